This is an optimization exercise on Yosys and OpenROAD, whose aim is small area, not a production implementation. The RTL was checked by simulation tests, not by an equivalence proof against the original design. The runs stand in the order in which they began. Some may have run side by side, so a run need not build on the results above it, and the first need not be the original design. The series may have gaps, and a smaller design here may also do less where the tests do not look. No activity file was given, so power comes from the tool's default toggle rates.

==> flow/design.v <==
typedef logic [9:0] coord_t;
typedef logic signed [6:0] vel_t;
typedef logic [11:0] rgb_t;
typedef logic [4-1:0] coin_mask_t;
localparam int NUM_MAPS = 2;
localparam logic [NUM_MAPS*6*10-1:0] PLAT_XS = {
    10'd250, 10'd250, 10'd430, 10'd540, 10'd400, 10'd600,
    10'd400, 10'(143), 10'd350, 10'd600, 10'd250, 10'd500
};
localparam logic [NUM_MAPS*6*10-1:0] PLAT_XE = {
    10'd300, 10'd400, 10'd470, 10'd700, 10'd540, 10'd640,
    10'd500, 10'd200, 10'd450, 10'd640, 10'd290, 10'd540
};
localparam logic [NUM_MAPS*6*10-1:0] PLAT_Y = {
    10'd300, 10'd200, 10'd200, 10'd240, 10'd340, 10'd400,
    10'd250, 10'd250, 10'd350, 10'd400, 10'd300, 10'd400
};
localparam logic [NUM_MAPS*4*10-1:0] COIN_XT = {
    10'd240, 10'd430, 10'd280, 10'd620,
    10'd360, 10'd600, 10'd250, 10'd400
};
localparam logic [NUM_MAPS*4*10-1:0] COIN_YT = {
    10'd444, 10'd184, 10'd284, 10'd384,
    10'd444, 10'd384, 10'd284, 10'd184
};
function automatic coord_t plat_xs(input logic map, input int i);
    plat_xs = map ? PLAT_XS[(6 + i) * 10 +: 10] : PLAT_XS[i * 10 +: 10];
endfunction
function automatic coord_t plat_xe(input logic map, input int i);
    plat_xe = map ? PLAT_XE[(6 + i) * 10 +: 10] : PLAT_XE[i * 10 +: 10];
endfunction
function automatic coord_t plat_y(input logic map, input int i);
    plat_y = map ? PLAT_Y[(6 + i) * 10 +: 10] : PLAT_Y[i * 10 +: 10];
endfunction
function automatic coord_t coin_x(input logic map, input int i);
    coin_x = map ? COIN_XT[(4 + i) * 10 +: 10] : COIN_XT[i * 10 +: 10];
endfunction
function automatic coord_t coin_y(input logic map, input int i);
    coin_y = map ? COIN_YT[(4 + i) * 10 +: 10] : COIN_YT[i * 10 +: 10];
endfunction
function automatic logic spans_x(input coord_t xs, input coord_t xe, input coord_t x);
    spans_x = ((x + 32 > xs) && (x + 32 < xe)) ||
           ((x > xs) && (x < xe));
endfunction
function automatic logic hero_hits_side(input logic map, input coord_t x, input coord_t y);
    logic hit;
    hit = 1'b0;
    for (int i = 0; i < 6; i++) begin
        if (spans_x(plat_xs(map, i), plat_xe(map, i), x) &&
            (y + 32 > plat_y(map, i)) &&
            (y < plat_y(map, i) + 24)) begin
            hit = 1'b1;
        end
    end
    hero_hits_side = hit;
endfunction
function automatic logic hero_hits_head(input logic map, input coord_t x, input coord_t y);
    logic hit;
    hit = 1'b0;
    for (int i = 0; i < 6; i++) begin
        if (spans_x(plat_xs(map, i), plat_xe(map, i), x) &&
            (y <= plat_y(map, i) + 24) &&
            (y > plat_y(map, i))) begin
            hit = 1'b1;
        end
    end
    hero_hits_head = hit;
endfunction
function automatic logic hero_on_platform(input logic map, input coord_t x, input coord_t y);
    logic hit;
    hit = 1'b0;
    for (int i = 0; i < 6; i++) begin
        if (spans_x(plat_xs(map, i), plat_xe(map, i), x) &&
            (y + 32 >= plat_y(map, i)) &&
            (y + 32 <= plat_y(map, i) + 20)) begin
            hit = 1'b1;
        end
    end
    hero_on_platform = hit;
endfunction
function automatic coord_t platform_top_under(input logic map, input coord_t x,
                                              input coord_t y);
    coord_t top;
    top = coord_t'(460);
    for (int i = 0; i < 6; i++) begin
        if (spans_x(plat_xs(map, i), plat_xe(map, i), x) &&
            (y + 32 >= plat_y(map, i)) &&
            (y + 32 <= plat_y(map, i) + 20)) begin
            top = plat_y(map, i);
        end
    end
    platform_top_under = top;
endfunction
function automatic logic hero_touches_coin(input logic map, input int idx, input coord_t x,
                                           input coord_t y);
    hero_touches_coin = !((x + 32 <= coin_x(map, idx)) ||
             (x >= coin_x(map, idx) + 16) ||
             (y + 32 <= coin_y(map, idx)) ||
             (y >= coin_y(map, idx) + 16));
endfunction
`default_nettype none
module hero_motion
#(
    parameter int STEP_DIV = 500000
) (
    input  logic    clk,
    input  logic    rst,
    input  logic    btn_left,
    input  logic    btn_right,
    input  logic    btn_jump,
    input  logic    map_sel,
    output logic [9:0] hero_x,
    output logic [9:0] hero_y,
    output logic    step
);
typedef logic [9:0] coord_t;
typedef logic signed [6:0] vel_t;
typedef logic [11:0] rgb_t;
typedef logic [4-1:0] coin_mask_t;
localparam int NUM_MAPS = 2;
localparam logic [NUM_MAPS*6*10-1:0] PLAT_XS = {
    10'd250, 10'd250, 10'd430, 10'd540, 10'd400, 10'd600,
    10'd400, 10'(143), 10'd350, 10'd600, 10'd250, 10'd500
};
localparam logic [NUM_MAPS*6*10-1:0] PLAT_XE = {
    10'd300, 10'd400, 10'd470, 10'd700, 10'd540, 10'd640,
    10'd500, 10'd200, 10'd450, 10'd640, 10'd290, 10'd540
};
localparam logic [NUM_MAPS*6*10-1:0] PLAT_Y = {
    10'd300, 10'd200, 10'd200, 10'd240, 10'd340, 10'd400,
    10'd250, 10'd250, 10'd350, 10'd400, 10'd300, 10'd400
};
localparam logic [NUM_MAPS*4*10-1:0] COIN_XT = {
    10'd240, 10'd430, 10'd280, 10'd620,
    10'd360, 10'd600, 10'd250, 10'd400
};
localparam logic [NUM_MAPS*4*10-1:0] COIN_YT = {
    10'd444, 10'd184, 10'd284, 10'd384,
    10'd444, 10'd384, 10'd284, 10'd184
};
function automatic coord_t plat_xs(input logic map, input int i);
    plat_xs = map ? PLAT_XS[(6 + i) * 10 +: 10] : PLAT_XS[i * 10 +: 10];
endfunction
function automatic coord_t plat_xe(input logic map, input int i);
    plat_xe = map ? PLAT_XE[(6 + i) * 10 +: 10] : PLAT_XE[i * 10 +: 10];
endfunction
function automatic coord_t plat_y(input logic map, input int i);
    plat_y = map ? PLAT_Y[(6 + i) * 10 +: 10] : PLAT_Y[i * 10 +: 10];
endfunction
function automatic coord_t coin_x(input logic map, input int i);
    coin_x = map ? COIN_XT[(4 + i) * 10 +: 10] : COIN_XT[i * 10 +: 10];
endfunction
function automatic coord_t coin_y(input logic map, input int i);
    coin_y = map ? COIN_YT[(4 + i) * 10 +: 10] : COIN_YT[i * 10 +: 10];
endfunction
function automatic logic spans_x(input coord_t xs, input coord_t xe, input coord_t x);
    spans_x = ((x + 32 > xs) && (x + 32 < xe)) ||
           ((x > xs) && (x < xe));
endfunction
function automatic logic hero_hits_side(input logic map, input coord_t x, input coord_t y);
    logic hit;
    hit = 1'b0;
    for (int i = 0; i < 6; i++) begin
        if (spans_x(plat_xs(map, i), plat_xe(map, i), x) &&
            (y + 32 > plat_y(map, i)) &&
            (y < plat_y(map, i) + 24)) begin
            hit = 1'b1;
        end
    end
    hero_hits_side = hit;
endfunction
function automatic logic hero_hits_head(input logic map, input coord_t x, input coord_t y);
    logic hit;
    hit = 1'b0;
    for (int i = 0; i < 6; i++) begin
        if (spans_x(plat_xs(map, i), plat_xe(map, i), x) &&
            (y <= plat_y(map, i) + 24) &&
            (y > plat_y(map, i))) begin
            hit = 1'b1;
        end
    end
    hero_hits_head = hit;
endfunction
function automatic logic hero_on_platform(input logic map, input coord_t x, input coord_t y);
    logic hit;
    hit = 1'b0;
    for (int i = 0; i < 6; i++) begin
        if (spans_x(plat_xs(map, i), plat_xe(map, i), x) &&
            (y + 32 >= plat_y(map, i)) &&
            (y + 32 <= plat_y(map, i) + 20)) begin
            hit = 1'b1;
        end
    end
    hero_on_platform = hit;
endfunction
function automatic coord_t platform_top_under(input logic map, input coord_t x,
                                              input coord_t y);
    coord_t top;
    top = coord_t'(460);
    for (int i = 0; i < 6; i++) begin
        if (spans_x(plat_xs(map, i), plat_xe(map, i), x) &&
            (y + 32 >= plat_y(map, i)) &&
            (y + 32 <= plat_y(map, i) + 20)) begin
            top = plat_y(map, i);
        end
    end
    platform_top_under = top;
endfunction
function automatic logic hero_touches_coin(input logic map, input int idx, input coord_t x,
                                           input coord_t y);
    hero_touches_coin = !((x + 32 <= coin_x(map, idx)) ||
             (x >= coin_x(map, idx) + 16) ||
             (y + 32 <= coin_y(map, idx)) ||
             (y >= coin_y(map, idx) + 16));
endfunction
    localparam int CNT_W = (STEP_DIV > 1) ? $clog2(STEP_DIV) : 1;
    localparam coord_t REST_Y = coord_t'(460 - 32);
    logic [CNT_W-1:0] step_cnt;
    logic             cnt_wrap;
    vel_t   speed;
    logic   jumping;
    logic   on_ground;
    logic   on_platform;
    logic   supported;
    logic   block_left;
    logic   block_right;
    coord_t land_y;
    assign cnt_wrap = (step_cnt == CNT_W'(STEP_DIV - 1));
    always_ff @(posedge clk or posedge rst) begin
        if (rst) begin
            step_cnt <= '0;
            step     <= 1'b0;
        end else begin
            step <= cnt_wrap;
            if (cnt_wrap) begin
                step_cnt <= '0;
            end else begin
                step_cnt <= step_cnt + 1'b1;
            end
        end
    end
    assign on_ground   = (hero_y + 32 >= 460);
    assign on_platform = hero_on_platform(map_sel, hero_x, hero_y);
    assign supported   = on_ground || on_platform;
    assign block_left  = (hero_x <= 143) ||
                         hero_hits_side(map_sel, hero_x - 1'b1, hero_y);
    assign block_right = (hero_x + 32 >= 734) ||
                         hero_hits_side(map_sel, hero_x + 1'b1, hero_y);
    assign land_y = on_ground ? REST_Y :
        coord_t'(platform_top_under(map_sel, hero_x, hero_y) - 32);
    always_ff @(posedge clk or posedge rst) begin
        if (rst) begin
            hero_x  <= coord_t'(300);
            hero_y  <= REST_Y;
            speed   <= '0;
            jumping <= 1'b0;
        end else if (step) begin
            if (btn_left) begin
                if (!block_left) begin
                    hero_x <= hero_x - 1'b1;
                end
            end else if (btn_right && !block_right) begin
                hero_x <= hero_x + 1'b1;
            end
            if (jumping) begin
                if (speed < 0 && hero_hits_head(map_sel, hero_x, hero_y)) begin
                    speed <= '0;
                end else if (speed > 0 && supported) begin
                    jumping <= 1'b0;
                    speed   <= '0;
                    hero_y  <= land_y;
                end else begin
                    speed  <= speed + vel_t'(1);
                    hero_y <= coord_t'($signed({1'b0, hero_y}) + speed);
                end
            end else if (!supported) begin
                jumping <= 1'b1;
                speed   <= vel_t'(1);
            end else if (btn_jump) begin
                jumping <= 1'b1;
                speed   <= vel_t'(-15);
            end
        end
    end
endmodule
`default_nettype wire
`default_nettype none
module coin_tracker
(
    input  logic        clk,
    input  logic        rst,
    input  logic        map_sel,
    input  logic [9:0] hero_x,
    input  logic [9:0] hero_y,
    input  logic        step,
    output logic [4-1:0] coin_mask,
    output logic [15:0] score
);
typedef logic [9:0] coord_t;
typedef logic signed [6:0] vel_t;
typedef logic [11:0] rgb_t;
typedef logic [4-1:0] coin_mask_t;
localparam int NUM_MAPS = 2;
localparam logic [NUM_MAPS*6*10-1:0] PLAT_XS = {
    10'd250, 10'd250, 10'd430, 10'd540, 10'd400, 10'd600,
    10'd400, 10'(143), 10'd350, 10'd600, 10'd250, 10'd500
};
localparam logic [NUM_MAPS*6*10-1:0] PLAT_XE = {
    10'd300, 10'd400, 10'd470, 10'd700, 10'd540, 10'd640,
    10'd500, 10'd200, 10'd450, 10'd640, 10'd290, 10'd540
};
localparam logic [NUM_MAPS*6*10-1:0] PLAT_Y = {
    10'd300, 10'd200, 10'd200, 10'd240, 10'd340, 10'd400,
    10'd250, 10'd250, 10'd350, 10'd400, 10'd300, 10'd400
};
localparam logic [NUM_MAPS*4*10-1:0] COIN_XT = {
    10'd240, 10'd430, 10'd280, 10'd620,
    10'd360, 10'd600, 10'd250, 10'd400
};
localparam logic [NUM_MAPS*4*10-1:0] COIN_YT = {
    10'd444, 10'd184, 10'd284, 10'd384,
    10'd444, 10'd384, 10'd284, 10'd184
};
function automatic coord_t plat_xs(input logic map, input int i);
    plat_xs = map ? PLAT_XS[(6 + i) * 10 +: 10] : PLAT_XS[i * 10 +: 10];
endfunction
function automatic coord_t plat_xe(input logic map, input int i);
    plat_xe = map ? PLAT_XE[(6 + i) * 10 +: 10] : PLAT_XE[i * 10 +: 10];
endfunction
function automatic coord_t plat_y(input logic map, input int i);
    plat_y = map ? PLAT_Y[(6 + i) * 10 +: 10] : PLAT_Y[i * 10 +: 10];
endfunction
function automatic coord_t coin_x(input logic map, input int i);
    coin_x = map ? COIN_XT[(4 + i) * 10 +: 10] : COIN_XT[i * 10 +: 10];
endfunction
function automatic coord_t coin_y(input logic map, input int i);
    coin_y = map ? COIN_YT[(4 + i) * 10 +: 10] : COIN_YT[i * 10 +: 10];
endfunction
function automatic logic spans_x(input coord_t xs, input coord_t xe, input coord_t x);
    spans_x = ((x + 32 > xs) && (x + 32 < xe)) ||
           ((x > xs) && (x < xe));
endfunction
function automatic logic hero_hits_side(input logic map, input coord_t x, input coord_t y);
    logic hit;
    hit = 1'b0;
    for (int i = 0; i < 6; i++) begin
        if (spans_x(plat_xs(map, i), plat_xe(map, i), x) &&
            (y + 32 > plat_y(map, i)) &&
            (y < plat_y(map, i) + 24)) begin
            hit = 1'b1;
        end
    end
    hero_hits_side = hit;
endfunction
function automatic logic hero_hits_head(input logic map, input coord_t x, input coord_t y);
    logic hit;
    hit = 1'b0;
    for (int i = 0; i < 6; i++) begin
        if (spans_x(plat_xs(map, i), plat_xe(map, i), x) &&
            (y <= plat_y(map, i) + 24) &&
            (y > plat_y(map, i))) begin
            hit = 1'b1;
        end
    end
    hero_hits_head = hit;
endfunction
function automatic logic hero_on_platform(input logic map, input coord_t x, input coord_t y);
    logic hit;
    hit = 1'b0;
    for (int i = 0; i < 6; i++) begin
        if (spans_x(plat_xs(map, i), plat_xe(map, i), x) &&
            (y + 32 >= plat_y(map, i)) &&
            (y + 32 <= plat_y(map, i) + 20)) begin
            hit = 1'b1;
        end
    end
    hero_on_platform = hit;
endfunction
function automatic coord_t platform_top_under(input logic map, input coord_t x,
                                              input coord_t y);
    coord_t top;
    top = coord_t'(460);
    for (int i = 0; i < 6; i++) begin
        if (spans_x(plat_xs(map, i), plat_xe(map, i), x) &&
            (y + 32 >= plat_y(map, i)) &&
            (y + 32 <= plat_y(map, i) + 20)) begin
            top = plat_y(map, i);
        end
    end
    platform_top_under = top;
endfunction
function automatic logic hero_touches_coin(input logic map, input int idx, input coord_t x,
                                           input coord_t y);
    hero_touches_coin = !((x + 32 <= coin_x(map, idx)) ||
             (x >= coin_x(map, idx) + 16) ||
             (y + 32 <= coin_y(map, idx)) ||
             (y >= coin_y(map, idx) + 16));
endfunction
    localparam int IDX_W = $clog2(4);
    logic [NUM_MAPS-1:0][4-1:0] collected;
    coin_mask_t                          cur_mask;
    logic                                hit;
    logic [IDX_W-1:0]                    hit_idx;
    assign cur_mask        = collected[map_sel];
    assign coin_mask = cur_mask;
    always_comb begin
        hit     = 1'b0;
        hit_idx = '0;
        for (int i = 4 - 1; i >= 0; i--) begin
            if (!cur_mask[i] &&
                hero_touches_coin(map_sel, i, hero_x, hero_y)) begin
                hit     = 1'b1;
                hit_idx = IDX_W'(i);
            end
        end
    end
    always_ff @(posedge clk or posedge rst) begin
        if (rst) begin
            collected <= '0;
            score     <= '0;
        end else if (step && hit) begin
            collected[map_sel][hit_idx] <= 1'b1;
            score <= score + 16'd1;
        end
    end
endmodule
`default_nettype wire
`default_nettype none
module scene_render
#(
    parameter int SHIMMER_DIV = 10000000
) (
    input  logic    clk,
    input  logic    rst,
    input  logic    bright,
    input  logic [9:0] h_count,
    input  logic [9:0] v_count,
    input  logic       map_sel,
    input  logic [9:0] hero_x,
    input  logic [9:0] hero_y,
    input  logic [4-1:0] coin_mask,
    output logic [11:0] rgb
);
typedef logic [9:0] coord_t;
typedef logic signed [6:0] vel_t;
typedef logic [11:0] rgb_t;
typedef logic [4-1:0] coin_mask_t;
localparam int NUM_MAPS = 2;
localparam logic [NUM_MAPS*6*10-1:0] PLAT_XS = {
    10'd250, 10'd250, 10'd430, 10'd540, 10'd400, 10'd600,
    10'd400, 10'(143), 10'd350, 10'd600, 10'd250, 10'd500
};
localparam logic [NUM_MAPS*6*10-1:0] PLAT_XE = {
    10'd300, 10'd400, 10'd470, 10'd700, 10'd540, 10'd640,
    10'd500, 10'd200, 10'd450, 10'd640, 10'd290, 10'd540
};
localparam logic [NUM_MAPS*6*10-1:0] PLAT_Y = {
    10'd300, 10'd200, 10'd200, 10'd240, 10'd340, 10'd400,
    10'd250, 10'd250, 10'd350, 10'd400, 10'd300, 10'd400
};
localparam logic [NUM_MAPS*4*10-1:0] COIN_XT = {
    10'd240, 10'd430, 10'd280, 10'd620,
    10'd360, 10'd600, 10'd250, 10'd400
};
localparam logic [NUM_MAPS*4*10-1:0] COIN_YT = {
    10'd444, 10'd184, 10'd284, 10'd384,
    10'd444, 10'd384, 10'd284, 10'd184
};
function automatic coord_t plat_xs(input logic map, input int i);
    plat_xs = map ? PLAT_XS[(6 + i) * 10 +: 10] : PLAT_XS[i * 10 +: 10];
endfunction
function automatic coord_t plat_xe(input logic map, input int i);
    plat_xe = map ? PLAT_XE[(6 + i) * 10 +: 10] : PLAT_XE[i * 10 +: 10];
endfunction
function automatic coord_t plat_y(input logic map, input int i);
    plat_y = map ? PLAT_Y[(6 + i) * 10 +: 10] : PLAT_Y[i * 10 +: 10];
endfunction
function automatic coord_t coin_x(input logic map, input int i);
    coin_x = map ? COIN_XT[(4 + i) * 10 +: 10] : COIN_XT[i * 10 +: 10];
endfunction
function automatic coord_t coin_y(input logic map, input int i);
    coin_y = map ? COIN_YT[(4 + i) * 10 +: 10] : COIN_YT[i * 10 +: 10];
endfunction
function automatic logic spans_x(input coord_t xs, input coord_t xe, input coord_t x);
    spans_x = ((x + 32 > xs) && (x + 32 < xe)) ||
           ((x > xs) && (x < xe));
endfunction
function automatic logic hero_hits_side(input logic map, input coord_t x, input coord_t y);
    logic hit;
    hit = 1'b0;
    for (int i = 0; i < 6; i++) begin
        if (spans_x(plat_xs(map, i), plat_xe(map, i), x) &&
            (y + 32 > plat_y(map, i)) &&
            (y < plat_y(map, i) + 24)) begin
            hit = 1'b1;
        end
    end
    hero_hits_side = hit;
endfunction
function automatic logic hero_hits_head(input logic map, input coord_t x, input coord_t y);
    logic hit;
    hit = 1'b0;
    for (int i = 0; i < 6; i++) begin
        if (spans_x(plat_xs(map, i), plat_xe(map, i), x) &&
            (y <= plat_y(map, i) + 24) &&
            (y > plat_y(map, i))) begin
            hit = 1'b1;
        end
    end
    hero_hits_head = hit;
endfunction
function automatic logic hero_on_platform(input logic map, input coord_t x, input coord_t y);
    logic hit;
    hit = 1'b0;
    for (int i = 0; i < 6; i++) begin
        if (spans_x(plat_xs(map, i), plat_xe(map, i), x) &&
            (y + 32 >= plat_y(map, i)) &&
            (y + 32 <= plat_y(map, i) + 20)) begin
            hit = 1'b1;
        end
    end
    hero_on_platform = hit;
endfunction
function automatic coord_t platform_top_under(input logic map, input coord_t x,
                                              input coord_t y);
    coord_t top;
    top = coord_t'(460);
    for (int i = 0; i < 6; i++) begin
        if (spans_x(plat_xs(map, i), plat_xe(map, i), x) &&
            (y + 32 >= plat_y(map, i)) &&
            (y + 32 <= plat_y(map, i) + 20)) begin
            top = plat_y(map, i);
        end
    end
    platform_top_under = top;
endfunction
function automatic logic hero_touches_coin(input logic map, input int idx, input coord_t x,
                                           input coord_t y);
    hero_touches_coin = !((x + 32 <= coin_x(map, idx)) ||
             (x >= coin_x(map, idx) + 16) ||
             (y + 32 <= coin_y(map, idx)) ||
             (y >= coin_y(map, idx) + 16));
endfunction
    typedef enum logic [2:0] {
        PIX_BLANK,
        PIX_SKY,
        PIX_GROUND,
        PIX_PLATFORM,
        PIX_COIN,
        PIX_HERO
    } pix_class_t;
    localparam int SHIM_W = (SHIMMER_DIV > 1) ? $clog2(SHIMMER_DIV) : 1;
    logic [SHIM_W-1:0] shim_cnt;
    logic [1:0]        shim_frame;
    logic       hero_px;
    logic       ground_px;
    logic       platform_px;
    logic       coin_px;
    pix_class_t pix_class;
    pix_class_t class_q;
    rgb_t       colour;
    function automatic logic in_rect(coord_t h, coord_t v, coord_t x0, coord_t y0,
                                     int w, int ht);
        in_rect = (h >= x0) && (h < x0 + w) && (v >= y0) && (v < y0 + ht);
    endfunction
    always_ff @(posedge clk or posedge rst) begin
        if (rst) begin
            shim_cnt   <= '0;
            shim_frame <= '0;
        end else if (shim_cnt == SHIM_W'(SHIMMER_DIV - 1)) begin
            shim_cnt   <= '0;
            shim_frame <= (shim_frame == 2'd2) ? 2'd0 : shim_frame + 2'd1;
        end else begin
            shim_cnt <= shim_cnt + 1'b1;
        end
    end
    assign hero_px = in_rect(h_count, v_count, hero_x, hero_y,
                             32, 32);
    assign ground_px = (v_count >= 460) && (v_count <= 516);
    always_comb begin
        platform_px = 1'b0;
        coin_px     = 1'b0;
        for (int i = 0; i < 6; i++) begin
            if (in_rect(h_count, v_count, plat_xs(map_sel, i),
                        plat_y(map_sel, i),
                        plat_xe(map_sel, i) -
                        plat_xs(map_sel, i), 24)) begin
                platform_px = 1'b1;
            end
        end
        for (int i = 0; i < 4; i++) begin
            if (!coin_mask[i] &&
                in_rect(h_count, v_count, coin_x(map_sel, i),
                        coin_y(map_sel, i), 16, 16)) begin
                coin_px = 1'b1;
            end
        end
    end
    always_comb begin
        if (!bright)          pix_class = PIX_BLANK;
        else if (hero_px)     pix_class = PIX_HERO;
        else if (ground_px)   pix_class = PIX_GROUND;
        else if (platform_px) pix_class = PIX_PLATFORM;
        else if (coin_px)     pix_class = PIX_COIN;
        else                  pix_class = PIX_SKY;
    end
    always_comb begin
        case (class_q)
            PIX_SKY:      colour = 12'h7AF;
            PIX_GROUND:   colour = 12'h952;
            PIX_PLATFORM: colour = 12'hC73;
            PIX_HERO:     colour = 12'hE11;
            PIX_COIN: begin
                case (shim_frame)
                    2'd0:    colour = 12'hA80;
                    2'd1:    colour = 12'hDB1;
                    default: colour = 12'hFF7;
                endcase
            end
            default:      colour = '0;
        endcase
    end
    always_ff @(posedge clk or posedge rst) begin
        if (rst) begin
            class_q <= PIX_BLANK;
            rgb     <= '0;
        end else begin
            class_q <= pix_class;
            rgb     <= colour;
        end
    end
endmodule
`default_nettype wire
`default_nettype none
module game_top
#(
    parameter int STEP_DIV    = 50,
    parameter int SHIMMER_DIV = 1500
) (
    input  logic        clk,
    input  logic        rst,
    input  logic        bright,
    input  logic        btn_left,
    input  logic        btn_right,
    input  logic        btn_jump,
    input  logic        map_sel,
    input  logic [9:0] h_count,
    input  logic [9:0] v_count,
    output logic [11:0] rgb,
    output logic [15:0] score
);
typedef logic [9:0] coord_t;
typedef logic signed [6:0] vel_t;
typedef logic [11:0] rgb_t;
typedef logic [4-1:0] coin_mask_t;
localparam int NUM_MAPS = 2;
localparam logic [NUM_MAPS*6*10-1:0] PLAT_XS = {
    10'd250, 10'd250, 10'd430, 10'd540, 10'd400, 10'd600,
    10'd400, 10'(143), 10'd350, 10'd600, 10'd250, 10'd500
};
localparam logic [NUM_MAPS*6*10-1:0] PLAT_XE = {
    10'd300, 10'd400, 10'd470, 10'd700, 10'd540, 10'd640,
    10'd500, 10'd200, 10'd450, 10'd640, 10'd290, 10'd540
};
localparam logic [NUM_MAPS*6*10-1:0] PLAT_Y = {
    10'd300, 10'd200, 10'd200, 10'd240, 10'd340, 10'd400,
    10'd250, 10'd250, 10'd350, 10'd400, 10'd300, 10'd400
};
localparam logic [NUM_MAPS*4*10-1:0] COIN_XT = {
    10'd240, 10'd430, 10'd280, 10'd620,
    10'd360, 10'd600, 10'd250, 10'd400
};
localparam logic [NUM_MAPS*4*10-1:0] COIN_YT = {
    10'd444, 10'd184, 10'd284, 10'd384,
    10'd444, 10'd384, 10'd284, 10'd184
};
function automatic coord_t plat_xs(input logic map, input int i);
    plat_xs = map ? PLAT_XS[(6 + i) * 10 +: 10] : PLAT_XS[i * 10 +: 10];
endfunction
function automatic coord_t plat_xe(input logic map, input int i);
    plat_xe = map ? PLAT_XE[(6 + i) * 10 +: 10] : PLAT_XE[i * 10 +: 10];
endfunction
function automatic coord_t plat_y(input logic map, input int i);
    plat_y = map ? PLAT_Y[(6 + i) * 10 +: 10] : PLAT_Y[i * 10 +: 10];
endfunction
function automatic coord_t coin_x(input logic map, input int i);
    coin_x = map ? COIN_XT[(4 + i) * 10 +: 10] : COIN_XT[i * 10 +: 10];
endfunction
function automatic coord_t coin_y(input logic map, input int i);
    coin_y = map ? COIN_YT[(4 + i) * 10 +: 10] : COIN_YT[i * 10 +: 10];
endfunction
function automatic logic spans_x(input coord_t xs, input coord_t xe, input coord_t x);
    spans_x = ((x + 32 > xs) && (x + 32 < xe)) ||
           ((x > xs) && (x < xe));
endfunction
function automatic logic hero_hits_side(input logic map, input coord_t x, input coord_t y);
    logic hit;
    hit = 1'b0;
    for (int i = 0; i < 6; i++) begin
        if (spans_x(plat_xs(map, i), plat_xe(map, i), x) &&
            (y + 32 > plat_y(map, i)) &&
            (y < plat_y(map, i) + 24)) begin
            hit = 1'b1;
        end
    end
    hero_hits_side = hit;
endfunction
function automatic logic hero_hits_head(input logic map, input coord_t x, input coord_t y);
    logic hit;
    hit = 1'b0;
    for (int i = 0; i < 6; i++) begin
        if (spans_x(plat_xs(map, i), plat_xe(map, i), x) &&
            (y <= plat_y(map, i) + 24) &&
            (y > plat_y(map, i))) begin
            hit = 1'b1;
        end
    end
    hero_hits_head = hit;
endfunction
function automatic logic hero_on_platform(input logic map, input coord_t x, input coord_t y);
    logic hit;
    hit = 1'b0;
    for (int i = 0; i < 6; i++) begin
        if (spans_x(plat_xs(map, i), plat_xe(map, i), x) &&
            (y + 32 >= plat_y(map, i)) &&
            (y + 32 <= plat_y(map, i) + 20)) begin
            hit = 1'b1;
        end
    end
    hero_on_platform = hit;
endfunction
function automatic coord_t platform_top_under(input logic map, input coord_t x,
                                              input coord_t y);
    coord_t top;
    top = coord_t'(460);
    for (int i = 0; i < 6; i++) begin
        if (spans_x(plat_xs(map, i), plat_xe(map, i), x) &&
            (y + 32 >= plat_y(map, i)) &&
            (y + 32 <= plat_y(map, i) + 20)) begin
            top = plat_y(map, i);
        end
    end
    platform_top_under = top;
endfunction
function automatic logic hero_touches_coin(input logic map, input int idx, input coord_t x,
                                           input coord_t y);
    hero_touches_coin = !((x + 32 <= coin_x(map, idx)) ||
             (x >= coin_x(map, idx) + 16) ||
             (y + 32 <= coin_y(map, idx)) ||
             (y >= coin_y(map, idx) + 16));
endfunction
    coord_t     hero_x;
    coord_t     hero_y;
    coin_mask_t coin_mask;
    logic       step;
    hero_motion #(
        .STEP_DIV (STEP_DIV)
    ) u_hero_motion (
        .clk       (clk),
        .rst       (rst),
        .btn_left  (btn_left),
        .btn_right (btn_right),
        .btn_jump  (btn_jump),
        .map_sel   (map_sel),
        .hero_x    (hero_x),
        .hero_y    (hero_y),
        .step      (step)
    );
    coin_tracker u_coin_tracker (
        .clk       (clk),
        .rst       (rst),
        .map_sel   (map_sel),
        .hero_x    (hero_x),
        .hero_y    (hero_y),
        .step      (step),
        .coin_mask (coin_mask),
        .score     (score)
    );
    scene_render #(
        .SHIMMER_DIV (SHIMMER_DIV)
    ) u_scene_render (
        .clk       (clk),
        .rst       (rst),
        .bright    (bright),
        .h_count   (h_count),
        .v_count   (v_count),
        .map_sel   (map_sel),
        .hero_x    (hero_x),
        .hero_y    (hero_y),
        .coin_mask (coin_mask),
        .rgb       (rgb)
    );
endmodule
`default_nettype wire
==> flow/run.sh <==
#!/bin/bash
# synth_recipe.tcl (not shown) runs the flow's synth.tcl, then flattens the netlist and writes it again
# the make line also repeats each setting of config.mk as NAME=value (left out here)
make -C /OpenROAD-flow-scripts/flow DESIGN_CONFIG=/design/flow/config.mk WORK_HOME=/design/flow/orfs CLKGATE_MAP_FILE= SYNTH_SCRIPT=/design/flow/synth_recipe.tcl finish
==> flow/config.mk <==
export PLATFORM = sky130hd
export DESIGN_NAME = game_top
export DESIGN_NICKNAME = game_top
export VERILOG_FILES = /design/flow/design.v
export SDC_FILE = /design/flow/constraint.sdc
export NUM_CORES = 4
export LEC_CHECK = 0
export CAP_MARGIN = 20
export CORE_MARGIN = 2
export CORE_UTILIZATION = 40
export SLEW_MARGIN = 20
==> flow/constraint.sdc <==
create_clock -name core_clock -period 10.0 [get_ports {clk}]
set_input_delay 2.0000 -clock core_clock [delete_from_list [all_inputs] [get_ports {clk}]]
set_output_delay 2.0000 -clock core_clock [all_outputs]
set_load 0.01 [all_outputs]
==> run summary, run 1 <==
pin count of the biggest net entering global routing 87; Detail Placement HPWL 45900 microns; Netlist cell types 113; Worst Path Class, Setup reg -> reg; Detail Route Antenna Nets 0; Initial Utilization 40.8%; hold buffers post-CTS 0; max cap viols 0; Die X approximately 200 microns; initial antenna violation count 0; Reg clk slew, reported paths ~0.070 ns; RD Place Congestion roughly 1.0; Period minus WS final 6.69 ns; 1st-iter DRT viols 1574; Post-synth EDFFs 0; cts bufs inserted 9; Total GRT Usage ~29%; Slew HR 20.1%; post-layout util 43.7%; Port-buffer cells 54; #FFs+latches synth 86; first-pass GRT wire length about 94000 microns; worst path required time 10.23 ns; synthesized area between 15000 and 20000 sq um; vias ~16000; fmax approximately 150 MHz; register area share after synthesis between 10% and 20%; post-CTS sizing 0; Hold Crit Class reg -> reg; asr flop ratio synth 100%; clk buf depth 2; Syn Inst Count around 2000; Setup crit start kind flip-flop; nets around 2200; final-report hold violation count 0; Slowest cell on crit path nor3b_2; crit-path max FO 28; crit-path max cell delay about 0.88 ns; Power Density 58.2 nW/um^2; H-Tree Depth 3; RSZ-0062 raised after global routing no; core area approximately 38000 sq um; most used flip-flop cell after synthesis dfrtp_1; fillcell total between 3000 and 4000; Critical Path End Type flip-flop; worst-path cell chain buf_4 -> inv_1 -> ha_1 -> nor3b_2 -> nand2_1 -> nand2_1 -> ha_1 -> nor2_1 -> o211ai_1 -> and2_1 -> inv_2 -> ha_1 -> o2111ai_1 -> nand4bb_1 -> nor4_1 -> a21o_1 -> a211oi_1 -> nand3_2 -> a21oi_4 -> mux2_4; vias per cell between 6 and 7; leakage between 6 and 7 nW; DRC Markers 0; number of global-route vias before repair roughly 16000; Worst Max-Slew Pin Slew around 1.2 ns; Congestion Overflow GR 0; num rows between 70 and 80; count of final setup violators 0; Crit path top cell by count ha_1; TritonCTS clock tree built; first-pass iteration count of the detailed router 6; setup_tns 0 ns; Seq. cell area approximately 2200 sq um; layout cell share with drive strength beyond 1 approximately 6.4%; multi-input logic area roughly 12000 sq um; io pins between 50 and 60; Area growth syn-to-layout 7.34%; mean post-synth cell area 7.62 sq um; Critical Path AT 6.92 ns; Root Buffer clkbuf_16; Tcrit/Tclk final 66.9%; Die ar. ~40000 sq um; crit-path leading delay family simple AND/OR/NAND/NOR gates; wire per inst ~24 microns; clock sinks 86; clock latency (worst-skew pair) between 0.3 and 0.4 ns; Die Ht ~200 microns; largest area contributor in the netlist ha_1; Warnings, synthesis 3; max-slew violations 0; Worst Skew roughly 0.010 ns; PnR worst setup slack 3.31 ns; Peak VDD IR 0.0000792 V; Routed WL around 61000 microns; sum of buffers and inverters on the critical path 3; synth top area cells ha_1, dfrtp_1, a21oi_1; DP Worst Slack between 3 and 4 ns; Post-CTS Setup Repair Bufs 0; Synth top area share around 18%; status no timing/DRC/antenna violations
sequential cells by signal (all words and copies together) (netlist names):
signal and flops:
u_coin_tracker.collected 8, u_coin_tracker.score 16, u_hero_motion.hero_x 10, u_hero_motion.hero_y 10, u_hero_motion.jumping 1, u_hero_motion.speed 7, u_hero_motion.step 1, u_hero_motion.step_cnt 6
u_scene_render.class_q 3, u_scene_render.rgb 11, u_scene_render.shim_cnt 11, u_scene_render.shim_frame 2
worst register-to-register path: cells and delay by family (launching register included):
family,cells,cell delay (ns)
buffers and inverters,3,0.79
adders and majority gates,3,1.24
AOI/OAI and AO/OA,5,1.34
and+or+nand+nor,8,2.51
muxes,1,0.33
DFF,1,0.36
layout make-up:
type | instances | area share, %
Sequential cell | 86 | 13.1
Inverter | 132 | 3.02
Tap cell | 511 | 3.87
Multi-Input combinational cell | 1699 | 74.2
Timing Repair Buffer | 73 | 4.14
Antenna cell | 1 | 0.0152
Clock inverter | 6 | 0.288
Clock buffer | 9 | 1.36
power breakdown:
group | total [mW] | switching [mW] | leakage (nW) | internal [mW]
Combinational | 0.286 | 0.182 | 5.66 | 0.104
Sequential | 0.356 | 0.00337 | 1.08 | 0.353
Clock | 0.319 | 0.149 | 0.138 | 0.170
Total | 0.962 | 0.335 | 6.87 | 0.627
worst paths after layout:
path                       slack (ns)                                     from  cells past startpoint                                       to
max                              3.31      u_hero_motion.hero_x[0]$_DFFE_PP0P_                     20      u_hero_motion.hero_x[9]$_DFFE_PP0P_
min                              0.45  u_coin_tracker.collected[5]$_DFFE_PP0P_                      1  u_coin_tracker.collected[5]$_DFFE_PP0P_
max reg2reg                      3.31      u_hero_motion.hero_x[0]$_DFFE_PP0P_                     20      u_hero_motion.hero_x[9]$_DFFE_PP0P_
min reg2reg                      0.45  u_coin_tracker.collected[5]$_DFFE_PP0P_                      1  u_coin_tracker.collected[5]$_DFFE_PP0P_
max in group asynchronous        7.26                                      rst                      3  u_coin_tracker.collected[0]$_DFFE_PP0P_
min in group asynchronous        2.17                                      rst                      3      u_coin_tracker.score[2]$_DFFE_PP0P_
cell usage in the layout, fill, tap and decap left out, drive strengths merged, types with 12 or more instances in the layout:
cell type / count
xnor2: 48
o21bai: 26
nor2b: 37
o211ai: 28
nor3b: 14
and3: 23
a31o: 15
o311ai: 18
mux2i: 17
clkdlybuf4s50: 53
xor2: 16
nand3: 81
nor4b: 12
a21o: 43
and2: 16
nand2: 122
a31oi: 32
o21a: 23
nor2: 158
nand2b: 42
buf: 20
dfrtp: 77
o31ai: 18
ha: 219
nor3: 55
a211oi: 32
nor4: 44
nand4: 27
o2111ai: 12
a21oi: 159
inv: 127
o21ai: 131
a211o: 17
cell usage after synthesis (10+ instances only):
cell,number
ha_1,219
nor2_1,158
a21oi_1,156
o21ai_0,128
nand2_1,122
inv_1,120
nand3_1,79
dfrtp_1,77
nor3_1,54
clkbuf_1,52
xnor2_1,46
a21o_1,43
nand2b_1,42
nor4_1,41
nor2b_1,37
a211oi_1,32
a31oi_1,32
buf_2,27
nand4_1,26
o211ai_1,26
o21bai_1,26
o21a_1,23
and3_1,22
a211o_1,17
mux2i_1,17
o31ai_1,17
and2_1,16
o311ai_0,15
xor2_1,15
a31o_2,14
nor3b_1,13
buf_4,12
o2111ai_1,12
a41oi_1,11
nor4b_1,11
nand4b_1,10
o22ai_1,10
metrics by stage:
stage / area [sq um] / instances / total power, mW / hold slack [ns]
2_1_floorplan: 15400 / 2018 / 0.543 / 0.422
3_3_place_gp: 16200 / 2501 / 0.644 / 0.439
3_5_place_dp: 16200 / 2501 / 0.642 / 0.445
4_1_cts: 16500 / 2516 / 0.965 / 0.459
5_1_grt: 16500 / 2516 / 1.01 / 0.481
6_report: 16500 / 2517 / 0.962 / 0.454
per-layer routing:
metal  track usage (%)  vias to the layer above  wire length (microns)
li1                  -                     7584                      -
met1              39.5                     7878                  26500
met2              46.5                      723                  27100
met3              3.58                      175                   3790
met4              15.2                        0                   3310
met5                 0                        -                      0
cells by family after synthesis:
group                      synth area share (%)
AOI/OAI and AO/OA                          31.3
xor gates and xnor gates                   3.94
adders and majority gates                  17.9
buffers and inverters                      6.39
DFF                                        14.1
muxes                                      1.98
and+or+nand+nor                            24.4
==> inputs of run 2 (changes only) <==
--- a/flow/design.v
+++ b/flow/design.v
@@ -217,8 +217,8 @@
     localparam coord_t REST_Y = coord_t'(460 - 32);
+    typedef logic signed [5:0] spd_t;
     logic [CNT_W-1:0] step_cnt;
     logic             cnt_wrap;
-    vel_t   speed;
+    spd_t   speed;
     logic   jumping;
     logic   on_ground;
-    logic   on_platform;
     logic   supported;
@@ -226,3 +226,55 @@
     logic   block_right;
+    logic   head_hit;
     coord_t land_y;
+    function automatic logic in_rng(input coord_t v, input int lo, input int hi);
+        in_rng = (int'(v) >= lo) && (int'(v) <= hi);
+    endfunction
+    function automatic logic span_at(input logic m, input int i, input coord_t x,
+                                     input int off);
+        span_at = in_rng(x, int'(plat_xs(m, i)) - 31 - off, int'(plat_xe(m, i)) - 1 - off);
+    endfunction
+    function automatic logic side_m(input logic m, input coord_t x, input coord_t y,
+                                    input int off);
+        logic hit;
+        hit = 1'b0;
+        for (int i = 0; i < 6; i++) begin
+            if (span_at(m, i, x, off) &&
+                in_rng(y, int'(plat_y(m, i)) - 31, int'(plat_y(m, i)) + 23)) begin
+                hit = 1'b1;
+            end
+        end
+        side_m = hit;
+    endfunction
+    function automatic logic head_m(input logic m, input coord_t x, input coord_t y);
+        logic hit;
+        hit = 1'b0;
+        for (int i = 0; i < 6; i++) begin
+            if (span_at(m, i, x, 0) &&
+                in_rng(y, int'(plat_y(m, i)) + 1, int'(plat_y(m, i)) + 24)) begin
+                hit = 1'b1;
+            end
+        end
+        head_m = hit;
+    endfunction
+    function automatic logic onp_m(input logic m, input coord_t x, input coord_t y);
+        logic hit;
+        hit = 1'b0;
+        for (int i = 0; i < 6; i++) begin
+            if (span_at(m, i, x, 0) &&
+                in_rng(y, int'(plat_y(m, i)) - 32, int'(plat_y(m, i)) - 12)) begin
+                hit = 1'b1;
+            end
+        end
+        onp_m = hit;
+    endfunction
+    function automatic coord_t land_m(input logic m, input coord_t y);
+        coord_t top;
+        top = '0;
+        for (int i = 0; i < 6; i++) begin
+            if (in_rng(y, int'(plat_y(m, i)) - 32, int'(plat_y(m, i)) - 12)) begin
+                top = coord_t'(plat_y(m, i) - 32);
+            end
+        end
+        land_m = top;
+    endfunction
     assign cnt_wrap = (step_cnt == CNT_W'(STEP_DIV - 1));
@@ -241,11 +293,14 @@
     end
-    assign on_ground   = (hero_y + 32 >= 460);
-    assign on_platform = hero_on_platform(map_sel, hero_x, hero_y);
-    assign supported   = on_ground || on_platform;
+    assign on_ground   = (hero_y >= REST_Y);
+    assign supported   = on_ground ||
+                         (map_sel ? onp_m(1'b1, hero_x, hero_y) : onp_m(1'b0, hero_x, hero_y));
     assign block_left  = (hero_x <= 143) ||
-                         hero_hits_side(map_sel, hero_x - 1'b1, hero_y);
-    assign block_right = (hero_x + 32 >= 734) ||
-                         hero_hits_side(map_sel, hero_x + 1'b1, hero_y);
-    assign land_y = on_ground ? REST_Y :
-        coord_t'(platform_top_under(map_sel, hero_x, hero_y) - 32);
+                         (map_sel ? side_m(1'b1, hero_x, hero_y, -1) :
+                                    side_m(1'b0, hero_x, hero_y, -1));
+    assign block_right = (hero_x >= 734 - 32) ||
+                         (map_sel ? side_m(1'b1, hero_x, hero_y, 1) :
+                                    side_m(1'b0, hero_x, hero_y, 1));
+    assign head_hit    = map_sel ? head_m(1'b1, hero_x, hero_y) : head_m(1'b0, hero_x, hero_y);
+    assign land_y      = on_ground ? REST_Y :
+                         (map_sel ? land_m(1'b1, hero_y) : land_m(1'b0, hero_y));
     always_ff @(posedge clk or posedge rst) begin
@@ -265,3 +320,3 @@
             if (jumping) begin
-                if (speed < 0 && hero_hits_head(map_sel, hero_x, hero_y)) begin
+                if (speed < 0 && head_hit) begin
                     speed <= '0;
@@ -272,4 +327,4 @@
                 end else begin
-                    speed  <= speed + vel_t'(1);
-                    hero_y <= coord_t'($signed({1'b0, hero_y}) + speed);
+                    speed  <= speed + spd_t'(1);
+                    hero_y <= hero_y + {{4{speed[5]}}, speed};
                 end
@@ -277,6 +332,6 @@
                 jumping <= 1'b1;
-                speed   <= vel_t'(1);
+                speed   <= spd_t'(1);
             end else if (btn_jump) begin
                 jumping <= 1'b1;
-                speed   <= vel_t'(-15);
+                speed   <= spd_t'(-15);
             end
@@ -405,2 +460,12 @@
     assign coin_mask = cur_mask;
+    function automatic logic in_rng(input coord_t v, input int lo, input int hi);
+        in_rng = (int'(v) >= lo) && (int'(v) <= hi);
+    endfunction
+    function automatic logic touch_m(input logic m, input int i, input coord_t x,
+                                     input coord_t y);
+        touch_m = in_rng(x, int'(coin_x(m, i)) - 32 + 1,
+                         int'(coin_x(m, i)) + 16 - 1) &&
+                  in_rng(y, int'(coin_y(m, i)) - 32 + 1,
+                         int'(coin_y(m, i)) + 16 - 1);
+    endfunction
     always_comb begin
@@ -410,3 +475,4 @@
             if (!cur_mask[i] &&
-                hero_touches_coin(map_sel, i, hero_x, hero_y)) begin
+                (map_sel ? touch_m(1'b1, i, hero_x, hero_y) :
+                            touch_m(1'b0, i, hero_x, hero_y))) begin
                 hit     = 1'b1;
@@ -576,24 +642,39 @@
     end
-    assign hero_px = in_rect(h_count, v_count, hero_x, hero_y,
-                             32, 32);
-    assign ground_px = (v_count >= 460) && (v_count <= 516);
-    always_comb begin
-        platform_px = 1'b0;
-        coin_px     = 1'b0;
+    function automatic logic in_rng(input coord_t v, input int lo, input int hi);
+        in_rng = (int'(v) >= lo) && (int'(v) <= hi);
+    endfunction
+    function automatic logic plat_px_m(input logic m, input coord_t h, input coord_t v);
+        logic hit;
+        hit = 1'b0;
         for (int i = 0; i < 6; i++) begin
-            if (in_rect(h_count, v_count, plat_xs(map_sel, i),
-                        plat_y(map_sel, i),
-                        plat_xe(map_sel, i) -
-                        plat_xs(map_sel, i), 24)) begin
-                platform_px = 1'b1;
+            if (in_rng(h, int'(plat_xs(m, i)), int'(plat_xe(m, i)) - 1) &&
+                in_rng(v, int'(plat_y(m, i)), int'(plat_y(m, i)) + 24 - 1)) begin
+                hit = 1'b1;
             end
         end
+        plat_px_m = hit;
+    endfunction
+    function automatic logic coin_px_m(input logic m, input coin_mask_t mask,
+                                       input coord_t h, input coord_t v);
+        logic hit;
+        hit = 1'b0;
         for (int i = 0; i < 4; i++) begin
-            if (!coin_mask[i] &&
-                in_rect(h_count, v_count, coin_x(map_sel, i),
-                        coin_y(map_sel, i), 16, 16)) begin
-                coin_px = 1'b1;
+            if (!mask[i] &&
+                in_rng(h, int'(coin_x(m, i)), int'(coin_x(m, i)) + 16 - 1) &&
+                in_rng(v, int'(coin_y(m, i)), int'(coin_y(m, i)) + 16 - 1)) begin
+                hit = 1'b1;
             end
         end
-    end
+        coin_px_m = hit;
+    endfunction
+    logic [10:0] hero_dh;
+    logic [10:0] hero_dv;
+    assign hero_dh = {1'b0, h_count} - {1'b0, hero_x};
+    assign hero_dv = {1'b0, v_count} - {1'b0, hero_y};
+    assign hero_px = (hero_dh[10:5] == '0) && (hero_dv[10:5] == '0);
+    assign ground_px = (v_count >= 460) && (v_count <= 516);
+    assign platform_px = map_sel ? plat_px_m(1'b1, h_count, v_count) :
+                                   plat_px_m(1'b0, h_count, v_count);
+    assign coin_px     = map_sel ? coin_px_m(1'b1, coin_mask, h_count, v_count) :
+                                   coin_px_m(1'b0, coin_mask, h_count, v_count);
     always_comb begin
==> run summary, run 2 <==
Critical Path End Type flip-flop; vias 8812; Clk pwr share 42.1%; Hold Crit Class reg -> reg; biggest regs u_coin_tracker.score (16), u_scene_render.rgb (11), u_scene_render.shim_cnt (11); Netlist cell types 105; top post-synthesis cells by count nor2_1, nand2_1, dfrtp_1; layout cell share with drive strength beyond 1 7.48%; Area growth syn-to-layout 9.30%; Worst Max-Slew Pin Slew between 1 and 1.5 ns; Reg clk slew, reported paths 0.07 ns; multi-input logic area around 6000 sq um; crit-path max cell delay approximately 1.2 ns; Power Density 83.1 nW/um^2; clock latency (worst-skew pair) 0.35 ns; #FFs+latches synth 85; Crit. Startpoint map_sel; DRC Markers 0; P_sw 0.218 mW; Congestion Overflow GR 0; fillcell total 2151; Gate power share roughly an eighth; crit-path leading delay family buffers and inverters; Root Buffer clkbuf_16; H-Tree Depth 3; switching portion of total power ~28%; vias per cell approximately 6.4; Initial Utilization 41.0%; synthesized area a little under 9000 sq um; Post-CTS Setup Repair Bufs 0; RD Place Congestion between 0.9 and 1; core area between 20000 and 25000 sq um; dpl cells 1368; Seq. cell area 2140 sq um; Die Ht approximately 150 microns; sum of buffers and inverters on the critical path 1; setup_tns 0 ns; cts bufs inserted 9; io pins 55; TritonCTS clock tree built; most frequent cells in the layout nor2_1, nand2_1, dfrtp_1; number of global-route vias before repair slightly above 8000; Non-Filler Instances ~1400; largest reg by FF count u_coin_tracker.score; Post-synth EDFFs 0; max FFs per register 16; Setup crit start kind primary input; status no timing/DRC/antenna violations; post-layout util about 45%; Final Total Pwr 0.790 mW; 1st-iter DRT viols 1078; clock sinks 85; Worst Skew ~0.010 ns; Peak VDD IR between 0.00006 and 0.00007 V; clk buf depth 2; Reg power frac between 40% and 50%; commonest non-fill, non-tap cell in the layout nor2_1; final-report hold violation count 0; asr flop ratio synth 100%; Routed WL 27100 microns; Die X 152 microns; register area share after synthesis approximately a quarter; Total GRT Usage 24.1%; Worst Path Class, Setup in -> reg; RSZ-0062 raised after global routing no; most used flip-flop cell after synthesis dfrtp_1; fmax 197 MHz; pin count of the biggest net entering global routing just under 60; Port-buffer cells 54; Slew HR roughly 30%; Warnings, synthesis 3; worst-path cell chain clkdlybuf4s50_1 -> mux2i_1 -> nor3b_1 -> o211a_4 -> nor2_1 -> ha_1 -> ha_1 -> nor3b_1 -> a31o_2; synth top area cells dfrtp_1, ha_1, nor2_1; num rows 53; leakage about 3.8 nW; Int Pwr 0.572 mW; largest area contributor in the netlist dfrtp_1; worst path required time between 10 and 15 ns; Die ar. between 20000 and 25000 sq um; max cap viols 0; initial antenna violation count 0; Tcrit/Tclk final 50.8%; most common cell in the synthesized netlist nor2_1; Detail Placement HPWL between 15000 and 20000 microns; crit-path max FO 26; Detail Route Antenna Nets 0; Syn Inst Count about 1100; wire per inst between 15 and 20 microns; nets between 1000 and 1500; Period minus WS final between 5 and 6 ns; Synth top area share 21.8%; hold buffers post-CTS 0; Critical Path AT roughly 5.4 ns; HP Start u_coin_tracker.collected[7]$_DFFE_PP0P_; reg2reg start u_hero_motion.hero_x[9]$_DFFE_PP0P_; count of final setup violators 0; max-slew violations 0; ANT cells 0; Slowest cell on crit path clkdlybuf4s50_1; first-pass GRT wire length about 44000 microns; post-CTS sizing 0; first-pass iteration count of the detailed router 6; mean post-synth cell area ~7.9 sq um
## run 2: changes by cell type after synthesis, moves of 24 or more
| cell | before | now |
|---|---|---|
| a21oi_1 | 156 | 70 |
| clkbuf_1 | 52 | 25 |
| ha_1 | 219 | 43 |
| inv_1 | 120 | 43 |
| nand2_1 | 122 | 89 |
| nand3_1 | 79 | 51 |
| nor2_1 | 158 | 105 |
| o21ai_0 | 128 | 67 |
| o21bai_1 | 26 | 2 |
## run 2: final cells by class
cell class,count,area share [%]
multi-input combinational,907,63.2
sequential,85,22.5
timing repair buffer,56,5.84
tap,275,3.62
clock buffer,10,2.51
inverter,45,1.79
clock inverter,6,0.565
## run 2: final timing paths
path                                                           end  slack, ns  cells past startpoint
min                        u_coin_tracker.collected[7]$_DFFE_PP0P_       0.46                      1
min reg2reg                u_coin_tracker.collected[7]$_DFFE_PP0P_       0.46                      1
max in group asynchronous      u_hero_motion.step_cnt[3]$_DFF_PP0_       6.90                      3
max reg2reg                u_coin_tracker.collected[1]$_DFFE_PP0P_       6.10                      9
max                        u_coin_tracker.collected[1]$_DFFE_PP0P_       4.92                      9
min in group asynchronous     u_coin_tracker.score[11]$_DFFE_PP0P_       1.98                      2
## run 2: metrics by stage
step	cell area (sq um)	hold WS (ns)	setup slack (ns)
final	9520	0.461	4.92
after detailed placement	9220	0.449	4.55
after global placement	9220	0.446	4.71
after floorplan	8710	0.428	5.81
after global routing	9520	0.478	4.66
after CTS	9520	0.462	4.89
## run 2: power groups by stage
stage          Sequential (mW)  Combinational (mW)  Clock, mW
3_5_place_dp             0.360               0.104          0
5_1_grt                  0.354               0.116      0.356
3_3_place_gp             0.360               0.104          0
6_report                 0.354               0.104      0.333
4_1_cts                  0.354               0.105      0.342
2_1_floorplan            0.361              0.0632          0
## run 2: layer usage
| metal | up-vias | global-route usage [%] | wire [microns] |
|---|---|---|---|
| li1 | 4172 | - | - |
| met1 | 4116 | 35.2 | 12400 |
| met2 | 451 | 34.6 | 11400 |
| met3 | 73 | 5.48 | 2420 |
| met4 | 0 | 8.38 | 965 |
| met5 | - | 0 | 0 |
## run 2: kinds of logic after synthesis
logic type               synth area share, %
adder cells (fa/ha/maj)                 6.64
flip-flops                              24.6
AO/OA/AOI/OAI                           27.6
AND/OR/NAND/NOR                         28.0
XOR/XNOR                                4.83
multiplexers                            1.97
buffers and inverters                   6.35
==> inputs of run 3 (changes only) <==
--- a/flow/design.v
+++ b/flow/design.v
@@ -100,2 +100,37 @@
 endfunction
+function automatic logic ge_const(input coord_t v, input int c);
+    logic r;
+    coord_t k;
+    if (c <= 0) begin
+        r = 1'b1;
+    end else if (c > 1023) begin
+        r = 1'b0;
+    end else begin
+        k = coord_t'(c);
+        r = 1'b1;
+        for (int b = 0; b < 10; b++) begin
+            r = k[b] ? (v[b] & r) : (v[b] | r);
+        end
+    end
+    ge_const = r;
+endfunction
+function automatic logic le_const(input coord_t v, input int c);
+    logic r;
+    coord_t k;
+    if (c >= 1023) begin
+        r = 1'b1;
+    end else if (c < 0) begin
+        r = 1'b0;
+    end else begin
+        k = coord_t'(c);
+        r = 1'b1;
+        for (int b = 0; b < 10; b++) begin
+            r = k[b] ? (!v[b] | r) : (!v[b] & r);
+        end
+    end
+    le_const = r;
+endfunction
+function automatic logic in_rng(input coord_t v, input int lo, input int hi);
+    in_rng = ge_const(v, lo) && le_const(v, hi);
+endfunction
 `default_nettype none
@@ -113,3 +148,4 @@
     output logic [9:0] hero_y,
-    output logic    step
+    output logic    step,
+    output logic    cnt_wrap
 );
@@ -215,2 +251,37 @@
 endfunction
+function automatic logic ge_const(input coord_t v, input int c);
+    logic r;
+    coord_t k;
+    if (c <= 0) begin
+        r = 1'b1;
+    end else if (c > 1023) begin
+        r = 1'b0;
+    end else begin
+        k = coord_t'(c);
+        r = 1'b1;
+        for (int b = 0; b < 10; b++) begin
+            r = k[b] ? (v[b] & r) : (v[b] | r);
+        end
+    end
+    ge_const = r;
+endfunction
+function automatic logic le_const(input coord_t v, input int c);
+    logic r;
+    coord_t k;
+    if (c >= 1023) begin
+        r = 1'b1;
+    end else if (c < 0) begin
+        r = 1'b0;
+    end else begin
+        k = coord_t'(c);
+        r = 1'b1;
+        for (int b = 0; b < 10; b++) begin
+            r = k[b] ? (!v[b] | r) : (!v[b] & r);
+        end
+    end
+    le_const = r;
+endfunction
+function automatic logic in_rng(input coord_t v, input int lo, input int hi);
+    in_rng = ge_const(v, lo) && le_const(v, hi);
+endfunction
     localparam int CNT_W = (STEP_DIV > 1) ? $clog2(STEP_DIV) : 1;
@@ -219,3 +290,3 @@
     logic [CNT_W-1:0] step_cnt;
-    logic             cnt_wrap;
+    logic [8:0] y9;
     spd_t   speed;
@@ -224,9 +295,4 @@
     logic   supported;
-    logic   block_left;
-    logic   block_right;
     logic   head_hit;
     coord_t land_y;
-    function automatic logic in_rng(input coord_t v, input int lo, input int hi);
-        in_rng = (int'(v) >= lo) && (int'(v) <= hi);
-    endfunction
     function automatic logic span_at(input logic m, input int i, input coord_t x,
@@ -293,11 +359,6 @@
     end
-    assign on_ground   = (hero_y >= REST_Y);
+    assign hero_y      = {1'b0, y9};
+    assign on_ground   = ge_const(hero_y, REST_Y);
     assign supported   = on_ground ||
                          (map_sel ? onp_m(1'b1, hero_x, hero_y) : onp_m(1'b0, hero_x, hero_y));
-    assign block_left  = (hero_x <= 143) ||
-                         (map_sel ? side_m(1'b1, hero_x, hero_y, -1) :
-                                    side_m(1'b0, hero_x, hero_y, -1));
-    assign block_right = (hero_x >= 734 - 32) ||
-                         (map_sel ? side_m(1'b1, hero_x, hero_y, 1) :
-                                    side_m(1'b0, hero_x, hero_y, 1));
     assign head_hit    = map_sel ? head_m(1'b1, hero_x, hero_y) : head_m(1'b0, hero_x, hero_y);
@@ -305,2 +366,8 @@
                          (map_sel ? land_m(1'b1, hero_y) : land_m(1'b0, hero_y));
+    coord_t x_next;
+    logic   block;
+    assign x_next = btn_left ? hero_x - 1'b1 : hero_x + 1'b1;
+    assign block  = !in_rng(x_next, 143, 734 - 32) ||
+                    (map_sel ? side_m(1'b1, x_next, hero_y, 0) :
+                               side_m(1'b0, x_next, hero_y, 0));
     always_ff @(posedge clk or posedge rst) begin
@@ -308,3 +375,3 @@
             hero_x  <= coord_t'(300);
-            hero_y  <= REST_Y;
+            y9      <= REST_Y[8:0];
             speed   <= '0;
@@ -312,8 +379,4 @@
         end else if (step) begin
-            if (btn_left) begin
-                if (!block_left) begin
-                    hero_x <= hero_x - 1'b1;
-                end
-            end else if (btn_right && !block_right) begin
-                hero_x <= hero_x + 1'b1;
+            if ((btn_left || btn_right) && !block) begin
+                hero_x <= x_next;
             end
@@ -325,6 +388,6 @@
                     speed   <= '0;
-                    hero_y  <= land_y;
+                    y9      <= land_y[8:0];
                 end else begin
                     speed  <= speed + spd_t'(1);
-                    hero_y <= hero_y + {{4{speed[5]}}, speed};
+                    y9     <= y9 + {{3{speed[5]}}, speed};
                 end
@@ -453,31 +516,54 @@
 endfunction
-    localparam int IDX_W = $clog2(4);
+function automatic logic ge_const(input coord_t v, input int c);
+    logic r;
+    coord_t k;
+    if (c <= 0) begin
+        r = 1'b1;
+    end else if (c > 1023) begin
+        r = 1'b0;
+    end else begin
+        k = coord_t'(c);
+        r = 1'b1;
+        for (int b = 0; b < 10; b++) begin
+            r = k[b] ? (v[b] & r) : (v[b] | r);
+        end
+    end
+    ge_const = r;
+endfunction
+function automatic logic le_const(input coord_t v, input int c);
+    logic r;
+    coord_t k;
+    if (c >= 1023) begin
+        r = 1'b1;
+    end else if (c < 0) begin
+        r = 1'b0;
+    end else begin
+        k = coord_t'(c);
+        r = 1'b1;
+        for (int b = 0; b < 10; b++) begin
+            r = k[b] ? (!v[b] | r) : (!v[b] & r);
+        end
+    end
+    le_const = r;
+endfunction
+function automatic logic in_rng(input coord_t v, input int lo, input int hi);
+    in_rng = ge_const(v, lo) && le_const(v, hi);
+endfunction
     logic [NUM_MAPS-1:0][4-1:0] collected;
     coin_mask_t                          cur_mask;
-    logic                                hit;
-    logic [IDX_W-1:0]                    hit_idx;
-    assign cur_mask        = collected[map_sel];
-    assign coin_mask = cur_mask;
-    function automatic logic in_rng(input coord_t v, input int lo, input int hi);
-        in_rng = (int'(v) >= lo) && (int'(v) <= hi);
-    endfunction
-    function automatic logic touch_m(input logic m, input int i, input coord_t x,
-                                     input coord_t y);
-        touch_m = in_rng(x, int'(coin_x(m, i)) - 32 + 1,
-                         int'(coin_x(m, i)) + 16 - 1) &&
-                  in_rng(y, int'(coin_y(m, i)) - 32 + 1,
-                         int'(coin_y(m, i)) + 16 - 1);
-    endfunction
-    always_comb begin
-        hit     = 1'b0;
-        hit_idx = '0;
-        for (int i = 4 - 1; i >= 0; i--) begin
-            if (!cur_mask[i] &&
-                (map_sel ? touch_m(1'b1, i, hero_x, hero_y) :
-                            touch_m(1'b0, i, hero_x, hero_y))) begin
-                hit     = 1'b1;
-                hit_idx = IDX_W'(i);
-            end
+    coin_mask_t                          touch;
+    coin_mask_t                          take;
+    logic [3:0]                          count;
+    function automatic coin_mask_t touch_m(input logic m, input coord_t x, input coord_t y);
+        for (int i = 0; i < 4; i++) begin
+            touch_m[i] = in_rng(x, int'(coin_x(m, i)) - 32 + 1,
+                                int'(coin_x(m, i)) + 16 - 1) &&
+                         in_rng(y, int'(coin_y(m, i)) - 32 + 1,
+                                int'(coin_y(m, i)) + 16 - 1);
         end
-    end
+    endfunction
+    assign cur_mask  = collected[map_sel];
+    assign coin_mask = cur_mask;
+    assign touch = map_sel ? touch_m(1'b1, hero_x, hero_y) : touch_m(1'b0, hero_x, hero_y);
+    assign take  = touch & ~cur_mask;
     always_ff @(posedge clk or posedge rst) begin
@@ -485,8 +571,9 @@
             collected <= '0;
-            score     <= '0;
-        end else if (step && hit) begin
-            collected[map_sel][hit_idx] <= 1'b1;
-            score <= score + 16'd1;
+            count     <= '0;
+        end else if (step && (take != '0)) begin
+            collected[map_sel] <= cur_mask | take;
+            count <= count + 4'd1;
         end
     end
+    assign score = {12'd0, count};
 endmodule
@@ -500,2 +587,3 @@
     input  logic    rst,
+    input  logic    cnt_wrap,
     input  logic    bright,
@@ -609,2 +697,37 @@
 endfunction
+function automatic logic ge_const(input coord_t v, input int c);
+    logic r;
+    coord_t k;
+    if (c <= 0) begin
+        r = 1'b1;
+    end else if (c > 1023) begin
+        r = 1'b0;
+    end else begin
+        k = coord_t'(c);
+        r = 1'b1;
+        for (int b = 0; b < 10; b++) begin
+            r = k[b] ? (v[b] & r) : (v[b] | r);
+        end
+    end
+    ge_const = r;
+endfunction
+function automatic logic le_const(input coord_t v, input int c);
+    logic r;
+    coord_t k;
+    if (c >= 1023) begin
+        r = 1'b1;
+    end else if (c < 0) begin
+        r = 1'b0;
+    end else begin
+        k = coord_t'(c);
+        r = 1'b1;
+        for (int b = 0; b < 10; b++) begin
+            r = k[b] ? (!v[b] | r) : (!v[b] & r);
+        end
+    end
+    le_const = r;
+endfunction
+function automatic logic in_rng(input coord_t v, input int lo, input int hi);
+    in_rng = ge_const(v, lo) && le_const(v, hi);
+endfunction
     typedef enum logic [2:0] {
@@ -617,3 +740,4 @@
     } pix_class_t;
-    localparam int SHIM_W = (SHIMMER_DIV > 1) ? $clog2(SHIMMER_DIV) : 1;
+    localparam int SHIM_N = SHIMMER_DIV / 50;
+    localparam int SHIM_W = $clog2(SHIM_N);
     logic [SHIM_W-1:0] shim_cnt;
@@ -627,6 +751,2 @@
     rgb_t       colour;
-    function automatic logic in_rect(coord_t h, coord_t v, coord_t x0, coord_t y0,
-                                     int w, int ht);
-        in_rect = (h >= x0) && (h < x0 + w) && (v >= y0) && (v < y0 + ht);
-    endfunction
     always_ff @(posedge clk or posedge rst) begin
@@ -635,6 +755,6 @@
             shim_frame <= '0;
-        end else if (shim_cnt == SHIM_W'(SHIMMER_DIV - 1)) begin
+        end else if (cnt_wrap && shim_cnt == SHIM_W'(SHIM_N - 1)) begin
             shim_cnt   <= '0;
             shim_frame <= (shim_frame == 2'd2) ? 2'd0 : shim_frame + 2'd1;
-        end else begin
+        end else if (cnt_wrap) begin
             shim_cnt <= shim_cnt + 1'b1;
@@ -642,5 +762,2 @@
     end
-    function automatic logic in_rng(input coord_t v, input int lo, input int hi);
-        in_rng = (int'(v) >= lo) && (int'(v) <= hi);
-    endfunction
     function automatic logic plat_px_m(input logic m, input coord_t h, input coord_t v);
@@ -674,3 +791,3 @@
     assign hero_px = (hero_dh[10:5] == '0) && (hero_dv[10:5] == '0);
-    assign ground_px = (v_count >= 460) && (v_count <= 516);
+    assign ground_px = in_rng(v_count, 460, 516);
     assign platform_px = map_sel ? plat_px_m(1'b1, h_count, v_count) :
@@ -832,2 +949,37 @@
 endfunction
+function automatic logic ge_const(input coord_t v, input int c);
+    logic r;
+    coord_t k;
+    if (c <= 0) begin
+        r = 1'b1;
+    end else if (c > 1023) begin
+        r = 1'b0;
+    end else begin
+        k = coord_t'(c);
+        r = 1'b1;
+        for (int b = 0; b < 10; b++) begin
+            r = k[b] ? (v[b] & r) : (v[b] | r);
+        end
+    end
+    ge_const = r;
+endfunction
+function automatic logic le_const(input coord_t v, input int c);
+    logic r;
+    coord_t k;
+    if (c >= 1023) begin
+        r = 1'b1;
+    end else if (c < 0) begin
+        r = 1'b0;
+    end else begin
+        k = coord_t'(c);
+        r = 1'b1;
+        for (int b = 0; b < 10; b++) begin
+            r = k[b] ? (!v[b] | r) : (!v[b] & r);
+        end
+    end
+    le_const = r;
+endfunction
+function automatic logic in_rng(input coord_t v, input int lo, input int hi);
+    in_rng = ge_const(v, lo) && le_const(v, hi);
+endfunction
     coord_t     hero_x;
@@ -836,2 +988,3 @@
     logic       step;
+    logic       cnt_wrap;
     hero_motion #(
@@ -847,3 +1000,4 @@
         .hero_y    (hero_y),
-        .step      (step)
+        .step      (step),
+        .cnt_wrap  (cnt_wrap)
     );
@@ -864,2 +1018,3 @@
         .rst       (rst),
+        .cnt_wrap  (cnt_wrap),
         .bright    (bright),
==> run summary, run 3 <==
largest area contributor in the netlist dfrtp_1; Reg2Reg Capture Point u_hero_motion.hero_x[4]$_DFFE_PP0P_; Slowest cell on crit path clkdlybuf4s50_1; Post-CTS Setup Repair Bufs 0; clock sinks 66; ANT cells 0; cts bufs inserted 9; Power Density just over 100 nW/um^2; Peak VDD IR 0.0000764 V; DRC Markers 0; asr flop ratio synth 100%; Non-Filler Instances about 1100; num rows 48; sum of buffers and inverters on the critical path 2; FF-to-FF setup slack 5.85 ns; Warnings, synthesis 3; Die Ht roughly 140 microns; R2R depth 11; post-layout util between 40% and 50%; crit-path max FO 11; mean post-synth cell area ~7.7 sq um; max cap viols 0; fmax approximately 170 MHz; TritonCTS clock tree built; status no timing/DRC/antenna violations; Min Hold Slack approximately 0.46 ns; Detail Placement HPWL approximately 15000 microns; clk buf depth 2; number of global-route vias before repair just over 6000; Period minus WS final roughly 6.0 ns; final-report hold violation count 0; reg2reg start u_hero_motion.hero_x[3]$_DFFE_PP1P_; count of final setup violators 0; Congestion Overflow GR 0; Detail Route Antenna Nets 0; first-pass iteration count of the detailed router 6; fillcell total ~1700; crit-path max cell delay 0.76 ns; Clk pwr share roughly 48%; Tcrit/Tclk final 59.5%; Die X 136 microns; PnR worst setup slack ~4.0 ns; Root Buffer clkbuf_16; Critical Path End Type flip-flop; Slew HR between 30% and 40%; Reg clk slew, reported paths approximately 0.060 ns; vias 6947; Final Total Pwr 0.782 mW; synth top area cells dfrtp_1, ha_1, o21ai_0; setup_tns 0 ns; final instance area slightly below 8000 sq um; post-CTS sizing 0; Die ar. 18400 sq um; io pins between 50 and 60; hold buffers post-CTS 0; Worst Path Class, Setup in -> reg; core area around 17000 sq um; first-pass GRT wire length ~33000 microns; max-slew violations 0; synthesized area 6950 sq um; Min-Delay Path Depth 1; Total GRT Usage 22.1%; DP Area roughly 7400 sq um; worst path required time just over 10 ns; crit-path leading delay family compound AO/OA/AOI/OAI gates; commonest non-fill, non-tap cell in the layout o21ai_0; RSZ-0062 raised after global routing no; Hold Crit Class reg -> reg; top post-synthesis cells by count o21ai_0, nor2_1, nand2_1; H-Tree Depth 3; dpl cells 1121; Reg power frac a little over a third; Worst Skew approximately 0.0067 ns; P_sw between 0.2 and 0.25 mW; register area share after synthesis between 20% and 30%; Port-buffer cells 42; #FFs+latches synth 66; Worst Max-Slew Pin Slew about 0.9 ns; Gate power share about 17%; leakage ~3.2 nW; most used flip-flop cell after synthesis dfrtp_1; Initial Utilization around two fifths; Syn Inst Count 904; Routed WL between 20000 and 25000 microns; DP Worst Slack between 3 and 4 ns; RD Place Congestion ~0.9; Critical Path AT 6.17 ns; Netlist cell types 90; most common cell in the synthesized netlist o21ai_0; layout cell share with drive strength beyond 1 6.80%; wire per inst between 15 and 20 microns; Crit. Startpoint btn_left; pin count of the biggest net entering global routing 67; Post-synth EDFFs 0; worst-path cell chain clkdlybuf4s50_1 -> inv_1 -> fa_1 -> nand2b_1 -> a21oi_2 -> a31oi_2 -> xnor2_2 -> nand2_1 -> or4_1 -> a21oi_1 -> a211oi_1 -> o211ai_2 -> mux2_4; Area growth syn-to-layout 11.4%; Int Pwr about 0.57 mW; Setup crit start kind primary input; nets just under 1000; switching portion of total power about a quarter; initial antenna violation count 0; vias per cell 6.11; clock latency (worst-skew pair) roughly 0.33 ns; most frequent cells in the layout o21ai_0, nor2_1, nand2_1; 1st-iter DRT viols roughly 930; Synth top area share 20.5%
==> run 3: cell types whose count changed after synthesis, moves of 17 or more <==
cell and delta:
buf_2 -20, dfrtp_1 -19, nand2_1 -18, nand3_1 -21, nor2_1 -26, o21ai_0 +17
==> run 3: cell families after synthesis <==
family	after synthesis	share of synthesized area [%]
multiplexers	25	3.83
buffers and inverters	112	7.22
XOR/XNOR	28	3.74
flip-flops	66	23.9
AO/OA/AOI/OAI	319	30.5
adder cells (fa/ha/maj)	44	8.14
other	1	0.0539
AND/OR/NAND/NOR	309	22.6
==> run 3: power by group through the flow <==
stage / registers [mW] / logic, mW / clock network (mW)
after global placement: 0.279 / 0.132 / 0
after global routing: 0.274 / 0.146 / 0.398
after floorplan: 0.280 / 0.0871 / 0
final: 0.274 / 0.133 / 0.375
after detailed placement: 0.279 / 0.130 / 0
after CTS: 0.274 / 0.131 / 0.382
==> run 3: worst max-delay path by stage <==
stage / end / cells after the start
2_1_floorplan: u_hero_motion.hero_x[4]$_DFFE_PP0P_ / 13
3_3_place_gp: u_hero_motion.hero_x[4]$_DFFE_PP0P_ / 13
3_5_place_dp: u_hero_motion.hero_x[4]$_DFFE_PP0P_ / 13
4_1_cts: u_hero_motion.hero_x[4]$_DFFE_PP0P_ / 13
5_1_grt: u_hero_motion.hero_x[4]$_DFFE_PP0P_ / 13
6_report: u_hero_motion.hero_x[4]$_DFFE_PP0P_ / 13
==> run 3: layout make-up <==
cell class	instances	area [sq um]	share of cell area, %
sequential	66	1660	21.5
inverter	49	184	2.38
timing repair buffer	44	435	5.62
tap	225	282	3.64
multi-input combinational	737	4830	62.4
clock buffer	10	239	3.09
clock inverter	6	113	1.45
==> run 3: routing by layer <==
layer	wire, microns	global-route usage [%]	vias to the layer above
li1	-	-	3373
met1	9700	32.9	3215
met2	8840	33.2	326
met3	1350	3.50	33
met4	301	5.73	0
met5	0	0	-
==> inputs of run 4 (changes only) <==
--- a/flow/design.v
+++ b/flow/design.v
@@ -361,5 +361,2 @@
     assign on_ground   = ge_const(hero_y, REST_Y);
-    assign supported   = on_ground ||
-                         (map_sel ? onp_m(1'b1, hero_x, hero_y) : onp_m(1'b0, hero_x, hero_y));
-    assign head_hit    = map_sel ? head_m(1'b1, hero_x, hero_y) : head_m(1'b0, hero_x, hero_y);
     assign land_y      = on_ground ? REST_Y :
@@ -367,7 +364,19 @@
     coord_t x_next;
+    coord_t probe;
     logic   block;
+    logic [NUM_MAPS-1:0] head_q;
+    logic [NUM_MAPS-1:0] onp_q;
     assign x_next = btn_left ? hero_x - 1'b1 : hero_x + 1'b1;
+    assign probe  = cnt_wrap ? hero_x : x_next;
+    always_ff @(posedge clk) begin
+        if (cnt_wrap) begin
+            head_q <= {head_m(1'b1, probe, hero_y), head_m(1'b0, probe, hero_y)};
+            onp_q  <= {onp_m(1'b1, probe, hero_y), onp_m(1'b0, probe, hero_y)};
+        end
+    end
+    assign supported = on_ground || onp_q[map_sel];
+    assign head_hit  = head_q[map_sel];
     assign block  = !in_rng(x_next, 143, 734 - 32) ||
-                    (map_sel ? side_m(1'b1, x_next, hero_y, 0) :
-                               side_m(1'b0, x_next, hero_y, 0));
+                    (map_sel ? side_m(1'b1, probe, hero_y, 0) :
+                               side_m(1'b0, probe, hero_y, 0));
     always_ff @(posedge clk or posedge rst) begin
==> flow/flow/run.sh (new file) <==
#!/bin/bash
# layout flow: the standard synthesis, then its combinational logic re-mapped for area
# by ABC (registers untouched), then the standard layout from floorplan to finish
set -euo pipefail
W=$(pwd)
R=$W/orfs/results/$FLOW_PLATFORM/game_top/base
bash standard.sh synth > $W/1_standard_synth.log 2>&1
cp $R/1_2_yosys.v $W/1_2_yosys_standard.v
YOSYS=$(command -v yosys || echo $FLOW_HOME/../tools/install/yosys/bin/yosys)
export POST_LIB=$FLOW_HOME/platforms/$FLOW_PLATFORM/lib/sky130_fd_sc_hd__tt_025C_1v80.lib
export POST_IN=$W/1_2_yosys_standard.v
export POST_OUT=$W/1_2_yosys_post.v
export POST_ABC=$W/flow/post.abc
export POST_DONT_USE="$(cat $W/flow/dont_use.txt)"
$YOSYS -c $W/flow/post.tcl > $W/2_post_synth.log 2>&1
$YOSYS -c $W/flow/check.tcl > $W/2_post_check.log 2>&1
sleep 1
cp $POST_OUT $R/1_2_yosys.v
rm -f $R/1_synth.odb $R/1_synth.sdc
bash standard.sh > $W/3_standard_finish.log 2>&1
==> flow/flow/check.tcl (new file) <==
# the re-mapped netlist must read back as cells of the library only
yosys read_liberty -lib $::env(POST_LIB)
yosys read_verilog $::env(POST_OUT)
yosys hierarchy -check -top $::env(FLOW_TOP)
yosys check -assert -mapped
yosys stat -liberty $::env(POST_LIB)
==> flow/flow/dont_use.txt (new file) <==
-dont_use sky130_fd_sc_hd__lpflow_bleeder_1 -dont_use sky130_fd_sc_hd__lpflow_clkbufkapwr_1 -dont_use sky130_fd_sc_hd__lpflow_clkbufkapwr_16 -dont_use sky130_fd_sc_hd__lpflow_clkbufkapwr_2 -dont_use sky130_fd_sc_hd__lpflow_clkbufkapwr_4 -dont_use sky130_fd_sc_hd__lpflow_clkbufkapwr_8 -dont_use sky130_fd_sc_hd__lpflow_clkinvkapwr_1 -dont_use sky130_fd_sc_hd__lpflow_clkinvkapwr_16 -dont_use sky130_fd_sc_hd__lpflow_clkinvkapwr_2 -dont_use sky130_fd_sc_hd__lpflow_clkinvkapwr_4 -dont_use sky130_fd_sc_hd__lpflow_clkinvkapwr_8 -dont_use sky130_fd_sc_hd__lpflow_decapkapwr_12 -dont_use sky130_fd_sc_hd__lpflow_decapkapwr_3 -dont_use sky130_fd_sc_hd__lpflow_decapkapwr_4 -dont_use sky130_fd_sc_hd__lpflow_decapkapwr_6 -dont_use sky130_fd_sc_hd__lpflow_decapkapwr_8 -dont_use sky130_fd_sc_hd__lpflow_inputiso0n_1 -dont_use sky130_fd_sc_hd__lpflow_inputiso0p_1 -dont_use sky130_fd_sc_hd__lpflow_inputiso1n_1 -dont_use sky130_fd_sc_hd__lpflow_inputiso1p_1 -dont_use sky130_fd_sc_hd__lpflow_inputisolatch_1 -dont_use sky130_fd_sc_hd__lpflow_isobufsrc_1 -dont_use sky130_fd_sc_hd__lpflow_isobufsrc_16 -dont_use sky130_fd_sc_hd__lpflow_isobufsrc_2 -dont_use sky130_fd_sc_hd__lpflow_isobufsrc_4 -dont_use sky130_fd_sc_hd__lpflow_isobufsrc_8 -dont_use sky130_fd_sc_hd__lpflow_isobufsrckapwr_16 -dont_use sky130_fd_sc_hd__lpflow_lsbuf_lh_hl_isowell_tap_1 -dont_use sky130_fd_sc_hd__lpflow_lsbuf_lh_hl_isowell_tap_2 -dont_use sky130_fd_sc_hd__lpflow_lsbuf_lh_hl_isowell_tap_4 -dont_use sky130_fd_sc_hd__lpflow_lsbuf_lh_isowell_4 -dont_use sky130_fd_sc_hd__lpflow_lsbuf_lh_isowell_tap_1 -dont_use sky130_fd_sc_hd__lpflow_lsbuf_lh_isowell_tap_2 -dont_use sky130_fd_sc_hd__lpflow_lsbuf_lh_isowell_tap_4 -dont_use sky130_fd_sc_hd__probe_p_8 -dont_use sky130_fd_sc_hd__probec_p_8 
==> flow/flow/post.abc (new file) <==
strash
&get -n
&st
&deepsyn -T 60
&dch -f
&nf -a
&put
==> flow/flow/post.tcl (new file) <==
# re-map the combinational logic of the standard synthesis netlist for area
# registers and tie cells stay as they are, with their instance and net names
set lib $::env(POST_LIB)
yosys read_liberty -ignore_miss_func $lib
yosys blackbox *__df* *__edf* *__sdf* *__dl* *__conb_1
yosys read_verilog $::env(POST_IN)
yosys hierarchy -top $::env(FLOW_TOP)
yosys flatten
# the wires flatten named after cell pins give way to the netlist's own names
yosys rename -hide w:_*
yosys opt_clean -purge
yosys stat -liberty $lib
yosys abc -script $::env(POST_ABC) -liberty $lib {*}$::env(POST_DONT_USE)
yosys hilomap -singleton -hicell sky130_fd_sc_hd__conb_1 HI -locell sky130_fd_sc_hd__conb_1 LO
yosys opt_clean -purge
yosys stat -liberty $lib

yosys write_verilog -noattr -nohex -nodec $::env(POST_OUT)
==> flow/standard.sh (new file) <==
#!/bin/bash
# synth_recipe.tcl (not shown) runs the flow's synth.tcl, then flattens the netlist and writes it again
# the make line also repeats each setting of config.mk as NAME=value (left out here)
make -C /OpenROAD-flow-scripts/flow DESIGN_CONFIG=/design/flow/config.mk WORK_HOME=/design/flow/orfs CLKGATE_MAP_FILE= SYNTH_SCRIPT=/design/flow/synth_recipe.tcl "${@:-finish}"
removed: flow/run.sh
==> run summary, run 4 <==
status no timing/DRC/antenna violations; TritonCTS clock tree built; DP Area between 6000 and 7000 sq um; R2R depth 15; Int Pwr 0.565 mW; most frequent cells in the layout nor2_1, nand2_1, a21oi_1; first-pass GRT wire length roughly 30000 microns; Detail Placement HPWL ~14000 microns; FF-to-FF setup slack 4.58 ns; clock latency (worst-skew pair) 0.34 ns; Worst path depth 16; Slowest cell on crit path clkdlybuf4s50_1; 1st-iter DRT viols slightly above 600; crit-path leading delay family compound AO/OA/AOI/OAI gates; core area 13700 sq um; Port-buffer cells between 40 and 50; Area growth syn-to-layout 19.4%; crit-path max cell delay approximately 0.78 ns; Reg clk slew, reported paths approximately 0.060 ns; setup_tns 0 ns; crit-path max FO 11; worst-path cell chain clkdlybuf4s50_1 -> nand2b_1 -> a2111o_1 -> o22a_1 -> xor2_1 -> nand4bb_1 -> o311ai_0 -> nor3_1 -> or4b_1 -> and3_1 -> a221oi_1 -> o211ai_1 -> a2111oi_0 -> buf_4 -> o211ai_1 -> xnor2_1; Post-CTS Setup Repair Bufs 0; DRC Markers 0; max-slew violations 0; Min-Delay Path Depth 1; RSZ-0062 raised after global routing no; vias a little over 6000; final-report hold violation count 0; sum of buffers and inverters on the critical path 2; mean post-synth cell area roughly 7.7 sq um; final instance area between 6000 and 7000 sq um; clock sinks 70; Gate power share slightly below 10%; first-pass iteration count of the detailed router 5; Crit path top cell by count o211ai_1; pin count of the biggest net entering global routing 67; commonest non-fill, non-tap cell in the layout nor2_1; Non-Filler Instances approximately 970; Period minus WS final 7.23 ns; clk buf depth 2; worst path required time between 10 and 15 ns; Syn Inst Count approximately 720; initial antenna violation count 0; hold buffers post-CTS 0; Worst Max-Slew Pin Slew around 0.9 ns; count of final setup violators 0; Critical Path End Type flip-flop; post-CTS sizing 0; P_sw approximately 0.17 mW; dpl cells ~960; Hold Crit Class reg -> reg; Routed WL 18400 microns; synthesized area approximately 5600 sq um; Setup crit start kind primary input; Clk pwr share between 50% and 60%; Power Density 111 nW/um^2; cts bufs inserted 9; Total GRT Usage 25.4%; Tcrit/Tclk final between 70 and 80%; number of global-route vias before repair 5688; nets 813; wire per inst 19.0 microns; Detail Route Antenna Nets 0; Congestion Overflow GR 0; Reg power frac roughly two fifths; Die X between 100 and 150 microns; Die ar. 14800 sq um; Peak VDD IR between 0.00006 and 0.00007 V; Critical Path AT roughly 7.4 ns; switching portion of total power approximately a quarter; layout cell share with drive strength beyond 1 between 4 and 5%; Warnings, synthesis 3; vias per cell 6.21; max cap viols 0; Initial Utilization 40.5%; Slew HR approximately two fifths; leakage 2.53 nW; Worst Path Class, Setup in -> reg; num rows 43; Worst Skew 0.00699 ns; fmax 138 MHz; ANT cells 0; RD Place Congestion approximately 1; Die Ht approximately 120 microns; H-Tree Depth 3; io pins between 50 and 60; Root Buffer clkbuf_16
==> run 4: worst paths after layout <==
kind / from / to
worst max-delay path: btn_left / u_hero_motion.hero_x[7]$_DFFE_PP0P_
worst min-delay path: flip-flop / flip-flop
max in group asynchronous: rst / u_hero_motion.jumping$_DFFE_PP0P_
worst min register to register: flip-flop / flip-flop
worst max register to register: u_hero_motion.hero_x[0]$_DFFE_PP0P_ / u_hero_motion.hero_x[7]$_DFFE_PP0P_
min in group asynchronous: rst / u_scene_render.shim_frame[1]$_DFFE_PP0P_
==> run 4: final cells by class <==
| cell class | instances | area [sq um] |
|---|---|---|
| Tap cell | 180 | 225 |
| Clock inverter | 7 | 121 |
| Multi-Input combinational cell | 623 | 3680 |
| Sequential cell | 70 | 1780 |
| Fill cell | 1362 | 7090 |
| Inverter | 35 | 131 |
| Timing Repair Buffer | 47 | 458 |
| Clock buffer | 9 | 225 |
==> run 4: through the flow <==
stage          setup slack [ns]  hold slack [ns]  power [mW]  utilization [%]
4_1_cts                    2.84            0.449       0.745             48.3
3_5_place_dp               2.50            0.437       0.368             45.7
3_3_place_gp               2.66            0.436       0.368             45.7
2_1_floorplan              3.45            0.421       0.329                -
5_1_grt                    2.34            0.496       0.767             48.3
6_report                   2.77            0.454       0.738             48.3
==> run 4: power groups by stage <==
stage	clock network, mW	logic [mW]	registers, mW
finish	0.374	0.0720	0.292
global route	0.397	0.0787	0.292
CTS	0.382	0.0717	0.292
detailed placement	0	0.0713	0.297
global placement	0	0.0714	0.297
floorplan	0	0.0299	0.299
==> run 4: per-layer routing <==
layer | up-vias | GRT usage, % | share of wire [%]
li1 | 2827 | - | -
met1 | 2905 | 34.0 | 44
met2 | 269 | 41.7 | 48
met3 | 31 | 3.75 | 6.1
met4 | 0 | 9.27 | 2.2
met5 | - | 0 | 0
==> inputs of run 5 (changes only) <==
--- a/flow/design.v
+++ b/flow/design.v
@@ -286,3 +286,3 @@
 endfunction
-    localparam int CNT_W = (STEP_DIV > 1) ? $clog2(STEP_DIV) : 1;
+    localparam int CNT_W = 6;
     localparam coord_t REST_Y = coord_t'(460 - 32);
@@ -337,5 +337,12 @@
         coord_t top;
-        top = '0;
+        logic   best;
+        top = REST_Y;
         for (int i = 0; i < 6; i++) begin
-            if (in_rng(y, int'(plat_y(m, i)) - 32, int'(plat_y(m, i)) - 12)) begin
+            best = ge_const(y, int'(plat_y(m, i)) - 32) && !ge_const(y, REST_Y);
+            for (int j = 0; j < 6; j++) begin
+                if (int'(plat_y(m, j)) > int'(plat_y(m, i))) begin
+                    best = best && !ge_const(y, int'(plat_y(m, j)) - 32);
+                end
+            end
+            if (best) begin
                 top = coord_t'(plat_y(m, i) - 32);
@@ -345,3 +352,4 @@
     endfunction
-    assign cnt_wrap = (step_cnt == CNT_W'(STEP_DIV - 1));
+    assign step     = step_cnt[5] && step_cnt[4] && step_cnt[1];
+    assign cnt_wrap = step_cnt[5] && step_cnt[4] && step_cnt[0];
     always_ff @(posedge clk or posedge rst) begin
@@ -349,10 +357,6 @@
             step_cnt <= '0;
-            step     <= 1'b0;
+        end else if (step) begin
+            step_cnt <= CNT_W'(1);
         end else begin
-            step <= cnt_wrap;
-            if (cnt_wrap) begin
-                step_cnt <= '0;
-            end else begin
-                step_cnt <= step_cnt + 1'b1;
-            end
+            step_cnt <= step_cnt + 1'b1;
         end
@@ -361,4 +365,3 @@
     assign on_ground   = ge_const(hero_y, REST_Y);
-    assign land_y      = on_ground ? REST_Y :
-                         (map_sel ? land_m(1'b1, hero_y) : land_m(1'b0, hero_y));
+    assign land_y      = map_sel ? land_m(1'b1, hero_y) : land_m(1'b0, hero_y);
     coord_t x_next;
@@ -385,3 +388,2 @@
             y9      <= REST_Y[8:0];
-            speed   <= '0;
             jumping <= 1'b0;
@@ -392,18 +394,27 @@
             if (jumping) begin
+                if (!(speed < 0 && head_hit)) begin
+                    if (speed > 0 && supported) begin
+                        jumping <= 1'b0;
+                        y9      <= land_y[8:0];
+                    end else begin
+                        y9      <= y9 + {{3{speed[5]}}, speed};
+                    end
+                end
+            end else if (!supported || btn_jump) begin
+                jumping <= 1'b1;
+            end
+        end
+    end
+    always_ff @(posedge clk) begin
+        if (step) begin
+            if (jumping) begin
                 if (speed < 0 && head_hit) begin
                     speed <= '0;
-                end else if (speed > 0 && supported) begin
-                    jumping <= 1'b0;
-                    speed   <= '0;
-                    y9      <= land_y[8:0];
                 end else begin
-                    speed  <= speed + spd_t'(1);
-                    y9     <= y9 + {{3{speed[5]}}, speed};
+                    speed <= speed + spd_t'(1);
                 end
             end else if (!supported) begin
-                jumping <= 1'b1;
-                speed   <= spd_t'(1);
-            end else if (btn_jump) begin
-                jumping <= 1'b1;
-                speed   <= spd_t'(-15);
+                speed <= spd_t'(1);
+            end else begin
+                speed <= spd_t'(-15);
             end
--- a/flow/flow/run.sh
+++ b/flow/flow/run.sh
@@ -19,2 +19,4 @@
 rm -f $R/1_synth.odb $R/1_synth.sdc
+# every port still gets its buffer, the smallest buffer cell of the library
+export BUFFER_PORTS_ARGS="-buffer_cell sky130_fd_sc_hd__buf_1"
 bash standard.sh > $W/3_standard_finish.log 2>&1
--- a/flow/config.mk
+++ b/flow/config.mk
@@ -10,2 +10,3 @@
 export CORE_UTILIZATION = 40
+export CTS_BUF_LIST = sky130_fd_sc_hd__clkbuf_8
 export SLEW_MARGIN = 20
==> run summary, run 5 <==
Routed WL between 15000 and 20000 microns; first-pass iteration count of the detailed router 5; worst path required time 10.25 ns; H-Tree Depth 3; cts bufs inserted 9; Setup crit start kind primary input; Int Pwr about 0.43 mW; Port-buffer cells 42; Period minus WS final approximately 6.1 ns; Clk pwr share between 40% and 50%; TritonCTS clock tree built; num rows 42; Slew HR between 40% and 50%; Syn Inst Count between 600 and 700; max-slew violations 0; crit-path max cell delay about 0.7 ns; Detail Route Antenna Nets 0; most frequent cells in the layout nor2_1, nand2_1, o21ai_0; clk buf depth 2; DP Worst Slack roughly 3.6 ns; Power Density between 90 and 100 nW/um^2; count of final setup violators 0; wire per inst ~19 microns; ANT cells 0; Gate power share a little under a tenth; Post-CTS Setup Repair Bufs 0; Slowest cell on crit path nor4_1; GR Util met3 ~4%; fmax ~160 MHz; Worst Max-Slew Pin Slew 0.802 ns; Warnings, synthesis 3; io pins 55; DRC Markers 0; Area growth syn-to-layout 11.8%; Critical Path AT between 6 and 7 ns; Root Buffer clkbuf_8; setup_tns 0 ns; layout cell share with drive strength beyond 1 around 3.7%; vias per cell 6.22; Reg clk slew, reported paths ~0.08 ns; P_sw about 0.16 mW; PnR worst setup slack between 3 and 4 ns; Tcrit/Tclk final 60.7%; met2 GRT Util a little under two fifths; Die X 120 microns; RSZ-0062 raised after global routing no; max cap viols 0; Peak VDD IR approximately 0.000045 V; commonest non-fill, non-tap cell in the layout nor2_1; status no timing/DRC/antenna violations; Worst Path Class, Setup in -> reg; Total GRT Usage between 20% and 30%; leakage around 2.2 nW; synthesized area about 5400 sq um; core area between 10000 and 15000 sq um; clock latency (worst-skew pair) 0.37 ns; pin count of the biggest net entering global routing 60; initial antenna violation count 0; RD Place Congestion approximately 0.95; Die Ht 120 microns; mean post-synth cell area about 7.8 sq um; clock sinks just under 70; first-pass GRT wire length around 28000 microns; hold buffers post-CTS 0; nets roughly 780; Top Usage Layer GRT met2; post-CTS sizing 0; Final Total Pwr 0.582 mW; Detail Placement HPWL approximately 13000 microns; switching portion of total power 26.8%; M1 GR Usage about a third; Hold Crit Class reg -> reg; 1st-iter DRT viols 569; Critical Path End Type flip-flop; Congestion Overflow GR 0; crit-path max FO 6; Initial Utilization approximately two fifths; vias roughly 5800; final-report hold violation count 0; Die ar. between 10000 and 15000 sq um; worst-path cell chain buf_1 -> xnor2_1 -> nor4_1 -> nor3b_1 -> xnor2_1 -> a211oi_1 -> a2111oi_0 -> nor3_1 -> a2111oi_0 -> a32o_1 -> nand4bb_1 -> nor3_1 -> nand4_1 -> mux2i_1; Reg power frac about half; Worst Skew between 0.009 and 0.01 ns; number of global-route vias before repair around 5300
-- run 5: cell types whose count changed in the layout (fill, tap and decap cells not counted), sizes merged, moves of 9 or more --
cell / previous run / this run
clkdlybuf4s50: 42 / 0
buf: 5 / 44
nand2b: 26 / 11
nor3: 24 / 37
a21oi: 59 / 49
xnor2: 25 / 34
-- run 5: per-stage QoR --
stage          util [%]  hold WS (ns)  instances  cell area [sq um]
2_1_floorplan         -         0.444        700               5420
3_3_place_gp       44.0         0.460        920               5810
3_5_place_dp       44.0         0.464        920               5810
4_1_cts            45.5         0.486        936               6010
5_1_grt            45.5         0.516        936               6010
6_report           45.5         0.483        936               6010
-- run 5: critical path, delay by kind of cell --
kind                      cells  cell delay [ns]
buffers and inverters         1             0.18
AOI/OAI and AO/OA             4             1.33
and+or+nand+nor               6             2.21
muxes                         1             0.16
xor gates and xnor gates      2             0.44
-- run 5: worst paths after layout --
kind,depth (start not counted),from,end,slack (ns)
min in group asynchronous,3,rst,u_scene_render.shim_frame[0]$_DFFE_PP0P_,1.82
max in group asynchronous,3,rst,u_coin_tracker.count[0]$_DFFE_PP0P_,7.68
hold / removal,1,u_coin_tracker.count[3]$_DFFE_PP0P_,u_coin_tracker.count[3]$_DFFE_PP0P_,0.48
hold reg to reg,1,u_coin_tracker.count[3]$_DFFE_PP0P_,u_coin_tracker.count[3]$_DFFE_PP0P_,0.48
setup reg to reg,14,u_hero_motion.step_cnt[0]$_DFF_PP0_,u_hero_motion.hero_x[9]$_DFFE_PP0P_,4.54
setup / recovery,14,btn_left,u_hero_motion.hero_x[9]$_DFFE_PP0P_,3.93
-- run 5: layout make-up --
class / count / area, sq um
flip-flops and latches: 69 / 1790
fillers: 1333 / 7180
multi-input cells: 599 / 3510
well taps: 176 / 220
inverters: 32 / 120
repair buffers: 44 / 173
clock inverters: 6 / 60.1
clock buffers: 10 / 138
-- run 5: layer usage --
layer	part of all wire [%]	vias to the layer above
li1	-	2719
met1	45	2774
met2	45	294
met3	7.4	31
met4	2.3	0
met5	0	-
-- run 5: power groups by stage --
| stage | Sequential, mW | Combinational [mW] | Clock, mW |
|---|---|---|---|
| 6_report | 0.290 | 0.0558 | 0.236 |
| 5_1_grt | 0.291 | 0.0622 | 0.253 |
| 4_1_cts | 0.290 | 0.0555 | 0.243 |
| 3_5_place_dp | 0.296 | 0.0552 | 0 |
| 3_3_place_gp | 0.296 | 0.0547 | 0 |
| 2_1_floorplan | 0.298 | 0.0284 | 0 |
==> inputs of run 6 (changes only) <==
--- a/flow/design.v
+++ b/flow/design.v
@@ -290,2 +290,3 @@
     logic [CNT_W-1:0] step_cnt;
+    logic             chk_land;
     logic [8:0] y9;
@@ -297,8 +298,7 @@
     coord_t land_y;
-    function automatic logic span_at(input logic m, input int i, input coord_t x,
-                                     input int off);
-        span_at = in_rng(x, int'(plat_xs(m, i)) - 31 - off, int'(plat_xe(m, i)) - 1 - off);
+    function automatic logic span_at(input logic m, input int i, input coord_t x);
+        span_at = in_rng(x, int'(plat_xs(m, i)) - 31, int'(plat_xe(m, i)) - 1);
     endfunction
-    function automatic logic side_m(input logic m, input coord_t x, input coord_t y,
-                                    input int off);
+    function automatic logic hit_m(input logic m, input coord_t x, input coord_t lo_y,
+                                   input coord_t hi_y);
         logic hit;
@@ -306,4 +306,4 @@
         for (int i = 0; i < 6; i++) begin
-            if (span_at(m, i, x, off) &&
-                in_rng(y, int'(plat_y(m, i)) - 31, int'(plat_y(m, i)) + 23)) begin
+            if (span_at(m, i, x) && ge_const(lo_y, int'(plat_y(m, i))) &&
+                le_const(hi_y, int'(plat_y(m, i)))) begin
                 hit = 1'b1;
@@ -311,25 +311,3 @@
         end
-        side_m = hit;
-    endfunction
-    function automatic logic head_m(input logic m, input coord_t x, input coord_t y);
-        logic hit;
-        hit = 1'b0;
-        for (int i = 0; i < 6; i++) begin
-            if (span_at(m, i, x, 0) &&
-                in_rng(y, int'(plat_y(m, i)) + 1, int'(plat_y(m, i)) + 24)) begin
-                hit = 1'b1;
-            end
-        end
-        head_m = hit;
-    endfunction
-    function automatic logic onp_m(input logic m, input coord_t x, input coord_t y);
-        logic hit;
-        hit = 1'b0;
-        for (int i = 0; i < 6; i++) begin
-            if (span_at(m, i, x, 0) &&
-                in_rng(y, int'(plat_y(m, i)) - 32, int'(plat_y(m, i)) - 12)) begin
-                hit = 1'b1;
-            end
-        end
-        onp_m = hit;
+        hit_m = hit;
     endfunction
@@ -354,2 +332,3 @@
     assign cnt_wrap = step_cnt[5] && step_cnt[4] && step_cnt[0];
+    assign chk_land = step_cnt[5] && step_cnt[4] && !step_cnt[1] && !step_cnt[0];
     always_ff @(posedge clk or posedge rst) begin
@@ -368,3 +347,6 @@
     coord_t probe;
+    coord_t lo_y;
+    coord_t hi_y;
     logic   block;
+    logic [NUM_MAPS-1:0] hit;
     logic [NUM_MAPS-1:0] head_q;
@@ -372,7 +354,22 @@
     assign x_next = btn_left ? hero_x - 1'b1 : hero_x + 1'b1;
-    assign probe  = cnt_wrap ? hero_x : x_next;
+    assign probe  = step ? x_next : hero_x;
+    always_comb begin
+        if (chk_land) begin
+            lo_y = hero_y + 10'd32;
+            hi_y = hero_y + 10'd12;
+        end else if (cnt_wrap) begin
+            lo_y = hero_y - 10'd1;
+            hi_y = hero_y - 10'd24;
+        end else begin
+            lo_y = hero_y + 10'd31;
+            hi_y = hero_y - 10'd23;
+        end
+    end
+    assign hit = {hit_m(1'b1, probe, lo_y, hi_y), hit_m(1'b0, probe, lo_y, hi_y)};
     always_ff @(posedge clk) begin
+        if (chk_land) begin
+            onp_q <= hit;
+        end
         if (cnt_wrap) begin
-            head_q <= {head_m(1'b1, probe, hero_y), head_m(1'b0, probe, hero_y)};
-            onp_q  <= {onp_m(1'b1, probe, hero_y), onp_m(1'b0, probe, hero_y)};
+            head_q <= hit;
         end
@@ -381,5 +378,3 @@
     assign head_hit  = head_q[map_sel];
-    assign block  = !in_rng(x_next, 143, 734 - 32) ||
-                    (map_sel ? side_m(1'b1, probe, hero_y, 0) :
-                               side_m(1'b0, probe, hero_y, 0));
+    assign block  = !in_rng(x_next, 143, 734 - 32) || hit[map_sel];
     always_ff @(posedge clk or posedge rst) begin
--- a/flow/flow/run.sh
+++ b/flow/flow/run.sh
@@ -2,3 +2,4 @@
 # layout flow: the standard synthesis, then its combinational logic re-mapped for area
-# by ABC (registers untouched), then the standard layout from floorplan to finish
+# by ABC (registers untouched, best of four seeds), then the standard layout from
+# floorplan to finish
 set -euo pipefail
@@ -11,6 +12,20 @@
 export POST_IN=$W/1_2_yosys_standard.v
-export POST_OUT=$W/1_2_yosys_post.v
-export POST_ABC=$W/flow/post.abc
 export POST_DONT_USE="$(cat $W/flow/dont_use.txt)"
-$YOSYS -c $W/flow/post.tcl > $W/2_post_synth.log 2>&1
+for s in 0 1 2 3; do
+  sed "s/SEED/$s/" $W/flow/post.abc.in > $W/post_$s.abc
+  POST_ABC=$W/post_$s.abc POST_OUT=$W/1_2_yosys_post_$s.v \
+    $YOSYS -c $W/flow/post.tcl > $W/2_post_synth_$s.log 2>&1 &
+done
+wait
+best=""; best_area=""
+for s in 0 1 2 3; do
+  a=$(grep "Chip area" $W/2_post_synth_$s.log | tail -1 | awk '{print $NF}')
+  if [[ -n "$a" && -s $W/1_2_yosys_post_$s.v ]]; then
+    if [[ -z "$best" ]] || awk -v a="$a" -v b="$best_area" 'BEGIN{exit !(a < b)}'; then
+      best=$s; best_area=$a
+    fi
+  fi
+done
+echo "post synthesis: seed $best, area $best_area" > $W/2_post_choice.log
+export POST_OUT=$W/1_2_yosys_post_$best.v
 $YOSYS -c $W/flow/check.tcl > $W/2_post_check.log 2>&1
==> flow/flow/post.abc.in (new file) <==
strash
&get -n
&st
&deepsyn -T 60 -S SEED
&put
dch -f
amap -F 100 -A 100
topo
removed: flow/flow/post.abc
==> run summary, run 6 <==
max cap viols 0; FF-to-FF setup slack between 4 and 5 ns; 1st-iter DRT viols between 600 and 700; RD Place Congestion 0.913; synthesized area slightly above 5000 sq um; Worst Path Class, Setup in -> reg; Total GRT Usage 25.1%; clock sinks ~70; fillcell total between 1000 and 1500; count of final setup violators 0; crit-path max cell delay roughly 0.52 ns; Detail Route Antenna Nets 0; mean post-synth cell area a little over 7 sq um; Critical Path AT ~6.5 ns; Slew HR 46.4%; Slowest cell on crit path a221oi_1; number of global-route vias before repair approximately 5400; Warnings, synthesis 3; clk buf depth 2; initial antenna violation count 0; Reg clk slew, reported paths around 0.1 ns; hold buffers post-CTS 0; commonest non-fill, non-tap cell in the layout nor2_1; TritonCTS clock tree built; ANT cells 0; Die Ht roughly 120 microns; first-pass iteration count of the detailed router 7; Root Buffer clkbuf_8; Worst Skew 0.0178 ns; io pins between 50 and 60; leakage 2.02 nW; PnR worst setup slack ~3.8 ns; clock latency (worst-skew pair) about 0.38 ns; Congestion Overflow GR 0; Routed WL ~17000 microns; Die X roughly 120 microns; num rows roughly 40; Critical Path End Type flip-flop; status no timing/DRC/antenna violations; post-CTS sizing 0; Initial Utilization roughly 41%; nets 820; Hold Crit Class reg -> reg; worst path required time 10.29 ns; vias per cell ~6; crit-path max FO 9; Tcrit/Tclk final 62.0%; RSZ-0062 raised after global routing no; Area growth syn-to-layout 13.4%; Post-CTS Setup Repair Bufs 0; pin count of the biggest net entering global routing 60; DP Worst Slack between 3 and 4 ns; wire per inst ~18 microns; core area about 13000 sq um; R2R depth 25; multi-input logic area 3050 sq um; Port-buffer cells 42; Crit. Startpoint btn_left; Peak VDD IR ~0.000075 V; Reg2Reg Capture Point u_hero_motion.hero_x[2]$_DFFE_PP1P_; most frequent cells in the layout nor2_1, clkinv_1, o21ai_0; Detail Placement HPWL ~13000 microns; max-slew violations 0; H-Tree Depth 3; final-report hold violation count 0; Final Total Pwr 0.632 mW; Syn Inst Count 722; Die ar. ~14000 sq um; worst-path cell chain buf_1 -> o22ai_1 -> nor2_1 -> o21ai_0 -> nor3_1 -> clkinv_1 -> nor2_1 -> clkinv_1 -> o22ai_1 -> nor2b_1 -> o31ai_1 -> a31oi_1 -> a31oi_1 -> nor4_1 -> a21oi_1 -> o311ai_0 -> a221oi_1 -> clkbuf_2 -> clkinv_1 -> nor2_1 -> clkinv_1 -> nor2_1 -> nand2_1 -> o21ai_0; Worst Max-Slew Pin Slew 0.804 ns; Period minus WS final between 6 and 7 ns; cts bufs inserted 9; first-pass GRT wire length 28300 microns; DRC Markers 0; vias roughly 6000; post-layout util ~47%; Critical Path End u_hero_motion.hero_x[2]$_DFFE_PP1P_; fmax approximately 160 MHz; Setup crit start kind primary input; layout cell share with drive strength beyond 1 under 10%; Seq. cell area 1790 sq um; Power Density 107 nW/um^2; reg2reg start u_hero_motion.hero_x[3]$_DFFE_PP1P_; setup_tns 0 ns
## run 6: area by class of cell
class	count	share of cell area, %
clock inverters	7	1.72
repair buffers	49	3.53
inverters	105	6.70
flip-flops and latches	69	30.4
clock buffers	9	2.11
multi-input cells	559	51.9
well taps	172	3.66
## run 6: metrics by stage
| step | instances | cell area, sq um | hold slack (ns) |
|---|---|---|---|
| 3_5_place_dp | 953 | 5650 | 0.465 |
| 2_1_floorplan | 733 | 5230 | 0.427 |
| 5_1_grt | 970 | 5880 | 0.494 |
| 4_1_cts | 969 | 5880 | 0.478 |
| 3_3_place_gp | 953 | 5650 | 0.450 |
| 6_report | 970 | 5880 | 0.471 |
## run 6: where the power goes
group / leakage [nW] / switching, mW / total (mW) / internal [mW]
logic: 1.12 / 0.0482 / 0.0666 / 0.0184
registers: 0.780 / 0.00313 / 0.294 / 0.290
clock network: 0.116 / 0.128 / 0.272 / 0.144
## run 6: layer usage
layer,part of all wire (%),global-route usage [%],vias up
met5,0,0,-
met2,45,39.6,294
met3,7.2,4.84,33
li1,-,-,2835
met1,46,35.0,2765
met4,1.6,7.30,0
## run 6: critical path, delay by kind of cell
family,cells,cell delay [ns]
AOI/OAI and AO/OA,10,2.11
buffers and inverters,6,1.08
and+or+nand+nor,8,1.30
## run 6: worst min path at each step
| stage | startpoint | end | cells past startpoint |
|---|---|---|---|
| final | u_coin_tracker.count[3]$_DFFE_PP0P_ | u_coin_tracker.count[3]$_DFFE_PP0P_ | 1 |
| after CTS | u_coin_tracker.count[3]$_DFFE_PP0P_ | u_coin_tracker.count[3]$_DFFE_PP0P_ | 1 |
| after global routing | u_coin_tracker.count[3]$_DFFE_PP0P_ | u_coin_tracker.count[3]$_DFFE_PP0P_ | 1 |
| after global placement | u_coin_tracker.count[3]$_DFFE_PP0P_ | u_coin_tracker.count[3]$_DFFE_PP0P_ | 1 |
| after floorplan | u_scene_render.class_q[1]$_DFF_PP0_ | u_scene_render.rgb[3]$_DFF_PP0_ | 1 |
| after detailed placement | u_coin_tracker.count[3]$_DFFE_PP0P_ | u_coin_tracker.count[3]$_DFFE_PP0P_ | 1 |
==> inputs of run 7 (changes only) <==
==> flow/design.v: back to that of run 5 <==
==> run summary, run 7 <==
io pins 55; count of final setup violators 0; leakage ~2.1 nW; Period minus WS final around 5.9 ns; wire per inst about 18 microns; Die ar. roughly 14000 sq um; setup_tns 0 ns; cts bufs inserted 9; layout cell share with drive strength beyond 1 3.64%; synthesized area between 5000 and 6000 sq um; num rows 42; Min Hold Slack approximately 0.47 ns; Congestion Overflow GR 0; nets around 850; met3 routed WL 1310 microns; max-slew violations 0; Setup crit start kind primary input; fmax about 170 MHz; RD Place Congestion ~0.96; post-CTS sizing 0; worst path required time approximately 10 ns; DRC Markers 0; Worst Path Class, Setup in -> reg; Total GRT Usage roughly a quarter; fillcell total between 1000 and 1500; Slew HR 47.5%; Routed WL approximately 18000 microns; most frequent cells in the layout nor2_1, clkinv_1, o21ai_0; status no timing/DRC/antenna violations; RSZ-0062 raised after global routing no; Power Density 110 nW/um^2; vias per cell 6.11; first-pass iteration count of the detailed router 5; Slowest cell on crit path o311ai_0; number of global-route vias before repair 5682; Worst Max-Slew Pin Slew around 0.79 ns; hold buffers post-CTS 0; first-pass GRT wire length 29900 microns; Port-buffer cells 42; Critical Path AT 6.12 ns; ANT cells 0; worst-path cell chain buf_1 -> clkinv_1 -> o22ai_1 -> nor2_1 -> clkinv_1 -> nor2_1 -> clkinv_1 -> nor2_1 -> nor2_1 -> a21oi_1 -> clkinv_1 -> and3_1 -> o311ai_0 -> clkinv_1 -> a31oi_1 -> o21ai_0 -> a21oi_1 -> o2111a_1 -> o221ai_1 -> nor2_1 -> clkinv_1 -> nor3_1 -> o21ai_0; Die X roughly 120 microns; H-Tree Depth 3; Initial Utilization approximately two fifths; commonest non-fill, non-tap cell in the layout nor2_1; sum of buffers and inverters on the critical path 7; crit-path leading delay family compound AO/OA/AOI/OAI gates; DP Area between 5000 and 6000 sq um; Post-CTS Setup Repair Bufs 0; clock latency (worst-skew pair) roughly 0.37 ns; pin count of the biggest net entering global routing 60; multi-input logic area around 3100 sq um; mean post-synth cell area approximately 7.1 sq um; max cap viols 0; DR WL met2 approximately 8400 microns; Detail Route Antenna Nets 0; Peak VDD IR 0.0000612 V; Warnings, synthesis 3; Reg clk slew, reported paths about 0.09 ns; Tcrit/Tclk final between 50% and 60%; crit-path max cell delay ~0.44 ns; Area growth syn-to-layout 13.5%; clock sinks just under 70; Hold Crit Class reg -> reg; TritonCTS clock tree built; Crit path top cell by count clkinv_1; vias 6110; crit-path max FO 7; Worst Skew 0.0173 ns; final instance area approximately 6000 sq um; routed length on met1 approximately 8000 microns; Seq. cell area approximately 1800 sq um; initial antenna violation count 0; Syn Inst Count between 700 and 800; Top Metal Used met4; Detail Placement HPWL 14400 microns; 1st-iter DRT viols 490; Critical Path End Type flip-flop; core area between 10000 and 15000 sq um; Root Buffer clkbuf_8; final-report hold violation count 0; clk buf depth 2; Die Ht approximately 120 microns
-- run 7: changes by cell type in the layout (fill, tap and decap cells not counted), sizes merged, moves of 5 or more --
cell | previous run | this run
clkinv | 104 | 123
nand2 | 43 | 56
o21ai | 79 | 67
o31ai | 7 | 0
a211oi | 11 | 6
o211ai | 10 | 5
o22ai | 29 | 34
-- run 7: area by class of cell --
cell class | instances | share of cell area (%)
Timing Repair Buffer | 46 | 3.10
Inverter | 123 | 7.64
Tap cell | 176 | 3.64
Clock buffer | 9 | 2.05
Multi-Input combinational cell | 570 | 51.6
Clock inverter | 7 | 2.40
Sequential cell | 69 | 29.6
-- run 7: path summary, 6_finish.rpt --
check | from | end | slack (ns) | cells after the start
setup / recovery | btn_left | u_hero_motion.hero_x[7]$_DFFE_PP0P_ | 4.14 | 23
hold / removal | u_coin_tracker.count[3]$_DFFE_PP0P_ | u_coin_tracker.count[3]$_DFFE_PP0P_ | 0.47 | 1
setup reg to reg | u_hero_motion.hero_x[5]$_DFFE_PP1P_ | u_hero_motion.hero_x[7]$_DFFE_PP0P_ | 4.26 | 24
hold reg to reg | u_coin_tracker.count[3]$_DFFE_PP0P_ | u_coin_tracker.count[3]$_DFFE_PP0P_ | 0.47 | 1
max in group asynchronous | rst | async pin | 7.66 | 3
min in group asynchronous | rst | u_hero_motion.jumping$_DFFE_PP0P_ | 1.83 | 3
-- run 7: per-stage QoR --
step                      std cells  setup WS, ns  utilization [%]  power [mW]
final                          1000          4.14             46.0       0.666
after global routing           1000          3.62             46.0       0.696
after CTS                      1000          4.18             46.0       0.674
after detailed placement        984          3.81             44.0       0.360
after global placement          984          3.98             44.0       0.360
after floorplan                 762          4.68                -       0.334
-- run 7: routing by layer --
layer | global-route usage [%] | vias up
met5 | 0 | -
met4 | 10.4 | 0
met3 | 4.41 | 43
met2 | 42.0 | 288
met1 | 35.7 | 2874
li1 | - | 2905
-- run 7: power breakdown --
| part | total [mW] | internal, mW | switching [mW] |
|---|---|---|---|
| Clock | 0.311 | 0.192 | 0.119 |
| Combinational | 0.0639 | 0.0178 | 0.0461 |
| Sequential | 0.291 | 0.289 | 0.00216 |
==> inputs of run 8 (changes only) <==
==> flow/design.v: back to that of run 6 <==
--- a/flow/flow/run.sh
+++ b/flow/flow/run.sh
@@ -2,3 +2,3 @@
 # layout flow: the standard synthesis, then its combinational logic re-mapped for area
-# by ABC (registers untouched, best of four seeds), then the standard layout from
+# by ABC (registers untouched, best of eight seeds), then the standard layout from
 # floorplan to finish
@@ -13,10 +13,13 @@
 export POST_DONT_USE="$(cat $W/flow/dont_use.txt)"
-for s in 0 1 2 3; do
-  sed "s/SEED/$s/" $W/flow/post.abc.in > $W/post_$s.abc
-  POST_ABC=$W/post_$s.abc POST_OUT=$W/1_2_yosys_post_$s.v \
-    $YOSYS -c $W/flow/post.tcl > $W/2_post_synth_$s.log 2>&1 &
+SEEDS="0 1 2 3 4 5 6 7"
+for batch in "0 1 2 3" "4 5 6 7"; do
+  for s in $batch; do
+    sed "s/SEED/$s/" $W/flow/post.abc.in > $W/post_$s.abc
+    POST_ABC=$W/post_$s.abc POST_OUT=$W/1_2_yosys_post_$s.v \
+      $YOSYS -c $W/flow/post.tcl > $W/2_post_synth_$s.log 2>&1 &
+  done
+  wait
 done
-wait
 best=""; best_area=""
-for s in 0 1 2 3; do
+for s in $SEEDS; do
   a=$(grep "Chip area" $W/2_post_synth_$s.log | tail -1 | awk '{print $NF}')
==> flow/flow/post.abc.in (replaced) <==
strash
&get -n
&st
&deepsyn -T 90 -S SEED
&put
dch -f
amap -F 100 -A 100
topo
==> run summary, run 8 <==
R2R depth 23; sum of buffers and inverters on the critical path 6; number of global-route vias before repair 5616; post-CTS sizing 0; Detail Placement HPWL ~13000 microns; HP Start u_hero_motion.step_cnt[3]$_DFF_PP0_; Int Pwr between 0.4 and 0.5 mW; Initial Utilization 41.1%; cts bufs inserted 9; Die Ht approximately 120 microns; Die X 118 microns; PnR worst setup slack 3.44 ns; TritonCTS clock tree built; vias approximately 6000; switching portion of total power 25.8%; RSZ-0062 raised after global routing no; crit-path max cell delay just under 0.7 ns; wire per inst between 15 and 20 microns; clk buf depth 2; Peak VDD IR about 0.000047 V; Top Metal Used met4; nets about 820; max-slew violations 0; Crit path top cell by count clkinv_1; Tcrit/Tclk final ~66%; leakage approximately 2 nW; Slew HR roughly half; Power Density 103 nW/um^2; layout cell share with drive strength beyond 1 between 3 and 4%; count of final setup violators 0; commonest non-fill, non-tap cell in the layout nor2_1; Gate power share approximately a tenth; Routed WL roughly 18000 microns; Final Total Pwr between 0.6 and 0.7 mW; Clk pwr share approximately two fifths; vias per cell between 6 and 7; Syn Inst Count around 720; crit-path max FO 7; Slowest cell on crit path a221oi_1; mean post-synth cell area 7.20 sq um; status no timing/DRC/antenna violations; H-Tree Depth 3; clock sinks a little under 70; Critical Path AT about 6.9 ns; worst-path cell chain buf_1 -> clkinv_1 -> nor2_1 -> a21oi_1 -> nor2_1 -> clkinv_1 -> nor3_1 -> nor2_1 -> a21oi_1 -> clkinv_1 -> a21oi_1 -> nor4_1 -> o21a_1 -> a31o_1 -> a222oi_1 -> clkinv_1 -> a221oi_1 -> clkinv_1 -> or2_0 -> nor3_1 -> nor2_1 -> a21oi_1; Worst Skew 0.0179 ns; fillcell total roughly 1300; final-report hold violation count 0; synthesized area between 5000 and 6000 sq um; Worst Max-Slew Pin Slew 0.768 ns; Hold Crit Class reg -> reg; core area approximately 13000 sq um; pin count of the biggest net entering global routing 33; fmax approximately 150 MHz; Min Hold Slack between 0.4 and 0.5 ns; Die ar. roughly 14000 sq um; first-pass iteration count of the detailed router 7; Area growth syn-to-layout 12.9%; Reg clk slew, reported paths approximately 0.08 ns; DRC Markers 0; routed length on met1 between 7000 and 8000 microns; Min-Delay Path Depth 1; reg2reg start u_hero_motion.hero_x[3]$_DFFE_PP1P_; Congestion Overflow GR 0; FF-to-FF setup slack ~4.0 ns; hold buffers post-CTS 0; Worst Path Class, Setup in -> reg; first-pass GRT wire length roughly 29000 microns; 1st-iter DRT viols a little over 700; Total GRT Usage 25.5%; Critical Path End Type flip-flop; RD Place Congestion slightly above 1; Port-buffer cells between 40 and 50; clock latency (worst-skew pair) ~0.37 ns; Period minus WS final roughly 6.6 ns; Setup crit start kind primary input; max cap viols 0; met3 routed WL 1540 microns; ANT cells 0; Detail Route Antenna Nets 0; Warnings, synthesis 3; initial antenna violation count 0; most frequent cells in the layout nor2_1, clkinv_1, o21ai_0; io pins 55; DP Worst Slack about 3.2 ns; hold endpoint u_hero_motion.step_cnt[3]$_DFF_PP0_; Reg power frac roughly 48%; Root Buffer clkbuf_8; Reg2Reg Capture Point u_hero_motion.hero_x[8]$_DFFE_PP1P_; P_sw between 0.15 and 0.2 mW; Post-CTS Setup Repair Bufs 0; setup_tns 0 ns; crit-path leading delay family compound AO/OA/AOI/OAI gates; worst path required time 10.30 ns; DR WL met2 ~8000 microns; num rows 41
## run 8: cell count changes in the layout (fill, tap and decap cells not counted), sizes merged, moves of 8 or more
cell	change
a31oi	-8
clkinv	-16
nand2	-9
nor2	-11
o21ai	+17
## run 8: through the flow
stage	area, sq um	std cells	utilization [%]
6_report	5880	969	46.4
5_1_grt	5880	969	46.4
3_3_place_gp	5660	953	44.7
3_5_place_dp	5660	953	44.7
2_1_floorplan	5250	734	-
4_1_cts	5880	969	46.4
## run 8: worst max path at each step
| stage | startpoint | endpoint | slack (ns) | cells past startpoint |
|---|---|---|---|---|
| 2_1_floorplan | btn_left | u_hero_motion.hero_x[8]$_DFFE_PP1P_ | 4.27 | 23 |
| 3_3_place_gp | btn_left | u_hero_motion.hero_x[8]$_DFFE_PP1P_ | 3.47 | 24 |
| 3_5_place_dp | btn_left | u_hero_motion.hero_x[8]$_DFFE_PP1P_ | 3.23 | 22 |
| 4_1_cts | btn_left | u_hero_motion.hero_x[8]$_DFFE_PP1P_ | 3.62 | 24 |
| 5_1_grt | btn_left | u_hero_motion.hero_x[8]$_DFFE_PP1P_ | 3.06 | 24 |
| 6_report | btn_left | u_hero_motion.hero_x[8]$_DFFE_PP1P_ | 3.44 | 22 |
## run 8: metal layers
| metal | vias up | GRT usage, % |
|---|---|---|
| met4 | 0 | 10.0 |
| met1 | 2799 | 34.9 |
| met3 | 37 | 4.02 |
| met5 | - | 0 |
| li1 | 2845 | - |
| met2 | 323 | 40.2 |
## run 8: power by group through the flow
stage          Clock [mW]  Sequential (mW)  Combinational, mW
2_1_floorplan           0            0.299             0.0323
3_3_place_gp            0            0.297             0.0590
3_5_place_dp            0            0.297             0.0593
4_1_cts             0.260            0.292             0.0596
5_1_grt             0.273            0.292             0.0672
6_report            0.255            0.291             0.0606
## run 8: worst register-to-register path: cells and delay by family, from the launching register on
family	cells	cell delay, ns
AO/OA/AOI/OAI	8	2.17
buffers and inverters	6	1.29
flip-flops	1	0.61
AND/OR/NAND/NOR	9	1.86
## run 8: cell type report
class	instances	area [sq um]	share of cell area, %
clock buffer	10	138	2.34
clock inverter	6	80.1	1.36
inverter	107	402	6.83
multi-input combinational	558	3060	52.1
sequential	69	1790	30.4
tap	172	215	3.66
timing repair buffer	47	195	3.32
==> inputs of run 9 (changes only) <==
--- a/flow/config.mk
+++ b/flow/config.mk
@@ -10,3 +10,5 @@
 export CORE_UTILIZATION = 40
-export CTS_BUF_LIST = sky130_fd_sc_hd__clkbuf_8
+export CTS_BUF_LIST = sky130_fd_sc_hd__clkbuf_16
+export CTS_CLUSTER_DIAMETER = 300
+export CTS_CLUSTER_SIZE = 40
 export SLEW_MARGIN = 20
==> run summary, run 9 <==
layout cell share with drive strength beyond 1 just over 4%; TritonCTS clock tree built; Worst Path Class, Setup in -> reg; vias a little under 6000; Detail Route Antenna Nets 0; Crit. Startpoint btn_left; Period minus WS final ~7.7 ns; Detail Placement HPWL ~13000 microns; io pins 55; status no timing/DRC/antenna violations; Gate power share under 10%; Die X ~120 microns; sum of buffers and inverters on the critical path 6; hold buffers post-CTS 0; reg2reg start u_hero_motion.hero_x[1]$_DFFE_PP0P_; Crit path top cell by count clkinv_1; RSZ-0062 raised after global routing no; Routed WL around 17000 microns; ANT cells 0; clock sinks 69; mean post-synth cell area roughly 7.2 sq um; count of final setup violators 0; Int Pwr about 0.5 mW; Area growth syn-to-layout 14.7%; Die ar. 13900 sq um; Power Density 112 nW/um^2; clock latency (worst-skew pair) between 0.3 and 0.4 ns; R2R depth 26; first-pass GRT wire length ~28000 microns; synthesized area between 5000 and 6000 sq um; Worst path depth 26; Reg power frac 43.4%; Root Buffer clkbuf_16; Critical Path AT approximately 8 ns; fmax about 130 MHz; Hold Crit Class reg -> reg; P_sw approximately 0.18 mW; Total GRT Usage 25.1%; most frequent cells in the layout nor2_1, clkinv_1, o21ai_0; setup_tns 0 ns; post-CTS sizing 0; Slew HR around 41%; Congestion Overflow GR 0; crit-path max cell delay between 0.6 and 0.7 ns; wire per inst approximately 18 microns; first-pass iteration count of the detailed router 7; Tcrit/Tclk final around three quarters; Critical Path End Type flip-flop; FF-to-FF setup slack 3.21 ns; vias per cell 6.11; pin count of the biggest net entering global routing 60; H-Tree Depth 3; RD Place Congestion ~0.9; final-report hold violation count 0; worst path required time slightly above 10 ns; Peak VDD IR about 0.000059 V; Reg2Reg Capture Point u_hero_motion.hero_x[5]$_DFFE_PP1P_; Setup crit start kind primary input; clk buf depth 2; max cap viols 0; Initial Utilization 41.1%; Reg clk slew, reported paths ~0.060 ns; DRC Markers 0; Final Total Pwr between 0.6 and 0.7 mW; Syn Inst Count 718; commonest non-fill, non-tap cell in the layout nor2_1; crit-path leading delay family simple AND/OR/NAND/NOR gates; Worst Skew roughly 0.014 ns; nets between 800 and 900; Post-CTS Setup Repair Bufs 0; Port-buffer cells 42; max-slew violations 0; initial antenna violation count 0; Clk pwr share 48.2%; Die Ht about 120 microns; cts bufs inserted 9; core area 12700 sq um; Critical Path End u_hero_motion.hero_x[5]$_DFFE_PP1P_; Warnings, synthesis 3; num rows between 40 and 50; Slowest cell on crit path a211oi_1; crit-path max FO 7; number of global-route vias before repair between 5000 and 6000; switching portion of total power between 20% and 30%; 1st-iter DRT viols ~520; leakage about 2.0 nW; Worst Max-Slew Pin Slew approximately 0.86 ns
## run 9: metrics by stage
step	utilization [%]	hold WS, ns	setup slack, ns	cell area (sq um)	instances
6_report	47.1	0.472	2.35	5970	966
2_1_floorplan	-	0.448	3.35	5250	729
3_5_place_dp	44.8	0.469	2.19	5680	950
5_1_grt	47.1	0.515	1.57	5970	966
3_3_place_gp	44.8	0.450	2.38	5680	950
4_1_cts	47.1	0.477	2.51	5970	966
## run 9: how the worst min path moves through the flow
stage                                                      start  cells past startpoint                                endpoint  slack [ns]
after CTS                    u_coin_tracker.count[3]$_DFFE_PP0P_                      1     u_coin_tracker.count[3]$_DFFE_PP0P_        0.48
after detailed placement     u_coin_tracker.count[3]$_DFFE_PP0P_                      1     u_coin_tracker.count[3]$_DFFE_PP0P_        0.47
after global routing      u_scene_render.shim_cnt[1]$_DFFE_PP0P_                      1  u_scene_render.shim_cnt[1]$_DFFE_PP0P_        0.52
after global placement       u_coin_tracker.count[3]$_DFFE_PP0P_                      1     u_coin_tracker.count[3]$_DFFE_PP0P_        0.45
final                        u_coin_tracker.count[3]$_DFFE_PP0P_                      1     u_coin_tracker.count[3]$_DFFE_PP0P_        0.47
after floorplan              u_scene_render.class_q[1]$_DFF_PP0_                      1         u_scene_render.rgb[7]$_DFF_PP0_        0.45
## run 9: power groups by stage
stage          combinational, mW  clock [mW]  sequential [mW]
2_1_floorplan             0.0312           0            0.296
6_report                  0.0558       0.321            0.289
4_1_cts                   0.0549       0.326            0.289
3_3_place_gp              0.0544           0            0.295
3_5_place_dp              0.0545           0            0.295
5_1_grt                   0.0621       0.339            0.290
## run 9: per-layer routing
| layer | wire length (microns) | share of wire [%] | track usage [%] | up-vias |
|---|---|---|---|---|
| li1 | - | - | - | 2826 |
| met1 | 7850 | 45 | 34.4 | 2771 |
| met2 | 7990 | 46 | 39.8 | 271 |
| met3 | 1200 | 6.9 | 3.97 | 39 |
| met4 | 419 | 2.4 | 9.64 | 0 |
| met5 | 0 | 0 | 0 | - |
## run 9: area by class of cell
type	count	area (sq um)
clock buffers	10	250
inverters	112	420
multi-input cells	548	3040
clock inverters	6	42.5
fillers	1325	6700
well taps	172	215
repair buffers	49	210
flip-flops and latches	69	1790
==> inputs of run 10 (changes only) <==
--- a/flow/flow/run.sh
+++ b/flow/flow/run.sh
@@ -39,2 +39,4 @@
 export BUFFER_PORTS_ARGS="-buffer_cell sky130_fd_sc_hd__buf_1"
+# the clock tree without the dummy loads that only even out the loads of its leaves
+export CTS_ARGS="-sink_clustering_enable -repair_clock_nets -buf_list sky130_fd_sc_hd__clkbuf_8 -dont_use_dummy_load"
 bash standard.sh > $W/3_standard_finish.log 2>&1
==> flow/config.mk (replaced) <==
export PLATFORM = sky130hd
export DESIGN_NAME = game_top
export DESIGN_NICKNAME = game_top
export VERILOG_FILES = /design/flow/design.v
export SDC_FILE = /design/flow/constraint.sdc
export NUM_CORES = 4
export LEC_CHECK = 0
export CAP_MARGIN = 0
export CORE_MARGIN = 2
export CORE_UTILIZATION = 40
export CTS_BUF_LIST = sky130_fd_sc_hd__clkbuf_8
export GPL_TIMING_DRIVEN = 0
export SLEW_MARGIN = 0
==> run summary, run 10 <==
max cap viols 0; post-layout util between 40% and 50%; fmax between 100 and 150 MHz; Setup crit start kind primary input; first-pass iteration count of the detailed router 5; Congestion Overflow GR 0; Die X around 120 microns; num rows between 40 and 50; R2R depth 30; Root Buffer clkbuf_8; max-slew violations 0; crit-path max FO 12; post-CTS sizing 0; RSZ-0062 raised after global routing no; Reg2Reg Capture Point u_hero_motion.hero_x[2]$_DFFE_PP1P_; sum of buffers and inverters on the critical path 7; clk buf depth 2; setup_tns 0 ns; Die ar. 13800 sq um; DRC Markers 0; worst path required time 10.26 ns; vias ~6000; Worst Max-Slew Pin Slew around 1.1 ns; Non-Filler Instances 948; core area between 10000 and 15000 sq um; commonest non-fill, non-tap cell in the layout nor2_1; dpl cells approximately 940; Warnings, synthesis 3; Hold Crit Class reg -> reg; 1st-iter DRT viols 598; reg2reg start u_hero_motion.step_cnt[4]$_DFF_PP0_; Routed WL around 18000 microns; Slew HR about 28%; pin count of the biggest net entering global routing 50; Critical Path AT between 8 and 9 ns; clock latency (worst-skew pair) between 0.3 and 0.4 ns; layout cell share with drive strength beyond 1 roughly 3.0%; hold endpoint u_scene_render.rgb[3]$_DFF_PP0_; crit-path max cell delay approximately 0.66 ns; hold buffers post-CTS 0; Period minus WS final around 8.7 ns; Peak VDD IR approximately 0.000057 V; Worst Skew 0.0179 ns; most frequent cells in the layout nor2_1, clkinv_1, o21ai_0; Slowest cell on crit path o21ai_0; ANT cells 0; Total GRT Usage 25.8%; number of global-route vias before repair ~5500; status no timing/DRC/antenna violations; cts bufs inserted 9; Area growth syn-to-layout 11.4%; TritonCTS clock tree built; vias per cell approximately 6.2; count of final setup violators 0; fillcell total between 1000 and 1500; first-pass GRT wire length around 29000 microns; Detail Placement HPWL roughly 13000 microns; Min-Delay Path Depth 1; initial antenna violation count 0; nets about 810; Detail Route Antenna Nets 0; HP Start u_scene_render.class_q[1]$_DFF_PP0_; synthesized area between 5000 and 6000 sq um; Syn Inst Count around 710; Initial Utilization about 41%; Reg clk slew, reported paths around 0.070 ns; Port-buffer cells 42; Power Density just over 90 nW/um^2; FF-to-FF setup slack around 1.5 ns; mean post-synth cell area 7.25 sq um; io pins 55; wire per inst 18.8 microns; RD Place Congestion approximately 0.97; Tcrit/Tclk final 87.1%; clock sinks 69; Min Hold Slack 0.455 ns; leakage 2.03 nW; Worst Path Class, Setup in -> reg; Post-CTS Setup Repair Bufs 0; Critical Path End Type flip-flop; crit-path leading delay family compound AO/OA/AOI/OAI gates; final-report hold violation count 0; H-Tree Depth 3; Die Ht roughly 120 microns
[run 10: changes by cell type in the layout (fill, tap and decap cells not counted), moves of 6 or more]
| cell | previous run | this run |
|---|---|---|
| nor2_1 | 115 | 121 |
| clkinv_1 | 113 | 106 |
| clkbuf_16 | 10 | 0 |
| a21oi_1 | 52 | 45 |
| nor3_1 | 43 | 30 |
| o21ai_0 | 67 | 82 |
| buf_4 | 7 | 0 |
| a31oi_1 | 11 | 18 |
| clkbuf_8 | 0 | 9 |
[run 10: area by class of cell]
| cell class | instances | area, sq um | share of cell area, % |
|---|---|---|---|
| clock buffer | 9 | 124 | 2.15 |
| inverter | 107 | 403 | 7.01 |
| multi-input combinational | 547 | 3020 | 52.6 |
| sequential | 69 | 1790 | 31.1 |
| tap | 172 | 215 | 3.74 |
| timing repair buffer | 44 | 196 | 3.42 |
[run 10: through the flow]
step	worst slack [ns]	power [mW]	instance area (sq um)
after floorplan	3.02	0.329	5200
after global placement	-0.0754	0.354	5570
after detailed placement	0.859	0.355	5620
after CTS	1.22	0.538	5740
after global routing	0.537	0.558	5750
final	1.29	0.531	5750
[run 10: how the worst max path moves through the flow]
stage                                        start                                  end  slack (ns)  depth (start not counted)
6_report                                  btn_left  u_hero_motion.hero_x[2]$_DFFE_PP1P_        1.29                         28
2_1_floorplan                             btn_left  u_hero_motion.hero_x[2]$_DFFE_PP1P_        3.02                         30
3_3_place_gp   u_hero_motion.step_cnt[4]$_DFF_PP0_  u_hero_motion.hero_x[5]$_DFFE_PP1P_       -0.08                         29
3_5_place_dp                              btn_left  u_hero_motion.hero_x[2]$_DFFE_PP1P_        0.86                         29
5_1_grt                                   btn_left  u_hero_motion.hero_x[2]$_DFFE_PP1P_        0.54                         28
4_1_cts                                   btn_left  u_hero_motion.hero_x[2]$_DFFE_PP1P_        1.22                         29
[run 10: where the power goes]
part / leakage (nW) / total, mW / switching, mW / internal (mW)
combinational: 1.16 / 0.0604 / 0.0435 / 0.0168
sequential: 0.809 / 0.290 / 0.00188 / 0.289
clock: 0.0647 / 0.181 / 0.100 / 0.0803
[run 10: layer usage]
metal | vias to the layer above | GRT usage, % | routed length (microns)
li1 | 2757 | - | -
met1 | 2791 | 35.1 | 8010
met2 | 277 | 41.8 | 8240
met3 | 36 | 3.92 | 1160
met4 | 0 | 8.89 | 416
met5 | - | 0 | 0
[run 10: worst reg2reg max path: cells and delay by family (launching register included)]
family | cells | cell delay (ns)
flops | 1 | 0.33
simple gates | 9 | 1.88
buf+inv | 8 | 1.88
compound gates | 13 | 4.26
==> inputs of run 11 (changes only) <==
--- a/flow/design.v
+++ b/flow/design.v
@@ -748,8 +748,8 @@
     typedef enum logic [2:0] {
-        PIX_BLANK,
-        PIX_SKY,
-        PIX_GROUND,
-        PIX_PLATFORM,
-        PIX_COIN,
-        PIX_HERO
+        PIX_BLANK    = 3'd0,
+        PIX_SKY      = 3'd5,
+        PIX_GROUND   = 3'd2,
+        PIX_PLATFORM = 3'd6,
+        PIX_COIN     = 3'd7,
+        PIX_HERO     = 3'd4
     } pix_class_t;
==> run summary, run 11 <==
status no timing/DRC/antenna violations; pin count of the biggest net entering global routing 46; ANT cells 0; crit-path max FO 6; final instance area ~5700 sq um; Slew HR 22.6%; worst path required time approximately 10 ns; Warnings, synthesis 3; Clk pwr share 33.4%; Worst Skew about 0.023 ns; initial antenna violation count 0; Critical Path AT 8.06 ns; nets just under 800; Tcrit/Tclk final 77.8%; Peak VDD IR around 0.000042 V; Die Ht 117 microns; Crit. Startpoint btn_left; DP Area about 5600 sq um; number of global-route vias before repair approximately 5400; reg2reg start u_hero_motion.step_cnt[4]$_DFF_PP0_; fillcell total about 1300; sum of buffers and inverters on the critical path 9; Congestion Overflow GR 0; Int Pwr 0.385 mW; FF-to-FF setup slack approximately 2.5 ns; count of final setup violators 0; core area 12500 sq um; leakage roughly 1.9 nW; vias roughly 5700; post-CTS sizing 0; Critical Path End Type flip-flop; first-pass iteration count of the detailed router 5; mean post-synth cell area 7.27 sq um; RSZ-0062 raised after global routing no; Power Density 92.4 nW/um^2; Worst Max-Slew Pin Slew 1.15 ns; vias per cell just over 6; max cap viols 0; Slowest cell on crit path a31oi_1; dpl cells between 900 and 1000; clock latency (worst-skew pair) about 0.37 ns; Reg power frac between 50% and 60%; Setup crit start kind primary input; HP Start u_coin_tracker.count[3]$_DFFE_PP0P_; Period minus WS final 7.78 ns; max-slew violations 0; Die ar. between 10000 and 15000 sq um; Initial Utilization between 40% and 50%; clock sinks 69; clk buf depth 2; Non-Filler Instances 937; P_sw 0.140 mW; Area growth syn-to-layout 11.6%; hold buffers post-CTS 0; switching portion of total power a little over a quarter; most frequent cells in the layout nor2_1, clkinv_1, o21ai_0; Die X approximately 120 microns; Root Buffer clkbuf_8; Detail Placement HPWL about 13000 microns; Top Usage Layer GRT met2; num rows slightly above 40; layout cell share with drive strength beyond 1 between 3 and 4%; commonest non-fill, non-tap cell in the layout nor2_1; Hold Crit Class reg -> reg; crit-path max cell delay between 0.4 and 0.5 ns; setup_tns 0 ns; Post-CTS Setup Repair Bufs 0; Total GRT Usage a little over a quarter; Detail Route Antenna Nets 0; H-Tree Depth 3; synthesized area 5100 sq um; crit-path leading delay family compound AO/OA/AOI/OAI gates; final-report hold violation count 0; Port-buffer cells 42; RD Place Congestion 0.978; io pins 55; DRC Markers 0; Syn Inst Count around 700; Reg clk slew, reported paths 0.07 ns; Gate power share ~11%; met2 GRT Util 40.2%; first-pass GRT wire length about 28000 microns; Routed WL approximately 17000 microns; GR Util met3 between 3 and 4%; cts bufs inserted 9; wire per inst 18.2 microns; 1st-iter DRT viols between 400 and 500; TritonCTS clock tree built; M1 GR Usage 37.3%; Worst Path Class, Setup in -> reg; fmax about 130 MHz
[run 11: final timing paths]
| kind | endpoint | cells past startpoint |
|---|---|---|
| worst max-delay path | u_hero_motion.hero_x[7]$_DFFE_PP0P_ | 31 |
| worst min-delay path | u_coin_tracker.count[3]$_DFFE_PP0P_ | 1 |
| worst max register to register | u_hero_motion.hero_x[7]$_DFFE_PP0P_ | 31 |
| worst min register to register | u_coin_tracker.count[3]$_DFFE_PP0P_ | 1 |
| max in group asynchronous | u_hero_motion.hero_x[2]$_DFFE_PP1P_ | 3 |
| min in group asynchronous | u_scene_render.rgb[9]$_DFF_PP0_ | 2 |
[run 11: area by class of cell]
class	count	area [sq um]	share of cell area, %
Sequential cell	69	1790	31.4
Timing Repair Buffer	44	196	3.45
Inverter	106	399	7.02
Tap cell	172	215	3.78
Multi-Input combinational cell	537	2960	52.1
Clock buffer	9	124	2.18
[run 11: metal layers]
layer | vias up | share of wire (%)
met3 | 34 | 6.3
met4 | 0 | 2.6
met5 | - | 0
li1 | 2749 | -
met2 | 229 | 45
met1 | 2691 | 46
[run 11: per-stage QoR]
stage	power, mW	hold slack [ns]	util [%]	worst slack (ns)
final	0.526	0.474	45.4	2.22
after global routing	0.553	0.508	45.4	1.58
after CTS	0.533	0.472	45.4	2.29
after detailed placement	0.355	0.464	44.4	1.91
after global placement	0.353	0.455	44.0	1.40
after floorplan	0.330	0.457	-	3.39
[run 11: power groups by stage]
stage	clock network (mW)	logic [mW]	registers, mW
2_1_floorplan	0	0.0317	0.298
3_3_place_gp	0	0.0577	0.296
3_5_place_dp	0	0.0588	0.296
4_1_cts	0.183	0.0590	0.291
5_1_grt	0.195	0.0673	0.291
6_report	0.176	0.0594	0.291
==> inputs of run 12 (changes only) <==
--- a/flow/design.v
+++ b/flow/design.v
@@ -135,2 +135,6 @@
 endfunction
+function automatic logic in_rng_lim(input coord_t v, input int lo, input int hi,
+                                    input int vmin, input int vmax);
+    in_rng_lim = ((lo <= vmin) || ge_const(v, lo)) && ((hi >= vmax) || le_const(v, hi));
+endfunction
 `default_nettype none
@@ -286,2 +290,6 @@
 endfunction
+function automatic logic in_rng_lim(input coord_t v, input int lo, input int hi,
+                                    input int vmin, input int vmax);
+    in_rng_lim = ((lo <= vmin) || ge_const(v, lo)) && ((hi >= vmax) || le_const(v, hi));
+endfunction
     localparam int CNT_W = 6;
@@ -299,3 +307,4 @@
     function automatic logic span_at(input logic m, input int i, input coord_t x);
-        span_at = in_rng(x, int'(plat_xs(m, i)) - 31, int'(plat_xe(m, i)) - 1);
+        span_at = in_rng_lim(x, int'(plat_xs(m, i)) - 31, int'(plat_xe(m, i)) - 1,
+                             143 - 1, 734 - 32 + 1);
     endfunction
@@ -315,14 +324,14 @@
         coord_t top;
-        logic   best;
-        top = REST_Y;
-        for (int i = 0; i < 6; i++) begin
-            best = ge_const(y, int'(plat_y(m, i)) - 32) && !ge_const(y, REST_Y);
-            for (int j = 0; j < 6; j++) begin
-                if (int'(plat_y(m, j)) > int'(plat_y(m, i))) begin
-                    best = best && !ge_const(y, int'(plat_y(m, j)) - 32);
-                end
-            end
-            if (best) begin
-                top = coord_t'(plat_y(m, i) - 32);
-            end
+        if (ge_const(y, 416)) begin
+            top = REST_Y;
+        end else if (ge_const(y, 352)) begin
+            top = 10'd368;
+        end else if (ge_const(y, 304)) begin
+            top = m ? 10'd308 : 10'd318;
+        end else if (ge_const(y, 256)) begin
+            top = 10'd268;
+        end else if (m && !ge_const(y, 192)) begin
+            top = 10'd168;
+        end else begin
+            top = m ? 10'd208 : 10'd218;
         end
@@ -566,2 +575,6 @@
 endfunction
+function automatic logic in_rng_lim(input coord_t v, input int lo, input int hi,
+                                    input int vmin, input int vmax);
+    in_rng_lim = ((lo <= vmin) || ge_const(v, lo)) && ((hi >= vmax) || le_const(v, hi));
+endfunction
     logic [NUM_MAPS-1:0][4-1:0] collected;
@@ -575,4 +588,4 @@
                                 int'(coin_x(m, i)) + 16 - 1) &&
-                         in_rng(y, int'(coin_y(m, i)) - 32 + 1,
-                                int'(coin_y(m, i)) + 16 - 1);
+                         in_rng_lim(y, int'(coin_y(m, i)) - 32 + 1,
+                                    int'(coin_y(m, i)) + 16 - 1, 48, 454);
         end
@@ -747,2 +760,6 @@
 endfunction
+function automatic logic in_rng_lim(input coord_t v, input int lo, input int hi,
+                                    input int vmin, input int vmax);
+    in_rng_lim = ((lo <= vmin) || ge_const(v, lo)) && ((hi >= vmax) || le_const(v, hi));
+endfunction
     typedef enum logic [2:0] {
@@ -999,2 +1016,6 @@
 endfunction
+function automatic logic in_rng_lim(input coord_t v, input int lo, input int hi,
+                                    input int vmin, input int vmax);
+    in_rng_lim = ((lo <= vmin) || ge_const(v, lo)) && ((hi >= vmax) || le_const(v, hi));
+endfunction
     coord_t     hero_x;
==> run summary, run 12 <==
Int Pwr just under 0.4 mW; Slowest cell on crit path o21ai_0; H-Tree Depth 3; most frequent cells in the layout clkinv_1, nor2_1, o21ai_0; Routed WL approximately 17000 microns; Peak VDD IR approximately 0.00004 V; core area 12500 sq um; final-report hold violation count 0; Detail Route Antenna Nets 0; Hold Crit Class reg -> reg; Initial Utilization between 40% and 50%; wire per inst between 15 and 20 microns; io pins 55; Warnings, synthesis 3; clk buf depth 2; multi-input logic area ~2900 sq um; status no timing/DRC/antenna violations; first-pass GRT wire length between 20000 and 30000 microns; Total GRT Usage between 20% and 30%; switching portion of total power 27.3%; Syn Inst Count 696; layout cell share with drive strength beyond 1 under 10%; vias around 5600; max cap viols 0; post-layout util 45.1%; Port-buffer cells 42; hold buffers post-CTS 0; number of global-route vias before repair approximately 5200; Setup crit start kind primary input; pin count of the biggest net entering global routing 40; leakage around 1.9 nW; ANT cells 0; Power Density 94.2 nW/um^2; Congestion Overflow GR 0; Slew HR 21.3%; Worst Path Class, Setup in -> reg; commonest non-fill, non-tap cell in the layout clkinv_1; P_sw approximately 0.15 mW; Critical Path End Type flip-flop; Die Ht 117 microns; Reg clk slew, reported paths around 0.070 ns; max-slew violations 0; RD Place Congestion around 1; Die ar. between 10000 and 15000 sq um; Worst Max-Slew Pin Slew 1.17 ns; worst-path cell chain buf_1 -> a21oi_1 -> nor2_1 -> o21ai_0 -> clkinv_1 -> nand2_1 -> nor2_1 -> o221ai_1 -> o21ai_0 -> clkinv_1 -> o21ai_0 -> nor2b_1 -> a221o_1 -> nor3_1 -> o221ai_1 -> nor2_1 -> clkinv_1 -> nor2_1 -> clkinv_1 -> o22ai_1; Clk pwr share between 30 and 40%; first-pass iteration count of the detailed router 5; clock sinks 69; nets about 800; Tcrit/Tclk final about 69%; fmax around 140 MHz; Area growth syn-to-layout 11.5%; clock latency (worst-skew pair) roughly 0.37 ns; Detail Placement HPWL ~13000 microns; post-CTS sizing 0; worst path required time ~10 ns; DRC Markers 0; fillcell total 1317; Post-CTS Setup Repair Bufs 0; initial antenna violation count 0; Seq. cell area around 1800 sq um; synthesized area just over 5000 sq um; mean post-synth cell area 7.28 sq um; Critical Path AT around 7.2 ns; vias per cell ~6; setup_tns 0 ns; Period minus WS final 6.93 ns; Worst Skew roughly 0.018 ns; cts bufs inserted 9; Gate power share between 10% and 20%; num rows approximately 40; RSZ-0062 raised after global routing no; crit-path max cell delay approximately 0.96 ns; 1st-iter DRT viols about 470; TritonCTS clock tree built; Reg power frac between 50% and 60%; crit-path max FO 11; Root Buffer clkbuf_8; Die X about 120 microns; count of final setup violators 0
[run 12: routing by layer]
metal,GRT usage [%],vias up,wire (microns)
met1,35.2,2648,7500
li1,-,2722,-
met4,9.41,0,350
met2,39.1,228,7560
met5,0,-,0
met3,3.74,30,1160
[run 12: critical path: cells and delay by family]
kind	cells	cell delay, ns
AO/OA/AOI/OAI	8	2.66
buffers and inverters	5	0.94
AND/OR/NAND/NOR	7	1.58
[run 12: cell type report]
cell class / count / area share, %
Clock buffer: 9 / 2.19
Sequential cell: 69 / 31.6
Multi-Input combinational cell: 525 / 51.5
Tap cell: 172 / 3.81
Timing Repair Buffer: 44 / 3.34
Inverter: 113 / 7.53
[run 12: per-stage QoR]
step | worst slack, ns | hold WS, ns | std cells | total power, mW | area, sq um
final | 3.07 | 0.470 | 932 | 0.532 | 5650
after global routing | 2.64 | 0.505 | 932 | 0.557 | 5650
after CTS | 3.24 | 0.473 | 932 | 0.539 | 5650
after detailed placement | 2.87 | 0.456 | 923 | 0.359 | 5530
after global placement | 1.74 | 0.442 | 921 | 0.358 | 5480
after floorplan | 4.33 | 0.429 | 707 | 0.333 | 5110
[run 12: power groups by stage]
| stage | combinational [mW] | sequential, mW | clock, mW |
|---|---|---|---|
| 6_report | 0.0627 | 0.291 | 0.178 |
| 5_1_grt | 0.0702 | 0.292 | 0.195 |
| 4_1_cts | 0.0622 | 0.291 | 0.185 |
| 3_5_place_dp | 0.0619 | 0.297 | 0 |
| 3_3_place_gp | 0.0614 | 0.297 | 0 |
| 2_1_floorplan | 0.0341 | 0.299 | 0 |
[run 12: final timing paths]
| kind | end | slack [ns] | cells past startpoint | startpoint |
|---|---|---|---|---|
| worst min register to register | flip-flop | 0.47 | 1 | flip-flop |
| min in group asynchronous | u_scene_render.rgb[7]$_DFF_PP0_ | 1.57 | 2 | rst |
| max in group asynchronous | u_hero_motion.hero_x[2]$_DFFE_PP1P_ | 7.81 | 3 | rst |
| worst min-delay path | flip-flop | 0.47 | 1 | flip-flop |
| worst max-delay path | u_hero_motion.hero_x[6]$_DFFE_PP0P_ | 3.07 | 20 | btn_left |
| worst max register to register | u_hero_motion.hero_x[6]$_DFFE_PP0P_ | 3.19 | 22 | u_hero_motion.step_cnt[4]$_DFF_PP0_ |
==> inputs of run 13 (changes only) <==
--- a/flow/design.v
+++ b/flow/design.v
@@ -298,3 +298,3 @@
     logic [CNT_W-1:0] step_cnt;
-    logic             chk_land;
+    logic             rising;
     logic [8:0] y9;
@@ -341,3 +341,2 @@
     assign cnt_wrap = step_cnt[5] && step_cnt[4] && step_cnt[0];
-    assign chk_land = step_cnt[5] && step_cnt[4] && !step_cnt[1] && !step_cnt[0];
     always_ff @(posedge clk or posedge rst) begin
@@ -360,4 +359,3 @@
     logic [NUM_MAPS-1:0] hit;
-    logic [NUM_MAPS-1:0] head_q;
-    logic [NUM_MAPS-1:0] onp_q;
+    logic [NUM_MAPS-1:0] vert_q;
     assign x_next = btn_left ? hero_x - 1'b1 : hero_x + 1'b1;
@@ -365,8 +363,8 @@
     always_comb begin
-        if (chk_land) begin
-            lo_y = hero_y + 10'd32;
-            hi_y = hero_y + 10'd12;
-        end else if (cnt_wrap) begin
+        if (cnt_wrap && rising) begin
             lo_y = hero_y - 10'd1;
             hi_y = hero_y - 10'd24;
+        end else if (cnt_wrap) begin
+            lo_y = hero_y + 10'd32;
+            hi_y = hero_y + 10'd12;
         end else begin
@@ -378,11 +376,9 @@
     always_ff @(posedge clk) begin
-        if (chk_land) begin
-            onp_q <= hit;
-        end
         if (cnt_wrap) begin
-            head_q <= hit;
+            vert_q <= hit;
         end
     end
-    assign supported = on_ground || onp_q[map_sel];
-    assign head_hit  = head_q[map_sel];
+    assign rising    = jumping && (speed < 0);
+    assign supported = on_ground || vert_q[map_sel];
+    assign head_hit  = vert_q[map_sel];
     assign block  = !in_rng(x_next, 143, 734 - 32) || hit[map_sel];
--- a/flow/flow/run.sh
+++ b/flow/flow/run.sh
@@ -2,3 +2,3 @@
 # layout flow: the standard synthesis, then its combinational logic re-mapped for area
-# by ABC (registers untouched, best of eight seeds), then the standard layout from
+# by ABC (registers untouched, best of twelve seeds and choice settings), then the standard layout from
 # floorplan to finish
@@ -13,6 +13,7 @@
 export POST_DONT_USE="$(cat $W/flow/dont_use.txt)"
-SEEDS="0 1 2 3 4 5 6 7"
-for batch in "0 1 2 3" "4 5 6 7"; do
+SEEDS="0 1 2 3 4 5 6 7 8 9 10 11"
+DCH=("dch -f" "dch -f -x" "dch -f -W 12")
+for batch in "0 1 2 3" "4 5 6 7" "8 9 10 11"; do
   for s in $batch; do
-    sed "s/SEED/$s/" $W/flow/post.abc.in > $W/post_$s.abc
+    sed -e "s/SEED/$s/" -e "s/DCH/${DCH[$((s % 3))]}/" $W/flow/post.abc.in > $W/post_$s.abc
     POST_ABC=$W/post_$s.abc POST_OUT=$W/1_2_yosys_post_$s.v \
==> flow/flow/post.abc.in (replaced) <==
strash
&get -n
&st
&deepsyn -T 90 -S SEED
&put
DCH
amap -F 100 -A 100
topo
==> run summary, run 13 <==
Area growth syn-to-layout 11.6%; P_sw between 0.1 and 0.15 mW; Period minus WS final 6.54 ns; first-pass iteration count of the detailed router 6; number of global-route vias before repair between 5000 and 6000; Die Ht about 120 microns; worst path required time between 10 and 15 ns; crit-path max FO 16; Warnings, synthesis 3; Tcrit/Tclk final 65.4%; Reg clk slew, reported paths roughly 0.08 ns; Detail Placement HPWL ~13000 microns; Root Buffer clkbuf_8; num rows 40; max-slew violations 0; DP Worst Slack around 3.3 ns; post-CTS sizing 0; Crit path top cell by count nor2_1; commonest non-fill, non-tap cell in the layout nor2_1; Post-CTS Setup Repair Bufs 0; ANT cells 0; fillcell total 1245; Total GRT Usage about a quarter; final-report hold violation count 0; layout cell share with drive strength beyond 1 under 10%; pin count of the biggest net entering global routing 45; 1st-iter DRT viols 570; Min-Delay Path Depth 1; Critical Path End Type flip-flop; R2R depth 20; max cap viols 0; crit-path leading delay family compound AO/OA/AOI/OAI gates; fmax around 150 MHz; leakage between 1.5 and 2 nW; Worst Max-Slew Pin Slew between 1 and 1.5 ns; cts bufs inserted 9; first-pass GRT wire length 27300 microns; initial antenna violation count 0; Routed WL 17000 microns; Power Density around 95 nW/um^2; H-Tree Depth 3; Initial Utilization between 40% and 50%; count of final setup violators 0; vias around 5700; nets 782; io pins 55; most frequent cells in the layout nor2_1, clkinv_1, o21ai_0; Hold Crit Class reg -> reg; hold buffers post-CTS 0; Peak VDD IR around 0.00006 V; Detail Route Antenna Nets 0; switching portion of total power 28.2%; Worst path depth 16; sum of buffers and inverters on the critical path 3; Reg power frac around 54%; worst-path cell chain buf_1 -> clkinv_1 -> o22ai_1 -> nor2_1 -> nor2_1 -> clkinv_1 -> nor2_1 -> o2111ai_1 -> or2_0 -> nor2b_1 -> o21bai_1 -> o21ai_0 -> o32ai_1 -> o221a_1 -> nand2_1 -> o21ai_0; setup_tns 0 ns; PnR worst setup slack between 3 and 4 ns; Setup crit start kind primary input; clock sinks 67; crit-path max cell delay between 0.6 and 0.7 ns; wire per inst about 18 microns; Die X ~120 microns; Slowest cell on crit path buf_1; mean post-synth cell area a little over 7 sq um; Die ar. roughly 13000 sq um; Slew HR 17.2%; Critical Path AT ~6.8 ns; RD Place Congestion between 0.9 and 1; Clk pwr share 33.7%; synthesized area roughly 5000 sq um; status no timing/DRC/antenna violations; Congestion Overflow GR 0; Syn Inst Count 689; Worst Skew 0.0212 ns; clk buf depth 2; Port-buffer cells 42; Int Pwr approximately 0.38 mW; Worst Path Class, Setup in -> reg; clock latency (worst-skew pair) around 0.36 ns; core area 12100 sq um; vias per cell between 6 and 7; Gate power share 12.8%; RSZ-0062 raised after global routing no; TritonCTS clock tree built; DRC Markers 0
==> run 13: cell type report <==
| cell class | instances | area (sq um) | area share [%] |
|---|---|---|---|
| clock buffer | 9 | 124 | 2.23 |
| inverter | 111 | 418 | 7.53 |
| multi-input combinational | 522 | 2870 | 51.8 |
| sequential | 67 | 1730 | 31.1 |
| tap | 168 | 210 | 3.79 |
| timing repair buffer | 44 | 196 | 3.54 |
==> run 13: metrics by stage <==
stage / power [mW] / utilization [%] / hold WS (ns) / cell area (sq um) / instances
detailed placement: 0.355 / 45.0 / 0.436 / 5430 / 912
global route: 0.555 / 46.0 / 0.479 / 5550 / 921
finish: 0.530 / 46.0 / 0.446 / 5550 / 921
global placement: 0.353 / 44.6 / 0.440 / 5380 / 910
CTS: 0.534 / 46.0 / 0.449 / 5550 / 921
floorplan: 0.327 / - / 0.420 / 5010 / 700
==> run 13: routing by layer <==
metal | track usage [%] | up-vias | part of all wire [%]
met5 | 0 | - | 0
met4 | 11.2 | 0 | 3.6
met3 | 6.49 | 48 | 8.1
met2 | 42.2 | 308 | 46
met1 | 34.0 | 2701 | 43
li1 | - | 2684 | -
==> run 13: path summary, 6_finish.rpt <==
path	slack, ns	end	from
worst min register to register	0.45	u_scene_render.rgb[3]$_DFF_PP0_	u_scene_render.class_q[1]$_DFF_PP0_
max in group asynchronous	7.86	u_hero_motion.hero_x[2]$_DFFE_PP1P_	rst
worst max register to register	4.14	u_hero_motion.hero_x[8]$_DFFE_PP1P_	u_hero_motion.step_cnt[4]$_DFF_PP0_
min in group asynchronous	1.54	u_scene_render.rgb[1]$_DFF_PP0_	rst
worst max-delay path	3.46	u_hero_motion.y9[8]$_DFFE_PP1P_	map_sel
worst min-delay path	0.45	u_scene_render.rgb[3]$_DFF_PP0_	u_scene_render.class_q[1]$_DFF_PP0_
==> run 13: power by group through the flow <==
| stage | clock, mW | combinational [mW] | sequential (mW) |
|---|---|---|---|
| after floorplan | 0 | 0.0366 | 0.290 |
| after global placement | 0 | 0.0647 | 0.289 |
| after detailed placement | 0 | 0.0661 | 0.289 |
| after CTS | 0.184 | 0.0664 | 0.283 |
| after global routing | 0.195 | 0.0751 | 0.284 |
| final | 0.179 | 0.0675 | 0.283 |
==> inputs of run 14 (changes only) <==
--- a/flow/flow/run.sh
+++ b/flow/flow/run.sh
@@ -2,3 +2,3 @@
 # layout flow: the standard synthesis, then its combinational logic re-mapped for area
-# by ABC (registers untouched, best of twelve seeds and choice settings), then the standard layout from
+# by ABC (registers untouched, best of sixteen seeds and choice settings), then the standard layout from
 # floorplan to finish
@@ -13,5 +13,5 @@
 export POST_DONT_USE="$(cat $W/flow/dont_use.txt)"
-SEEDS="0 1 2 3 4 5 6 7 8 9 10 11"
+SEEDS="0 1 2 3 4 5 6 7 8 9 10 11 12 13 14 15"
 DCH=("dch -f" "dch -f -x" "dch -f -W 12")
-for batch in "0 1 2 3" "4 5 6 7" "8 9 10 11"; do
+for batch in "0 1 2 3" "4 5 6 7" "8 9 10 11" "12 13 14 15"; do
   for s in $batch; do
==> flow/flow/post.abc.in (replaced) <==
strash
&get -n
&st
&deepsyn -T 100 -S SEED
&put
DCH
amap -F 100 -A 100
topo
==> run summary, run 14 <==
Non-Filler Instances approximately 920; pin count of the biggest net entering global routing between 40 and 50; most frequent cells in the layout nor2_1, clkinv_1, o21ai_0; Routed WL 17000 microns; clk buf depth 2; Total GRT Usage roughly a quarter; Period minus WS final between 6 and 7 ns; TritonCTS clock tree built; clock sinks 67; DP Worst Slack 3.26 ns; commonest non-fill, non-tap cell in the layout nor2_1; final-report hold violation count 0; vias per cell around 6.2; Reg clk slew, reported paths ~0.080 ns; crit-path max FO 16; cts bufs inserted 9; 1st-iter DRT viols between 500 and 600; Syn Inst Count around 690; num rows 40; Warnings, synthesis 3; PnR worst setup slack around 3.5 ns; Reg power frac a little over half; Die X ~120 microns; Setup crit start kind primary input; Tcrit/Tclk final about two thirds; leakage roughly 1.9 nW; Detail Route Antenna Nets 0; P_sw roughly 0.15 mW; initial antenna violation count 0; status no timing/DRC/antenna violations; post-CTS sizing 0; switching portion of total power between 20% and 30%; wire per inst around 18 microns; Int Pwr around 0.38 mW; H-Tree Depth 3; Detail Placement HPWL 13000 microns; Post-CTS Setup Repair Bufs 0; post-layout util 46.0%; Root Buffer clkbuf_8; mean post-synth cell area about 7.2 sq um; io pins 55; DRC Markers 0; fmax around 150 MHz; Slew HR 17.2%; core area between 10000 and 15000 sq um; setup_tns 0 ns; first-pass iteration count of the detailed router 6; Die Ht 115 microns; Clk pwr share about a third; Peak VDD IR 0.0000594 V; max-slew violations 0; nets 782; ANT cells 0; Critical Path End Type flip-flop; final instance area between 5000 and 6000 sq um; vias 5741; Critical Path AT a little under 7 ns; number of global-route vias before repair roughly 5400; Power Density about 95 nW/um^2; layout cell share with drive strength beyond 1 between 2 and 3%; hold buffers post-CTS 0; first-pass GRT wire length between 20000 and 30000 microns; RD Place Congestion between 0.9 and 1; max cap viols 0; Initial Utilization 41.2%; Area growth syn-to-layout 11.6%; Port-buffer cells between 40 and 50; RSZ-0062 raised after global routing no; clock latency (worst-skew pair) ~0.36 ns; Worst Max-Slew Pin Slew around 1.2 ns; DP Area 5430 sq um; Worst Path Class, Setup in -> reg; Hold Crit Class reg -> reg; Worst Skew around 0.021 ns; worst path required time slightly above 10 ns; dpl cells between 900 and 1000; Die ar. between 10000 and 15000 sq um; Gate power share around an eighth; synthesized area between 4000 and 5000 sq um; Congestion Overflow GR 0; count of final setup violators 0
-- run 14: critical path, stage by stage --
cell       delay [ns]
buf_1            0.69
clkinv_1         0.67
o22ai_1          0.49
nor2_1           0.09
nor2_1           0.20
clkinv_1         0.20
nor2_1           0.32
o2111ai_1        0.47
or2_0            0.43
nor2b_1          0.16
o21bai_1         0.15
o21ai_0          0.14
o32ai_1          0.41
o221a_1          0.27
nand2_1          0.05
o21ai_0          0.07
-- run 14: metrics by stage --
stage | hold WS (ns) | power, mW
global route | 0.479 | 0.555
detailed placement | 0.436 | 0.355
CTS | 0.449 | 0.534
global placement | 0.440 | 0.353
finish | 0.446 | 0.530
floorplan | 0.420 | 0.327
-- run 14: cell type report --
cell class	count	area [sq um]
timing repair buffer	44	196
tap	168	210
clock buffer	9	124
sequential	67	1730
inverter	111	418
fill	1245	6510
multi-input combinational	522	2870
-- run 14: path summary, 6_finish.rpt --
check	cells past startpoint	slack, ns	from	endpoint
worst max register to register	20	4.14	u_hero_motion.step_cnt[4]$_DFF_PP0_	u_hero_motion.hero_x[8]$_DFFE_PP1P_
worst max-delay path	16	3.46	map_sel	u_hero_motion.y9[8]$_DFFE_PP1P_
worst min register to register	1	0.45	u_scene_render.class_q[1]$_DFF_PP0_	u_scene_render.rgb[3]$_DFF_PP0_
min in group asynchronous	2	1.54	rst	u_scene_render.rgb[1]$_DFF_PP0_
max in group asynchronous	3	7.86	rst	u_hero_motion.hero_x[2]$_DFFE_PP1P_
worst min-delay path	1	0.45	u_scene_render.class_q[1]$_DFF_PP0_	u_scene_render.rgb[3]$_DFF_PP0_
-- run 14: per-layer routing --
| layer | global-route usage [%] | part of all wire (%) | vias up |
|---|---|---|---|
| li1 | - | - | 2684 |
| met1 | 34.0 | 43 | 2701 |
| met2 | 42.2 | 46 | 308 |
| met3 | 6.49 | 8.1 | 48 |
| met4 | 11.2 | 3.6 | 0 |
| met5 | 0 | 0 | - |
-- run 14: power by group through the flow --
stage | combinational (mW) | sequential [mW] | clock (mW)
floorplan | 0.0366 | 0.290 | 0
global placement | 0.0647 | 0.289 | 0
detailed placement | 0.0661 | 0.289 | 0
CTS | 0.0664 | 0.283 | 0.184
global route | 0.0751 | 0.284 | 0.195
finish | 0.0675 | 0.283 | 0.179
==> inputs of run 15 (changes only) <==
--- a/flow/flow/run.sh
+++ b/flow/flow/run.sh
@@ -41,3 +41,3 @@
 # the clock tree without the dummy loads that only even out the loads of its leaves
-export CTS_ARGS="-sink_clustering_enable -repair_clock_nets -buf_list sky130_fd_sc_hd__clkbuf_8 -dont_use_dummy_load"
+export CTS_ARGS="-sink_clustering_enable -repair_clock_nets -root_buf sky130_fd_sc_hd__clkbuf_8 -buf_list {sky130_fd_sc_hd__clkbuf_4 sky130_fd_sc_hd__clkbuf_8} -sink_clustering_max_diameter 40 -dont_use_dummy_load"
 bash standard.sh > $W/3_standard_finish.log 2>&1
==> run summary, run 15 <==
Worst Path Class, Setup in -> reg; hold buffers post-CTS 0; pin count of the biggest net entering global routing 45; Crit path top cell by count nor2_1; Initial Utilization 41.2%; synthesized area ~5000 sq um; setup_tns 0 ns; switching portion of total power roughly 28%; Critical Path End u_hero_motion.y9[8]$_DFFE_PP1P_; crit-path max FO 16; vias 5741; Hold Crit Class reg -> reg; FF-to-FF setup slack 4.14 ns; final-report hold violation count 0; crit-path leading delay family compound AO/OA/AOI/OAI gates; Min Hold Slack 0.446 ns; Area growth syn-to-layout 11.6%; post-CTS sizing 0; leakage between 1.5 and 2 nW; max-slew violations 0; ANT cells 0; mean post-synth cell area about 7.2 sq um; Detail Route Antenna Nets 0; Crit. Startpoint map_sel; worst path required time about 10 ns; Seq. cell area 1730 sq um; number of global-route vias before repair about 5400; Clk pwr share approximately 34%; TritonCTS clock tree built; sum of buffers and inverters on the critical path 3; 1st-iter DRT viols 570; Routed WL between 15000 and 20000 microns; layout cell share with drive strength beyond 1 around 2.9%; Critical Path AT roughly 6.8 ns; io pins 55; num rows 40; worst-path cell chain buf_1 -> clkinv_1 -> o22ai_1 -> nor2_1 -> nor2_1 -> clkinv_1 -> nor2_1 -> o2111ai_1 -> or2_0 -> nor2b_1 -> o21bai_1 -> o21ai_0 -> o32ai_1 -> o221a_1 -> nand2_1 -> o21ai_0; clock latency (worst-skew pair) 0.36 ns; multi-input logic area roughly 2900 sq um; first-pass iteration count of the detailed router 6; first-pass GRT wire length around 27000 microns; crit-path max cell delay 0.69 ns; Post-CTS Setup Repair Bufs 0; clk buf depth 2; Port-buffer cells 42; status no timing/DRC/antenna violations; Warnings, synthesis 3; Die X approximately 120 microns; Reg2Reg Capture Point u_hero_motion.hero_x[8]$_DFFE_PP1P_; fillcell total around 1200; Slowest cell on crit path buf_1; Gate power share ~13%; Syn Inst Count slightly below 700; count of final setup violators 0; wire per inst ~18 microns; Tcrit/Tclk final 65.4%; cts bufs inserted 9; RD Place Congestion a little over 0.9; most frequent cells in the layout nor2_1, clkinv_1, o21ai_0; Reg clk slew, reported paths around 0.08 ns; fmax about 150 MHz; Detail Placement HPWL roughly 13000 microns; clock sinks 67; H-Tree Depth 3; R2R depth 20; Die ar. between 10000 and 15000 sq um; core area between 10000 and 15000 sq um; commonest non-fill, non-tap cell in the layout nor2_1; P_sw about 0.15 mW; Int Pwr about 0.38 mW; Congestion Overflow GR 0; Die Ht ~120 microns; Total GRT Usage between 20% and 30%; Worst Skew roughly 0.021 ns; Worst path depth 16; Final Total Pwr about 0.53 mW; initial antenna violation count 0; Worst Max-Slew Pin Slew approximately 1.2 ns; Slew HR between 15 and 20%; max cap viols 0; nets approximately 780; Critical Path End Type flip-flop; Root Buffer clkbuf_8; RSZ-0062 raised after global routing no; reg2reg start u_hero_motion.step_cnt[4]$_DFF_PP0_; Reg power frac 53.5%; DRC Markers 0; Power Density approximately 95 nW/um^2; vias per cell around 6.2; Period minus WS final 6.54 ns; Setup crit start kind primary input; Peak VDD IR 0.0000594 V
-- run 15: cell counts in the layout (fill, tap and decap cells not counted) --
No cell type changed its count.
-- run 15: worst register-to-register path: stages (launching register included) --
cell	delay, ns
dfrtp_1	0.37
clkinv_1	0.10
nor3_1	0.99
clkinv_1	0.51
nor3_1	0.57
nor2_1	0.15
clkinv_1	0.09
o21ai_0	0.11
or4_1	0.51
o2111ai_1	0.15
a31oi_1	0.07
o21a_1	0.19
nor4_1	0.42
o221ai_1	0.33
nor2_1	0.25
o21ai_0	0.26
nor2_1	0.26
clkinv_1	0.14
nor2_1	0.15
nor2_1	0.06
a21oi_1	0.12
-- run 15: stage by stage --
stage | worst slack, ns | cell area [sq um] | instances | utilization, %
floorplan | 5.13 | 5010 | 700 | -
global placement | 2.72 | 5380 | 910 | 44.6
detailed placement | 3.26 | 5430 | 912 | 45.0
CTS | 3.62 | 5550 | 921 | 46.0
global route | 3.19 | 5550 | 921 | 46.0
finish | 3.46 | 5550 | 921 | 46.0
-- run 15: layer usage --
metal  GRT usage [%]  up-vias  wire (microns)
met3            6.49       48            1370
met1            34.0     2701            7270
met4            11.2        0             616
met2            42.2      308            7780
li1                -     2684               -
met5               0        -               0
-- run 15: final cells by class --
| class | instances | area share (%) |
|---|---|---|
| flip-flops and latches | 67 | 31.1 |
| multi-input cells | 522 | 51.8 |
| repair buffers | 44 | 3.54 |
| clock buffers | 9 | 2.23 |
| well taps | 168 | 3.79 |
| inverters | 111 | 7.53 |
-- run 15: how the worst min path moves through the flow --
stage / startpoint / to / depth (start not counted)
2_1_floorplan: u_scene_render.class_q[1]$_DFF_PP0_ / u_scene_render.rgb[3]$_DFF_PP0_ / 1
3_3_place_gp: u_scene_render.class_q[1]$_DFF_PP0_ / u_scene_render.rgb[3]$_DFF_PP0_ / 1
3_5_place_dp: u_scene_render.class_q[1]$_DFF_PP0_ / u_scene_render.rgb[3]$_DFF_PP0_ / 1
4_1_cts: u_scene_render.class_q[1]$_DFF_PP0_ / u_scene_render.rgb[3]$_DFF_PP0_ / 1
5_1_grt: u_scene_render.class_q[1]$_DFF_PP0_ / u_scene_render.rgb[3]$_DFF_PP0_ / 1
6_report: u_scene_render.class_q[1]$_DFF_PP0_ / u_scene_render.rgb[3]$_DFF_PP0_ / 1
-- run 15: power groups by stage --
stage,Sequential (mW),Clock [mW],Combinational [mW]
global placement,0.289,0,0.0647
finish,0.283,0.179,0.0675
floorplan,0.290,0,0.0366
CTS,0.283,0.184,0.0664
detailed placement,0.289,0,0.0661
global route,0.284,0.195,0.0751
==> inputs of run 16 (changes only) <==
--- a/flow/flow/run.sh
+++ b/flow/flow/run.sh
@@ -41,3 +41,3 @@
 # the clock tree without the dummy loads that only even out the loads of its leaves
-export CTS_ARGS="-sink_clustering_enable -repair_clock_nets -root_buf sky130_fd_sc_hd__clkbuf_8 -buf_list {sky130_fd_sc_hd__clkbuf_4 sky130_fd_sc_hd__clkbuf_8} -sink_clustering_max_diameter 40 -dont_use_dummy_load"
+export CTS_ARGS="-sink_clustering_enable -repair_clock_nets -root_buf sky130_fd_sc_hd__clkbuf_8 -buf_list sky130_fd_sc_hd__clkbuf_8 -sink_clustering_buffer sky130_fd_sc_hd__clkbuf_4 -sink_clustering_size 8 -sink_clustering_max_diameter 40 -dont_use_dummy_load"
 bash standard.sh > $W/3_standard_finish.log 2>&1
==> run summary, run 16 <==
dpl cells 912; TritonCTS clock tree built; multi-input logic area slightly below 3000 sq um; Setup crit start kind primary input; Post-CTS Setup Repair Bufs 0; RSZ-0062 raised after global routing no; vias per cell 6.12; Total GRT Usage 25.9%; commonest non-fill, non-tap cell in the layout nor2_1; clock latency (worst-skew pair) between 0.3 and 0.4 ns; Syn Inst Count between 600 and 700; H-Tree Depth 3; initial antenna violation count 0; mean post-synth cell area slightly above 7 sq um; max cap viols 0; Critical Path AT 7.20 ns; Peak VDD IR 0.0000531 V; setup_tns 0 ns; leakage 1.93 nW; pin count of the biggest net entering global routing 43; first-pass iteration count of the detailed router 6; number of global-route vias before repair roughly 5400; Slowest cell on crit path a221oi_1; post-CTS sizing 0; first-pass GRT wire length 26900 microns; Port-buffer cells 42; Worst Skew about 0.03 ns; clock sinks 67; Initial Utilization 41.0%; Non-Filler Instances between 900 and 1000; Root Buffer clkbuf_8; clk buf depth 2; Seq. cell area between 1500 and 2000 sq um; worst path required time around 10 ns; max-slew violations 0; crit-path max FO 6; Detail Placement HPWL around 13000 microns; most frequent cells in the layout nor2_1, clkinv_1, o21ai_0; PnR worst setup slack between 3 and 4 ns; wire per inst about 18 microns; Period minus WS final approximately 7 ns; count of final setup violators 0; core area around 12000 sq um; Die ar. 13300 sq um; nets just under 800; ANT cells 0; synthesized area approximately 5000 sq um; RD Place Congestion 0.925; post-layout util a little under half; sum of buffers and inverters on the critical path 6; Hold Crit Class reg -> reg; final-report hold violation count 0; Congestion Overflow GR 0; DP Worst Slack roughly 2.9 ns; crit-path max cell delay roughly 0.71 ns; Worst Max-Slew Pin Slew approximately 0.95 ns; Power Density just under 100 nW/um^2; Die X 115 microns; vias 5638; Critical Path End Type flip-flop; Die Ht 115 microns; Routed WL between 15000 and 20000 microns; DRC Markers 0; crit-path leading delay family compound AO/OA/AOI/OAI gates; num rows 40; Reg clk slew, reported paths about 0.060 ns; Slew HR between 30% and 40%; hold buffers post-CTS 0; Warnings, synthesis 3; Detail Route Antenna Nets 0; fillcell total 1254; Crit path top cell by count clkinv_1; 1st-iter DRT viols roughly 560; Tcrit/Tclk final between 60% and 70%; layout cell share with drive strength beyond 1 under 10%; Min Hold Slack roughly 0.47 ns; status no timing/DRC/antenna violations; cts bufs inserted 9; io pins 55; Worst Path Class, Setup in -> reg; fmax about 140 MHz; Area growth syn-to-layout 11.5%
## run 16: power by group
part | total (mW) | internal, mW | switching, mW
logic | 0.0736 | 0.0208 | 0.0528
clock network | 0.179 | 0.0802 | 0.0988
registers | 0.286 | 0.282 | 0.00445
total | 0.539 | 0.383 | 0.156
## run 16: layout make-up
type                       instances  area share, %
tap                              168           3.81
timing repair buffer              44           3.43
sequential                        67           31.3
inverter                          98           6.69
multi-input combinational        535           52.5
clock buffer                       9           2.25
## run 16: worst paths after layout
check | start | endpoint | slack (ns) | depth (start not counted)
setup / recovery | btn_left | u_hero_motion.hero_x[7]$_DFFE_PP0P_ | 3.02 | 25
hold / removal | flip-flop | flip-flop | 0.47 | 1
setup reg to reg | u_hero_motion.step_cnt[4]$_DFF_PP0_ | u_hero_motion.hero_x[7]$_DFFE_PP0P_ | 3.14 | 25
hold reg to reg | flip-flop | flip-flop | 0.47 | 1
max in group asynchronous | rst | u_hero_motion.hero_x[3]$_DFFE_PP1P_ | 7.85 | 3
min in group asynchronous | rst | u_scene_render.shim_frame[0]$_DFFE_PP0P_ | 1.54 | 2
## run 16: through the flow
stage          power [mW]  instance area (sq um)
2_1_floorplan       0.334                   4990
3_3_place_gp        0.363                   5350
3_5_place_dp        0.364                   5390
4_1_cts             0.545                   5520
5_1_grt             0.565                   5520
6_report            0.539                   5520
## run 16: per-layer routing
metal / vias to the layer above / global-route usage (%) / part of all wire [%]
met5: - / 0 / 0
met4: 0 / 10.9 / 3.2
met3: 53 / 4.38 / 7.0
met2: 291 / 41.6 / 46
met1: 2582 / 34.4 / 44
li1: 2712 / - / -

[port drivers added, routing unchanged]
The flow's constraints put no driver on any port. The routed layouts listed below were extracted and timed again, unchanged, in two steps.
Step 1 sets driving cells, clkbuf_16 on the clock port and buf_2 on the other inputs (assumed; they add their load-dependent delay and slew).
Step 2 times the ports against the registers' clock, not the clock port: input delays grow and output delays shrink by t, the midpoint of the rising clock arrivals with the driver on.
Slacks: ideal / step 1 / step 2; pairs: ideal / step 1.
run	t, ns	setup WS [ns]	hold slack, ns	clock arrival spread, ns	worst data-port slew with drivers (ns)
run 1	0.391	3.312 / 3.312 / 3.060	0.454 / 0.454 / 0.454	0.011 / 0.011	0.04
run 2	0.391	4.918 / 4.911 / 4.521	0.461 / 0.461 / 0.461	0.011 / 0.011	0.05
run 3	0.365	4.048 / 4.062 / 3.697	0.464 / 0.464 / 0.464	0.007 / 0.007	0.05
run 4	0.381	2.767 / 2.777 / 2.397	0.454 / 0.454 / 0.454	0.007 / 0.007	0.04
run 5	0.402	3.930 / 3.945 / 3.544	0.483 / 0.483 / 0.483	0.009 / 0.009	0.04
run 6	0.404	3.801 / 3.816 / 3.412	0.471 / 0.471 / 0.471	0.018 / 0.018	0.05
run 7	0.401	4.142 / 4.158 / 3.756	0.473 / 0.473 / 0.473	0.017 / 0.017	0.04
run 8	0.396	3.438 / 3.452 / 3.056	0.470 / 0.470 / 0.470	0.018 / 0.018	0.04
run 9	0.384	2.349 / 2.365 / 1.982	0.472 / 0.472 / 0.472	0.014 / 0.013	0.05
run 10	0.394	1.290 / 1.302 / 0.908	0.455 / 0.455 / 0.455	0.018 / 0.018	0.04
run 11	0.394	2.222 / 2.233 / 1.840	0.474 / 0.474 / 0.474	0.023 / 0.023	0.04
run 12	0.394	3.067 / 3.075 / 2.681	0.470 / 0.470 / 0.470	0.018 / 0.018	0.05
run 13	0.390	3.456 / 3.461 / 3.072	0.446 / 0.446 / 0.446	0.022 / 0.021	0.04
run 14	0.390	3.456 / 3.461 / 3.072	0.446 / 0.446 / 0.446	0.022 / 0.021	0.04
run 15	0.390	3.456 / 3.461 / 3.072	0.446 / 0.446 / 0.446	0.022 / 0.021	0.04
run 16	0.396	3.023 / 3.029 / 2.633	0.472 / 0.472 / 0.472	0.030 / 0.030	0.04
After both steps setup and hold are still met in every run listed. The setup slack of run 2, which loses most, moves by -0.007 ns with the drivers and by -0.397 ns with both steps.
